What follows belongs to an exercise in optimizing a design on an open flow for small area, a short achievable clock period and few clock cycles per item; a production flow would make more cautious choices.
The RTL was checked by simulation tests, not by an equivalence proof against the original design.
Runs are listed by start time; runs that overlapped did not see each other's results, and the first one shown may already differ from the original design.
Not every run is shown, and edits may drop behaviour that the tests do not exercise.
Power figures rest on the tool's default switching activity, not on a simulated workload.

--- flow/config.mk ---
export PLATFORM = sky130hd
export DESIGN_NAME = direct_form_iir_filter_unit
export DESIGN_NICKNAME = direct_form_iir_filter_unit
export VERILOG_FILES = /design/flow/design.v
export SDC_FILE = /design/flow/constraint.sdc
export NUM_CORES = 4
export LEC_CHECK = 0
export CAP_MARGIN = 20
export CORE_MARGIN = 2
export CORE_UTILIZATION = 40
export SLEW_MARGIN = 20
--- flow/constraint.sdc ---
create_clock -name core_clock -period 11.0 [get_ports {clk}]
set_input_delay 2.2000 -clock core_clock [delete_from_list [all_inputs] [get_ports {clk}]]
set_output_delay 2.2000 -clock core_clock [all_outputs]
set_load 0.01 [all_outputs]
--- flow/design.v ---
package iirf_pkg;
  localparam int SAMPLE_W   = 16;
  localparam int COEF_W     = 32;
  localparam int CIDX_W     = 4;
  localparam int OUT_W      = 32;
  localparam int Y_W        = 48;    
  localparam int FRAC_W     = 16;
  localparam int TAPS_W     = 4;
  localparam int CFG_IDX_W  = 2;
  localparam int CFG_DATA_W = 4;
  localparam int BANK_SLOTS = 8;     
  localparam int MUL_B_W = 33;                   
  localparam int PROD_W  = COEF_W + MUL_B_W;     
  localparam int WIDE_W  = PROD_W + 1;           
  localparam int LO_W    = 34;                   
  localparam int ACC_W   = 60;
  localparam int FF_SHIFT = 12;                  
  localparam int LO_SHIFT = 16;
  localparam logic FUNC_COEF   = 1'b0;
  localparam logic FUNC_FILTER = 1'b1;
  localparam logic [CFG_IDX_W-1:0] CFG_FF_TAPS = 2'd0;
  localparam logic [CFG_IDX_W-1:0] CFG_FB_TAPS = 2'd1;
  localparam int PC_W = 3;
  localparam logic [PC_W-1:0] ST_INIT    = 3'd0;
  localparam logic [PC_W-1:0] ST_FF_MUL  = 3'd1;
  localparam logic [PC_W-1:0] ST_FF_ACC  = 3'd2;
  localparam logic [PC_W-1:0] ST_FB_INIT = 3'd3;
  localparam logic [PC_W-1:0] ST_FB_LO   = 3'd4;
  localparam logic [PC_W-1:0] ST_FB_HI   = 3'd5;
  localparam logic [PC_W-1:0] ST_FB_ACC  = 3'd6;
  localparam logic [PC_W-1:0] ST_DONE    = 3'd7;
  typedef enum logic [1:0] {MUL_NONE, MUL_FF, MUL_FB_LO, MUL_FB_HI} mul_sel_t;
  typedef enum logic [1:0] {ACC_NONE, ACC_FF, ACC_FB} acc_op_t;
  typedef enum logic [2:0] {
    JMP_NONE, JMP_FF_ZERO, JMP_FB_ZERO, JMP_FF_MORE, JMP_FB_MORE
  } jmp_t;
  typedef enum logic {SEQ_IDLE, SEQ_RUN} seq_state_t;
  typedef struct packed {
    logic            acc_clr;
    logic            tap_clr;
    logic            tap_inc;
    logic            keep_lo;
    mul_sel_t        mul_sel;
    acc_op_t         acc_op;
    jmp_t            jmp;
    logic [PC_W-1:0] target;
    logic            last;
  } ctrl_t;
  typedef struct packed {
    logic ff_zero;
    logic fb_zero;
    logic ff_more;
    logic fb_more;
  } stat_t;
  localparam ctrl_t CTRL_NOP = '0;
endpackage
import iirf_pkg::*;
module iirf_seq (
  input  logic            clk,
  input  logic            rst,
  input  logic            start,
  input  logic            en,
  input  iirf_pkg::stat_t stat,
  output iirf_pkg::ctrl_t ctrl,
  output logic            busy
);
  iirf_pkg::seq_state_t state;
  iirf_pkg::seq_state_t state_next;
  logic [PC_W-1:0] pc, pc_next;
  logic            taken;
  always_comb begin
    unique case (ctrl.jmp)
      JMP_FF_ZERO: taken = stat.ff_zero;
      JMP_FB_ZERO: taken = stat.fb_zero;
      JMP_FF_MORE: taken = stat.ff_more;
      JMP_FB_MORE: taken = stat.fb_more;
      default:     taken = 1'b0;
    endcase
  end
  always_comb begin
    state_next = state;
    unique case (state)
      SEQ_IDLE: if (start) state_next = SEQ_RUN;
      SEQ_RUN:  if (en && ctrl.last) state_next = SEQ_IDLE;
      default:  state_next = SEQ_IDLE;
    endcase
  end
  always_comb begin
    ctrl = CTRL_NOP;
    busy = 1'b0;
    if (state == SEQ_RUN) begin
      busy = 1'b1;
      unique case (pc)
        ST_INIT: begin
          ctrl.acc_clr = 1'b1;
          ctrl.tap_clr = 1'b1;
          ctrl.jmp     = JMP_FF_ZERO;
          ctrl.target  = ST_FB_INIT;
        end
        ST_FF_MUL: begin
          ctrl.mul_sel = MUL_FF;
        end
        ST_FF_ACC: begin
          ctrl.acc_op  = ACC_FF;
          ctrl.tap_inc = 1'b1;
          ctrl.jmp     = JMP_FF_MORE;
          ctrl.target  = ST_FF_MUL;
        end
        ST_FB_INIT: begin
          ctrl.tap_clr = 1'b1;
          ctrl.jmp     = JMP_FB_ZERO;
          ctrl.target  = ST_DONE;
        end
        ST_FB_LO: begin
          ctrl.mul_sel = MUL_FB_LO;
        end
        ST_FB_HI: begin
          ctrl.keep_lo = 1'b1;
          ctrl.mul_sel = MUL_FB_HI;
        end
        ST_FB_ACC: begin
          ctrl.acc_op  = ACC_FB;
          ctrl.tap_inc = 1'b1;
          ctrl.jmp     = JMP_FB_MORE;
          ctrl.target  = ST_FB_LO;
        end
        ST_DONE: begin
          ctrl.last = 1'b1;
        end
        default: ctrl = CTRL_NOP;
      endcase
    end
  end
  always_comb begin
    pc_next = pc;
    if (state == SEQ_IDLE) begin
      pc_next = ST_INIT;
    end else if (en && !ctrl.last) begin
      pc_next = taken ? ctrl.target : pc + 1'b1;
    end
  end
  always_ff @(posedge clk) begin
    if (rst) begin
      state <= SEQ_IDLE;
      pc    <= ST_INIT;
    end else begin
      state <= state_next;
      pc    <= pc_next;
    end
  end
endmodule
import iirf_pkg::*;
module iirf_datapath #(
  parameter int MAX_FF = 8,
  parameter int MAX_FB = 8
) (
  input  logic                                clk,
  input  logic                                rst,
  input  logic                                en,
  input  iirf_pkg::ctrl_t                     ctrl,
  output iirf_pkg::stat_t                     stat,
  input  logic [iirf_pkg::TAPS_W-1:0]         ff_taps,
  input  logic [iirf_pkg::TAPS_W-1:0]         fb_taps,
  input  logic                                coef_we,
  input  logic [iirf_pkg::CIDX_W-1:0]         coef_index,
  input  logic signed [iirf_pkg::COEF_W-1:0]  coef_value,
  input  logic                                sample_we,
  input  logic [iirf_pkg::SAMPLE_W-1:0]       sample,
  output logic signed [iirf_pkg::OUT_W-1:0]   result
);
  localparam int MAX_TAPS  = (MAX_FF > MAX_FB) ? MAX_FF : MAX_FB;
  localparam int T_W       = $clog2(MAX_TAPS + 1);
  localparam int FF_IDX_W  = $clog2(MAX_FF);
  localparam int FB_IDX_W  = (MAX_FB > 1) ? $clog2(MAX_FB) : 1;
  localparam logic signed [ACC_W-1:0] SAT_HI =
    {{(ACC_W-Y_W+1){1'b0}}, {(Y_W-1){1'b1}}};
  localparam logic signed [ACC_W-1:0] SAT_LO =
    {{(ACC_W-Y_W+1){1'b1}}, {(Y_W-1){1'b0}}};
  logic        [SAMPLE_W-1:0] x_hist [MAX_FF];
  logic signed [Y_W-1:0]      y_hist [MAX_FB];
  logic signed [COEF_W-1:0]   ff_coef [MAX_FF];
  logic signed [COEF_W-1:0]   fb_coef [MAX_FB];
  logic        [T_W-1:0]      tap;
  logic        [T_W-1:0]      nff, nfb;
  logic signed [COEF_W-1:0]   mul_a;
  logic signed [MUL_B_W-1:0]  mul_b;
  logic signed [PROD_W-1:0]   prod;
  logic signed [LO_W-1:0]     lo_q;
  logic signed [WIDE_W-1:0]   fb_sum;
  logic signed [ACC_W-1:0]    acc;
  logic signed [Y_W-1:0]      y_sat;
  logic        [SAMPLE_W-1:0] x_tap;
  logic signed [Y_W-1:0]      y_tap;
  always_comb begin
    nff = (int'(ff_taps) > MAX_FF) ? T_W'(MAX_FF) : T_W'(ff_taps);
    nfb = (int'(fb_taps) > MAX_FB) ? T_W'(MAX_FB) : T_W'(fb_taps);
  end
  always_comb begin
    stat.ff_zero = (nff == '0);
    stat.fb_zero = (nfb == '0);
    stat.ff_more = ({1'b0, tap} + 1'b1) < {1'b0, nff};
    stat.fb_more = ({1'b0, tap} + 1'b1) < {1'b0, nfb};
  end
  assign x_tap = x_hist[tap[FF_IDX_W-1:0]];
  assign y_tap = y_hist[tap[FB_IDX_W-1:0]];
  always_comb begin
    mul_a = ff_coef[tap[FF_IDX_W-1:0]];
    mul_b = MUL_B_W'({1'b0, x_tap});
    case (ctrl.mul_sel)
      MUL_FB_LO: begin
        mul_a = fb_coef[tap[FB_IDX_W-1:0]];
        mul_b = MUL_B_W'({1'b0, y_tap[FRAC_W-1:0]});
      end
      MUL_FB_HI: begin
        mul_a = fb_coef[tap[FB_IDX_W-1:0]];
        mul_b = {y_tap[Y_W-1], y_tap[Y_W-1:FRAC_W]};
      end
      default: ;
    endcase
  end
  assign fb_sum = WIDE_W'(prod) + WIDE_W'(lo_q);
  always_comb begin
    if (acc > SAT_HI)      y_sat = SAT_HI[Y_W-1:0];
    else if (acc < SAT_LO) y_sat = SAT_LO[Y_W-1:0];
    else                   y_sat = acc[Y_W-1:0];
  end
  assign result = y_sat[Y_W-1:FRAC_W];
  always_ff @(posedge clk) begin
    if (rst) begin
      tap <= '0;
      acc <= '0;
    end else if (en) begin
      if (ctrl.tap_clr)      tap <= '0;
      else if (ctrl.tap_inc) tap <= tap + 1'b1;
      if (ctrl.acc_clr) begin
        acc <= '0;
      end else begin
        case (ctrl.acc_op)
          ACC_FF:  acc <= acc + ACC_W'(prod >>> FF_SHIFT);
          ACC_FB:  acc <= acc - ACC_W'(fb_sum >>> FF_SHIFT);
          default: ;
        endcase
      end
    end
  end
  always_ff @(posedge clk) begin
    if (en && ctrl.keep_lo) lo_q <= LO_W'(prod >>> LO_SHIFT);
    if (en && ctrl.mul_sel != MUL_NONE) prod <= mul_a * mul_b;
  end
  always_ff @(posedge clk) begin
    if (rst) begin
      for (int i = 0; i < MAX_FF; i++) begin
        x_hist[i]  <= '0;
        ff_coef[i] <= '0;
      end
    end else begin
      if (sample_we) begin
        x_hist[0] <= sample;
        for (int i = 1; i < MAX_FF; i++) x_hist[i] <= x_hist[i-1];
      end
      for (int i = 0; i < MAX_FF; i++) begin
        if (coef_we && !coef_index[CIDX_W-1] && i < BANK_SLOTS &&
            int'(coef_index[CIDX_W-2:0]) == i)
          ff_coef[i] <= coef_value;
      end
    end
  end
  always_ff @(posedge clk) begin
    if (rst) begin
      for (int i = 0; i < MAX_FB; i++) begin
        y_hist[i]  <= '0;
        fb_coef[i] <= '0;
      end
    end else begin
      if (en && ctrl.last) begin
        y_hist[0] <= y_sat;
        for (int i = 1; i < MAX_FB; i++) y_hist[i] <= y_hist[i-1];
      end
      for (int i = 0; i < MAX_FB; i++) begin
        if (coef_we && coef_index[CIDX_W-1] && i < BANK_SLOTS &&
            int'(coef_index[CIDX_W-2:0]) == i)
          fb_coef[i] <= coef_value;
      end
    end
  end
endmodule
import iirf_pkg::*;
module direct_form_iir_filter_unit #(
  parameter int MAX_FF_TAPS = 8,
  parameter int MAX_FB_TAPS = 8
) (
  input  logic                                  clk,
  input  logic                                  rst,
  input  logic                                  in_valid,
  output logic                                  in_ready,
  input  logic                                  func,
  input  logic [iirf_pkg::CIDX_W-1:0]           coef_index,
  input  logic signed [iirf_pkg::COEF_W-1:0]    coef_value,
  input  logic [iirf_pkg::SAMPLE_W-1:0]         sample,
  output logic                                  out_valid,
  input  logic                                  out_ready,
  output logic signed [iirf_pkg::OUT_W-1:0]     filtered,
  input  logic                                  cfg_valid,
  output logic                                  cfg_ready,
  input  logic [iirf_pkg::CFG_IDX_W-1:0]        cfg_index,
  input  logic [iirf_pkg::CFG_DATA_W-1:0]       cfg_data
);
  iirf_pkg::ctrl_t                    ctrl;
  iirf_pkg::stat_t                    stat;
  logic                     busy;
  logic                     in_take;
  logic                     start;
  logic                     coef_we;
  logic                     step_en;
  logic                     done;
  logic [TAPS_W-1:0]        ff_taps;
  logic [TAPS_W-1:0]        fb_taps;
  logic signed [OUT_W-1:0]  result;
  assign in_ready = !busy;
  assign in_take  = in_valid && in_ready;
  assign start    = in_take && (func == FUNC_FILTER);
  assign coef_we  = in_take && (func == FUNC_COEF);
  assign step_en = !(ctrl.last && out_valid && !out_ready);
  assign done    = step_en && ctrl.last;
  assign cfg_ready = 1'b1;
  always_ff @(posedge clk) begin
    if (rst) begin
      ff_taps <= TAPS_W'(4);
      fb_taps <= TAPS_W'(3);
    end else if (cfg_valid && cfg_ready) begin
      case (cfg_index)
        CFG_FF_TAPS: ff_taps <= cfg_data;
        CFG_FB_TAPS: fb_taps <= cfg_data;
        default: ;
      endcase
    end
  end
  iirf_seq u_seq (
    .clk   (clk),
    .rst   (rst),
    .start (start),
    .en    (step_en),
    .stat  (stat),
    .ctrl  (ctrl),
    .busy  (busy)
  );
  iirf_datapath #(
    .MAX_FF (MAX_FF_TAPS),
    .MAX_FB (MAX_FB_TAPS)
  ) u_dp (
    .clk        (clk),
    .rst        (rst),
    .en         (step_en),
    .ctrl       (ctrl),
    .stat       (stat),
    .ff_taps    (ff_taps),
    .fb_taps    (fb_taps),
    .coef_we    (coef_we),
    .coef_index (coef_index),
    .coef_value (coef_value),
    .sample_we  (start),
    .sample     (sample),
    .result     (result)
  );
  always_ff @(posedge clk) begin
    if (rst) begin
      out_valid <= 1'b0;
    end else if (done) begin
      out_valid <= 1'b1;
    end else if (out_ready) begin
      out_valid <= 1'b0;
    end
  end
  always_ff @(posedge clk) begin
    if (done) filtered <= result;
  end
endmodule
--- flow/run.sh ---
#!/bin/bash
# synth_recipe.tcl (not shown) runs the flow's synth.tcl, then flattens the netlist and writes it again
# the make line also repeats each setting of config.mk as NAME=value (left out here)
make -C /OpenROAD-flow-scripts/flow DESIGN_CONFIG=/design/flow/config.mk WORK_HOME=/design/flow/orfs CLKGATE_MAP_FILE= SYNTH_SCRIPT=/design/flow/synth_recipe.tcl finish
==> flow_summary.yaml, run 1 <==
critical_path:
  endpoint_kind: "register"
  required_ns: 11.52
  critical_path_class: "reg -> reg"
  cpMostUsedCell: "fa_1"
  crit_path_max_fanout: 19
  arrival_ns: 11.08
  max_stage_delay_ns: 0.54
  cp_slowest_cell: "fa_1"
  start_kind: "register"
  critPathBufInv: 9
  cp_top_family: "adder cells"
pwr:
  seq_power_share: 0.455
  vdd_drop_max_mv: 0.153
  powerDensity_nw_per_um2: 99.5
  p_leak_nw: 40.2
  p_int_mw: 7.55
  p_sw_mw: 2.71
  sw_frac_of_total: 0.264
  power_frac_comb: 0.087
  clkPwrFrac: 0.458
synth:
  avgSynthCellArea_um2: 8.26
  syn_inst: 11300
  ys_ff_latch: 1245
  yosysMostFrequentCell: "nand2_1"
  synth_edf_count: 131
  synth_top_cell_by_area: "dfxtp_1"
  synth_top_area_frac: 0.239
  synth_seq_area_share: 0.281
  async_flop_share: 0
  yosys.cell_types.count: 80
  synth_nets: 12800
  netlist_area_um2: 93400
  ys.flop_type: "dfxtp_1"
  synthTopCellsByArea: "dfxtp_1 (24%), fa_1 (23%), nand2_1 (12%), a21oi_1 (7.1%), ha_1 (4.4%)"
  synth_common_cells: "nand2_1 (2,943), a21oi_1 (1,323), dfxtp_1 (1,114)"
  synth-warning-count: 7
outcome:
  status: "no timing/DRC/antenna violations"
die:
  die_h_um: 487
  initial_utilization: 0.402
  io_pins: 99
  coreArea_um2: 232000
  num_rows: 177
  die_width_um: 487
  dieArea_um2: 237000
clock_network:
  cts_max_level: 4
  clock_latency_ns: 0.83
  cts.sinks: 1245
  cts_root_buffer: "clkbuf_16"
  cts_buffer_depth: 3
  hold_buffers: 0
  clkTransAtPathRegs_ns: 0.06
  cts_buffers: 138
  cts_tree: "built"
min_path:
  hp-class: "reg -> reg"
placement:
  dp_hpwl_mm: 228
  routabilityCongestion: 0.923
  dpl_worst_slack_ns: -0.102
  port_buffers: 97
timing:
  hold_violations: 0
  fin_ws_ns: 0.443
  post-route-period-util: 0.960
  worstMarginPinSlew_ns: 1.21
  slew_headroom: 0.191
  layout_min_cycle_time_ns: 10.56
  setup_viol: 0
  skew_ns: 0.0517
  maxSlewViolCount: 0
  rsz0062_at_grt: "no"
  max_freq_mhz: 94.7
  fin_setup_tns_ns: 0
route:
  dr.pass1.iters: 10
  viasPerCell: 5.66
  detail-route-antenna-nets: 0
  routed_wl_mm: 322
  wl_per_cell_um: 22.7
  drcViolationCount: 0
  drt_iter0_markers: 8704
  dr_total_vias: 80500
finish:
  fin_nets: 12500
  area_growth_pct: 10.5
  drive_gt1_frac: 0.0628
global_route:
  overflow: 0
  grt_start_max_net_pins: 232
  grt_util_all_layers: 0.268
  antenna_found_initial: 8
  grt_pass1_vias: 80600
  grt_pass1_wl_mm: 491
run:
  max_cap_violations: 0
==> per-stage QoR <==
| step | instances | total power [mW] | cell area, µm² | hold slack, ns | utilization |
|---|---|---|---|---|---|
| 2_1_floorplan | 11300 | 5.27 | 93400 | 0.433 | - |
| 3_3_place_gp | 14000 | 5.64 | 98400 | 0.438 | 0.423 |
| 3_5_place_dp | 14000 | 5.65 | 98400 | 0.444 | 0.423 |
| 4_1_cts | 14200 | 10.3 | 103000 | 0.429 | 0.443 |
| 5_1_grt | 14200 | 10.6 | 103000 | 0.467 | 0.444 |
| 6_report | 14200 | 10.3 | 103000 | 0.439 | 0.444 |
==> registers in the layout, indices dropped and copies added (netlist names), named ones only <==
register and flops:
u_seq.pc 3, fb_taps 4, u_seq.state 1, u_dp.tap 4, u_dp.acc 60, u_dp.prod 65
u_dp.lo_q 34, filtered 32, u_dp.y_hist 384, u_dp.x_hist 128, ff_taps 4, u_dp.fb_coef 256
out_valid 1, u_dp.ff_coef 256
==> worst register-to-register path: cells and delay by family (launching register included) <==
kind	cells	cell delay (ns)
DFF	1	0.41
AOI/OAI and AO/OA	10	2.47
and+or+nand+nor	8	1.35
buffers and inverters	9	1.55
adders and majority gates	9	4.36
xor gates and xnor gates	1	0.11
==> kinds of logic after synthesis <==
| group | synth area share |
|---|---|
| xor gates and xnor gates | 0.0203 |
| AOI/OAI and AO/OA | 0.152 |
| buffers and inverters | 0.0751 |
| and+or+nand+nor | 0.178 |
| adders and majority gates | 0.278 |
| DFF | 0.281 |
| other | 0.0000402 |
| muxes | 0.0161 |
==> cell type report <==
type	count	area (µm²)
flip-flops and latches	1245	26200
clock buffers	192	3910
diodes	5	12.5
clock inverters	53	724
fillers	22700	129000
well taps	3043	3810
inverters	1073	4040
multi-input cells	8196	60700
repair buffers	406	3760
==> power by group through the flow <==
stage	Combinational, mW	Sequential [mW]	Clock (mW)
floorplan	0.515	4.75	0
global placement	0.875	4.77	0
detailed placement	0.881	4.77	0
CTS	0.886	4.67	4.78
global route	0.949	4.67	4.97
finish	0.894	4.67	4.70
==> metal layers <==
layer,share of wire,GRT usage,vias to the layer above
met1,0.42,0.361,40300
met5,0.000034,0,-
li1,-,-,36200
met3,0.078,0.0390,646
met4,0.044,0.111,2
met2,0.46,0.432,3397
==> final timing paths <==
path / startpoint / end / slack [ns] / depth (start not counted)
min reg2reg: u_dp.y_hist[3][7] / u_dp.y_hist[4][7] / 0.44 / 2
max reg2reg: u_dp.tap[2] / u_dp.prod[63] / 0.44 / 37
min: u_dp.y_hist[3][7] / u_dp.y_hist[4][7] / 0.44 / 2
max: u_dp.tap[2] / u_dp.prod[63] / 0.44 / 37
==> layout by cell type (no fill, tap or decap), types with 121 or more instances in the layout <==
cell and instances:
a21oi_1 1301, a22oi_1 174, buf_4 269, clkbuf_16 140, dfxtp_1 1111, edfxtp_1 131, fa_1 1092, ha_1 321
inv_1 1071, nand2_1 2940, nor2_1 551, o21ai_0 206, xnor2_1 121
==> repair_timing <==
action	in CTS	in global routing
setup endpoints to repair	1	13
gates cloned	0	1
pin swaps	0	4
gates resized for setup	1	10
setup buffers	0	9
Testbench counts, summed over its fixed seeds: cycles 54,384, items 2,304.
==> run 2: too many edits to list; what changed since run 1 <==
flow/design.v: 377 -> 3377 lines; modules unchanged: 0
  iirf_seq: edited, 94 -> 36 lines
  iirf_fb_tree: new, 2332 lines, shown in part
  iirf_ff_tree: new, 805 lines, not shown
  direct_form_iir_filter_unit: edited, 90 -> 188 lines
  removed: iirf_datapath
  code outside the modules changed too, not shown
==> module iirf_seq as of run 2 <==
module iirf_seq (
  input  logic                    clk,
  input  logic                    rst,
  input  logic                    push,
  input  logic signed [OUT_W-1:0] push_data,
  input  logic                    out_ready,
  output logic                    out_valid,
  output logic signed [OUT_W-1:0] filtered
);
  logic [1:0]              cnt;
  logic signed [OUT_W-1:0] q1, q2;
  logic                    pop;
  assign pop = out_valid && out_ready;
  always_ff @(posedge clk) begin
    if (rst) begin
      cnt       <= '0;
      out_valid <= 1'b0;
    end else begin
      cnt       <= cnt + 2'(push) - 2'(pop);
      out_valid <= (cnt + 2'(push) - 2'(pop)) != 2'd0;
    end
  end
  always_ff @(posedge clk) begin
    if (pop) begin
      filtered <= q1;
      q1       <= q2;
    end
    if (push) begin
      case (cnt - 2'(pop))
        2'd0:    filtered <= push_data;
        2'd1:    q1       <= push_data;
        default: q2       <= push_data;
      endcase
    end
  end
endmodule
==> module iirf_fb_tree as of run 2, first 36 of 2332 lines <==
module iirf_fb_tree (input logic [31:0] a, input logic [47:0] y, output logic [79:0] s, output logic [79:0] c);
  wire w0 = a[0] ^ 1'b0;
  wire w1 = (a[1] & ~a[0] & ~1'b0) | (~a[1] & a[0] & 1'b0);
  wire w2 = ~a[1] & (a[0] | 1'b0);
  wire w3 = ((w0 & y[0]) | (w1 & 1'b0)) ^ w2;
  wire w4 = ((w0 & y[1]) | (w1 & y[0])) ^ w2;
  wire w5 = ((w0 & y[2]) | (w1 & y[1])) ^ w2;
  wire w6 = ((w0 & y[3]) | (w1 & y[2])) ^ w2;
  wire w7 = ((w0 & y[4]) | (w1 & y[3])) ^ w2;
  wire w8 = ((w0 & y[5]) | (w1 & y[4])) ^ w2;
  wire w9 = ((w0 & y[6]) | (w1 & y[5])) ^ w2;
  wire w10 = ((w0 & y[7]) | (w1 & y[6])) ^ w2;
  wire w11 = ((w0 & y[8]) | (w1 & y[7])) ^ w2;
  wire w12 = ((w0 & y[9]) | (w1 & y[8])) ^ w2;
  wire w13 = ((w0 & y[10]) | (w1 & y[9])) ^ w2;
  wire w14 = ((w0 & y[11]) | (w1 & y[10])) ^ w2;
  wire w15 = ((w0 & y[12]) | (w1 & y[11])) ^ w2;
  wire w16 = ((w0 & y[13]) | (w1 & y[12])) ^ w2;
  wire w17 = ((w0 & y[14]) | (w1 & y[13])) ^ w2;
  wire w18 = ((w0 & y[15]) | (w1 & y[14])) ^ w2;
  wire w19 = ((w0 & y[16]) | (w1 & y[15])) ^ w2;
  wire w20 = ((w0 & y[17]) | (w1 & y[16])) ^ w2;
  wire w21 = ((w0 & y[18]) | (w1 & y[17])) ^ w2;
  wire w22 = ((w0 & y[19]) | (w1 & y[18])) ^ w2;
  wire w23 = ((w0 & y[20]) | (w1 & y[19])) ^ w2;
  wire w24 = ((w0 & y[21]) | (w1 & y[20])) ^ w2;
  wire w25 = ((w0 & y[22]) | (w1 & y[21])) ^ w2;
  wire w26 = ((w0 & y[23]) | (w1 & y[22])) ^ w2;
  wire w27 = ((w0 & y[24]) | (w1 & y[23])) ^ w2;
  wire w28 = ((w0 & y[25]) | (w1 & y[24])) ^ w2;
  wire w29 = ((w0 & y[26]) | (w1 & y[25])) ^ w2;
  wire w30 = ((w0 & y[27]) | (w1 & y[26])) ^ w2;
  wire w31 = ((w0 & y[28]) | (w1 & y[27])) ^ w2;
  wire w32 = ((w0 & y[29]) | (w1 & y[28])) ^ w2;
  wire w33 = ((w0 & y[30]) | (w1 & y[29])) ^ w2;
  wire w34 = ((w0 & y[31]) | (w1 & y[30])) ^ w2;
==> module direct_form_iir_filter_unit as of run 2 <==
module direct_form_iir_filter_unit #(
  parameter int MAX_FF_TAPS = 8,
  parameter int MAX_FB_TAPS = 8
) (
  input  logic                                  clk,
  input  logic                                  rst,
  input  logic                                  in_valid,
  output logic                                  in_ready,
  input  logic                                  func,
  input  logic [iirf_pkg::CIDX_W-1:0]           coef_index,
  input  logic signed [iirf_pkg::COEF_W-1:0]    coef_value,
  input  logic [iirf_pkg::SAMPLE_W-1:0]         sample,
  output logic                                  out_valid,
  input  logic                                  out_ready,
  output logic signed [iirf_pkg::OUT_W-1:0]     filtered,
  input  logic                                  cfg_valid,
  output logic                                  cfg_ready,
  input  logic [iirf_pkg::CFG_IDX_W-1:0]        cfg_index,
  input  logic [iirf_pkg::CFG_DATA_W-1:0]       cfg_data
);
  logic [3:0] nf, nb;    
  assign cfg_ready = 1'b1;
  always_ff @(posedge clk) begin
    if (rst) begin
      nf <= 4'd4;
      nb <= 4'd3;
    end else if (cfg_valid) begin
      case (cfg_index)
        2'd0: nf <= (cfg_data > 4'd8) ? 4'd8 : cfg_data;
        2'd1: nb <= (cfg_data > 4'd8) ? 4'd8 : cfg_data;
        default: ;
      endcase
    end
  end
  logic take, take_s, take_c;
  assign take   = in_valid && in_ready;
  assign take_s = take && func;
  assign take_c = take && !func;
  logic [COEF_W-1:0] bco [8];
  logic [COEF_W-1:0] aco [8];
  logic [COEF_W-1:0] cval;
  assign cval = coef_value & {COEF_W{!rst}};
  always_ff @(posedge clk) begin
    for (int k = 0; k < 8; k++) begin
      if (rst || (take_c && coef_index == 4'(k)))     bco[k] <= cval;
      if (rst || (take_c && coef_index == 4'(k + 8))) aco[k] <= cval;
    end
  end
  logic [SAMPLE_W-1:0] x_h [8];
  always_ff @(posedge clk) begin
    if (take_s) begin
      x_h[0] <= sample;
      for (int i = 1; i < 8; i++) x_h[i] <= x_h[i-1];
    end
  end
  logic [3:0] hcnt;
  logic [2:0] tcnt;
  always_ff @(posedge clk) begin
    if (rst) begin
      hcnt <= '0;
      tcnt <= '0;
    end else if (take_s) begin
      if (hcnt != 4'd9) hcnt <= hcnt + 4'd1;
      tcnt <= tcnt + 3'd1;
    end
  end
  logic       act;           
  logic [3:0] c;             
  logic       m1, m2, m3;    
  logic [1:0] outst;         
  logic       loop_ok, final_now;
  logic       pop;
  assign loop_ok   = !(m1 || m2 || m3);
  assign final_now = act && ({1'b0, c} + 5'd1 >= {1'b0, nf}) &&
                     ({1'b0, c} + 5'd1 >= {1'b0, nb}) &&
                     ((nb == 4'd0) || loop_ok);
  logic       ff_iss, ff_ok, fb_iss, fb_ok;
  logic [2:0] fb_i, yaddr;
  assign ff_iss = act && (c < nf);
  assign ff_ok  = ff_iss && (c < hcnt);
  assign fb_i   = final_now ? 3'd0 : 3'(nb - 4'd1 - c);
  assign fb_iss = (act && ({1'b0, c} + 5'd1 < {1'b0, nb})) ||
                  (final_now && (nb != 4'd0));
  assign fb_ok  = fb_iss && ({1'b0, fb_i} + 4'd2 <= hcnt);
  assign yaddr  = tcnt - 3'd2 - fb_i;
  logic       act_n, final_n, loop_ok_n, in_ready_n;
  logic [3:0] c_n;
  logic [1:0] outst_n;
  assign act_n     = take_s || (act && !final_now);
  assign c_n       = take_s ? 4'd0 : (c + 4'(act));
  assign loop_ok_n = !(final_now || m1 || m2);
  assign final_n   = act_n && ({1'b0, c_n} + 5'd1 >= {1'b0, nf}) &&
                     ({1'b0, c_n} + 5'd1 >= {1'b0, nb}) &&
                     ((nb == 4'd0) || loop_ok_n);
  assign outst_n   = outst + 2'(take_s) - 2'(pop);
  assign in_ready_n = (outst_n != 2'd3) && (!act_n || final_n);
  always_ff @(posedge clk) begin
    if (rst) begin
      act      <= 1'b0;
      c        <= '0;
      m1       <= 1'b0;
      m2       <= 1'b0;
      m3       <= 1'b0;
      outst    <= '0;
      in_ready <= 1'b1;
    end else begin
      act      <= act_n;
      c        <= c_n;
      m1       <= final_now;
      m2       <= m1;
      m3       <= m2;
      outst    <= outst_n;
      in_ready <= in_ready_n;
    end
  end
  logic [COEF_W-1:0]   s1_b, s1_a;
  logic [SAMPLE_W-1:0] s1_x;
  logic [Y_W-1:0]      s1_y;
  logic                s1_ffv, s1_fbv;
  logic [Y_W-1:0]      y_h [8];    
  always_ff @(posedge clk) begin
    s1_b   <= bco[c[2:0]];
    s1_x   <= x_h[c[2:0]];
    s1_a   <= aco[fb_i];
    s1_y   <= y_h[yaddr];
    s1_ffv <= ff_ok && !rst;
    s1_fbv <= fb_ok && !rst;
  end
  logic [47:0] ff_s, ff_c;
  logic [79:0] fb_s, fb_c;
  logic [47:0] s2_ffs, s2_ffc;
  logic [79:0] s2_fbs, s2_fbc;
  logic        s2_ffv, s2_fbv;
  iirf_ff_tree u_ff (.b(s1_b), .x(s1_x), .s(ff_s), .c(ff_c));
  iirf_fb_tree u_fb (.a(s1_a), .y(s1_y), .s(fb_s), .c(fb_c));
  always_ff @(posedge clk) begin
    s2_ffs <= ff_s;
    s2_ffc <= ff_c;
    s2_fbs <= fb_s;
    s2_fbc <= fb_c;
    s2_ffv <= s1_ffv && !rst;
    s2_fbv <= s1_fbv && !rst;
  end
  logic [47:0]              ff_p;
  logic [79:0]              fb_p;
  logic signed [FF_T_W-1:0] s3_ff;
  logic signed [FB_T_W-1:0] s3_fb;
  assign ff_p = s2_ffs + s2_ffc;
  assign fb_p = s2_fbs + s2_fbc;
  always_ff @(posedge clk) begin
    s3_ff <= ff_p[47:12] & {FF_T_W{s2_ffv && !rst}};
    s3_fb <= fb_p[79:28] & {FB_T_W{s2_fbv && !rst}};
  end
  logic signed [ACC_W-1:0] acc, tot;
  logic signed [Y_W-1:0]   y_sat;
  logic [2:0]              wp;
  assign tot = acc + ACC_W'(s3_ff) + ACC_W'(s3_fb);
  logic ovf;
  assign ovf = !((&tot[ACC_W-1:Y_W-1]) || !(|tot[ACC_W-1:Y_W-1]));
  always_comb begin
    if (ovf) y_sat = {tot[ACC_W-1], {(Y_W-1){!tot[ACC_W-1]}}};
    else     y_sat = tot[Y_W-1:0];
  end
  always_ff @(posedge clk) begin
    if (rst) begin
      acc <= '0;
      wp  <= '0;
    end else if (m3) begin
      acc <= '0;
      wp  <= wp + 3'd1;
    end else begin
      acc <= tot;
    end
  end
  always_ff @(posedge clk) begin
    if (m3) y_h[wp] <= y_sat;
  end
  iirf_seq u_q (
    .clk       (clk),
    .rst       (rst),
    .push      (m3 && !rst),
    .push_data (y_sat[Y_W-1:Y_W-OUT_W]),
    .out_ready (out_ready),
    .out_valid (out_valid),
    .filtered  (filtered)
  );
  assign pop = out_valid && out_ready;
endmodule
==> run 2 against run 1 <==
Compared with the run above: first-iteration DRC count down 6.7%; global-route usage down 2.7 points; critical path depth down 18; cell area up 17%; utilization about the same; routed wire length up 5.4%; largest cell class unchanged; highest routed layer unchanged; worst hold slack worse by 0.013 ns; die area up 16%.
==> flow_summary.yaml, run 2 <==
route:
  wl_per_cell_um: 26.3
  drcViolationCount: 0
  routed_wl_mm: 340
  detail-route-antenna-nets: 0
  dr.pass1.iters: 9
  drt_iter0_markers: 8118
  viasPerCell: 5.85
  dr_total_vias: 75400
clock_network:
  cts_buffer_depth: 3
  cts_max_level: 4
  ctsResizeCount: 0
  cts_buffers: 181
  clock_latency_ns: 0.86
  post-cts-setup-buffers: 0
  clkTransAtPathRegs_ns: 0.06
  cts.sinks: 1680
  cts_root_buffer: "clkbuf_16"
  cts_tree: "built"
  hold_buffers: 0
placement:
  port_buffers: 97
  dpl_worst_slack_ns: 4.15
  routabilityCongestion: 0.888
  dp_hpwl_mm: 213
die:
  dieArea_um2: 276000
  die_h_um: 526
  die_width_um: 526
  coreArea_um2: 271000
  io_pins: 99
  initial_utilization: 0.402
  num_rows: 191
global_route:
  use_met2: 0.384
  antenna_found_initial: 14
  grt_pass1_wl_mm: 503
  grt_pass1_vias: 78200
  grt_util_all_layers: 0.241
  met3_usage: 0.0441
  use_met1: 0.319
  grt_start_max_net_pins: 83
  overflow: 0
  busiest_layer: "met2"
synth:
  synth_common_cells: "inv_1 (1,215), edfxtp_1 (1,056), a22oi_1 (951)"
  ys_ff_latch: 1680
  synth_top_area_frac: 0.291
  avgSynthCellArea_um2: 11.5
  syn_inst: 9420
  yosys.cell_types.count: 85
  netlist_area_um2: 109000
  synth_edf_count: 1056
  synth-warning-count: 8
  async_flop_share: 0
  synth_seq_area_share: 0.406
  yosysMostFrequentCell: "inv_1"
  synth_top_cell_by_area: "edfxtp_1"
  synthTopCellsByArea: "edfxtp_1 (29%), fa_1 (17%), dfxtp_1 (11%), a22oi_1 (6.6%), xnor2_1 (6.5%)"
  ys.flop_type: "edfxtp_1"
  synth_nets: 10800
timing:
  fin_setup_tns_ns: 0
  slew_headroom: 0.190
  setup_viol: 0
  maxSlewViolCount: 0
  hold_violations: 0
  fin_ws_ns: 4.42
  post-route-period-util: 0.598
  layout_min_cycle_time_ns: 6.58
  rsz0062_at_grt: "no"
  worstMarginPinSlew_ns: 1.21
  skew_ns: 0.0833
  max_freq_mhz: 152
finish:
  final_common_cell: "inv_1"
  fin_nets: 10500
  top_register: "y_h"
  nFillCells: 24600
  drive_gt1_frac: 0.101
  area_growth_pct: 10.5
  layout_common_cells: "inv_1 (1,212), edfxtp_1 (1,056), a22oi_1 (951)"
  reg_top3: "y_h (384), aco (256), bco (256)"
  largest_reg_flops: 384
critical_path:
  critical_path_class: "reg -> reg"
  cp_top_family: "adder cells"
  worstPathCellList: "buf_4 -> inv_1 -> ha_1 -> nor2_2 -> buf_4 -> inv_2 -> buf_4 -> xnor2_1 -> fa_1 -> inv_1 -> fa_1 -> inv_1 -> fa_1 -> inv_1 -> fa_1 -> inv_1 -> fa_1 -> inv_1 -> fa_1"
  arrival_ns: 7.29
  critPathBufInv: 10
  cp_slowest_cell: "buf_4"
  crit_path_max_fanout: 50
  start_kind: "register"
  required_ns: 11.71
  max_stage_delay_ns: 0.75
  endpoint_kind: "register"
min_path:
  hp-class: "reg -> reg"
outcome:
  status: "no timing/DRC/antenna violations"
run:
  max_cap_violations: 0
==> run 2: cell count changes after synthesis, moves of 143 or more <==
cell,before,now
a21oi_1,1323,233
xor2_1,95,372
nand2_1,2943,320
nor2_1,566,358
a22oi_1,174,951
edfxtp_1,131,1056
fa_1,1092,911
dfxtp_1,1114,624
inv_1,1072,1215
xnor2_1,121,806
==> run 2: layout make-up <==
class	instances	area (µm²)	share of cell area
tap	3570	4470	0.0372
clock buffer	239	4910	0.0408
sequential	1680	44200	0.368
antenna	16	40.0	0.000333
timing repair buffer	290	2560	0.0213
clock inverter	101	1430	0.0119
multi-input combinational	5778	58000	0.482
inverter	1224	4610	0.0383
==> run 2: kinds of logic after synthesis <==
logic type | share of synthesized area
mux | 0.0476
simple gates | 0.0457
xor+xnor | 0.0948
buf+inv | 0.0681
other cells | 0.0000345
flops | 0.406
fa+ha+maj | 0.210
compound gates | 0.127
==> run 2: layer usage <==
layer / up-vias / part of all wire
li1: 31900 / -
met2: 4024 / 0.46
met3: 905 / 0.090
met5: - / 0.00017
met4: 8 / 0.048
met1: 38600 / 0.40
==> run 2: final timing paths <==
kind | startpoint | to | slack (ns) | depth (start not counted)
worst max-delay path | s1_a[1] | s2_fbs[29] | 4.42 | 19
worst min-delay path | x_h[5][12] | x_h[6][12] | 0.43 | 0
worst max register to register | s1_a[1] | s2_fbs[29] | 4.42 | 19
worst min register to register | x_h[5][12] | x_h[6][12] | 0.43 | 0
==> run 2: stage by stage <==
step	hold slack (ns)	std cells	util	area [µm²]
detailed placement	0.428	12500	0.420	114000
global route	0.457	12900	0.444	120000
CTS	0.434	12900	0.443	120000
floorplan	0.389	9420	-	109000
finish	0.426	12900	0.444	120000
global placement	0.422	12500	0.419	114000
Testbench counts for the RTL of run 2, summed over its fixed seeds: cycles 14,456, items 2,304.
Power of run 2 is left out: the tool's default activity adds up to more than one toggle a clock period on the data nets, which glitch-free logic cannot reach.
## Run 3: large edit since run 2, in outline
flow/design.v: 3377 -> 4540 lines; modules unchanged: 1
  iirf_fb_tree: edited, 2332 -> 2284 lines, shown in part
  iirf_ff_tree: edited, 805 -> 806 lines, not shown
  iirf_acc_sum: new, 1210 lines, not shown
  direct_form_iir_filter_unit: edited, 188 -> 190 lines
  code outside the modules changed too, not shown
==> module iirf_fb_tree as of run 3, first 28 of 2284 lines <==
module iirf_fb_tree (input logic [15:0] one, input logic [15:0] two, input logic [15:0] neg, input logic [47:0] y, output logic [83:0] s, output logic [83:0] c);
  wire w0 = ((one[0] & y[0]) | (two[0] & 1'b0)) ^ neg[0];
  wire w1 = ((one[0] & y[1]) | (two[0] & y[0])) ^ neg[0];
  wire w2 = ((one[0] & y[2]) | (two[0] & y[1])) ^ neg[0];
  wire w3 = ((one[0] & y[3]) | (two[0] & y[2])) ^ neg[0];
  wire w4 = ((one[0] & y[4]) | (two[0] & y[3])) ^ neg[0];
  wire w5 = ((one[0] & y[5]) | (two[0] & y[4])) ^ neg[0];
  wire w6 = ((one[0] & y[6]) | (two[0] & y[5])) ^ neg[0];
  wire w7 = ((one[0] & y[7]) | (two[0] & y[6])) ^ neg[0];
  wire w8 = ((one[0] & y[8]) | (two[0] & y[7])) ^ neg[0];
  wire w9 = ((one[0] & y[9]) | (two[0] & y[8])) ^ neg[0];
  wire w10 = ((one[0] & y[10]) | (two[0] & y[9])) ^ neg[0];
  wire w11 = ((one[0] & y[11]) | (two[0] & y[10])) ^ neg[0];
  wire w12 = ((one[0] & y[12]) | (two[0] & y[11])) ^ neg[0];
  wire w13 = ((one[0] & y[13]) | (two[0] & y[12])) ^ neg[0];
  wire w14 = ((one[0] & y[14]) | (two[0] & y[13])) ^ neg[0];
  wire w15 = ((one[0] & y[15]) | (two[0] & y[14])) ^ neg[0];
  wire w16 = ((one[0] & y[16]) | (two[0] & y[15])) ^ neg[0];
  wire w17 = ((one[0] & y[17]) | (two[0] & y[16])) ^ neg[0];
  wire w18 = ((one[0] & y[18]) | (two[0] & y[17])) ^ neg[0];
  wire w19 = ((one[0] & y[19]) | (two[0] & y[18])) ^ neg[0];
  wire w20 = ((one[0] & y[20]) | (two[0] & y[19])) ^ neg[0];
  wire w21 = ((one[0] & y[21]) | (two[0] & y[20])) ^ neg[0];
  wire w22 = ((one[0] & y[22]) | (two[0] & y[21])) ^ neg[0];
  wire w23 = ((one[0] & y[23]) | (two[0] & y[22])) ^ neg[0];
  wire w24 = ((one[0] & y[24]) | (two[0] & y[23])) ^ neg[0];
  wire w25 = ((one[0] & y[25]) | (two[0] & y[24])) ^ neg[0];
  wire w26 = ((one[0] & y[26]) | (two[0] & y[25])) ^ neg[0];
==> module direct_form_iir_filter_unit, changes in run 3 <==
@@ -68,3 +68,3 @@
   logic [3:0] c;             
-  logic       m1, m2, m3;    
+  logic       m1, m2;        
   logic [1:0] outst;         
@@ -72,3 +72,3 @@
   logic       pop;
-  assign loop_ok   = !(m1 || m2 || m3);
+  assign loop_ok   = !(m1 || m2);
   assign final_now = act && ({1'b0, c} + 5'd1 >= {1'b0, nf}) &&
@@ -90,3 +90,3 @@
   assign c_n       = take_s ? 4'd0 : (c + 4'(act));
-  assign loop_ok_n = !(final_now || m1 || m2);
+  assign loop_ok_n = !(final_now || m1);
   assign final_n   = act_n && ({1'b0, c_n} + 5'd1 >= {1'b0, nf}) &&
@@ -102,3 +102,2 @@
       m2       <= 1'b0;
-      m3       <= 1'b0;
       outst    <= '0;
@@ -110,3 +109,2 @@
       m2       <= m1;
-      m3       <= m2;
       outst    <= outst_n;
@@ -115,22 +113,35 @@
   end
-  logic [COEF_W-1:0]   s1_b, s1_a;
+  logic [COEF_W-1:0]   s1_b;
   logic [SAMPLE_W-1:0] s1_x;
   logic [Y_W-1:0]      s1_y;
-  logic                s1_ffv, s1_fbv;
+  logic [15:0]         s1_one, s1_two, s1_neg;
   logic [Y_W-1:0]      y_h [8];    
+  logic [COEF_W-1:0]   a_sel;
+  logic [COEF_W:0]     a_ext;
+  logic [15:0]         one_n, two_n, neg_n;
+  assign a_sel = aco[fb_i];
+  assign a_ext = {a_sel, 1'b0};
+  always_comb begin
+    for (int k = 0; k < 16; k++) begin
+      one_n[k] = a_ext[2*k+1] ^ a_ext[2*k];
+      two_n[k] = (a_ext[2*k+2] & !a_ext[2*k+1] & !a_ext[2*k]) |
+                 (!a_ext[2*k+2] & a_ext[2*k+1] & a_ext[2*k]);
+      neg_n[k] = !a_ext[2*k+2] & (a_ext[2*k+1] | a_ext[2*k]);
+    end
+  end
   always_ff @(posedge clk) begin
     s1_b   <= bco[c[2:0]];
-    s1_x   <= x_h[c[2:0]];
-    s1_a   <= aco[fb_i];
-    s1_y   <= y_h[yaddr];
-    s1_ffv <= ff_ok && !rst;
-    s1_fbv <= fb_ok && !rst;
+    s1_x   <= x_h[c[2:0]] & {SAMPLE_W{ff_ok && !rst}};
+    s1_y   <= y_h[yaddr] & {Y_W{fb_ok && !rst}};
+    s1_one <= one_n;
+    s1_two <= two_n;
+    s1_neg <= neg_n;
   end
-  logic [47:0] ff_s, ff_c;
-  logic [79:0] fb_s, fb_c;
-  logic [47:0] s2_ffs, s2_ffc;
-  logic [79:0] s2_fbs, s2_fbc;
-  logic        s2_ffv, s2_fbv;
+  logic [67:0] ff_s, ff_c;
+  logic [83:0] fb_s, fb_c;
+  logic [67:0] s2_ffs, s2_ffc;
+  logic [83:0] s2_fbs, s2_fbc;
   iirf_ff_tree u_ff (.b(s1_b), .x(s1_x), .s(ff_s), .c(ff_c));
-  iirf_fb_tree u_fb (.a(s1_a), .y(s1_y), .s(fb_s), .c(fb_c));
+  iirf_fb_tree u_fb (.one(s1_one), .two(s1_two), .neg(s1_neg), .y(s1_y),
+                     .s(fb_s), .c(fb_c));
   always_ff @(posedge clk) begin
@@ -140,14 +151,2 @@
     s2_fbc <= fb_c;
-    s2_ffv <= s1_ffv && !rst;
-    s2_fbv <= s1_fbv && !rst;
-  end
-  logic [47:0]              ff_p;
-  logic [79:0]              fb_p;
-  logic signed [FF_T_W-1:0] s3_ff;
-  logic signed [FB_T_W-1:0] s3_fb;
-  assign ff_p = s2_ffs + s2_ffc;
-  assign fb_p = s2_fbs + s2_fbc;
-  always_ff @(posedge clk) begin
-    s3_ff <= ff_p[47:12] & {FF_T_W{s2_ffv && !rst}};
-    s3_fb <= fb_p[79:28] & {FB_T_W{s2_fbv && !rst}};
   end
@@ -156,3 +155,5 @@
   logic [2:0]              wp;
-  assign tot = acc + ACC_W'(s3_ff) + ACC_W'(s3_fb);
+  logic                    rst_d;
+  iirf_acc_sum u_sum (.acc(acc), .ffs(s2_ffs), .ffc(s2_ffc), .fbs(s2_fbs),
+                      .fbc(s2_fbc), .tot(tot));
   logic ovf;
@@ -164,8 +165,7 @@
   always_ff @(posedge clk) begin
-    if (rst) begin
+    rst_d <= rst;
+    if (rst || rst_d) begin
       acc <= '0;
-      wp  <= '0;
-    end else if (m3) begin
+    end else if (m2) begin
       acc <= '0;
-      wp  <= wp + 3'd1;
     end else begin
@@ -173,5 +173,7 @@
     end
+    if (rst) wp <= '0;
+    else if (m2) wp <= wp + 3'd1;
   end
   always_ff @(posedge clk) begin
-    if (m3) y_h[wp] <= y_sat;
+    if (m2) y_h[wp] <= y_sat;
   end
@@ -180,3 +182,3 @@
     .rst       (rst),
-    .push      (m3 && !rst),
+    .push      (m2 && !rst),
     .push_data (y_sat[Y_W-1:Y_W-OUT_W]),
==> run 3 against run 2 <==
Compared with the run above: still clean; clock skew grew 0.027 ns; via count is 4.2% lower; maximum frequency fell by 25%; first-iteration DRC count is 14% higher; utilization decreased by 0.26 points; sequential cell count decreased by 75; critical path depth up 4; routed wire length about the same; worst hold slack lost 0.0011 ns.
==> flow_summary.yaml, run 3 <==
critical_path:
  endpoint_kind: "register"
  worst_r2r_path_depth: 23
  reg2reg_slack_ns: 2.27
  start_kind: "register"
  arrival_ns: 9.27
  crit_path_max_fanout: 39
  rr_endpoint: "u_q.q2[22]"
  critical_path_class: "reg -> reg"
  required_ns: 11.54
  rr_startpoint: "s2_ffs[0]"
synth:
  synth_common_cells: "edfxtp_1 (1,056), fa_1 (995), a22oi_1 (994)"
  synth_edf_count: 1056
  yosysMostFrequentCell: "edfxtp_1"
  synth-warning-count: 8
  synthTopCellsByArea: "edfxtp_1 (31%), fa_1 (19%), dfxtp_1 (11%), a22oi_1 (7.2%), xnor2_1 (5.3%)"
  avgSynthCellArea_um2: 11.8
  async_flop_share: 0
  yosys.cell_types.count: 85
  synth_top_cell_by_area: "edfxtp_1"
  ys.flop_type: "edfxtp_1"
  syn_inst: 8763
  synth_seq_area_share: 0.411
  ys_ff_latch: 1605
  netlist_area_um2: 104000
  synth_top_area_frac: 0.305
  synth_nets: 10100
die:
  die_width_um: 513
  initial_utilization: 0.401
  num_rows: 187
  dieArea_um2: 264000
  io_pins: 99
  die_h_um: 513
  coreArea_um2: 259000
placement:
  routabilityCongestion: 0.936
  dpl_worst_slack_ns: 2.39
  placedCellCount: 11700
  dp_hpwl_mm: 214
  port_buffers: 97
clock_network:
  cts_max_level: 4
  clkTransAtPathRegs_ns: 0.06
  cts_buffer_depth: 3
  cts.sinks: 1605
  cts_root_buffer: "clkbuf_16"
  cts_buffers: 173
  ctsResizeCount: 0
  clock_latency_ns: 0.89
  cts_tree: "built"
  hold_buffers: 0
  post-cts-setup-buffers: 0
timing:
  slew_headroom: 0.138
  fin_ws_ns: 2.27
  maxSlewViolCount: 0
  setup_viol: 0
  layout_min_cycle_time_ns: 8.73
  post-route-period-util: 0.794
  worstMarginPinSlew_ns: 1.29
  hold_violations: 0
  max_freq_mhz: 115
  skew_ns: 0.111
  rsz0062_at_grt: "no"
  fin_setup_tns_ns: 0
global_route:
  grt_pass1_vias: 75700
  antenna_found_initial: 12
  grt_start_max_net_pins: 82
  overflow: 0
  grt_util_all_layers: 0.255
  grt_pass1_wl_mm: 500
run:
  max_cap_violations: 0
finish:
  final_util: 0.441
  layout_common_cells: "edfxtp_1 (1,056), fa_1 (995), a22oi_1 (994)"
  top_register: "y_h"
  drive_gt1_frac: 0.0995
  multi_input_area_um2: 55000
  finalNonFillerCells: 12100
  fin_nets: 9814
  final_common_cell: "edfxtp_1"
  largest_reg_flops: 384
  area_growth_pct: 10.0
  reg_top3: "y_h (384), aco (256), bco (256)"
  nFillCells: 23600
  register_area_um2: 42800
route:
  detail-route-antenna-nets: 0
  wl_per_cell_um: 28.2
  viasPerCell: 5.99
  dr.pass1.iters: 10
  drcViolationCount: 0
  drt_iter0_markers: 9254
  dr_total_vias: 72300
  routed_wl_mm: 340
min_path:
  min_path_cells: 1
  hp-class: "reg -> reg"
  hold_path_end: "acc[46]"
  hp-start: "rst_d"
outcome:
  status: "no timing/DRC/antenna violations"
==> run 3: kinds of logic (layout without fill, tap and decap cells) <==
logic type | Yosys count | count (layout) | share of synthesized area
other | 1 | 12 | 0.0000361
AOI/OAI and AO/OA | 1823 | 1823 | 0.128
buffers and inverters | 1729 | 1615 | 0.0630
DFF | 1605 | 1605 | 0.411
xor gates and xnor gates | 1124 | 1124 | 0.0948
adders and majority gates | 1264 | 1264 | 0.224
and+or+nand+nor | 998 | 998 | 0.0450
muxes | 219 | 219 | 0.0338
==> run 3: metal layers <==
| metal | up-vias | track usage | wire length [µm] |
|---|---|---|---|
| met5 | - | 0 | 60 |
| met1 | 37100 | 0.329 | 131000 |
| li1 | 29900 | - | - |
| met4 | 8 | 0.127 | 19100 |
| met3 | 997 | 0.0703 | 37000 |
| met2 | 4374 | 0.393 | 153000 |
==> run 3: how the worst max path moves through the flow <==
stage                   start         end  slack, ns  depth (start not counted)
global route        s2_ffs[0]  u_q.q2[22]       1.93                         23
detailed placement  s2_ffs[0]  y_h[6][38]       2.39                         23
global placement    s2_ffs[0]  y_h[4][38]       2.44                         23
floorplan           s2_ffs[0]   y_h[0][0]       4.13                         23
finish              s2_ffs[0]  u_q.q2[22]       2.27                         23
CTS                 s2_ffs[0]  u_q.q2[22]       2.33                         23
==> run 3: worst max-delay path, cell delays in order (launching register included) <==
cell and delay, ns:
dfxtp_1 0.31, a32oi_1 0.20, nor2_1 0.06, maj3_1 0.36
maj3_1 0.36, maj3_1 0.36, maj3_1 0.37, maj3_1 0.36
maj3_1 0.36, maj3_1 0.37, o21ai_0 0.67, fa_1 0.45
nor2b_1 0.10, o31a_1 0.30, o211ai_1 0.46, a211o_1 0.35
a21oi_1 0.15, o21ai_0 0.21, a21oi_1 0.18, xor2_4 0.18
buf_4 0.48, clkinv_1 0.83, o41a_1 0.37, nor2_1 0.51
==> run 3: per-stage QoR <==
step                hold WS [ns]  area, µm²
global route               0.426     114000
finish                     0.425     114000
global placement           0.396     108000
CTS                        0.410     114000
detailed placement         0.402     108000
floorplan                  0.378     104000
==> run 3: area by class of cell <==
cell class              instances  share of cell area
flip-flops and latches       1605               0.375
clock buffers                 233              0.0417
well taps                    3402              0.0373
multi-input cells            5429               0.482
repair buffers                324              0.0234
diodes                         11            0.000241
inverters                     969              0.0319
clock inverters                89             0.00909
Testbench counts for the RTL of run 3, summed over its fixed seeds: cycles 14,158, items 2,304.
Power of run 3 is left out for the same reason.
==> inputs of run 4 (changes only) <==
==> flow/design.v: back to that of run 2 <==
--- a/flow/config.mk
+++ b/flow/config.mk
@@ -10,2 +10,4 @@
 export CORE_UTILIZATION = 40
+export SETUP_SLACK_MARGIN = 5
 export SLEW_MARGIN = 20
+export TNS_END_PERCENT = 100
==> run 4 against run 3 <==
Compared with the run above: final cell count increased by 7.0%; maximum frequency is 49% higher; die area up 4.8%; clock skew down 0.018 ns; first-iteration DRC count decreased by 10%; synthesized cell count increased by 7.5%; largest cell class unchanged; critical endpoint is now s2_fbs[28]; register-to-register slack better by 2.9 ns; via count up 4.5%; utilization grew 0.36 points; setup slack gained 2.9 ns.
==> flow_summary.yaml, run 4 <==
outcome:
  status: "no timing/DRC/antenna violations"
route:
  dr.pass1.iters: 8
  routed_wl_mm: 339
  drcViolationCount: 0
  detail-route-antenna-nets: 0
  wl_met1_mm: 135
  wl_met2_mm: 155
  dr_total_vias: 75500
  wl_per_cell_um: 26.3
  viasPerCell: 5.85
  top_layer_used: "met5"
  drt_iter0_markers: 8329
  route.met3.wl_mm: 32.2
critical_path:
  endpoint_kind: "register"
  rr_endpoint: "s2_fbs[28]"
  worst_r2r_path_depth: 16
  rr_startpoint: "s1_a[5]"
  critical_path_class: "reg -> reg"
  required_ns: 11.76
  crit_path_max_fanout: 27
  start_kind: "register"
  crit_start: "s1_a[5]"
  arrival_ns: 6.62
  reg2reg_slack_ns: 5.14
synth:
  synth_top_area_frac: 0.291
  synth_top_cell_by_area: "edfxtp_1"
  synth_nets: 10800
  yosys.cell_types.count: 85
  netlist_area_um2: 109000
  ys.flop_type: "edfxtp_1"
  synth_edf_count: 1056
  synthTopCellsByArea: "edfxtp_1 (29%), fa_1 (17%), dfxtp_1 (11%), a22oi_1 (6.6%), xnor2_1 (6.5%)"
  ys_ff_latch: 1680
  syn_inst: 9420
  synth_seq_area_share: 0.406
  yosysMostFrequentCell: "inv_1"
  synth-warning-count: 8
  async_flop_share: 0
  synth_common_cells: "inv_1 (1,215), edfxtp_1 (1,056), a22oi_1 (951)"
  avgSynthCellArea_um2: 11.5
global_route:
  grt_util_all_layers: 0.242
  antenna_found_initial: 14
  grt_pass1_wl_mm: 505
  grt_start_max_net_pins: 73
  grt_pass1_vias: 78700
  overflow: 0
finish:
  multi_input_area_um2: 58100
  final_common_cell: "inv_1"
  reg_top3: "y_h (384), aco (256), bco (256)"
  largest_reg_flops: 384
  final_util: 0.445
  register_area_um2: 44200
  fin_nets: 10500
  layout_common_cells: "inv_1 (1,212), edfxtp_1 (1,056), a22oi_1 (951)"
  nFillCells: 24600
  drive_gt1_frac: 0.104
  top_register: "y_h"
  area_growth_pct: 10.8
timing:
  rsz0062_at_grt: "yes"
  post-route-period-util: 0.533
  skew_ns: 0.0928
  worstMarginPinSlew_ns: 1.24
  fin_setup_tns_ns: 0
  slew_headroom: 0.170
  max_freq_mhz: 171
  hold_violations: 0
  finalHoldWorstSlack_ns: 0.416
  layout_min_cycle_time_ns: 5.86
  maxSlewViolCount: 0
  setup_viol: 0
placement:
  dp_hpwl_mm: 211
  port_buffers: 97
  routabilityCongestion: 0.896
clock_network:
  cts_max_level: 4
  clkTransAtPathRegs_ns: 0.06
  cts_tree: "built"
  clock_latency_ns: 0.89
  cts.sinks: 1680
  cts_buffers: 181
  cts_buffer_depth: 3
  hold_buffers: 0
  cts_root_buffer: "clkbuf_16"
die:
  num_rows: 191
  die_h_um: 526
  coreArea_um2: 271000
  die_width_um: 526
  dieArea_um2: 276000
  io_pins: 99
  initial_utilization: 0.402
min_path:
  hold_path_end: "x_h[6][12]"
  hp-start: "x_h[5][12]"
  hp-class: "reg -> reg"
  min_path_cells: 0
run:
  max_cap_violations: 0
==> run 4: cell types whose count changed in the layout (fill, tap and decap cells not counted), sizes merged, moves of 33 or more <==
cell	before	now
a21o	26	93
xor2	497	372
nand2	388	320
xnor2	627	806
fa	995	911
inv	972	1232
dfxtp	549	624
a21oi	200	235
mux2i	33	66
a22oi	994	951
a2bb2oi	0	37
nor2	251	359
mux2	90	145
ha	253	368
==> run 4: worst max-delay path by stage <==
stage                       endpoint  cells past startpoint
after global routing      y_h[1][16]                     14
final                     s2_fbs[28]                     16
after floorplan             s1_y[10]                     18
after detailed placement   u_q.q1[8]                      9
after global placement    u_q.q1[27]                      9
after CTS                  u_q.q1[8]                      9
==> run 4: per-stage QoR <==
stage | instances | cell area, µm² | worst slack, ns
2_1_floorplan | 9420 | 109000 | 5.38
3_3_place_gp | 12500 | 114000 | 4.27
3_5_place_dp | 12500 | 114000 | 4.08
4_1_cts | 12900 | 120000 | 5.01
5_1_grt | 12900 | 120000 | 4.87
6_report | 12900 | 120000 | 5.14
==> run 4: logic make-up (layout without fill, tap and decap cells) <==
kind of cell | Yosys count | after routing | share of synthesized area
buf+inv | 1962 | 1863 | 0.0681
compound gates | 1905 | 1905 | 0.127
flops | 1680 | 1680 | 0.406
fa+ha+maj | 1279 | 1279 | 0.210
xor+xnor | 1178 | 1178 | 0.0948
simple gates | 1076 | 1077 | 0.0457
mux | 339 | 339 | 0.0476
other cells | 1 | 16 | 0.0000345
==> run 4: layer usage <==
metal	vias to the layer above	GRT usage
met5	-	0
met4	12	0.115
met3	920	0.0501
met2	4111	0.381
met1	38500	0.318
li1	32000	-
==> run 4: layout make-up <==
class,instances,share of cell area
inverters,1224,0.0383
repair buffers,300,0.0225
clock inverters,90,0.0110
diodes,15,0.000312
multi-input cells,5779,0.482
clock buffers,249,0.0415
well taps,3570,0.0371
flip-flops and latches,1680,0.367
==> run 4: repair_timing <==
item,in CTS,in global routing
endpoints found under the setup margin,342,394
gates resized for setup,17,35
setup buffers,2,0
gates cloned,1,0
pin swaps,2,0
==> run 4: worst max-delay path, cell delays in order (launching register included) <==
cell and delay (ns):
dfxtp_2 0.55, inv_1 0.16, ha_4 0.62, buf_4 0.50
a22oi_1 0.18, xor2_1 0.22, fa_1 0.58, inv_1 0.06
fa_1 0.52, inv_1 0.06, fa_1 0.53, inv_1 0.06
fa_1 0.55, inv_1 0.06, fa_1 0.54, inv_1 0.06
fa_1 0.46
Testbench counts for the RTL of run 4, summed over its fixed seeds: cycles 14,456, items 2,304.
Power of run 4 is left out for the same reason.
--- run 5: outline of the changes from run 4 ---
flow/design.v: 3377 -> 3930 lines; modules unchanged: 1
  iirf_fb_tree: edited, 2332 -> 2284 lines, shown in part
  iirf_ff_tree: edited, 805 -> 806 lines, not shown
  iirf_acc_csa: new, 560 lines, not shown
  direct_form_iir_filter_unit: edited, 188 -> 230 lines
  code outside the modules changed too, not shown
==> module iirf_fb_tree as of run 5, first 28 of 2284 lines <==
module iirf_fb_tree (input logic [15:0] one, input logic [15:0] two, input logic [15:0] neg, input logic [47:0] y, output logic [83:0] s, output logic [83:0] c);
  wire w0 = ((one[0] & y[0]) | (two[0] & 1'b0)) ^ neg[0];
  wire w1 = ((one[0] & y[1]) | (two[0] & y[0])) ^ neg[0];
  wire w2 = ((one[0] & y[2]) | (two[0] & y[1])) ^ neg[0];
  wire w3 = ((one[0] & y[3]) | (two[0] & y[2])) ^ neg[0];
  wire w4 = ((one[0] & y[4]) | (two[0] & y[3])) ^ neg[0];
  wire w5 = ((one[0] & y[5]) | (two[0] & y[4])) ^ neg[0];
  wire w6 = ((one[0] & y[6]) | (two[0] & y[5])) ^ neg[0];
  wire w7 = ((one[0] & y[7]) | (two[0] & y[6])) ^ neg[0];
  wire w8 = ((one[0] & y[8]) | (two[0] & y[7])) ^ neg[0];
  wire w9 = ((one[0] & y[9]) | (two[0] & y[8])) ^ neg[0];
  wire w10 = ((one[0] & y[10]) | (two[0] & y[9])) ^ neg[0];
  wire w11 = ((one[0] & y[11]) | (two[0] & y[10])) ^ neg[0];
  wire w12 = ((one[0] & y[12]) | (two[0] & y[11])) ^ neg[0];
  wire w13 = ((one[0] & y[13]) | (two[0] & y[12])) ^ neg[0];
  wire w14 = ((one[0] & y[14]) | (two[0] & y[13])) ^ neg[0];
  wire w15 = ((one[0] & y[15]) | (two[0] & y[14])) ^ neg[0];
  wire w16 = ((one[0] & y[16]) | (two[0] & y[15])) ^ neg[0];
  wire w17 = ((one[0] & y[17]) | (two[0] & y[16])) ^ neg[0];
  wire w18 = ((one[0] & y[18]) | (two[0] & y[17])) ^ neg[0];
  wire w19 = ((one[0] & y[19]) | (two[0] & y[18])) ^ neg[0];
  wire w20 = ((one[0] & y[20]) | (two[0] & y[19])) ^ neg[0];
  wire w21 = ((one[0] & y[21]) | (two[0] & y[20])) ^ neg[0];
  wire w22 = ((one[0] & y[22]) | (two[0] & y[21])) ^ neg[0];
  wire w23 = ((one[0] & y[23]) | (two[0] & y[22])) ^ neg[0];
  wire w24 = ((one[0] & y[24]) | (two[0] & y[23])) ^ neg[0];
  wire w25 = ((one[0] & y[25]) | (two[0] & y[24])) ^ neg[0];
  wire w26 = ((one[0] & y[26]) | (two[0] & y[25])) ^ neg[0];
==> module direct_form_iir_filter_unit as of run 5 <==
module direct_form_iir_filter_unit #(
  parameter int MAX_FF_TAPS = 8,
  parameter int MAX_FB_TAPS = 8
) (
  input  logic                                  clk,
  input  logic                                  rst,
  input  logic                                  in_valid,
  output logic                                  in_ready,
  input  logic                                  func,
  input  logic [iirf_pkg::CIDX_W-1:0]           coef_index,
  input  logic signed [iirf_pkg::COEF_W-1:0]    coef_value,
  input  logic [iirf_pkg::SAMPLE_W-1:0]         sample,
  output logic                                  out_valid,
  input  logic                                  out_ready,
  output logic signed [iirf_pkg::OUT_W-1:0]     filtered,
  input  logic                                  cfg_valid,
  output logic                                  cfg_ready,
  input  logic [iirf_pkg::CFG_IDX_W-1:0]        cfg_index,
  input  logic [iirf_pkg::CFG_DATA_W-1:0]       cfg_data
);
  logic [3:0] nf, nb;    
  assign cfg_ready = 1'b1;
  always_ff @(posedge clk) begin
    if (rst) begin
      nf <= 4'd4;
      nb <= 4'd3;
    end else if (cfg_valid) begin
      case (cfg_index)
        2'd0: nf <= (cfg_data > 4'd8) ? 4'd8 : cfg_data;
        2'd1: nb <= (cfg_data > 4'd8) ? 4'd8 : cfg_data;
        default: ;
      endcase
    end
  end
  logic                take, take_s;
  logic                iv, ifunc;
  logic [CIDX_W-1:0]   iidx;
  logic [COEF_W-1:0]   ival;
  logic [SAMPLE_W-1:0] ismp;
  logic                cons, cons_s, cons_c;
  logic                act, fin;
  assign take   = in_valid && in_ready;
  assign take_s = take && func;
  assign cons   = iv && (!act || fin);
  assign cons_s = cons && ifunc;
  assign cons_c = cons && !ifunc;
  always_ff @(posedge clk) begin
    if (in_ready) begin
      ifunc <= func;
      iidx  <= coef_index;
      ival  <= coef_value;
      ismp  <= sample;
    end
  end
  logic [COEF_W-1:0] bco [8];
  logic [COEF_W-1:0] aco [8];
  logic [COEF_W-1:0] cval;
  assign cval = ival & {COEF_W{!rst}};
  always_ff @(posedge clk) begin
    for (int k = 0; k < 8; k++) begin
      if (rst || (cons_c && iidx == 4'(k)))     bco[k] <= cval;
      if (rst || (cons_c && iidx == 4'(k + 8))) aco[k] <= cval;
    end
  end
  logic [SAMPLE_W-1:0] x_h [8];
  always_ff @(posedge clk) begin
    if (cons_s) begin
      x_h[0] <= ismp;
      for (int i = 1; i < 8; i++) x_h[i] <= x_h[i-1];
    end
  end
  logic [3:0] hcnt;
  logic [2:0] tcnt;
  always_ff @(posedge clk) begin
    if (rst) begin
      hcnt <= '0;
      tcnt <= '0;
    end else if (cons_s) begin
      if (hcnt != 4'd9) hcnt <= hcnt + 4'd1;
      tcnt <= tcnt + 3'd1;
    end
  end
  logic [3:0] c;             
  logic [2:0] fbi, ya;
  logic       ffo, fbo;
  logic       m1, m2, m3;    
  logic [1:0] outst;         
  logic       pop;
  logic       act_n, fin_n, loop_ok_n, in_ready_n, iv_n, ffo_n, fbo_n;
  logic [3:0] c_n, hcnt_n;
  logic [2:0] tcnt_n, fbi_n, ya_n;
  logic [1:0] outst_n;
  assign act_n     = cons_s || (act && !fin);
  assign c_n       = cons_s ? 4'd0 : (c + 4'(act));
  assign hcnt_n    = (cons_s && hcnt != 4'd9) ? hcnt + 4'd1 : hcnt;
  assign tcnt_n    = tcnt + 3'(cons_s);
  assign loop_ok_n = !(fin || m1 || m2);
  assign fin_n     = act_n && ({1'b0, c_n} + 5'd1 >= {1'b0, nf}) &&
                     ({1'b0, c_n} + 5'd1 >= {1'b0, nb}) &&
                     ((nb == 4'd0) || loop_ok_n);
  assign fbi_n     = fin_n ? 3'd0 : 3'(nb - 4'd1 - c_n);
  assign ya_n      = tcnt_n - 3'd2 - fbi_n;
  assign ffo_n     = act_n && (c_n < nf) && (c_n < hcnt_n);
  assign fbo_n     = act_n && (({1'b0, c_n} + 5'd1 < {1'b0, nb}) ||
                               (fin_n && (nb != 4'd0))) &&
                     ({1'b0, fbi_n} + 4'd2 <= hcnt_n);
  assign iv_n      = take || (iv && !cons);
  assign outst_n   = outst + 2'(take_s) - 2'(pop);
  assign in_ready_n = (outst_n != 2'd3) && (!iv_n || !act_n || fin_n);
  always_ff @(posedge clk) begin
    if (rst) begin
      act      <= 1'b0;
      iv       <= 1'b0;
      c        <= '0;
      fin      <= 1'b0;
      fbi      <= '0;
      ya       <= '0;
      ffo      <= 1'b0;
      fbo      <= 1'b0;
      m1       <= 1'b0;
      m2       <= 1'b0;
      m3       <= 1'b0;
      outst    <= '0;
      in_ready <= 1'b1;
    end else begin
      act      <= act_n;
      iv       <= iv_n;
      c        <= c_n;
      fin      <= fin_n;
      fbi      <= fbi_n;
      ya       <= ya_n;
      ffo      <= ffo_n;
      fbo      <= fbo_n;
      m1       <= fin;
      m2       <= m1;
      m3       <= m2;
      outst    <= outst_n;
      in_ready <= in_ready_n;
    end
  end
  logic [COEF_W-1:0]   s1_b;
  logic [SAMPLE_W-1:0] s1_x;
  logic [Y_W-1:0]      s1_y;
  logic [15:0]         s1_one, s1_two, s1_neg;
  logic [Y_W-1:0]      y_h [8];    
  logic [COEF_W-1:0]   a_sel;
  logic [COEF_W:0]     a_ext;
  logic [15:0]         one_n, two_n, neg_n;
  assign a_sel = aco[fbi];
  assign a_ext = {a_sel, 1'b0};
  always_comb begin
    for (int k = 0; k < 16; k++) begin
      one_n[k] = a_ext[2*k+1] ^ a_ext[2*k];
      two_n[k] = (a_ext[2*k+2] & !a_ext[2*k+1] & !a_ext[2*k]) |
                 (!a_ext[2*k+2] & a_ext[2*k+1] & a_ext[2*k]);
      neg_n[k] = !a_ext[2*k+2] & (a_ext[2*k+1] | a_ext[2*k]);
    end
  end
  always_ff @(posedge clk) begin
    s1_b   <= bco[c[2:0]];
    s1_x   <= x_h[c[2:0]] & {SAMPLE_W{ffo && !rst}};
    s1_y   <= y_h[ya] & {Y_W{fbo && !rst}};
    s1_one <= one_n;
    s1_two <= two_n;
    s1_neg <= neg_n;
  end
  logic [67:0] ff_s, ff_c;
  logic [83:0] fb_s, fb_c;
  logic [67:0] s2_ffs, s2_ffc;
  logic [83:0] s2_fbs, s2_fbc;
  logic [12:0] lo_ff;
  logic        s2_c12;
  iirf_ff_tree u_ff (.b(s1_b), .x(s1_x), .s(ff_s), .c(ff_c));
  iirf_fb_tree u_fb (.one(s1_one), .two(s1_two), .neg(s1_neg), .y(s1_y),
                     .s(fb_s), .c(fb_c));
  assign lo_ff = {1'b0, ff_s[11:0]} + {1'b0, ff_c[11:0]};
  always_ff @(posedge clk) begin
    s2_ffs <= ff_s;
    s2_ffc <= ff_c;
    s2_fbs <= fb_s;
    s2_fbc <= fb_c;
    s2_c12 <= lo_ff[12];
  end
  logic [ACC_W-1:0] acc_s, acc_c, as_g, ac_g, csa_s, csa_c;
  logic [28:0]      lo_fb;
  logic             rst_d;
  assign as_g  = acc_s & {ACC_W{!m3}};
  assign ac_g  = acc_c & {ACC_W{!m3}};
  assign lo_fb = {1'b0, s2_fbs[27:0]} + {1'b0, s2_fbc[27:0]};
  iirf_acc_csa u_csa (.as_(as_g), .ac(ac_g), .ffs(s2_ffs), .ffc(s2_ffc),
                      .fbs(s2_fbs), .fbc(s2_fbc), .c12(s2_c12),
                      .s(csa_s), .c(csa_c));
  always_ff @(posedge clk) begin
    rst_d <= rst;
    if (rst || rst_d) begin
      acc_s <= '0;
      acc_c <= '0;
    end else begin
      acc_s <= csa_s;
      acc_c <= {csa_c[ACC_W-1:1], lo_fb[28]};
    end
  end
  logic signed [ACC_W-1:0] tot;
  logic signed [Y_W-1:0]   y_sat;
  logic [2:0]              wp;
  logic                    ovf;
  assign tot = acc_s + acc_c;
  assign ovf = !((&tot[ACC_W-1:Y_W-1]) || !(|tot[ACC_W-1:Y_W-1]));
  always_comb begin
    if (ovf) y_sat = {tot[ACC_W-1], {(Y_W-1){!tot[ACC_W-1]}}};
    else     y_sat = tot[Y_W-1:0];
  end
  always_ff @(posedge clk) begin
    if (rst) wp <= '0;
    else if (m3) wp <= wp + 3'd1;
  end
  always_ff @(posedge clk) begin
    if (m3) y_h[wp] <= y_sat;
  end
  iirf_seq u_q (
    .clk       (clk),
    .rst       (rst),
    .push      (m3 && !rst),
    .push_data (y_sat[Y_W-1:Y_W-OUT_W]),
    .out_ready (out_ready),
    .out_valid (out_valid),
    .filtered  (filtered)
  );
  assign pop = out_valid && out_ready;
endmodule
==> run 5 against run 4 <==
Compared with the run above: still clean; critical path depth down 4; via count down 2.3%; first-iteration DRC count up 5.4%; sequential cell count up 23; critical path type unchanged; critical endpoint is now y_h[6][39].
==> flow_summary.yaml, run 5 <==
outcome:
  status: "no timing/DRC/antenna violations"
critical_path:
  worstPathCellList: "ha_1 -> a21o_1 -> o21bai_1 -> o21ai_1 -> a311oi_2 -> o31ai_1 -> a21boi_1 -> nor4_1 -> nor2_1 -> a21oi_4 -> buf_4 -> o21ai_0"
  start_kind: "register"
  crit_path_max_fanout: 47
  critical_path_class: "reg -> reg"
  cp_slowest_cell: "o21ai_1"
  arrival_ns: 6.16
  required_ns: 11.41
  max_stage_delay_ns: 0.79
  endpoint_kind: "register"
timing:
  rsz0062_at_grt: "no"
  hold_violations: 0
  skew_ns: 0.0977
  fin_setup_tns_ns: 0
  slew_headroom: 0.191
  layout_min_cycle_time_ns: 5.75
  max_freq_mhz: 174
  setup_viol: 0
  maxSlewViolCount: 0
  finalHoldWorstSlack_ns: 0.416
  worstMarginPinSlew_ns: 1.20
  post-route-period-util: 0.523
synth:
  async_flop_share: 0
  yosysMostFrequentCell: "inv_1"
  ys.flop_type: "edfxtp_1"
  synth_seq_area_share: 0.410
  avgSynthCellArea_um2: 11.9
  synth_nets: 10700
  yosys.cell_types.count: 92
  syn_inst: 9225
  netlist_area_um2: 110000
  synth_common_cells: "inv_1 (1,159), edfxtp_1 (1,109), fa_1 (1,052)"
  synthTopCellsByArea: "edfxtp_1 (30%), fa_1 (19%), dfxtp_1 (11%), a22oi_1 (6.7%), xnor2_1 (5.2%)"
  synth-warning-count: 8
  ys_ff_latch: 1703
  synth_edf_count: 1109
  synth_top_area_frac: 0.302
  synth_top_cell_by_area: "edfxtp_1"
clock_network:
  cts_root_buffer: "clkbuf_16"
  cts_tree: "built"
  cts.sinks: 1703
  post-cts-setup-buffers: 0
  cts_buffers: 183
  clock_latency_ns: 0.89
  cts_buffer_depth: 4
  clkTransAtPathRegs_ns: 0.06
  ctsResizeCount: 0
  cts_max_level: 4
  hold_buffers: 0
route:
  dr_total_vias: 73800
  detail-route-antenna-nets: 0
  dr.pass1.iters: 6
  drcViolationCount: 0
  wl_per_cell_um: 27.0
  routed_wl_mm: 343
  viasPerCell: 5.81
  drt_iter0_markers: 8778
finish:
  drive_gt1_frac: 0.0922
  reg_top3: "y_h (384), aco (256), bco (256)"
  top_register: "y_h"
  fin_nets: 10400
  area_growth_pct: 9.70
  layout_common_cells: "inv_1 (1,156), edfxtp_1 (1,109), fa_1 (1,052)"
  finalNonFillerCells: 12700
  final_area_um2: 121000
  final_common_cell: "inv_1"
  largest_reg_flops: 384
  multi_input_area_um2: 58100
  register_area_um2: 45300
  nFillCells: 24900
placement:
  placedCellCount: 12400
  routabilityCongestion: 0.904
  port_buffers: 97
  dp_hpwl_mm: 223
  placed_cell_area_um2: 115000
global_route:
  antenna_found_initial: 10
  grt_pass1_wl_mm: 510
  grt_start_max_net_pins: 93
  overflow: 0
  grt_pass1_vias: 77100
  grt_util_all_layers: 0.243
die:
  die_width_um: 529
  initial_utilization: 0.402
  io_pins: 99
  die_h_um: 529
  dieArea_um2: 280000
  coreArea_um2: 274000
  num_rows: 192
min_path:
  hp-class: "reg -> reg"
run:
  max_cap_violations: 0
-- run 5: final timing paths --
check	end	from	slack [ns]	cells past startpoint
worst max register to register	y_h[6][39]	acc_s[4]	5.25	12
worst min-delay path	x_h[6][2]	x_h[5][2]	0.42	0
worst max-delay path	y_h[6][39]	acc_s[4]	5.25	12
worst min register to register	x_h[6][2]	x_h[5][2]	0.42	0
-- run 5: cells by family after synthesis --
logic type	Yosys count	share of synthesized area
buf+inv	1917	0.0657
compound gates	1782	0.115
flops	1703	0.410
fa+ha+maj	1375	0.228
xor+xnor	1114	0.0885
simple gates	992	0.0451
mux	341	0.0477
other cells	1	0.0000340
-- run 5: final cells by class --
type / count / share of cell area
multi-input cells: 5605 / 0.480
clock inverters: 92 / 0.00875
repair buffers: 310 / 0.0219
well taps: 3589 / 0.0371
inverters: 1169 / 0.0364
flip-flops and latches: 1703 / 0.374
diodes: 6 / 0.000124
clock buffers: 233 / 0.0411
-- run 5: metal layers --
layer,routed length [µm],part of all wire,track usage,vias to the layer above
li1,-,-,-,31000
met1,140000,0.41,0.330,38100
met2,154000,0.45,0.377,4030
met3,31800,0.093,0.0450,715
met4,17600,0.051,0.112,2
met5,14,0.000041,0,-
-- run 5: critical path, delay by kind of cell, from the launching register on --
kind | cells | cell delay (ns)
compound gates | 8 | 3.06
buf+inv | 1 | 0.62
flops | 1 | 0.31
fa+ha+maj | 1 | 0.39
simple gates | 2 | 0.96
-- run 5: metrics by stage --
stage,setup WS (ns),util
global route,5.01,0.442
detailed placement,5.14,0.419
global placement,4.69,0.419
finish,5.25,0.442
floorplan,5.44,-
CTS,5.30,0.441
Testbench counts for the RTL of run 5, summed over its fixed seeds: cycles 14,519, items 2,304.
Power of run 5 is not shown: the default activity estimate is doubtful for this run.
--- run 6: outline of the changes from run 5 ---
flow/design.v: 3930 -> 3305 lines; modules unchanged: 3
  iirf_fb_tree: edited, 2284 -> 1621 lines, shown in part
  direct_form_iir_filter_unit: edited, 230 -> 268 lines
==> module iirf_fb_tree as of run 6, first 18 of 1621 lines <==
module iirf_fb_tree (input logic kc, input logic [10:0] m1, input logic [10:0] m2, input logic [10:0] m3, input logic [10:0] m4, input logic [10:0] neg, input logic [47:0] y, input logic [49:0] y3, output logic [83:0] s, output logic [83:0] c);
  wire w0 = ((m1[0] & y[0]) | (m3[0] & y3[0])) ^ neg[0];
  wire w1 = ((m1[0] & y[1]) | (m3[0] & y3[1]) | (m2[0] & y[0])) ^ neg[0];
  wire w2 = ((m1[0] & y[2]) | (m3[0] & y3[2]) | (m2[0] & y[1]) | (m4[0] & y[0])) ^ neg[0];
  wire w3 = ((m1[0] & y[3]) | (m3[0] & y3[3]) | (m2[0] & y[2]) | (m4[0] & y[1])) ^ neg[0];
  wire w4 = ((m1[0] & y[4]) | (m3[0] & y3[4]) | (m2[0] & y[3]) | (m4[0] & y[2])) ^ neg[0];
  wire w5 = ((m1[0] & y[5]) | (m3[0] & y3[5]) | (m2[0] & y[4]) | (m4[0] & y[3])) ^ neg[0];
  wire w6 = ((m1[0] & y[6]) | (m3[0] & y3[6]) | (m2[0] & y[5]) | (m4[0] & y[4])) ^ neg[0];
  wire w7 = ((m1[0] & y[7]) | (m3[0] & y3[7]) | (m2[0] & y[6]) | (m4[0] & y[5])) ^ neg[0];
  wire w8 = ((m1[0] & y[8]) | (m3[0] & y3[8]) | (m2[0] & y[7]) | (m4[0] & y[6])) ^ neg[0];
  wire w9 = ((m1[0] & y[9]) | (m3[0] & y3[9]) | (m2[0] & y[8]) | (m4[0] & y[7])) ^ neg[0];
  wire w10 = ((m1[0] & y[10]) | (m3[0] & y3[10]) | (m2[0] & y[9]) | (m4[0] & y[8])) ^ neg[0];
  wire w11 = ((m1[0] & y[11]) | (m3[0] & y3[11]) | (m2[0] & y[10]) | (m4[0] & y[9])) ^ neg[0];
  wire w12 = ((m1[0] & y[12]) | (m3[0] & y3[12]) | (m2[0] & y[11]) | (m4[0] & y[10])) ^ neg[0];
  wire w13 = ((m1[0] & y[13]) | (m3[0] & y3[13]) | (m2[0] & y[12]) | (m4[0] & y[11])) ^ neg[0];
  wire w14 = ((m1[0] & y[14]) | (m3[0] & y3[14]) | (m2[0] & y[13]) | (m4[0] & y[12])) ^ neg[0];
  wire w15 = ((m1[0] & y[15]) | (m3[0] & y3[15]) | (m2[0] & y[14]) | (m4[0] & y[13])) ^ neg[0];
  wire w16 = ((m1[0] & y[16]) | (m3[0] & y3[16]) | (m2[0] & y[15]) | (m4[0] & y[14])) ^ neg[0];
==> module direct_form_iir_filter_unit, changes in run 6 <==
@@ -65,2 +65,3 @@
   logic [SAMPLE_W-1:0] x_h [8];
+  logic [7:0]          xv;
   always_ff @(posedge clk) begin
@@ -71,16 +72,27 @@
   end
-  logic [3:0] hcnt;
+  always_ff @(posedge clk) begin
+    if (rst)         xv <= '0;
+    else if (cons_s) xv <= {xv[6:0], 1'b1};
+  end
   logic [2:0] tcnt;
   always_ff @(posedge clk) begin
-    if (rst) begin
-      hcnt <= '0;
-      tcnt <= '0;
-    end else if (cons_s) begin
-      if (hcnt != 4'd9) hcnt <= hcnt + 4'd1;
-      tcnt <= tcnt + 3'd1;
-    end
+    if (rst)         tcnt <= '0;
+    else if (cons_s) tcnt <= tcnt + 3'd1;
+  end
+  logic [3:0] kk, sf, ffl;
+  logic       nb0;
+  always_ff @(posedge clk) begin
+    logic [4:0] half;
+    logic [3:0] k;
+    half = (5'(nf) + 5'(nb) + 5'd1) >> 1;
+    k    = (4'(half) > nb) ? 4'(half) : nb;
+    if (k == 4'd0) k = 4'd1;
+    kk  <= k;
+    sf  <= (nf > k) ? nf - k : 4'd0;
+    ffl <= (nf > k) ? k : nf;
+    nb0 <= (nb == 4'd0);
   end
   logic [3:0] c;             
-  logic [2:0] fbi, ya;
-  logic       ffo, fbo;
+  logic [2:0] fbi, ya, fidx;
+  logic       ffo, fbo, shr;
   logic       m1, m2, m3;    
@@ -88,5 +100,5 @@
   logic       pop;
-  logic       act_n, fin_n, loop_ok_n, in_ready_n, iv_n, ffo_n, fbo_n;
-  logic [3:0] c_n, hcnt_n;
-  logic [2:0] tcnt_n, fbi_n, ya_n;
+  logic       act_n, fin_n, loop_ok_n, in_ready_n, iv_n, ffo_n, fbo_n, shr_n;
+  logic [3:0] c_n;
+  logic [2:0] tcnt_n, fbi_n, ya_n, fidx_n;
   logic [1:0] outst_n;
@@ -94,14 +106,13 @@
   assign c_n       = cons_s ? 4'd0 : (c + 4'(act));
-  assign hcnt_n    = (cons_s && hcnt != 4'd9) ? hcnt + 4'd1 : hcnt;
   assign tcnt_n    = tcnt + 3'(cons_s);
   assign loop_ok_n = !(fin || m1 || m2);
-  assign fin_n     = act_n && ({1'b0, c_n} + 5'd1 >= {1'b0, nf}) &&
-                     ({1'b0, c_n} + 5'd1 >= {1'b0, nb}) &&
-                     ((nb == 4'd0) || loop_ok_n);
-  assign fbi_n     = fin_n ? 3'd0 : 3'(nb - 4'd1 - c_n);
+  assign fin_n     = act_n && ({1'b0, c_n} + 5'd1 >= {1'b0, kk}) &&
+                     (nb0 || loop_ok_n);
+  assign ffo_n     = act_n && (c_n < ffl);
+  assign shr_n     = act_n && (c_n < sf);
+  assign fidx_n    = 3'(kk + c_n);
+  assign fbi_n     = fin_n ? 3'd0 : 3'(nb - 4'd1 + sf - c_n);
+  assign fbo_n     = act_n && ((c_n >= sf && {1'b0, c_n} + 5'd1 < {1'b0, sf} + {1'b0, nb}) ||
+                               (fin_n && !nb0));
   assign ya_n      = tcnt_n - 3'd2 - fbi_n;
-  assign ffo_n     = act_n && (c_n < nf) && (c_n < hcnt_n);
-  assign fbo_n     = act_n && (({1'b0, c_n} + 5'd1 < {1'b0, nb}) ||
-                               (fin_n && (nb != 4'd0))) &&
-                     ({1'b0, fbi_n} + 4'd2 <= hcnt_n);
   assign iv_n      = take || (iv && !cons);
@@ -117,4 +128,6 @@
       ya       <= '0;
+      fidx     <= '0;
       ffo      <= 1'b0;
       fbo      <= 1'b0;
+      shr      <= 1'b0;
       m1       <= 1'b0;
@@ -131,4 +144,6 @@
       ya       <= ya_n;
+      fidx     <= fidx_n;
       ffo      <= ffo_n;
       fbo      <= fbo_n;
+      shr      <= shr_n;
       m1       <= fin;
@@ -143,23 +158,41 @@
   logic [Y_W-1:0]      s1_y;
-  logic [15:0]         s1_one, s1_two, s1_neg;
+  logic [Y_W+1:0]      s1_y3;
+  logic [10:0]         s1_m1, s1_m2, s1_m3, s1_m4, s1_neg;
+  logic                s1_kc;
   logic [Y_W-1:0]      y_h [8];    
+  logic [7:0]          yv;         
   logic [COEF_W-1:0]   a_sel;
-  logic [COEF_W:0]     a_ext;
-  logic [15:0]         one_n, two_n, neg_n;
-  assign a_sel = aco[fbi];
-  assign a_ext = {a_sel, 1'b0};
+  logic [COEF_W+3:0]   a_ext;
+  logic [10:0]         m1_n, m2_n, m3_n, m4_n, neg_n;
+  logic [Y_W-1:0]      y_mux, y_sel;
+  logic                y_ok;
+  assign a_sel = shr ? bco[fidx] : aco[fbi];
+  assign a_ext = {{3{a_sel[COEF_W-1]}}, a_sel, 1'b0};
   always_comb begin
-    for (int k = 0; k < 16; k++) begin
-      one_n[k] = a_ext[2*k+1] ^ a_ext[2*k];
-      two_n[k] = (a_ext[2*k+2] & !a_ext[2*k+1] & !a_ext[2*k]) |
-                 (!a_ext[2*k+2] & a_ext[2*k+1] & a_ext[2*k]);
-      neg_n[k] = !a_ext[2*k+2] & (a_ext[2*k+1] | a_ext[2*k]);
-    end
-  end
+    for (int k = 0; k < 11; k++) begin
+      logic b3, b2, b1, b0;
+      b3 = a_ext[3*k+3];
+      b2 = a_ext[3*k+2];
+      b1 = a_ext[3*k+1];
+      b0 = a_ext[3*k];
+      m1_n[k]  = !(b3 ^ b2) & (b1 ^ b0);
+      m2_n[k]  = (b1 & b0 & !b2) | (b2 & !b1 & !b0);
+      m3_n[k]  = (b3 ^ b2) & (b1 ^ b0);
+      m4_n[k]  = (!b3 & b2 & b1 & b0) | (b3 & !b2 & !b1 & !b0);
+      neg_n[k] = shr ? (b3 & !(b2 & b1 & b0)) : (!b3 & (b2 | b1 | b0));
+    end
+  end
+  assign y_mux = shr ? {16'd0, x_h[fidx], 16'd0} : y_h[ya];
+  assign y_ok  = shr ? xv[fidx] : (fbo && yv[ya]);
+  assign y_sel = y_mux & {Y_W{y_ok && !rst}};
   always_ff @(posedge clk) begin
     s1_b   <= bco[c[2:0]];
-    s1_x   <= x_h[c[2:0]] & {SAMPLE_W{ffo && !rst}};
-    s1_y   <= y_h[ya] & {Y_W{fbo && !rst}};
-    s1_one <= one_n;
-    s1_two <= two_n;
+    s1_x   <= x_h[c[2:0]] & {SAMPLE_W{ffo && xv[c[2:0]] && !rst}};
+    s1_y   <= y_sel;
+    s1_y3  <= {{2{y_sel[Y_W-1]}}, y_sel} + {y_sel[Y_W-1], y_sel, 1'b0};
+    s1_kc  <= !shr;
+    s1_m1  <= m1_n;
+    s1_m2  <= m2_n;
+    s1_m3  <= m3_n;
+    s1_m4  <= m4_n;
     s1_neg <= neg_n;
@@ -173,4 +206,4 @@
   iirf_ff_tree u_ff (.b(s1_b), .x(s1_x), .s(ff_s), .c(ff_c));
-  iirf_fb_tree u_fb (.one(s1_one), .two(s1_two), .neg(s1_neg), .y(s1_y),
-                     .s(fb_s), .c(fb_c));
+  iirf_fb_tree u_fb (.kc(s1_kc), .m1(s1_m1), .m2(s1_m2), .m3(s1_m3), .m4(s1_m4),
+                     .neg(s1_neg), .y(s1_y), .y3(s1_y3), .s(fb_s), .c(fb_c));
   assign lo_ff = {1'b0, ff_s[11:0]} + {1'b0, ff_c[11:0]};
@@ -213,4 +246,9 @@
   always_ff @(posedge clk) begin
-    if (rst) wp <= '0;
-    else if (m3) wp <= wp + 3'd1;
+    if (rst) begin
+      wp <= '0;
+      yv <= '0;
+    end else if (m3) begin
+      wp     <= wp + 3'd1;
+      yv[wp] <= 1'b1;
+    end
   end
==> run 6 against run 5 <==
Compared with the run above: still clean; critical path depth is 4 higher; via count is 14% higher; routed wire length is 14% higher; sequential share of layout area is 0.23 points lower; clock-buffer cell count is 26 higher; first-iteration DRC count is 22% higher; synthesized area is 4.7% higher; sequential cell count is 85 higher; global-route usage is 1.8 points higher; die area is 4.7% higher; maximum frequency is 1.1% lower.
==> flow_summary.yaml, run 6 <==
timing:
  fin_setup_tns_ns: 0
  hold_violations: 0
  slew_headroom: 0.103
  max_freq_mhz: 172
  layout_min_cycle_time_ns: 5.81
  rsz0062_at_grt: "no"
  fin_ws_ns: 5.19
  maxSlewViolCount: 0
  skew_ns: 0.103
  post-route-period-util: 0.528
  setup_viol: 0
  worstMarginPinSlew_ns: 1.35
synth:
  synth_nets: 11400
  netlist_area_um2: 115000
  ys_ff_latch: 1788
  yosysMostFrequentCell: "edfxtp_1"
  synth_seq_area_share: 0.406
  synth_top_cell_by_area: "edfxtp_1"
  synth_top_area_frac: 0.289
  yosys.cell_types.count: 99
  async_flop_share: 0
  synthTopCellsByArea: "edfxtp_1 (29%), fa_1 (15%), dfxtp_1 (12%), ha_1 (4.1%), a221oi_1 (3.8%)"
  syn_inst: 10100
  synth-warning-count: 8
  ys.flop_type: "edfxtp_1"
  avgSynthCellArea_um2: 11.4
  synth_common_cells: "edfxtp_1 (1,109), inv_1 (993), fa_1 (853)"
  synth_edf_count: 1109
global_route:
  grt_pass1_vias: 85300
  grt_util_all_layers: 0.261
  antenna_found_initial: 27
  grt_start_max_net_pins: 112
  overflow: 0
  grt_pass1_wl_mm: 575
route:
  wl_per_cell_um: 28.6
  dr.pass1.iters: 7
  viasPerCell: 6.15
  drt_iter0_markers: 10700
  dr_total_vias: 84000
  drcViolationCount: 0
  routed_wl_mm: 391
  detail-route-antenna-nets: 0
placement:
  port_buffers: 97
  dpl_worst_slack_ns: 3.41
  routabilityCongestion: 0.936
  placed_cell_area_um2: 120000
  dp_hpwl_mm: 255
clock_network:
  cts_buffers: 199
  cts_max_level: 4
  cts_tree: "built"
  clkTransAtPathRegs_ns: 0.06
  cts_buffer_depth: 4
  hold_buffers: 0
  cts.sinks: 1788
  clock_latency_ns: 0.91
  cts_root_buffer: "clkbuf_16"
finish:
  nFillCells: 26200
  layout_common_cells: "edfxtp_1 (1,109), inv_1 (992), fa_1 (853)"
  fin_nets: 11000
  top_register: "y_h"
  final_common_cell: "edfxtp_1"
  largest_reg_flops: 384
  reg_top3: "y_h (384), aco (256), bco (256)"
  area_growth_pct: 9.55
  drive_gt1_frac: 0.102
  final_area_um2: 126000
critical_path:
  start_kind: "register"
  endpoint_kind: "register"
  required_ns: 11.51
  critical_path_class: "reg -> reg"
  crit_path_max_fanout: 22
  arrival_ns: 6.32
die:
  initial_utilization: 0.401
  num_rows: 197
  io_pins: 99
  die_h_um: 541
  dieArea_um2: 293000
  coreArea_um2: 288000
  die_width_um: 541
run:
  max_cap_violations: 0
min_path:
  hp-class: "reg -> reg"
outcome:
  status: "no timing/DRC/antenna violations"
## run 6: changes by cell type in the layout (fill, tap and decap cells not counted), sizes merged, moves of 85 or more
cell    delta
o21ai    +116
inv      -168
a21oi     +97
fa       -199
a22o     +487
xnor2    -178
nor2     +112
a22oi    -695
a221oi   +442
dfxtp     +85
nand2    +112
## run 6: stage by stage
stage | util | hold WS (ns) | cells
floorplan | - | 0.400 | 10100
global placement | 0.416 | 0.403 | 13300
detailed placement | 0.416 | 0.405 | 13300
CTS | 0.439 | 0.419 | 13600
global route | 0.439 | 0.429 | 13600
finish | 0.439 | 0.417 | 13600
## run 6: path summary, 6_finish.rpt
check | startpoint | to | slack [ns] | depth (start not counted)
min reg2reg | ismp[10] | x_h[0][10] | 0.42 | 0
min | ismp[10] | x_h[0][10] | 0.42 | 0
max | acc_s[0] | y_h[1][2] | 5.19 | 16
max reg2reg | acc_s[0] | y_h[1][2] | 5.19 | 16
## run 6: routing by layer
metal	GRT usage	share of wire
met1	0.341	0.39
met2	0.402	0.44
met3	0.0675	0.11
met4	0.128	0.058
met5	0	0.00048
## run 6: cells by family (layout without fill, tap and decap cells)
| kind of cell | count (synthesis) | count (layout) | share of synthesized area |
|---|---|---|---|
| flops | 1788 | 1788 | 0.406 |
| mux | 406 | 406 | 0.0546 |
| simple gates | 1345 | 1346 | 0.0570 |
| xor+xnor | 934 | 934 | 0.0709 |
| fa+ha+maj | 1229 | 1229 | 0.189 |
| buf+inv | 1911 | 1680 | 0.0629 |
| other cells | 1 | 12 | 0.0000325 |
| compound gates | 2473 | 2473 | 0.159 |
## run 6: final cells by class
| type | count | area, µm² | share of cell area |
|---|---|---|---|
| sequential | 1788 | 47000 | 0.372 |
| timing repair buffer | 325 | 2770 | 0.0219 |
| inverter | 998 | 3750 | 0.0297 |
| antenna | 11 | 27.5 | 0.000218 |
| multi-input combinational | 6389 | 61700 | 0.488 |
| tap | 3781 | 4730 | 0.0374 |
| clock buffer | 259 | 5350 | 0.0423 |
| clock inverter | 98 | 1080 | 0.00851 |
## run 6: timing repair
| action | in CTS | in global routing |
|---|---|---|
| endpoints found under the setup margin | 18 | 14 |
| setup buffers | 2 | 0 |
| pin swaps | 0 | 3 |
| gates resized for setup | 19 | 29 |
| cloned | 0 | 1 |
## run 6: worst max-delay path, stage by stage (launching register included)
cell      delay, ns
dfxtp_1        0.32
ha_1           0.25
fa_1           0.49
a211oi_1       0.31
o211ai_1       0.34
a21oi_1        0.24
buf_4          0.20
o21ai_0        0.12
a21oi_1        0.64
o221ai_1       0.22
nor2_1         0.27
nand4_1        0.22
nor4bb_2       0.44
buf_4          0.26
nor2_2         0.06
buf_4          0.23
o21ai_0        0.82
Testbench counts for the RTL of run 6, summed over its fixed seeds: cycles 12,856, items 2,304.
Power of run 6 is not shown: the default activity estimate is doubtful for this run.
==> inputs of run 7 (changes only) <==
--- a/flow/design.v
+++ b/flow/design.v
@@ -3153,3 +3153,3 @@
                                (fin_n && !nb0));
-  assign ya_n      = tcnt_n - 3'd2 - fbi_n;
+  assign ya_n      = tcnt_n - 3'd2 - fbi_n;    
   assign iv_n      = take || (iv && !cons);
@@ -3204,2 +3204,5 @@
   logic [Y_W-1:0]      y_mux, y_sel;
+  logic signed [ACC_W-1:0] ylast;     
+  logic                    ylv;       
+  logic [Y_W-1:0]          y_lsat;    
   logic                y_ok;
@@ -3221,4 +3224,4 @@
   end
-  assign y_mux = shr ? {16'd0, x_h[fidx], 16'd0} : y_h[ya];
-  assign y_ok  = shr ? xv[fidx] : (fbo && yv[ya]);
+  assign y_mux = shr ? {16'd0, x_h[fidx], 16'd0} : (fin ? y_lsat : y_h[ya]);
+  assign y_ok  = shr ? xv[fidx] : (fbo && (fin ? ylv : yv[ya]));
   assign y_sel = y_mux & {Y_W{y_ok && !rst}};
@@ -3240,4 +3243,2 @@
   logic [83:0] s2_fbs, s2_fbc;
-  logic [12:0] lo_ff;
-  logic        s2_c12;
   iirf_ff_tree u_ff (.b(s1_b), .x(s1_x), .s(ff_s), .c(ff_c));
@@ -3245,3 +3246,2 @@
                      .neg(s1_neg), .y(s1_y), .y3(s1_y3), .s(fb_s), .c(fb_c));
-  assign lo_ff = {1'b0, ff_s[11:0]} + {1'b0, ff_c[11:0]};
   always_ff @(posedge clk) begin
@@ -3251,3 +3251,2 @@
     s2_fbc <= fb_c;
-    s2_c12 <= lo_ff[12];
   end
@@ -3255,2 +3254,3 @@
   logic [28:0]      lo_fb;
+  logic [12:0]      lo_ff;
   logic             rst_d;
@@ -3259,4 +3259,5 @@
   assign lo_fb = {1'b0, s2_fbs[27:0]} + {1'b0, s2_fbc[27:0]};
+  assign lo_ff = {1'b0, s2_ffs[11:0]} + {1'b0, s2_ffc[11:0]};
   iirf_acc_csa u_csa (.as_(as_g), .ac(ac_g), .ffs(s2_ffs), .ffc(s2_ffc),
-                      .fbs(s2_fbs), .fbc(s2_fbc), .c12(s2_c12),
+                      .fbs(s2_fbs), .fbc(s2_fbc), .c12(lo_ff[12]),
                       .s(csa_s), .c(csa_c));
@@ -3272,19 +3273,24 @@
   end
-  logic signed [ACC_W-1:0] tot;
-  logic signed [Y_W-1:0]   y_sat;
-  logic [2:0]              wp;
-  logic                    ovf;
-  assign tot = acc_s + acc_c;
-  assign ovf = !((&tot[ACC_W-1:Y_W-1]) || !(|tot[ACC_W-1:Y_W-1]));
-  always_comb begin
-    if (ovf) y_sat = {tot[ACC_W-1], {(Y_W-1){!tot[ACC_W-1]}}};
-    else     y_sat = tot[Y_W-1:0];
-  end
+  assign y_lsat = ((&ylast[ACC_W-1:Y_W-1]) || !(|ylast[ACC_W-1:Y_W-1])) ?
+                  ylast[Y_W-1:0] : {ylast[ACC_W-1], {(Y_W-1){!ylast[ACC_W-1]}}};
+  always_ff @(posedge clk) begin
+    if (m3) ylast <= acc_s + acc_c;
+    if (rst)     ylv <= 1'b0;
+    else if (m3) ylv <= 1'b1;
+  end
+  logic signed [Y_W-1:0] y_sat;
+  logic [2:0]            wp;
+  logic                  m4;
+  assign y_sat = y_lsat;
   always_ff @(posedge clk) begin
     if (rst) begin
+      m4 <= 1'b0;
       wp <= '0;
       yv <= '0;
-    end else if (m3) begin
-      wp     <= wp + 3'd1;
-      yv[wp] <= 1'b1;
+    end else begin
+      m4 <= m3;
+      if (m4) begin
+        wp     <= wp + 3'd1;
+        yv[wp] <= 1'b1;
+      end
     end
@@ -3292,3 +3298,3 @@
   always_ff @(posedge clk) begin
-    if (m3) y_h[wp] <= y_sat;
+    if (m4) y_h[wp] <= y_sat;
   end
@@ -3297,3 +3303,3 @@
     .rst       (rst),
-    .push      (m3 && !rst),
+    .push      (m4 && !rst),
     .push_data (y_sat[Y_W-1:Y_W-OUT_W]),
==> run 7 against run 6 <==
Compared with the run above: still clean; die area grew 2.2%; utilization hardly changed; sequential cell count grew 80; register-to-register slack improved by 0.03 ns; global-route usage is 0.96 points lower; routed wire length fell by 2.2%; final cell count grew 2.0%; clock skew decreased by 0.031 ns; via count is essentially flat; maximum frequency grew 0.22%; largest cell class unchanged.
==> flow_summary.yaml, run 7 <==
global_route:
  antenna_found_initial: 8
  overflow: 0
  grt_pass1_vias: 85200
  grt_util_all_layers: 0.251
  grt_start_max_net_pins: 109
  grt_pass1_wl_mm: 571
clock_network:
  cts_buffer_depth: 4
  cts_tree: "built"
  hold_buffers: 0
  cts_buffers: 202
  cts.sinks: 1868
  clkTransAtPathRegs_ns: 0.06
  cts_root_buffer: "clkbuf_16"
  clock_latency_ns: 0.88
  cts_max_level: 4
finish:
  layout_common_cells: "edfxtp_1 (1,165), inv_1 (1,008), fa_1 (853)"
  final_common_cell: "edfxtp_1"
  reg_top3: "y_h (384), aco (256), bco (256)"
  largest_reg_flops: 384
  area_growth_pct: 9.53
  nFillCells: 27100
  top_register: "y_h"
  fin_nets: 11100
  drive_gt1_frac: 0.102
placement:
  port_buffers: 97
  dp_hpwl_mm: 253
  routabilityCongestion: 0.949
synth:
  ys.flop_type: "edfxtp_1"
  syn_inst: 10200
  yosys.cell_types.count: 103
  synth_xor_area_frac: 0.0695
  yosysMostFrequentCell: "edfxtp_1"
  synth_comb_area_leader: "adder cells"
  synthTopCellsByArea: "edfxtp_1 (30%), fa_1 (14%), dfxtp_1 (12%), ha_1 (3.9%), a221oi_1 (3.8%)"
  synth-warning-count: 8
  synth_edf_count: 1165
  synth_fa_ha_area_frac: 0.184
  avgSynthCellArea_um2: 11.6
  synth_common_cells: "edfxtp_1 (1,165), inv_1 (1,010), fa_1 (853)"
  synth_top_cell_by_area: "edfxtp_1"
  synth_nets: 11500
  async_flop_share: 0
  synth_top_area_frac: 0.296
  netlist_area_um2: 118000
  ys_ff_latch: 1868
  synthSimpleGateAreaFrac: 0.0570
  synth_seq_area_share: 0.416
  synth_compound_area_frac: 0.156
  muxShareOfSynthArea: 0.0546
route:
  drt_iter0_markers: 10400
  dr_total_vias: 84000
  routed_wl_mm: 382
  dr.pass1.iters: 6
  drcViolationCount: 0
  detail-route-antenna-nets: 0
  wl_per_cell_um: 27.5
  viasPerCell: 6.03
critical_path:
  required_ns: 11.74
  crit_path_max_fanout: 45
  arrival_ns: 6.54
  endpoint_kind: "register"
  critical_path_class: "in -> reg"
  start_kind: "primary input"
die:
  dieArea_um2: 299000
  die_width_um: 547
  coreArea_um2: 294000
  die_h_um: 547
  io_pins: 99
  initial_utilization: 0.402
  num_rows: 199
timing:
  worstMarginPinSlew_ns: 1.21
  rsz0062_at_grt: "yes"
  layout_min_cycle_time_ns: 5.80
  max_freq_mhz: 172
  post-route-period-util: 0.527
  skew_ns: 0.0721
  hold_violations: 0
  maxSlewViolCount: 0
  fin_setup_tns_ns: 0
  slew_headroom: 0.189
  setup_viol: 0
min_path:
  hp-class: "reg -> reg"
run:
  max_cap_violations: 0
outcome:
  status: "no timing/DRC/antenna violations"
[run 7: kinds of logic after synthesis]
logic type / after synthesis
AO/OA/AOI/OAI: 2459
XOR/XNOR: 936
adder cells (fa/ha/maj): 1225
buffers and inverters: 1933
flip-flops: 1868
multiplexers: 430
other: 1
AND/OR/NAND/NOR: 1356
[run 7: final timing paths]
check / start / endpoint / slack (ns) / depth (start not counted)
setup / recovery: rst / s1_y3[34] / 5.20 / 21
hold / removal: ismp[2] / x_h[0][2] / 0.42 / 0
setup reg to reg: fidx[2] / s1_y3[34] / 5.22 / 17
hold reg to reg: ismp[2] / x_h[0][2] / 0.42 / 0
[run 7: repair_timing]
item                                    in CTS  in global routing
pin swaps                                    1                  2
endpoints found under the hold margin        0                  0
gates resized for setup                      9                 19
setup buffers                                2                  3
endpoints found under the setup margin      21                 19
[run 7: area by class of cell]
| cell class | count | area, µm² | share of cell area |
|---|---|---|---|
| diodes | 6 | 15.0 | 0.000116 |
| clock buffers | 265 | 5670 | 0.0439 |
| clock inverters | 95 | 906 | 0.00701 |
| inverters | 1016 | 3830 | 0.0296 |
| multi-input cells | 6407 | 61800 | 0.478 |
| flip-flops and latches | 1868 | 49200 | 0.381 |
| well taps | 3919 | 4900 | 0.0379 |
| repair buffers | 345 | 2890 | 0.0223 |
[run 7: metal layers]
| layer | wire [µm] | share of wire | up-vias | global-route usage |
|---|---|---|---|---|
| li1 | - | - | 35600 | - |
| met1 | 155000 | 0.41 | 42500 | 0.339 |
| met2 | 170000 | 0.44 | 4866 | 0.387 |
| met3 | 37700 | 0.099 | 1032 | 0.0550 |
| met4 | 19700 | 0.051 | 4 | 0.116 |
| met5 | 24 | 0.000063 | - | 0 |
[run 7: metrics by stage]
stage	hold slack, ns	worst slack (ns)	std cells	cell area (µm²)	util
detailed placement	0.408	3.72	13500	122000	0.417
finish	0.417	5.20	13900	129000	0.440
global route	0.433	4.90	13900	129000	0.440
global placement	0.410	3.77	13500	122000	0.417
floorplan	0.378	5.01	10200	118000	-
CTS	0.420	5.00	13900	129000	0.439
[run 7: worst max-delay path, stage by stage]
cell        delay, ns
buf_12           0.21
nor2_1           0.09
nand3_1          0.13
a21o_2           0.10
clkbuf_8         0.30
clkinvlp_4       0.18
nand2_1          0.14
inv_1            0.10
ha_1             0.32
a211oi_1         0.27
nor2_1           0.13
o31ai_1          0.34
a21oi_2          0.18
o211ai_1         0.25
nand3_1          0.21
o2111ai_1        0.35
a21oi_2          0.13
and3b_1          0.25
a31oi_1          0.29
o21bai_1         0.13
xor2_1           0.15
Testbench counts for the RTL of run 7, summed over its fixed seeds: cycles 12,979, items 2,304.
Power of run 7 is not shown: the default activity estimate is doubtful for this run.
==> inputs of run 8 (changes only) <==
==> flow/flow/run.sh (new file) <==
#!/bin/bash
# The standard layout (standard.sh: ORFS synthesis to final layout),
# with timing repair aiming for 7 ns of setup slack instead of config.mk's 5.
set -euo pipefail
bash standard.sh SETUP_SLACK_MARGIN=7 TNS_END_PERCENT=100 finish > standard_flow.log 2>&1
==> flow/standard.sh (new file) <==
#!/bin/bash
# synth_recipe.tcl (not shown) runs the flow's synth.tcl, then flattens the netlist and writes it again
# the make line also repeats each setting of config.mk as NAME=value (left out here)
make -C /OpenROAD-flow-scripts/flow DESIGN_CONFIG=/design/flow/config.mk WORK_HOME=/design/flow/orfs CLKGATE_MAP_FILE= SYNTH_SCRIPT=/design/flow/synth_recipe.tcl "${@:-finish}"
removed: flow/run.sh
==> run 8 against run 7 <==
Compared with the run above: cell area increased by 5.2%; still clean on timing, DRC and antenna; routed wire length increased by 4.7%; non-clock buffer count increased by 224; worst hold slack improved by 0.010 ns; critical path type unchanged; clock-buffer cell count decreased by 2.
==> flow_summary.yaml, run 8 <==
global_route:
  grt_pass1_wl_mm: 585
  grt_pass1_vias: 86800
  grt_util_all_layers: 0.258
  antenna_found_initial: 14
  grt_start_max_net_pins: 80
  overflow: 0
finish:
  drive_gt1_frac: 0.170
  fin_nets: 11400
  area_growth_pct: 15.2
  final_common_cell: "edfxtp_1"
  layout_common_cells: "edfxtp_1 (1,165), inv_1 (979), fa_1 (742)"
  top_register: "y_h"
  largest_reg_flops: 384
  reg_top3: "y_h (384), aco (256), bco (256)"
timing:
  layout_min_cycle_time_ns: 5.02
  max_freq_mhz: 199
  fin_ws_ns: 5.98
  skew_ns: 0.0745
  slew_headroom: 0.123
  post-route-period-util: 0.457
  fin_setup_tns_ns: 0
  worstMarginPinSlew_ns: 1.31
  rsz0062_at_grt: "yes"
  hold_violations: 0
  finalHoldWorstSlack_ns: 0.427
  setup_viol: 0
  maxSlewViolCount: 0
synth:
  netlist_area_um2: 118000
  synth-warning-count: 8
  synth_edf_count: 1165
  ys.flop_type: "edfxtp_1"
  synth_top_area_frac: 0.296
  yosys.cell_types.count: 103
  synth_common_cells: "edfxtp_1 (1,165), inv_1 (1,010), fa_1 (853)"
  async_flop_share: 0
  syn_inst: 10200
  synthTopCellsByArea: "edfxtp_1 (30%), fa_1 (14%), dfxtp_1 (12%), ha_1 (3.9%), a221oi_1 (3.8%)"
  ys_ff_latch: 1868
  synth_top_cell_by_area: "edfxtp_1"
  yosysMostFrequentCell: "edfxtp_1"
  synth_nets: 11500
  avgSynthCellArea_um2: 11.6
  synth_seq_area_share: 0.416
route:
  drt_iter0_markers: 10800
  drcViolationCount: 0
  viasPerCell: 6.05
  wl_per_cell_um: 28.3
  detail-route-antenna-nets: 0
  dr.pass1.iters: 8
  dr_total_vias: 85700
  routed_wl_mm: 401
die:
  num_rows: 199
  die_width_um: 547
  io_pins: 99
  initial_utilization: 0.402
  die_h_um: 547
  dieArea_um2: 299000
  coreArea_um2: 294000
critical_path:
  required_ns: 11.77
  start_kind: "primary input"
  critPathBufInv: 3
  worst_r2r_path_depth: 20
  worst-path-stages: 20
  arrival_ns: 5.80
  worstPathCellList: "buf_16 -> nor2_4 -> nand3_4 -> a21o_4 -> buf_12 -> a21oi_4 -> ha_4 -> nor2b_1 -> o21ai_1 -> a21o_1 -> a21oi_4 -> buf_6 -> o21ai_4 -> o21ai_4 -> a21oi_4 -> o21ai_4 -> a211oi_4 -> nor2_4 -> o311a_1 -> a311o_1"
  crit_path_max_fanout: 8
  reg2reg_slack_ns: 6.06
  cp_slowest_cell: "a211oi_4"
  max_stage_delay_ns: 0.34
  cp_top_family: "compound AO/OA/AOI/OAI gates"
  critical_path_class: "in -> reg"
  endpoint_kind: "register"
clock_network:
  cts_tree: "built"
  hold_buffers: 0
  cts.sinks: 1868
  cts_buffers: 204
  clkTransAtPathRegs_ns: 0.06
  cts_root_buffer: "clkbuf_16"
  cts_max_level: 4
  clock_latency_ns: 0.90
  cts_buffer_depth: 4
run:
  max_cap_violations: 0
outcome:
  status: "no timing/DRC/antenna violations"
min_path:
  min_path_cells: 0
  hp-class: "reg -> reg"
placement:
  port_buffers: 97
  dpl_worst_slack_ns: 4.13
  routabilityCongestion: 0.934
  dp_hpwl_mm: 253
## run 8: worst reg2reg max path, stage by stage, from the launching register on
cell and delay, ns:
edfxtp_1 0.43, nor4_4 0.39, nand2_1 0.19, o21ai_2 0.20, buf_12 0.26, a21o_2 0.33
nand2_1 0.14, a21oi_4 0.22, ha_4 0.24, or2_2 0.33, a21oi_4 0.24, a21oi_4 0.08
buf_6 0.15, o21ai_4 0.13, o21ai_4 0.11, a21oi_4 0.25, o21ai_4 0.13, a211oi_4 0.34
nor2_4 0.09, o311a_1 0.30, a311o_1 0.28
## run 8: final cells by class
cell class | instances | area (µm²)
inverter | 1016 | 3850
timing repair inverter | 1 | 8.76
fill | 26400 | 158000
antenna | 9 | 22.5
timing repair buffer | 569 | 6630
clock buffer | 263 | 5500
sequential | 1868 | 49300
multi-input combinational | 6409 | 64600
clock inverter | 105 | 1100
tap | 3919 | 4900
## run 8: logic make-up after synthesis
logic type                 Yosys count  share of synthesized area
AOI/OAI and AO/OA                 2459                      0.156
muxes                              430                     0.0546
other                                1                  0.0000318
DFF                               1868                      0.416
xor gates and xnor gates           936                     0.0695
adders and majority gates         1225                      0.184
and+or+nand+nor                   1356                     0.0570
buffers and inverters             1933                     0.0628
## run 8: final timing paths
kind           endpoint  startpoint
max           s1_y3[47]         rst
min          x_h[0][10]    ismp[10]
max reg2reg   s1_y3[47]   ylast[48]
min reg2reg  x_h[0][10]    ismp[10]
## run 8: routing by layer
layer / part of all wire / track usage
met5: 0.00044 / 0
met1: 0.40 / 0.345
met4: 0.060 / 0.125
met2: 0.44 / 0.399
met3: 0.097 / 0.0558
## run 8: through the flow
stage	utilization	instances	area, µm²
2_1_floorplan	-	10200	118000
3_3_place_gp	0.417	13600	123000
3_5_place_dp	0.418	13600	123000
4_1_cts	0.453	14000	133000
5_1_grt	0.463	14200	136000
6_report	0.463	14200	136000
## run 8: timing repair
action / CTS / global route
setup buffers: 106 / 86
pin swaps: 188 / 208
gates cloned: 12 / 24
gates resized for setup: 566 / 326
endpoints found under the setup margin: 558 / 426
Power of run 8 is not shown: the default activity estimate is doubtful for this run.
==> inputs of run 9 (changes only) <==
==> flow/design.v: back to that of run 6 <==
==> flow/run.sh (new file) <==
#!/bin/bash
# synth_recipe.tcl (not shown) runs the flow's synth.tcl, then flattens the netlist and writes it again
# the make line also repeats each setting of config.mk as NAME=value (left out here)
make -C /OpenROAD-flow-scripts/flow DESIGN_CONFIG=/design/flow/config.mk WORK_HOME=/design/flow/orfs CLKGATE_MAP_FILE= SYNTH_SCRIPT=/design/flow/synth_recipe.tcl finish
--- a/flow/config.mk
+++ b/flow/config.mk
@@ -7,2 +7,3 @@
 export LEC_CHECK = 0
+export ABC_AREA = 1
 export CAP_MARGIN = 20
removed: flow/flow/run.sh
removed: flow/standard.sh
==> run 9 against run 8 <==
Compared with the run above: first-iteration DRC count rose by 24%; sequential share of layout area rose by 0.99 points; clock-buffer cell count shrank 2; cell area fell by 7.3%; setup slack lost 0.59 ns; largest cell class unchanged; highest routed layer unchanged.
==> flow_summary.yaml, run 9 <==
synth:
  muxShareOfSynthArea: 0.000274
  avgSynthCellArea_um2: 9.84
  synth_common_cells: "inv_1 (1,794), nand2_1 (1,174), edfxtp_1 (1,109)"
  synth_seq_area_share: 0.411
  synthSimpleGateAreaFrac: 0.0865
  synth_nets: 12900
  ys_ff_latch: 1788
  async_flop_share: 0
  ys.flop_type: "edfxtp_1"
  synth_compound_area_frac: 0.153
  netlist_area_um2: 114000
  synth-warning-count: 8
  synth_top_area_frac: 0.292
  synth_xor_area_frac: 0.0702
  synth_comb_area_leader: "adder cells"
  yosys.cell_types.count: 73
  synth_top_cell_by_area: "edfxtp_1"
  synth_fa_ha_area_frac: 0.191
  synth_edf_count: 1109
  yosysMostFrequentCell: "inv_1"
  syn_inst: 11600
  synthTopCellsByArea: "edfxtp_1 (29%), fa_1 (15%), dfxtp_1 (12%), xor2_1 (6.6%), inv_1 (5.9%)"
clock_network:
  clkTransAtPathRegs_ns: 0.06
  cts.sinks: 1788
  cts_buffers: 197
  cts_root_buffer: "clkbuf_16"
  cts_tree: "built"
  cts_max_level: 4
  post-cts-setup-buffers: 0
  clock_latency_ns: 0.91
  cts_buffer_depth: 3
route:
  wl_per_cell_um: 29.6
  detail-route-antenna-nets: 0
  dr_total_vias: 92500
  routed_wl_mm: 453
  viasPerCell: 6.05
  drcViolationCount: 0
  drt_iter0_markers: 13300
  dr.pass1.iters: 15
finish:
  final_common_cell: "inv_1"
  area_growth_pct: 10.3
  reg_top3: "y_h (384), aco (256), bco (256)"
  top_register: "y_h"
  drive_gt1_frac: 0.0665
  layout_common_cells: "inv_1 (1,784), nand2_1 (1,172), edfxtp_1 (1,109)"
  finalNonFillerCells: 15300
  largest_reg_flops: 384
  fin_nets: 12600
timing:
  rsz0062_at_grt: "no"
  layout_min_cycle_time_ns: 5.61
  slew_headroom: 0.160
  hold_violations: 0
  max_freq_mhz: 178
  maxSlewViolCount: 0
  setup_viol: 0
  skew_ns: 0.142
  post-route-period-util: 0.510
  worstMarginPinSlew_ns: 1.26
  fin_setup_tns_ns: 0
run:
  max_cap_violations: 0
critical_path:
  critical_path_class: "in -> reg"
  arrival_ns: 6.39
  start_kind: "primary input"
  required_ns: 11.78
  endpoint_kind: "register"
  crit_path_max_fanout: 41
die:
  die_width_um: 538
  coreArea_um2: 284000
  initial_utilization: 0.401
  io_pins: 99
  num_rows: 196
  dieArea_um2: 290000
  die_h_um: 538
global_route:
  grt_pass1_wl_mm: 653
  use_met2: 0.445
  met3_usage: 0.0944
  overflow: 0
  grt_start_max_net_pins: 110
  grt_pass1_vias: 92100
  grt_util_all_layers: 0.306
  antenna_found_initial: 28
  use_met1: 0.401
  busiest_layer: "met2"
placement:
  routabilityCongestion: 1.03
  port_buffers: 97
  dp_hpwl_mm: 312
  placedCellCount: 14900
min_path:
  hp-class: "reg -> reg"
outcome:
  status: "no timing/DRC/antenna violations"
run 9: cell types whose count changed in the layout (fill, tap and decap cells not counted), sizes merged, moves of 215 or more:
cell and change:
nand2 +853, o22ai +817, nor2 +467, xor2 +381, nand3 +232, inv +809, o21ai +253, buf -215
nor2b -240, a22o -461, a22oi -236, xnor2 -403
run 9: cell type report:
type / count / area, µm²
diodes: 12 / 30.0
clock buffers: 261 / 5520
clock inverters: 109 / 1420
fillers: 26900 / 159000
inverters: 1877 / 7060
multi-input cells: 7154 / 57500
flip-flops and latches: 1788 / 46900
well taps: 3762 / 4710
repair buffers: 328 / 2750
run 9: logic make-up after synthesis:
group,count (synthesis)
AOI/OAI and AO/OA,2611
other,1
xor gates and xnor gates,914
adders and majority gates,1229
DFF,1788
buffers and inverters,2662
and+or+nand+nor,2396
muxes,3
run 9: repair_timing:
action,in CTS,in global routing
resized for setup,1,2
setup endpoints to repair,4,6
hold buffers,0,0
run 9: path summary, 6_finish.rpt:
kind | startpoint | end | slack, ns | depth (start not counted)
setup / recovery | rst | s1_y3[38] | 5.39 | 25
hold / removal | ismp[5] | x_h[0][5] | 0.35 | 0
setup reg to reg | s1_y[21] | s2_fbs[27] | 5.47 | 10
hold reg to reg | ismp[5] | x_h[0][5] | 0.35 | 0
run 9: stage by stage:
| stage | hold WS, ns | util | area, µm² | setup WS (ns) |
|---|---|---|---|---|
| after floorplan | 0.399 | - | 114000 | 5.89 |
| after global placement | 0.405 | 0.418 | 119000 | 3.95 |
| after CTS | 0.332 | 0.442 | 126000 | 5.25 |
| after global routing | 0.342 | 0.443 | 126000 | 5.04 |
| after detailed placement | 0.406 | 0.418 | 119000 | 3.97 |
| final | 0.346 | 0.443 | 126000 | 5.39 |
run 9: routing by layer:
layer | up-vias | wire (µm)
met5 | - | 62
met4 | 8 | 32100
met3 | 1494 | 55100
met2 | 6297 | 189000
met1 | 45700 | 176000
li1 | 39000 | -
run 9: critical path, stage by stage:
cell and delay, ns:
buf_2 0.22, inv_2 0.09, buf_6 0.40, nand2_2 0.20
inv_2 0.17, nand2_4 0.31, nor2_1 0.34, ha_1 0.33
a21oi_1 0.22, o21ai_0 0.14, o21bai_1 0.21, a21oi_1 0.26
inv_1 0.13, nand2_1 0.07, nand2_1 0.14, a21oi_1 0.28
inv_1 0.07, nand3_1 0.08, nand2_2 0.08, nand2_1 0.06
nand2_1 0.09, nand2_1 0.10, nand2_1 0.06, nand2_1 0.05
nand2_1 0.05
Testbench counts for the RTL of run 9, summed over its fixed seeds: cycles 12,856, items 2,304.
Power of run 9 is not shown: the default activity estimate is doubtful for this run.
==> inputs of run 10 (changes only) <==
--- a/flow/design.v
+++ b/flow/design.v
@@ -10,3 +10,3 @@
   localparam int ACC_W      = 56;    
-  localparam int OUTQ_D     = 3;     
+  localparam int OUTQ_D     = 4;     
 endpackage
@@ -22,6 +22,7 @@
 );
-  logic [1:0]              cnt;
-  logic signed [OUT_W-1:0] q1, q2;
+  logic [2:0]              cnt, cnt_n;
+  logic signed [OUT_W-1:0] q1, q2, q3;
   logic                    pop;
-  assign pop = out_valid && out_ready;
+  assign pop   = out_valid && out_ready;
+  assign cnt_n = cnt + 3'(push) - 3'(pop);
   always_ff @(posedge clk) begin
@@ -31,4 +32,4 @@
     end else begin
-      cnt       <= cnt + 2'(push) - 2'(pop);
-      out_valid <= (cnt + 2'(push) - 2'(pop)) != 2'd0;
+      cnt       <= cnt_n;
+      out_valid <= cnt_n != 3'd0;
     end
@@ -39,8 +40,10 @@
       q1       <= q2;
+      q2       <= q3;
     end
     if (push) begin
-      case (cnt - 2'(pop))
-        2'd0:    filtered <= push_data;
-        2'd1:    q1       <= push_data;
-        default: q2       <= push_data;
+      case (cnt - 3'(pop))
+        3'd0:    filtered <= push_data;
+        3'd1:    q1       <= push_data;
+        3'd2:    q2       <= push_data;
+        default: q3       <= push_data;
       endcase
@@ -3134,4 +3137,4 @@
   logic       ffo, fbo, shr;
-  logic       m1, m2, m3;    
-  logic [1:0] outst;         
+  logic       m0, m1, m2, m3, m4;    
+  logic [2:0] outst;         
   logic       pop;
@@ -3140,3 +3143,3 @@
   logic [2:0] tcnt_n, fbi_n, ya_n, fidx_n;
-  logic [1:0] outst_n;
+  logic [2:0] outst_n;
   assign act_n     = cons_s || (act && !fin);
@@ -3144,3 +3147,3 @@
   assign tcnt_n    = tcnt + 3'(cons_s);
-  assign loop_ok_n = !(fin || m1 || m2);
+  assign loop_ok_n = !(fin || m0 || m1);
   assign fin_n     = act_n && ({1'b0, c_n} + 5'd1 >= {1'b0, kk}) &&
@@ -3153,6 +3156,6 @@
                                (fin_n && !nb0));
-  assign ya_n      = tcnt_n - 3'd2 - fbi_n;
+  assign ya_n      = tcnt_n - 3'd2 - fbi_n;    
   assign iv_n      = take || (iv && !cons);
-  assign outst_n   = outst + 2'(take_s) - 2'(pop);
-  assign in_ready_n = (outst_n != 2'd3) && (!iv_n || !act_n || fin_n);
+  assign outst_n   = outst + 3'(take_s) - 3'(pop);
+  assign in_ready_n = (outst_n < 3'd4) && (!iv_n || !act_n || fin_n);
   always_ff @(posedge clk) begin
@@ -3169,2 +3172,3 @@
       shr      <= 1'b0;
+      m0       <= 1'b0;
       m1       <= 1'b0;
@@ -3185,3 +3189,4 @@
       shr      <= shr_n;
-      m1       <= fin;
+      m0       <= fin;
+      m1       <= m0;
       m2       <= m1;
@@ -3192,2 +3197,23 @@
   end
+  logic [COEF_W-1:0]   p_b, p_a;
+  logic [SAMPLE_W-1:0] p_x;
+  logic [Y_W-1:0]      p_y;
+  logic                p_shr, p_byp;
+  logic [Y_W-1:0]      y_h [8];    
+  logic [7:0]          yv;         
+  logic [2:0]          wp;         
+  logic signed [ACC_W-1:0] ylast;     
+  logic                    ylv;       
+  logic [Y_W-1:0]          y_lsat;    
+  logic                byp;
+  assign byp = fbo && !shr && (fin || ((m3 || m4) && ya == wp));
+  always_ff @(posedge clk) begin
+    p_b   <= bco[c[2:0]];
+    p_x   <= x_h[c[2:0]] & {SAMPLE_W{ffo && xv[c[2:0]] && !rst}};
+    p_a   <= shr ? bco[fidx] : aco[fbi];
+    p_y   <= shr ? ({16'd0, x_h[fidx], 16'd0} & {Y_W{xv[fidx] && !rst}}) :
+                   (y_h[ya] & {Y_W{fbo && !byp && yv[ya] && !rst}});
+    p_shr <= shr;
+    p_byp <= byp && !rst;
+  end
   logic [COEF_W-1:0]   s1_b;
@@ -3198,11 +3224,6 @@
   logic                s1_kc;
-  logic [Y_W-1:0]      y_h [8];    
-  logic [7:0]          yv;         
-  logic [COEF_W-1:0]   a_sel;
   logic [COEF_W+3:0]   a_ext;
   logic [10:0]         m1_n, m2_n, m3_n, m4_n, neg_n;
-  logic [Y_W-1:0]      y_mux, y_sel;
-  logic                y_ok;
-  assign a_sel = shr ? bco[fidx] : aco[fbi];
-  assign a_ext = {{3{a_sel[COEF_W-1]}}, a_sel, 1'b0};
+  logic [Y_W-1:0]      y_sel;
+  assign a_ext = {{3{p_a[COEF_W-1]}}, p_a, 1'b0};
   always_comb begin
@@ -3218,14 +3239,12 @@
       m4_n[k]  = (!b3 & b2 & b1 & b0) | (b3 & !b2 & !b1 & !b0);
-      neg_n[k] = shr ? (b3 & !(b2 & b1 & b0)) : (!b3 & (b2 | b1 | b0));
+      neg_n[k] = p_shr ? (b3 & !(b2 & b1 & b0)) : (!b3 & (b2 | b1 | b0));
     end
   end
-  assign y_mux = shr ? {16'd0, x_h[fidx], 16'd0} : y_h[ya];
-  assign y_ok  = shr ? xv[fidx] : (fbo && yv[ya]);
-  assign y_sel = y_mux & {Y_W{y_ok && !rst}};
+  assign y_sel = (p_byp ? (y_lsat & {Y_W{ylv}}) : p_y) & {Y_W{!rst}};
   always_ff @(posedge clk) begin
-    s1_b   <= bco[c[2:0]];
-    s1_x   <= x_h[c[2:0]] & {SAMPLE_W{ffo && xv[c[2:0]] && !rst}};
+    s1_b   <= p_b;
+    s1_x   <= p_x & {SAMPLE_W{!rst}};
     s1_y   <= y_sel;
     s1_y3  <= {{2{y_sel[Y_W-1]}}, y_sel} + {y_sel[Y_W-1], y_sel, 1'b0};
-    s1_kc  <= !shr;
+    s1_kc  <= !p_shr;
     s1_m1  <= m1_n;
@@ -3240,4 +3259,2 @@
   logic [83:0] s2_fbs, s2_fbc;
-  logic [12:0] lo_ff;
-  logic        s2_c12;
   iirf_ff_tree u_ff (.b(s1_b), .x(s1_x), .s(ff_s), .c(ff_c));
@@ -3245,3 +3262,2 @@
                      .neg(s1_neg), .y(s1_y), .y3(s1_y3), .s(fb_s), .c(fb_c));
-  assign lo_ff = {1'b0, ff_s[11:0]} + {1'b0, ff_c[11:0]};
   always_ff @(posedge clk) begin
@@ -3251,3 +3267,2 @@
     s2_fbc <= fb_c;
-    s2_c12 <= lo_ff[12];
   end
@@ -3255,2 +3270,3 @@
   logic [28:0]      lo_fb;
+  logic [12:0]      lo_ff;
   logic             rst_d;
@@ -3259,4 +3275,5 @@
   assign lo_fb = {1'b0, s2_fbs[27:0]} + {1'b0, s2_fbc[27:0]};
+  assign lo_ff = {1'b0, s2_ffs[11:0]} + {1'b0, s2_ffc[11:0]};
   iirf_acc_csa u_csa (.as_(as_g), .ac(ac_g), .ffs(s2_ffs), .ffc(s2_ffc),
-                      .fbs(s2_fbs), .fbc(s2_fbc), .c12(s2_c12),
+                      .fbs(s2_fbs), .fbc(s2_fbc), .c12(lo_ff[12]),
                       .s(csa_s), .c(csa_c));
@@ -3272,19 +3289,22 @@
   end
-  logic signed [ACC_W-1:0] tot;
-  logic signed [Y_W-1:0]   y_sat;
-  logic [2:0]              wp;
-  logic                    ovf;
-  assign tot = acc_s + acc_c;
-  assign ovf = !((&tot[ACC_W-1:Y_W-1]) || !(|tot[ACC_W-1:Y_W-1]));
-  always_comb begin
-    if (ovf) y_sat = {tot[ACC_W-1], {(Y_W-1){!tot[ACC_W-1]}}};
-    else     y_sat = tot[Y_W-1:0];
+  assign y_lsat = ((&ylast[ACC_W-1:Y_W-1]) || !(|ylast[ACC_W-1:Y_W-1])) ?
+                  ylast[Y_W-1:0] : {ylast[ACC_W-1], {(Y_W-1){!ylast[ACC_W-1]}}};
+  always_ff @(posedge clk) begin
+    if (m3) ylast <= acc_s + acc_c;
+    if (rst)     ylv <= 1'b0;
+    else if (m3) ylv <= 1'b1;
   end
+  logic signed [Y_W-1:0] y_sat;
+  assign y_sat = y_lsat;
   always_ff @(posedge clk) begin
     if (rst) begin
+      m4 <= 1'b0;
       wp <= '0;
       yv <= '0;
-    end else if (m3) begin
-      wp     <= wp + 3'd1;
-      yv[wp] <= 1'b1;
+    end else begin
+      m4 <= m3;
+      if (m4) begin
+        wp     <= wp + 3'd1;
+        yv[wp] <= 1'b1;
+      end
     end
@@ -3292,3 +3312,3 @@
   always_ff @(posedge clk) begin
-    if (m3) y_h[wp] <= y_sat;
+    if (m4) y_h[wp] <= y_sat;
   end
@@ -3297,3 +3317,3 @@
     .rst       (rst),
-    .push      (m3 && !rst),
+    .push      (m4 && !rst),
     .push_data (y_sat[Y_W-1:Y_W-OUT_W]),
==> flow/flow/run.sh (new file) <==
#!/bin/bash
# The standard layout (standard.sh: ORFS synthesis to final layout),
# with timing repair aiming for 7 ns of setup slack instead of config.mk's 5.
set -euo pipefail
bash standard.sh SETUP_SLACK_MARGIN=7 TNS_END_PERCENT=100 finish > standard_flow.log 2>&1
==> flow/standard.sh (new file) <==
#!/bin/bash
# synth_recipe.tcl (not shown) runs the flow's synth.tcl, then flattens the netlist and writes it again
# the make line also repeats each setting of config.mk as NAME=value (left out here)
make -C /OpenROAD-flow-scripts/flow DESIGN_CONFIG=/design/flow/config.mk WORK_HOME=/design/flow/orfs CLKGATE_MAP_FILE= SYNTH_SCRIPT=/design/flow/synth_recipe.tcl "${@:-finish}"
--- a/flow/config.mk
+++ b/flow/config.mk
@@ -7,3 +7,2 @@
 export LEC_CHECK = 0
-export ABC_AREA = 1
 export CAP_MARGIN = 20
removed: flow/run.sh
==> run 10 against run 9 <==
Compared with the run above: still clean; worst hold slack got worse by 0.020 ns; sequential share of layout area barely moved; clock-buffer cell count rose by 18; synthesized area rose by 7.3%; via count fell by 4.0%; utilization rose by 2.0 points; setup slack improved by 1.1 ns; sequential cell count rose by 245; clock skew fell by 0.058 ns; die area rose by 7.3%; critical path depth fell by 7; maximum frequency rose by 25%; critical path type unchanged; critical endpoint is now s1_y3[33]; largest cell class unchanged.
==> flow_summary.yaml, run 10 <==
synth:
  netlist_area_um2: 123000
  yosys.cell_types.count: 97
  yosysMostFrequentCell: "inv_1"
  syn_inst: 10600
  async_flop_share: 0
  ys.flop_type: "edfxtp_1"
  synth_common_cells: "inv_1 (1,170), edfxtp_1 (1,165), dfxtp_1 (868)"
  synth_nets: 11900
  synth_edf_count: 1165
  synth_seq_area_share: 0.427
  synth-warning-count: 8
  ys_ff_latch: 2033
  synth_top_cell_by_area: "edfxtp_1"
  synth_top_area_frac: 0.285
  avgSynthCellArea_um2: 11.5
  synthTopCellsByArea: "edfxtp_1 (29%), dfxtp_1 (14%), fa_1 (14%), ha_1 (3.9%), xnor2_1 (3.7%)"
finish:
  reg_top3: "y_h (384), aco (256), bco (256)"
  area_growth_pct: 15.4
  layout_common_cells: "edfxtp_1 (1,165), inv_1 (1,063), fa_1 (752)"
  final_area_um2: 141000
  top_register: "y_h"
  largest_reg_flops: 384
  drive_gt1_frac: 0.174
  fin_nets: 11800
  final_common_cell: "edfxtp_1"
critical_path:
  arrival_ns: 5.30
  rr_startpoint: "s1_m4[0]"
  cp_slowest_cell: "o41a_1"
  max_stage_delay_ns: 0.39
  critical_path_class: "in -> reg"
  worst_r2r_path_depth: 15
  reg2reg_slack_ns: 6.56
  start_kind: "primary input"
  worstPathCellList: "clkbuf_16 -> buf_16 -> or2_4 -> inv_4 -> ha_4 -> inv_2 -> fa_2 -> nand2b_4 -> a21oi_4 -> o221ai_2 -> o41a_1 -> buf_4 -> buf_6 -> a21oi_4 -> a21boi_2 -> o21ai_2 -> a211oi_2 -> xnor2_1"
  cp-endpoint: "s1_y3[33]"
  cpMostUsedCell: "a21oi_4"
  rr_endpoint: "s2_fbs[33]"
  required_ns: 11.81
  crit_start: "rst"
  endpoint_kind: "register"
  crit_path_max_fanout: 45
timing:
  rsz0062_at_grt: "yes"
  post-route-period-util: 0.408
  worstMarginPinSlew_ns: 1.39
  slew_headroom: 0.0737
  max_freq_mhz: 223
  skew_ns: 0.0838
  setup_viol: 0
  layout_min_cycle_time_ns: 4.49
  hold_violations: 0
  maxSlewViolCount: 0
  fin_setup_tns_ns: 0
placement:
  placed_cell_area_um2: 127000
  port_buffers: 97
  routabilityCongestion: 0.928
  dp_hpwl_mm: 255
outcome:
  status: "no timing/DRC/antenna violations"
route:
  detail-route-antenna-nets: 0
  viasPerCell: 6.00
  drt_iter0_markers: 11300
  dr_total_vias: 88800
  drcViolationCount: 0
  wl_per_cell_um: 27.7
  routed_wl_mm: 410
  dr.pass1.iters: 9
global_route:
  overflow: 0
  antenna_found_initial: 31
  grt_pass1_wl_mm: 601
  grt_start_max_net_pins: 83
  grt_util_all_layers: 0.257
  grt_pass1_vias: 89600
clock_network:
  clock_latency_ns: 0.92
  cts_buffer_depth: 4
  cts_max_level: 4
  cts.sinks: 2033
  cts_buffers: 218
  clkTransAtPathRegs_ns: 0.06
  cts_root_buffer: "clkbuf_16"
  cts_tree: "built"
die:
  num_rows: 203
  io_pins: 99
  die_h_um: 558
  dieArea_um2: 311000
  coreArea_um2: 305000
  die_width_um: 558
  initial_utilization: 0.401
run:
  max_cap_violations: 0
min_path:
  hp-class: "reg -> reg"
[run 10: worst max-delay path: cells and delay by family]
family / cells / cell delay [ns]
compound gates: 7 / 1.21
xor+xnor: 1 / 0.12
fa+ha+maj: 2 / 0.48
buf+inv: 6 / 0.85
simple gates: 2 / 0.43
[run 10: final cells by class]
type	count	area, µm²
Inverter	1175	4470
Timing Repair inverter	3	26.3
Timing Repair Buffer	542	6490
Clock inverter	118	1220
Antenna cell	55	138
Clock buffer	279	5980
Fill cell	27300	164000
Multi-Input combinational cell	6483	65300
Sequential cell	2033	52600
Tap cell	4100	5130
[run 10: metal layers]
layer	GRT usage	share of wire
met5	0.000772	0.00040
met3	0.0649	0.11
met4	0.154	0.071
met1	0.330	0.38
met2	0.389	0.44
[run 10: cell families after synthesis]
kind of cell / Yosys count / share of synthesized area
AOI/OAI and AO/OA: 2459 / 0.150
xor gates and xnor gates: 938 / 0.0670
adders and majority gates: 1235 / 0.178
buffers and inverters: 2110 / 0.0650
DFF: 2033 / 0.427
muxes: 505 / 0.0599
other: 1 / 0.0000306
and+or+nand+nor: 1345 / 0.0528
[run 10: timing repair]
action | 4_1_cts | 5_1_grt
pin swaps | 312 | 196
gates resized for setup | 755 | 261
endpoints found under the hold margin | 0 | 0
endpoints found under the setup margin | 400 | 288
setup buffers | 140 | 61
gates cloned | 36 | 9
hold buffers | 0 | 0
[run 10: worst min path at each step]
stage,startpoint,endpoint,slack [ns],cells past startpoint
6_report,p_b[18],s1_b[18],0.33,0
5_1_grt,p_b[18],s1_b[18],0.32,0
4_1_cts,p_b[18],s1_b[18],0.32,0
3_5_place_dp,p_b[18],s1_b[18],0.31,0
3_3_place_gp,p_b[12],s1_b[12],0.31,0
2_1_floorplan,p_b[0],s1_b[0],0.31,0
[run 10: metrics by stage]
| step | hold slack, ns | std cells | setup WS, ns | util |
|---|---|---|---|---|
| finish | 0.326 | 14800 | 6.51 | 0.463 |
| CTS | 0.322 | 14700 | 6.49 | 0.457 |
| detailed placement | 0.312 | 14100 | 4.75 | 0.418 |
| global route | 0.322 | 14800 | 6.37 | 0.463 |
| global placement | 0.315 | 14100 | 4.73 | 0.417 |
| floorplan | 0.310 | 10600 | 6.13 | - |
Testbench counts for the RTL of run 10, summed over its fixed seeds: cycles 12,923, items 2,304.
Power of run 10 is not shown: the default activity estimate is doubtful for this run.
==> inputs of run 11 (changes only) <==
--- a/flow/config.mk
+++ b/flow/config.mk
@@ -7,2 +7,3 @@
 export LEC_CHECK = 0
+export ABC_AREA = 1
 export CAP_MARGIN = 20
==> run 11 against run 10 <==
Compared with the run above: the run now fails in global routing (5_1_grt); synthesized area grew 0.87%; synthesized cell count grew 21%.
==> flow_summary.yaml, run 11 <==
outcome:
  status: "aborted with a tool error"
  failing_step: "global routing (5_1_grt)"
  error: "[ERROR GRT-0232] Routing congestion too high. Check the congestion heatmap in the GUI."
die:
  die_h_um: 560
  die_width_um: 560
  num_rows: 204
  initial_utilization: 0.401
  io_pins: 99
synth:
  synth_top_area_frac: 0.283
  async_flop_share: 0
  syn_inst: 12900
  synth_nets: 14200
  synth-warning-count: 8
  netlist_area_um2: 124000
  synthTopCellsByArea: "edfxtp_1 (28%), dfxtp_1 (14%), fa_1 (14%), inv_1 (6.4%), xor2_1 (6.1%)"
  yosysMostFrequentCell: "inv_1"
  ys_ff_latch: 2033
  synth_edf_count: 1165
  synth_common_cells: "inv_1 (2,120), nand2_1 (1,507), edfxtp_1 (1,165)"
  avgSynthCellArea_um2: 9.61
  ys.flop_type: "edfxtp_1"
  yosys.cell_types.count: 59
  synth_top_cell_by_area: "edfxtp_1"
  synth_seq_area_share: 0.424
placement:
  routabilityCongestion: 0.979
  port_buffers: 97
  dp_hpwl_mm: 299
clock_network:
  cts_buffers: 223
  cts_root_buffer: "clkbuf_16"
  hold_buffers: 0
  cts_buffer_depth: 4
  cts.sinks: 2033
  cts_max_level: 4
global_route:
  grt_start_max_net_pins: 91
[run 11: what timing repair did]
item                                    CTS
setup buffers                           242
pin swaps                               128
resized for setup                       791
endpoints found under the setup margin  824
gates cloned                             72
[run 11: worst max path at each step]
stage / depth (start not counted) / from / endpoint / slack, ns
after CTS: 12 / s1_y[34] / s2_fbs[41] / 6.74
after global placement: 12 / out_ready / u_q.q2[24] / 4.43
after floorplan: 5 / rst / aco[1][0] / 6.44
after detailed placement: 12 / out_ready / u_q.q2[13] / 4.42
[run 11: stage by stage]
step	instance area [µm²]	setup WS (ns)	hold slack (ns)	util	instances
after floorplan	124000	6.44	0.310	-	12900
after global placement	129000	4.43	0.311	0.419	16500
after detailed placement	129000	4.42	0.312	0.419	16500
after CTS	144000	6.74	0.322	0.467	17200
[run 11: cells by family after synthesis]
logic type,after synthesis,synth area share
xor+xnor,893,0.0633
flops,2033,0.424
buf+inv,3035,0.0938
mux,3,0.000253
compound gates,2774,0.148
other cells,1,0.0000303
fa+ha+maj,1235,0.177
simple gates,2894,0.0944
==> inputs of run 12 (changes only) <==
--- a/flow/design.v
+++ b/flow/design.v
@@ -3204,5 +3204,7 @@
   logic [2:0]          wp;         
-  logic signed [ACC_W-1:0] ylast;     
-  logic                    ylv;       
-  logic [Y_W-1:0]          y_lsat;    
+  logic [Y_W-1:0]      ylast;      
+  logic                ylneg;      
+  logic                ylovf;      
+  logic                ylv;        
+  logic [Y_W-1:0]      y_lsat;     
   logic                byp;
@@ -3289,6 +3291,10 @@
   end
-  assign y_lsat = ((&ylast[ACC_W-1:Y_W-1]) || !(|ylast[ACC_W-1:Y_W-1])) ?
-                  ylast[Y_W-1:0] : {ylast[ACC_W-1], {(Y_W-1){!ylast[ACC_W-1]}}};
+  logic [ACC_W-1:0] tot;
+  assign tot = acc_s + acc_c;
   always_ff @(posedge clk) begin
-    if (m3) ylast <= acc_s + acc_c;
+    if (m3) begin
+      ylast <= tot[Y_W-1:0];
+      ylneg <= tot[ACC_W-1];
+      ylovf <= !((&tot[ACC_W-1:Y_W-1]) || !(|tot[ACC_W-1:Y_W-1]));
+    end
     if (rst)     ylv <= 1'b0;
@@ -3296,2 +3302,3 @@
   end
+  assign y_lsat = ylovf ? {ylneg, {(Y_W-1){!ylneg}}} : ylast;
   logic signed [Y_W-1:0] y_sat;
==> flow/flow/run.sh (replaced) <==
#!/bin/bash
# The standard layout (standard.sh: ORFS synthesis to final layout),
# with timing repair aiming for 6.6 ns of setup slack instead of config.mk's 5.
set -euo pipefail
bash standard.sh SETUP_SLACK_MARGIN=6.6 TNS_END_PERCENT=100 finish > standard_flow.log 2>&1
--- a/flow/config.mk
+++ b/flow/config.mk
@@ -7,3 +7,2 @@
 export LEC_CHECK = 0
-export ABC_AREA = 1
 export CAP_MARGIN = 20
==> run 12 against run 11 <==
Compared with the run above: the run now finishes clean; synthesized area is 1.1% lower; synthesized cell count shrank 17%.
==> flow_summary.yaml, run 12 <==
die:
  num_rows: 202
  io_pins: 99
  die_width_um: 557
  die_h_um: 557
  initial_utilization: 0.403
  coreArea_um2: 304000
  dieArea_um2: 310000
route:
  viasPerCell: 5.99
  drt_iter0_markers: 10500
  drcViolationCount: 0
  routed_wl_mm: 400
  detail-route-antenna-nets: 0
  dr_total_vias: 88000
  dr.pass1.iters: 9
  wl_per_cell_um: 27.2
clock_network:
  cts_tree: "built"
  cts.sinks: 2027
  cts_root_buffer: "clkbuf_16"
  cts_buffers: 212
  clkTransAtPathRegs_ns: 0.06
  clock_latency_ns: 0.93
  cts_buffer_depth: 4
  cts_max_level: 4
synth:
  ys.flop_type: "edfxtp_1"
  synth_top_area_frac: 0.285
  synth_top_cell_by_area: "edfxtp_1"
  synth_edf_count: 1159
  yosys.cell_types.count: 86
  synth_nets: 12000
  yosysMostFrequentCell: "inv_1"
  ys_ff_latch: 2027
  avgSynthCellArea_um2: 11.4
  async_flop_share: 0
  syn_inst: 10700
  netlist_area_um2: 122000
  synthTopCellsByArea: "edfxtp_1 (28%), dfxtp_1 (14%), fa_1 (14%), ha_1 (3.9%), xnor2_1 (3.8%)"
  synth-warning-count: 8
  synth_common_cells: "inv_1 (1,210), edfxtp_1 (1,159), dfxtp_1 (868)"
  synth_seq_area_share: 0.427
timing:
  maxSlewViolCount: 0
  skew_ns: 0.120
  rsz0062_at_grt: "yes"
  worstMarginPinSlew_ns: 1.35
  layout_min_cycle_time_ns: 4.45
  finalHoldWorstSlack_ns: 0.291
  slew_headroom: 0.0963
  post-route-period-util: 0.404
  setup_viol: 0
  fin_setup_tns_ns: 0
  max_freq_mhz: 225
  hold_violations: 0
critical_path:
  required_ns: 11.72
  arrival_ns: 5.17
  crit_path_max_fanout: 5
  critical_path_class: "in -> reg"
  start_kind: "primary input"
  endpoint_kind: "register"
  crit_start: "rst"
  rr_startpoint: "s1_y3[20]"
placement:
  dp_hpwl_mm: 251
  placedCellCount: 14200
  routabilityCongestion: 0.910
  port_buffers: 97
finish:
  finalNonFillerCells: 14700
  fin_nets: 11700
  nFillCells: 27500
  area_growth_pct: 12.5
  drive_gt1_frac: 0.126
  layout_common_cells: "inv_1 (1,202), edfxtp_1 (1,159), fa_1 (844)"
  top_register: "y_h"
  final_common_cell: "inv_1"
  final_util: 0.453
  largest_reg_flops: 384
  reg_top3: "y_h (384), aco (256), bco (256)"
global_route:
  grt_start_max_net_pins: 104
  grt_pass1_vias: 90000
  grt_pass1_wl_mm: 589
  overflow: 0
  grt_util_all_layers: 0.250
  antenna_found_initial: 19
run:
  max_cap_violations: 0
min_path:
  hp-class: "reg -> reg"
  hp-start: "p_b[3]"
outcome:
  status: "no timing/DRC/antenna violations"
run 12: cell types whose count changed after synthesis, sizes merged, moves of 451 or more:
cell,before,now
o22ai,832,59
a22o,6,493
xor2,865,414
xnor2,28,527
nor2,914,389
inv,2155,1213
nand2,1509,313
run 12: logic make-up after synthesis:
group	synth area share
buf+inv	0.0661
flops	0.427
fa+ha+maj	0.179
mux	0.0558
compound gates	0.150
simple gates	0.0550
xor+xnor	0.0674
other cells	0.0000307
run 12: timing repair:
action | CTS | global route
setup endpoints to repair | 277 | 131
hold buffers | 0 | 0
pin swaps | 41 | 61
gates cloned | 5 | 13
endpoints found under the hold margin | 0 | 0
setup buffers | 52 | 61
gates resized for setup | 213 | 282
run 12: critical path, stage by stage:
cell and delay, ns:
buf_16 0.13, buf_16 0.15, buf_6 0.10, nor2_4 0.05
ha_4 0.18, fa_2 0.35, a21o_1 0.19, a21oi_4 0.16
o21a_1 0.17, o21ai_2 0.08, a31oi_4 0.19, o21bai_4 0.12
a221oi_4 0.29, buf_4 0.19, o21ai_2 0.06, a211oi_2 0.25
o21ai_1 0.12, xor2_1 0.14
run 12: final timing paths:
path | to | slack [ns] | cells after the start
worst min register to register | s1_b[3] | 0.29 | 0
worst min-delay path | s1_b[3] | 0.29 | 0
worst max-delay path | s1_y3[47] | 6.55 | 18
worst max register to register | s2_fbs[26] | 6.56 | 11
run 12: layer usage:
layer,GRT usage,routed length (µm),vias up
met2,0.381,175000,5311
met5,0.00170,182,-
met1,0.325,156000,44100
li1,-,-,37200
met4,0.138,26100,22
met3,0.0659,43100,1458
run 12: cell type report:
class / count / area [µm²] / area share
inverters: 1216 / 4600 / 0.0335
clock buffers: 277 / 5820 / 0.0424
diodes: 6 / 15.0 / 0.000109
repair buffers: 453 / 4750 / 0.0345
clock inverters: 111 / 1100 / 0.00803
multi-input cells: 6533 / 63600 / 0.463
well taps: 4080 / 5100 / 0.0371
flip-flops and latches: 2027 / 52400 / 0.381
run 12: stage by stage:
step	cell area, µm²	worst slack (ns)
6_report	137000	6.55
5_1_grt	137000	6.44
4_1_cts	135000	6.52
3_5_place_dp	127000	4.37
3_3_place_gp	127000	4.34
2_1_floorplan	123000	5.77
Testbench counts for the RTL of run 12, summed over its fixed seeds: cycles 12,923, items 2,304.
Power of run 12 is not shown: the default activity estimate is doubtful for this run.
==> inputs of run 13 (changes only) <==
==> flow/flow/run.sh (replaced) <==
#!/bin/bash
# The standard layout (standard.sh: ORFS synthesis to final layout),
# with timing repair aiming for 7 ns of setup slack instead of config.mk's 5.
set -euo pipefail
bash standard.sh SETUP_SLACK_MARGIN=7 TNS_END_PERCENT=100 finish > standard_flow.log 2>&1
==> run 13 against run 12 <==
Compared with the run above: setup slack better by 0.16 ns; global-route usage is 0.11 points lower; largest cell class unchanged; first-iteration DRC count is 6.6% lower; sequential cell count stayed put; still clean; utilization is 1.0 points higher.
==> flow_summary.yaml, run 13 <==
outcome:
  status: "no timing/DRC/antenna violations"
critical_path:
  cp_top_family: "adder cells"
  rr_endpoint: "s2_fbs[50]"
  start_kind: "register"
  max_stage_delay_ns: 0.56
  required_ns: 11.80
  critPathBufInv: 6
  cp_slowest_cell: "fa_1"
  worst_r2r_path_depth: 14
  rr_startpoint: "s1_m4[3]"
  arrival_ns: 5.09
  crit_path_max_fanout: 5
  worstPathCellList: "buf_12 -> buf_16 -> a22o_1 -> a221oi_2 -> xnor2_1 -> fa_1 -> inv_1 -> fa_1 -> inv_2 -> fa_1 -> inv_2 -> fa_1 -> inv_2 -> fa_2"
  cpMostUsedCell: "fa_1"
  critical_path_class: "reg -> reg"
  reg2reg_slack_ns: 6.71
  endpoint_kind: "register"
synth:
  yosysMostFrequentCell: "inv_1"
  synth_edf_count: 1159
  synth_top_cell_by_area: "edfxtp_1"
  synth_common_cells: "inv_1 (1,210), edfxtp_1 (1,159), dfxtp_1 (868)"
  netlist_area_um2: 122000
  ys_ff_latch: 2027
  synth_seq_area_share: 0.427
  synth_nets: 12000
  synthTopCellsByArea: "edfxtp_1 (28%), dfxtp_1 (14%), fa_1 (14%), ha_1 (3.9%), xnor2_1 (3.8%)"
  yosys.cell_types.count: 86
  synth-warning-count: 8
  muxShareOfSynthArea: 0.0558
  synth_top_area_frac: 0.285
  synth_fa_ha_area_frac: 0.179
  synth_compound_area_frac: 0.150
  async_flop_share: 0
  synth_xor_area_frac: 0.0674
  synth_comb_area_leader: "adder cells"
  ys.flop_type: "edfxtp_1"
  syn_inst: 10700
  avgSynthCellArea_um2: 11.4
  synthSimpleGateAreaFrac: 0.0550
route:
  wl_per_cell_um: 26.9
  dr.pass1.iters: 7
  viasPerCell: 5.93
  drcViolationCount: 0
  routed_wl_mm: 398
  detail-route-antenna-nets: 0
  drt_iter0_markers: 9824
  dr_total_vias: 87700
global_route:
  use_met1: 0.325
  grt_pass1_vias: 89400
  use_met2: 0.381
  grt_start_max_net_pins: 95
  overflow: 0
  antenna_found_initial: 24
  grt_util_all_layers: 0.249
  met3_usage: 0.0623
  grt_pass1_wl_mm: 586
  busiest_layer: "met2"
timing:
  post-route-period-util: 0.390
  fin_setup_tns_ns: 0
  worstMarginPinSlew_ns: 1.29
  slew_headroom: 0.134
  maxSlewViolCount: 0
  layout_min_cycle_time_ns: 4.29
  setup_viol: 0
  skew_ns: 0.0862
  hold_violations: 0
  max_freq_mhz: 233
  rsz0062_at_grt: "yes"
finish:
  layout_common_cells: "edfxtp_1 (1,159), inv_1 (1,150), fa_1 (799)"
  reg_top3: "y_h (384), aco (256), bco (256)"
  top_register: "y_h"
  drive_gt1_frac: 0.158
  fin_nets: 11800
  area_growth_pct: 15.0
  largest_reg_flops: 384
  final_common_cell: "edfxtp_1"
clock_network:
  cts_buffers: 217
  clkTransAtPathRegs_ns: 0.06
  cts_max_level: 4
  clock_latency_ns: 0.95
  cts_buffer_depth: 4
  cts_tree: "built"
  cts.sinks: 2027
  cts_root_buffer: "clkbuf_16"
placement:
  port_buffers: 97
  dp_hpwl_mm: 251
  routabilityCongestion: 0.913
die:
  die_h_um: 557
  dieArea_um2: 310000
  io_pins: 99
  num_rows: 202
  initial_utilization: 0.403
  die_width_um: 557
  coreArea_um2: 304000
run:
  max_cap_violations: 0
min_path:
  hp-class: "reg -> reg"
  min_path_cells: 0
  hp-start: "p_b[9]"
  hold_path_end: "s1_b[9]"
[run 13: cells by family after synthesis]
family,Yosys count
mux,470
simple gates,1367
buf+inv,2149
flops,2027
fa+ha+maj,1235
other cells,1
xor+xnor,941
compound gates,2519
[run 13: layout make-up]
cell class / count / area, µm²
inverter: 1216 / 4640
multi-input combinational: 6535 / 65100
antenna: 14 / 35.0
timing repair buffer: 529 / 6170
clock inverter: 124 / 1180
timing repair inverter: 1 / 11.3
sequential: 2027 / 52400
tap: 4080 / 5100
fill: 27100 / 163000
clock buffer: 270 / 5820
[run 13: routing by layer]
| metal | routed length [µm] | part of all wire |
|---|---|---|
| met1 | 157000 | 0.39 |
| met2 | 176000 | 0.44 |
| met3 | 41200 | 0.10 |
| met4 | 24300 | 0.061 |
| met5 | 95 | 0.00024 |
[run 13: worst max path at each step]
stage / from / end / slack (ns) / depth (start not counted)
2_1_floorplan: rst / s1_y3[45] / 5.77 / 17
3_3_place_gp: rst / s1_y3[46] / 5.17 / 14
3_5_place_dp: rst / s1_y3[46] / 5.20 / 14
4_1_cts: s1_m4[2] / s2_fbs[52] / 6.74 / 12
5_1_grt: s1_m4[2] / s2_fbs[52] / 6.63 / 12
6_report: s1_m4[3] / s2_fbs[50] / 6.71 / 14
[run 13: worst register-to-register path, cell delays in order (launching register included)]
cell and delay, ns:
dfxtp_4 0.43, buf_12 0.17, buf_16 0.14, a22o_1 0.21, a221oi_2 0.24, xnor2_1 0.15
fa_1 0.51, inv_1 0.06, fa_1 0.52, inv_2 0.05, fa_1 0.56, inv_2 0.05
fa_1 0.55, inv_2 0.04, fa_2 0.51
[run 13: per-stage QoR]
step | area, µm² | util | hold WS [ns] | std cells | worst slack, ns
6_report | 141000 | 0.463 | 0.325 | 14800 | 6.71
2_1_floorplan | 123000 | - | 0.310 | 10700 | 5.77
4_1_cts | 138000 | 0.455 | 0.325 | 14700 | 6.74
3_5_place_dp | 127000 | 0.419 | 0.312 | 14200 | 5.20
5_1_grt | 141000 | 0.463 | 0.330 | 14800 | 6.63
3_3_place_gp | 127000 | 0.419 | 0.310 | 14200 | 5.17
[run 13: timing repair]
action	CTS	global route
resized for setup	593	312
cloned	25	17
pin swaps	173	196
hold endpoints to repair	0	0
hold buffers	0	0
endpoints found under the setup margin	1290	257
setup buffers	87	79
Power of run 13 is not shown: the default activity estimate is doubtful for this run.
==> inputs of run 14 (changes only) <==
--- a/flow/design.v
+++ b/flow/design.v
@@ -3244,6 +3244,6 @@
   end
-  assign y_sel = (p_byp ? (y_lsat & {Y_W{ylv}}) : p_y) & {Y_W{!rst}};
+  assign y_sel = p_byp ? (y_lsat & {Y_W{ylv}}) : p_y;
   always_ff @(posedge clk) begin
     s1_b   <= p_b;
-    s1_x   <= p_x & {SAMPLE_W{!rst}};
+    s1_x   <= p_x;
     s1_y   <= y_sel;
@@ -3273,3 +3273,3 @@
   logic [12:0]      lo_ff;
-  logic             rst_d;
+  logic             rst_d, rst_dd;
   assign as_g  = acc_s & {ACC_W{!m3}};
@@ -3282,4 +3282,5 @@
   always_ff @(posedge clk) begin
-    rst_d <= rst;
-    if (rst || rst_d) begin
+    rst_d  <= rst;
+    rst_dd <= rst_d;
+    if (rst || rst_d || rst_dd) begin
       acc_s <= '0;
==> flow/flow/run.sh (replaced) <==
#!/bin/bash
# The standard layout (standard.sh: ORFS synthesis to final layout),
# with timing repair aiming for 6.6 ns of setup slack instead of config.mk's 5.
set -euo pipefail
bash standard.sh SETUP_SLACK_MARGIN=6.6 TNS_END_PERCENT=100 finish > standard_flow.log 2>&1
==> run 14 against run 13 <==
Compared with the run above: setup slack worse by 0.11 ns; die area is 0.17% lower; worst hold slack better by 0.00096 ns; routed wire length is 4.4% lower; non-clock buffer count is 125 lower; via count is 1.8% lower; highest routed layer unchanged.
==> flow_summary.yaml, run 14 <==
timing:
  max_freq_mhz: 228
  rsz0062_at_grt: "yes"
  finalHoldWorstSlack_ns: 0.326
  hold_violations: 0
  skew_ns: 0.0858
  slew_headroom: 0.142
  layout_min_cycle_time_ns: 4.39
  fin_ws_ns: 6.61
  setup_viol: 0
  post-route-period-util: 0.399
  fin_setup_tns_ns: 0
  maxSlewViolCount: 0
  worstMarginPinSlew_ns: 1.28
route:
  detail-route-antenna-nets: 0
  wl_per_cell_um: 26.3
  drcViolationCount: 0
  viasPerCell: 5.95
  dr.pass1.iters: 7
  drt_iter0_markers: 9763
  routed_wl_mm: 381
  dr_total_vias: 86100
finish:
  layout_common_cells: "inv_1 (1,208), edfxtp_1 (1,159), fa_1 (850)"
  reg_top3: "y_h (384), aco (256), bco (256)"
  largest_reg_flops: 384
  top_register: "y_h"
  drive_gt1_frac: 0.117
  final_util: 0.450
  area_growth_pct: 11.8
  fin_nets: 11600
  nFillCells: 27400
  final_common_cell: "inv_1"
synth:
  syn_inst: 10600
  yosys.cell_types.count: 95
  avgSynthCellArea_um2: 11.5
  synth_seq_area_share: 0.428
  synth_top_cell_by_area: "edfxtp_1"
  synth_common_cells: "inv_1 (1,219), edfxtp_1 (1,159), dfxtp_1 (869)"
  synth_top_area_frac: 0.285
  yosysMostFrequentCell: "inv_1"
  synthTopCellsByArea: "edfxtp_1 (29%), dfxtp_1 (14%), fa_1 (14%), ha_1 (3.9%), a221oi_1 (3.8%)"
  synth_nets: 11900
  synth_edf_count: 1159
  async_flop_share: 0
  synth-warning-count: 8
  ys_ff_latch: 2028
  ys.flop_type: "edfxtp_1"
  netlist_area_um2: 122000
critical_path:
  critical_path_class: "reg -> reg"
  reg2reg_slack_ns: 6.61
  crit_path_max_fanout: 10
  start_kind: "register"
  required_ns: 11.69
  cp_slowest_cell: "dfxtp_1"
  cpMostUsedCell: "fa_1"
  endpoint_kind: "register"
  arrival_ns: 5.08
  worstPathCellList: "a221oi_2 -> xor2_1 -> fa_1 -> inv_1 -> fa_1 -> fa_1 -> inv_1 -> fa_1 -> inv_1 -> fa_1"
  max_stage_delay_ns: 0.97
die:
  dieArea_um2: 310000
  num_rows: 202
  coreArea_um2: 303000
  io_pins: 99
  initial_utilization: 0.402
  die_width_um: 556
  die_h_um: 556
global_route:
  overflow: 0
  grt_util_all_layers: 0.241
  antenna_found_initial: 22
  grt_pass1_vias: 87000
  grt_start_max_net_pins: 95
  grt_pass1_wl_mm: 567
placement:
  dpl_worst_slack_ns: 5.55
  port_buffers: 97
  dp_hpwl_mm: 244
  routabilityCongestion: 0.955
clock_network:
  hold_buffers: 0
  cts_buffer_depth: 4
  clkTransAtPathRegs_ns: 0.06
  cts_buffers: 211
  clock_latency_ns: 0.92
  cts_root_buffer: "clkbuf_16"
  cts.sinks: 2028
  cts_tree: "built"
  cts_max_level: 4
min_path:
  hp-class: "reg -> reg"
outcome:
  status: "no timing/DRC/antenna violations"
run:
  max_cap_violations: 0
[run 14: area by class of cell]
type,count,area [µm²],area share
antenna,9,22.5,0.000165
clock inverter,94,1090,0.00800
tap,3978,4980,0.0365
clock buffer,292,5930,0.0435
multi-input combinational,6452,63300,0.464
inverter,1224,4640,0.0340
timing repair buffer,404,4140,0.0304
sequential,2028,52400,0.384
[run 14: critical path, delay by kind of cell (launching register included)]
family                     cells  cell delay, ns
adders and majority gates      5            2.67
xor gates and xnor gates       1            0.22
buffers and inverters          3            0.19
AOI/OAI and AO/OA              1            0.16
DFF                            1            0.97
[run 14: routing by layer]
layer	GRT usage	vias to the layer above	routed length (µm)
li1	-	36800	-
met3	0.0575	1139	37600
met1	0.323	43400	154000
met5	0	-	77
met2	0.369	4752	170000
met4	0.109	12	19400
[run 14: cell families after synthesis]
logic type      after synthesis  share of synthesized area
compound gates             2478                      0.150
buf+inv                    2151                     0.0665
flops                      2028                      0.428
simple gates               1317                     0.0523
fa+ha+maj                  1235                      0.179
xor+xnor                    938                     0.0673
mux                         480                     0.0567
other cells                   1                  0.0000307
[run 14: final timing paths]
| path | start | end | depth (start not counted) |
|---|---|---|---|
| worst max-delay path | s1_y3[28] | s2_fbs[34] | 10 |
| worst min-delay path | p_b[13] | s1_b[13] | 0 |
| worst max register to register | s1_y3[28] | s2_fbs[34] | 10 |
| worst min register to register | p_b[13] | s1_b[13] | 0 |
[run 14: repair_timing]
action | in CTS | in global routing
gates resized for setup | 175 | 286
gates cloned | 7 | 7
setup buffers | 16 | 47
pin swaps | 21 | 36
endpoints found under the setup margin | 188 | 180
[run 14: metrics by stage]
stage	std cells	instance area (µm²)
floorplan	10600	122000
global placement	14000	126000
detailed placement	14000	127000
CTS	14400	135000
global route	14500	136000
finish	14500	136000
Testbench counts for the RTL of run 14, summed over its fixed seeds: cycles 12,923, items 2,304.
Power of run 14 is not shown: the default activity estimate is doubtful for this run.
==> inputs of run 15 (changes only) <==
==> flow/flow/run.sh (replaced) <==
#!/bin/bash
# The standard layout (standard.sh: ORFS synthesis to final layout),
# with timing repair aiming for 7 ns of setup slack instead of config.mk's 5.
set -euo pipefail
bash standard.sh SETUP_SLACK_MARGIN=7 TNS_END_PERCENT=100 finish > standard_flow.log 2>&1
==> run 15 against run 14 <==
Compared with the run above: sequential share of layout area down 1.1 points; final cell count up 1.3%; critical path depth up 8; utilization up 1.4 points; maximum frequency down 2.9%; routed wire length up 5.6%; highest routed layer unchanged.
==> flow_summary.yaml, run 15 <==
finish:
  largest_reg_flops: 384
  drive_gt1_frac: 0.163
  register_area_um2: 52500
  final_common_cell: "edfxtp_1"
  top_register: "y_h"
  nFillCells: 27100
  area_growth_pct: 15.3
  multi_input_area_um2: 64300
  layout_common_cells: "edfxtp_1 (1,159), inv_1 (1,125), fa_1 (767)"
  reg_top3: "y_h (384), aco (256), bco (256)"
  fin_nets: 11800
critical_path:
  cp_top_family: "compound AO/OA/AOI/OAI gates"
  required_ns: 11.74
  rr_endpoint: "s1_y3[47]"
  worstPathCellList: "buf_16 -> nor2b_1 -> a31o_2 -> ha_4 -> inv_2 -> fa_2 -> nor2b_2 -> o21a_1 -> o21ai_2 -> a21oi_2 -> o31a_1 -> a221o_2 -> a41oi_4 -> a311o_1 -> a21oi_2 -> a211o_1 -> a211oi_2 -> xnor2_1"
  crit_start: "p_byp"
  max_stage_delay_ns: 0.60
  endpoint_kind: "register"
  start_kind: "register"
  crit_path_max_fanout: 62
  arrival_ns: 5.27
  rr_startpoint: "p_byp"
  reg2reg_slack_ns: 6.47
  critical_path_class: "reg -> reg"
  worst_r2r_path_depth: 18
  cpMostUsedCell: "a21oi_2"
  cp_slowest_cell: "dfxtp_4"
  critPathBufInv: 2
synth:
  yosysMostFrequentCell: "inv_1"
  synth_top_cell_by_area: "edfxtp_1"
  syn_inst: 10600
  ys.flop_type: "edfxtp_1"
  synth_top_area_frac: 0.285
  synth_common_cells: "inv_1 (1,219), edfxtp_1 (1,159), dfxtp_1 (869)"
  synthTopCellsByArea: "edfxtp_1 (29%), dfxtp_1 (14%), fa_1 (14%), ha_1 (3.9%), a221oi_1 (3.8%)"
  synth_seq_area_share: 0.428
  yosys.cell_types.count: 95
  synth_nets: 11900
  ys_ff_latch: 2028
  synth_edf_count: 1159
  async_flop_share: 0
  netlist_area_um2: 122000
  avgSynthCellArea_um2: 11.5
  synth-warning-count: 8
placement:
  routabilityCongestion: 0.944
  port_buffers: 97
  dp_hpwl_mm: 246
timing:
  slew_headroom: 0.175
  rsz0062_at_grt: "yes"
  maxSlewViolCount: 0
  hold_violations: 0
  skew_ns: 0.0854
  max_freq_mhz: 221
  post-route-period-util: 0.412
  fin_setup_tns_ns: 0
  layout_min_cycle_time_ns: 4.53
  setup_viol: 0
  worstMarginPinSlew_ns: 1.24
global_route:
  overflow: 0
  grt_pass1_vias: 89300
  use_met1: 0.325
  met3_usage: 0.0750
  use_met2: 0.388
  grt_util_all_layers: 0.254
  grt_start_max_net_pins: 88
  antenna_found_initial: 37
  busiest_layer: "met2"
  grt_pass1_wl_mm: 591
die:
  coreArea_um2: 303000
  initial_utilization: 0.402
  io_pins: 99
  die_h_um: 556
  dieArea_um2: 310000
  num_rows: 202
  die_width_um: 556
clock_network:
  cts_buffers: 213
  cts_buffer_depth: 4
  clkTransAtPathRegs_ns: 0.06
  cts_tree: "built"
  cts_max_level: 4
  cts.sinks: 2028
  clock_latency_ns: 0.91
  cts_root_buffer: "clkbuf_16"
min_path:
  hp-start: "p_b[5]"
  hp-class: "reg -> reg"
  min_path_cells: 0
  hold_path_end: "s1_b[5]"
route:
  drt_iter0_markers: 9820
  wl_per_cell_um: 27.4
  dr_total_vias: 88000
  drcViolationCount: 0
  detail-route-antenna-nets: 0
  viasPerCell: 6.00
  routed_wl_mm: 402
  dr.pass1.iters: 9
outcome:
  status: "no timing/DRC/antenna violations"
run:
  max_cap_violations: 0
[run 15: cell counts after synthesis]
Identical to the previous run, type by type.
[run 15: worst max-delay path by stage]
stage,end,cells past startpoint
finish,s1_y3[47],18
global route,s1_y3[47],20
CTS,s1_y3[46],20
detailed placement,s1_y3[46],20
global placement,s1_y3[46],20
floorplan,ya[2],21
[run 15: what timing repair did]
item	4_1_cts	5_1_grt
gates resized for setup	672	312
hold buffers	0	0
setup buffers	116	82
setup endpoints to repair	300	327
gates cloned	47	4
pin swaps	211	219
[run 15: cells by family (layout without fill, tap and decap cells)]
family,Yosys count,count (layout),share of synthesized area
compound gates,2478,2479,0.150
xor+xnor,938,938,0.0673
fa+ha+maj,1235,1235,0.179
buf+inv,2151,2197,0.0665
flops,2028,2028,0.428
mux,480,480,0.0567
other cells,1,20,0.0000307
simple gates,1317,1318,0.0523
[run 15: final cells by class]
| cell class | count | area share |
|---|---|---|
| diodes | 19 | 0.000338 |
| clock buffers | 283 | 0.0420 |
| clock inverters | 106 | 0.00910 |
| inverters | 1224 | 0.0329 |
| multi-input cells | 6451 | 0.457 |
| flip-flops and latches | 2028 | 0.373 |
| well taps | 3978 | 0.0354 |
| repair buffers | 583 | 0.0501 |
| repair inverters | 1 | 0.0000622 |
[run 15: stage by stage]
stage	utilization	setup WS, ns	instances	hold WS [ns]	cell area, µm²
final	0.464	6.47	14700	0.312	141000
after CTS	0.457	6.63	14600	0.316	139000
after detailed placement	0.418	5.48	14000	0.312	127000
after global routing	0.464	6.36	14700	0.330	141000
after global placement	0.418	5.53	14000	0.312	127000
after floorplan	-	6.55	10600	0.310	122000
[run 15: layer usage]
layer / routed length [µm] / vias up
met3: 43500 / 1471
li1: - / 37300
met2: 176000 / 5110
met1: 158000 / 44100
met4: 25100 / 28
met5: 284 / -
Power of run 15 is not shown: the default activity estimate is doubtful for this run.

afterwards: timing with drivers on the ports:
The flow's constraints put no driver on any port. The routed layouts listed below were extracted and timed again, unchanged, in two steps. Step 1 (the two cells are an assumption about what drives the block):
set clk [get_ports {clk}]
set_driving_cell -lib_cell sky130_fd_sc_hd__clkbuf_16 $clk
set_driving_cell -lib_cell sky130_fd_sc_hd__buf_2 [delete_from_list [all_inputs] $clk]
Step 2 also shifts input and output timing later by t, the mid clock arrival at the registers, as if the neighbouring blocks saw the same clock. Three values: ideal ports, drivers, drivers and shift; two values: the first two.
run | shift t [ns] | setup slack, ns | worst setup path at the end | latest minus earliest clock arrival (ns)
run 1 | 0.896 | 0.443 / 0.443 / 0.443 | register to register | 0.054 / 0.054
run 2 | 0.921 | 4.422 / 4.422 / 4.422 | register to register | 0.094 / 0.094
run 3 | 0.921 | 2.269 / 2.269 / 2.269 | register to register | 0.114 / 0.114
run 4 | 0.939 | 5.139 / 5.139 / 4.529 | input to register | 0.094 / 0.094
run 5 | 0.947 | 5.251 / 5.251 / 5.120 | input to register | 0.099 / 0.099
run 6 | 0.956 | 5.189 / 5.189 / 4.337 | input to register | 0.104 / 0.103
run 7 | 0.946 | 5.202 / 5.220 / 4.290 | input to register | 0.080 / 0.080
run 8 | 0.968 | 5.977 / 6.026 / 5.058 | input to register | 0.079 / 0.080
run 9 | 0.958 | 5.390 / 5.472 / 4.519 | input to register | 0.145 / 0.145
run 10 | 0.990 | 6.513 / 6.525 / 5.535 | input to register | 0.089 / 0.089
run 12 | 0.979 | 6.551 / 6.405 / 5.426 | input to register | 0.124 / 0.124
run 13 | 0.982 | 6.715 / 6.425 / 5.443 | input to register | 0.126 / 0.126
run 14 | 0.974 | 6.606 / 6.606 / 5.918 | input to register | 0.092 / 0.093
run 15 | 0.969 | 6.473 / 6.473 / 6.212 | input to register | 0.090 / 0.090
After both steps every run listed still meets setup and hold. The setup slack of run 13, which loses most, moves by -0.290 ns with the drivers and by -1.272 ns with both steps.
